Background: an optimization exercise with open tools, aiming at small area, a short achievable clock period and few clock cycles. Do not read the settings as production practice.
RTL that was checked went through simulation tests only; none was proved equivalent to the original.
The runs stand in the order in which they began. Some may have run side by side, so a run need not build on the results above it, and the first need not be the original design.
Not every run is shown, and edits may drop behaviour that the tests do not exercise.
Only the layout flow was run in runs 2 to 4; the RTL was not checked for function there.

===== flow/config.mk =====
export PLATFORM = sky130hd
export DESIGN_NAME = ex_stage
export DESIGN_NICKNAME = ex_stage
export VERILOG_FILES = /design/flow/design.v
export SDC_FILE = /design/flow/constraint.sdc
export NUM_CORES = 4
export LEC_CHECK = 0
export CAP_MARGIN = 20
export CORE_MARGIN = 2
export CORE_UTILIZATION = 40
export SETUP_SLACK_MARGIN = 0.5
export SLEW_MARGIN = 20

===== flow/constraint.sdc =====
create_clock -name core_clock -period 17.0 [get_ports {clk}]
set_input_delay 3.4000 -clock core_clock [delete_from_list [all_inputs] [get_ports {clk}]]
set_output_delay 3.4000 -clock core_clock [all_outputs]
set_load 0.01 [all_outputs]

===== flow/design.v =====
module ex_stage #(
  parameter int unsigned DATA_W    = 32,
  parameter int unsigned STALL_IDX = 3
) (
  input  logic              clk,
  input  logic              rst,
  input  logic [5:0]        stall,
  input  logic [4:0]        exALUop,
  input  logic [DATA_W-1:0] exReg1,
  input  logic [DATA_W-1:0] exReg2,
  input  logic [4:0]        exRS1,
  input  logic [4:0]        exRS2,
  input  logic [4:0]        exWriteNum,
  input  logic              exWriteReg,
  input  logic              memWriteReg,
  input  logic [4:0]        memWriteNum,
  input  logic [DATA_W-1:0] memResult,
  input  logic              wbWriteReg,
  input  logic [4:0]        wbWriteNum,
  input  logic [DATA_W-1:0] wbResult,
  output logic [DATA_W-1:0] exResult,
  output logic [4:0]        exWriteNumOut,
  output logic              exWriteRegOut,
  output logic              stallreq
);
  localparam int unsigned CNT_W = $clog2(DATA_W);
  localparam logic [CNT_W-1:0] CNT_LAST = CNT_W'(DATA_W - 1);
  localparam logic [4:0] OP_ADD  = 5'd1,  OP_SUB  = 5'd2,  OP_AND  = 5'd3,  OP_OR   = 5'd4;
  localparam logic [4:0] OP_XOR  = 5'd5,  OP_SLL  = 5'd6,  OP_SRL  = 5'd7,  OP_SRA  = 5'd8;
  localparam logic [4:0] OP_SLT  = 5'd9,  OP_SLTU = 5'd10, OP_MUL  = 5'd11, OP_DIV  = 5'd12;
  localparam logic [4:0] OP_DIVU = 5'd13, OP_REM  = 5'd14, OP_REMU = 5'd15;
  typedef enum logic [1:0] {IDLE, BUSY, DONE} div_state_t;
  div_state_t state, next_state;
  logic [DATA_W-1:0] op1, op2, alu_res;
  logic [DATA_W-1:0] quo, rem, dsr;
  logic [CNT_W-1:0]  cnt;
  logic              want_q, neg_q, neg_r, div0;
  logic              start;
  logic              unused_stall;
  assign unused_stall = ^stall;
  always_comb begin : fwd
    op1 = exReg1;
    if (memWriteReg && memWriteNum == exRS1 && exRS1 != 5'd0)    op1 = memResult;
    else if (wbWriteReg && wbWriteNum == exRS1 && exRS1 != 5'd0) op1 = wbResult;
    op2 = exReg2;
    if (memWriteReg && memWriteNum == exRS2 && exRS2 != 5'd0)    op2 = memResult;
    else if (wbWriteReg && wbWriteNum == exRS2 && exRS2 != 5'd0) op2 = wbResult;
  end
  always_comb begin : alu
    alu_res = '0;
    case (exALUop)
      OP_ADD:  alu_res = op1 + op2;
      OP_SUB:  alu_res = op1 - op2;
      OP_AND:  alu_res = op1 & op2;
      OP_OR:   alu_res = op1 | op2;
      OP_XOR:  alu_res = op1 ^ op2;
      OP_SLL:  alu_res = op1 << op2[4:0];
      OP_SRL:  alu_res = op1 >> op2[4:0];
      OP_SRA:  alu_res = DATA_W'($signed(op1) >>> op2[4:0]);
      OP_SLT:  alu_res = DATA_W'($signed(op1) < $signed(op2));
      OP_SLTU: alu_res = DATA_W'(op1 < op2);
      OP_MUL:  alu_res = op1 * op2;
      default: alu_res = '0;
    endcase
  end
  logic              is_div, is_signed, a_neg, b_neg, start_div0;
  logic [DATA_W-1:0] a_mag, b_mag;
  assign is_div     = (exALUop == OP_DIV) || (exALUop == OP_DIVU) ||
                      (exALUop == OP_REM) || (exALUop == OP_REMU);
  assign is_signed  = (exALUop == OP_DIV) || (exALUop == OP_REM);
  assign a_neg      = is_signed & op1[DATA_W-1];
  assign b_neg      = is_signed & op2[DATA_W-1];
  assign a_mag      = a_neg ? -op1 : op1;
  assign b_mag      = b_neg ? -op2 : op2;
  assign start_div0 = (op2 == '0);
  logic [DATA_W:0]   rem_sh;
  logic [DATA_W-1:0] rem_sub, rem_nx;
  logic              fits;
  assign rem_sh  = {rem, quo[DATA_W-1]};
  assign fits    = rem_sh >= {1'b0, dsr};
  assign rem_sub = DATA_W'(rem_sh - {1'b0, dsr});
  assign rem_nx  = fits ? rem_sub : rem_sh[DATA_W-1:0];
  always_ff @(posedge clk) begin : state_reg
    if (rst) state <= IDLE;
    else     state <= next_state;
  end
  always_comb begin : fsm
    next_state = state;
    stallreq   = 1'b0;
    start      = 1'b0;
    unique case (state)
      IDLE: if (is_div) begin
        stallreq   = 1'b1;
        start      = 1'b1;
        next_state = BUSY;
      end
      BUSY: begin
        stallreq = 1'b1;
        if (cnt == CNT_LAST) next_state = DONE;
      end
      DONE: if (!stall[STALL_IDX]) next_state = IDLE;
      default: next_state = IDLE;
    endcase
    if (rst) begin
      stallreq = 1'b0;
      start    = 1'b0;
    end
  end
  always_ff @(posedge clk) begin : div_regs
    if (rst) begin
      cnt    <= '0;
      quo    <= '0;
      rem    <= '0;
      dsr    <= '0;
      want_q <= 1'b0;
      neg_q  <= 1'b0;
      neg_r  <= 1'b0;
      div0   <= 1'b0;
    end else if (start) begin
      cnt    <= '0;
      dsr    <= b_mag;
      want_q <= (exALUop == OP_DIV) || (exALUop == OP_DIVU);
      neg_q  <= a_neg ^ b_neg;
      neg_r  <= a_neg;
      div0   <= start_div0;
      quo    <= a_mag;
      rem    <= '0;
    end else if (state == BUSY) begin
      cnt <= cnt + 1'b1;
      quo <= {quo[DATA_W-2:0], fits};
      rem <= rem_nx;
    end
  end
  logic [DATA_W-1:0] q_fix, r_fix, div_res;
  assign q_fix   = div0 ? '1 : (neg_q ? -quo : quo);
  assign r_fix   = neg_r ? -rem : rem;
  assign div_res = want_q ? q_fix : r_fix;
  assign exResult      = rst ? '0 : ((state == DONE) ? div_res : alu_res);
  assign exWriteNumOut = exWriteNum;
  assign exWriteRegOut = !rst && exWriteReg && !stallreq;
endmodule

===== flow/run.sh =====
#!/bin/bash
# synth_recipe.tcl (not shown) runs the flow's synth.tcl, then flattens the netlist and writes it again
# the make line also repeats each setting of config.mk as NAME=value (left out here)
make -C /OpenROAD-flow-scripts/flow DESIGN_CONFIG=/design/flow/config.mk WORK_HOME=/design/flow/orfs CLKGATE_MAP_FILE= SYNTH_SCRIPT=/design/flow/synth_recipe.tcl finish

==> out/qor.txt, run 1 <==
Worst Skew: 0.0129 ns
via count: 36600
CTS tree: built
register area: 2140 um^2
largest net degree at the start of global routing: 63
Final Cycle Share: 0.956
Final Wtd Congestion: 1.09
I/O pins: 208
status: complete, no violations
vias in the first global route: 34600
Initial Utilization: 0.402
clk latency of the worst-skew pair: 0.37 ns
synth warn: 1
filler instances: 8456
post-synth top area share: 0.241
CP required: 13.60 ns
Worst Path Max Fanout: 7
RSZ-0062 raised after global routing: yes
Slew headroom: 0.231
Multi-input gate area: 29200 um^2
worst-margin pin slew: 1.15 ns
post-DP HPWL: 139000 um
antenna violations before repair: 8
clock root cell: clkbuf_16
total grt overflow: 0
routed len/inst: 28.1 um
IO Port Bufs: 192
CTS H-tree lvls: 3
biggest regs: dsr: 32 flops, quo: 32 flops, rem: 32 flops
drt initial violations: 4287
design area: 41400 um^2
cell area after synthesis: 34100 um^2
Main synth FF type: dfxtp_1
vias per cell: 6.04
post-route ant nets: 0
Mapped Cells: 4520
most common cell in the netlist: nor2_1
Hold Crit Class: reg -> reg
Crit path max-delay family: adder cells
syn_nets: 5358
Worst EP arrival: 12.85 ns
Setup CP Type: in -> out
CP Buf/Inv Count: 11
final net count: 5747
Cell Area, Placed: 39900 um^2
Total Routing Usage GR: 0.387
hold depth: 2
Final Max Tran Viols: 0
Worst setup EP type: output port
Worst setup SP type: input port
hold buffers post-CTS: 0
clock slew at reported path FFs: 0.07 ns
Rows: 107
CTS Sinks: 107
DR pass1 iterations: 9
first-pass GRT wire length: 245000 um
Die Span X: 296 um
Inserted Clock Buffers: 9
WP depth: 37
die area: 87600 um^2
core area: 84700 um^2
layout cell share with drive strength beyond 1: 0.153
Crit path largest cell delay: 0.60 ns
Synth area leaders: fa_1 (24%), ha_1 (9.5%), nor2_1 (7.0%)
Max Clk Rate: 0.0615 GHz
EDFF count, synth: 0
Distinct cells, synth: 101
final hold violation count: 0
min Tclk post-route: 16.25 ns
Mean Syn Cell Area: 7.54 um^2
Layout area overhead: 21.3%
register area share after synthesis: 0.0628
DRC viols: 0
max-cap violation count: 0
Die Ht: 296 um
Yosys reg bits: 107
clock tree buffer depth: 2
R2R cell count: 16
# setup viols final: 0
area leader, netlist: fa_1
drt total wl: 170000 um
Worst path slowest cell: or4_4
synth cell count leaders: nor2_1 (638), inv_1 (492), nand2_1 (439), fa_1 (411), ha_1 (258)
fraction of registers with async set/reset: 0
==> path summary, 6_finish.rpt <==
path / slack [ns] / end / from
setup / recovery: 0.75 / exResult[31] / exRS2[2]
hold / removal: 0.46 / dsr[27]$_SDFFE_PP0P_ / dsr[27]$_SDFFE_PP0P_
setup reg to reg: 12.90 / rem[30]$_SDFFE_PP0P_ / quo[31]$_SDFFE_PP0P_
hold reg to reg: 0.46 / dsr[27]$_SDFFE_PP0P_ / dsr[27]$_SDFFE_PP0P_
==> cells by family (layout without fill, tap and decap cells) <==
logic type / after synthesis / in the layout / synth area share
other: 0 / 3 / 0
flip-flops: 107 / 107 / 0.0628
adder cells (fa/ha/maj): 669 / 669 / 0.336
AO/OA/AOI/OAI: 1077 / 1078 / 0.217
AND/OR/NAND/NOR: 1470 / 1470 / 0.187
multiplexers: 111 / 111 / 0.0332
buffers and inverters: 839 / 1232 / 0.0972
XOR/XNOR: 247 / 247 / 0.0663
==> cell type report <==
cell class	instances	share of cell area
clock inverters	6	0.00175
clock buffers	10	0.00578
repair buffers	689	0.150
diodes	3	0.000182
inverters	527	0.0490
well taps	1144	0.0346
multi-input cells	3575	0.707
flip-flops and latches	107	0.0518
==> routing by layer <==
| metal | vias to the layer above | track usage | part of all wire |
|---|---|---|---|
| met5 | - | 0 | 0.00064 |
| met2 | 2181 | 0.553 | 0.40 |
| met4 | 16 | 0.194 | 0.065 |
| met1 | 17900 | 0.537 | 0.41 |
| li1 | 16100 | - | - |
| met3 | 435 | 0.101 | 0.12 |
==> worst register-to-register path: cells and delay by family, from the launching register on <==
family / cells / cell delay, ns
AO/OA/AOI/OAI: 10 / 2.89
buffers and inverters: 1 / 0.08
XOR/XNOR: 1 / 0.14
AND/OR/NAND/NOR: 2 / 0.13
adder cells (fa/ha/maj): 2 / 0.43
flip-flops: 1 / 0.37
==> what timing repair did <==
action	CTS	global route
pin swaps	16	57
endpoints found under the setup margin	11	16
cloned	1	1
setup buffers	16	34
gates resized for setup	56	121
==> placed cells by master, fill, tap and decap left out, types with 25 or more instances in the layout <==
master / count
nor2_1: 616
inv_1: 479
buf_4: 444
nand2_1: 438
fa_1: 403
ha_1: 253
o21ai_0: 219
a21oi_1: 206
xnor2_1: 203
clkdlybuf4s50_1: 170
dfxtp_1: 107
nand3_1: 96
nor3_1: 94
mux2i_1: 94
a211oi_1: 60
a21o_1: 53
o22ai_1: 42
or3_1: 39
a31oi_1: 37
a221oi_1: 36
o21ai_1: 34
buf_12: 33
a222oi_1: 30
nand2b_1: 29
o31ai_1: 28
o221ai_1: 26
a31o_2: 25
inv_2: 25
o211ai_1: 25
==> stage by stage <==
step / TNS, ns / utilization / cells / setup WS, ns / hold WS [ns]
finish: 0 / 0.488 / 6061 / 0.751 / 0.457
global route: 0 / 0.488 / 6058 / 0.486 / 0.484
CTS: 0 / 0.478 / 6022 / 0.444 / 0.459
detailed placement: -0.584 / 0.471 / 5989 / -0.302 / 0.449
global placement: -0.469 / 0.471 / 5989 / -0.260 / 0.444
floorplan: 0 / - / 4520 / 0.812 / 0.432
Testbench counts, summed over its fixed seeds: cycles 37,219.
Power of run 1 is left out: the tool's default activity adds up to more than one toggle a clock period on the data nets, which glitch-free logic cannot reach.
==> run 2, diff against run 1 <==
==> flow/design.v (replaced) <==
module ex_stage #(
  parameter int unsigned DATA_W    = 32,
  parameter int unsigned STALL_IDX = 3
) (
  input  logic              clk,
  input  logic              rst,
  input  logic [5:0]        stall,
  input  logic [4:0]        exALUop,
  input  logic [DATA_W-1:0] exReg1,
  input  logic [DATA_W-1:0] exReg2,
  input  logic [4:0]        exRS1,
  input  logic [4:0]        exRS2,
  input  logic [4:0]        exWriteNum,
  input  logic              exWriteReg,
  input  logic              memWriteReg,
  input  logic [4:0]        memWriteNum,
  input  logic [DATA_W-1:0] memResult,
  input  logic              wbWriteReg,
  input  logic [4:0]        wbWriteNum,
  input  logic [DATA_W-1:0] wbResult,
  output logic [DATA_W-1:0] exResult,
  output logic [4:0]        exWriteNumOut,
  output logic              exWriteRegOut,
  output logic              stallreq
);
  localparam int unsigned DIV_K   = 4;             
  localparam int unsigned DIV_CYC = 32 / DIV_K;    
  localparam logic [4:0] OP_ADD  = 5'd1,  OP_SUB  = 5'd2,  OP_AND  = 5'd3,  OP_OR   = 5'd4;
  localparam logic [4:0] OP_XOR  = 5'd5,  OP_SLL  = 5'd6,  OP_SRL  = 5'd7,  OP_SRA  = 5'd8;
  localparam logic [4:0] OP_SLT  = 5'd9,  OP_SLTU = 5'd10, OP_MUL  = 5'd11, OP_DIV  = 5'd12;
  localparam logic [4:0] OP_DIVU = 5'd13, OP_REM  = 5'd14, OP_REMU = 5'd15;
  typedef enum logic [1:0] {IDLE, MUL, DIV, DOUT} state_t;
  state_t state;
  logic [31:0] op1, op2;
  logic        unused_stall;
  assign unused_stall = ^stall;
  always_comb begin : fwd
    op1 = exReg1;
    if (memWriteReg && memWriteNum == exRS1 && exRS1 != 5'd0)    op1 = memResult;
    else if (wbWriteReg && wbWriteNum == exRS1 && exRS1 != 5'd0) op1 = wbResult;
    op2 = exReg2;
    if (memWriteReg && memWriteNum == exRS2 && exRS2 != 5'd0)    op2 = memResult;
    else if (wbWriteReg && wbWriteNum == exRS2 && exRS2 != 5'd0) op2 = wbResult;
  end
  logic        is_sub;
  logic [32:0] sum;
  logic        lt_s, lt_u;
  logic [31:0] sh_in, sh_rev, sh_out, sh_res;
  logic [63:0] sh_wide;
  logic        is_sll, sh_fill;
  logic [31:0] alu_res;
  assign is_sub = (exALUop == OP_SUB) || (exALUop == OP_SLT) || (exALUop == OP_SLTU);
  assign sum    = {1'b0, op1} + {1'b0, is_sub ? ~op2 : op2} + {32'd0, is_sub};
  assign lt_u   = !sum[32];
  assign lt_s   = (op1[31] ^ op2[31]) ? op1[31] : sum[31];
  assign is_sll  = (exALUop == OP_SLL);
  assign sh_fill = (exALUop == OP_SRA) & op1[31];
  always_comb begin
    for (int i = 0; i < 32; i++) sh_rev[i] = op1[31-i];
  end
  assign sh_in   = is_sll ? sh_rev : op1;
  assign sh_wide = {{32{sh_fill}}, sh_in} >> op2[4:0];
  assign sh_out  = sh_wide[31:0];
  always_comb begin
    for (int i = 0; i < 32; i++) sh_res[i] = is_sll ? sh_out[31-i] : sh_out[i];
  end
  always_comb begin : alu
    alu_res = '0;
    case (exALUop)
      OP_ADD, OP_SUB:          alu_res = sum[31:0];
      OP_AND:                  alu_res = op1 & op2;
      OP_OR:                   alu_res = op1 | op2;
      OP_XOR:                  alu_res = op1 ^ op2;
      OP_SLL, OP_SRL, OP_SRA:  alu_res = sh_res;
      OP_SLT:                  alu_res = {31'd0, lt_s};
      OP_SLTU:                 alu_res = {31'd0, lt_u};
      default:                 alu_res = '0;
    endcase
  end
  logic [31:0] ra, rq, rr;
  logic [2:0]  cnt;
  logic        want_q, neg_q, neg_r;
  logic is_mul, is_div, is_signed, a_neg, b_neg;
  assign is_mul    = (exALUop == OP_MUL);
  assign is_div    = (exALUop == OP_DIV) || (exALUop == OP_DIVU) ||
                     (exALUop == OP_REM) || (exALUop == OP_REMU);
  assign is_signed = (exALUop == OP_DIV) || (exALUop == OP_REM);
  assign a_neg     = is_signed & op1[31];
  assign b_neg     = is_signed & op2[31];
  logic [31:0] m_a, m_acc, prod;
  logic [7:0]  m_b;
  assign m_a   = ra;
  assign m_b   = rq[7:0];
  assign m_acc = rr;
  logic [31:0] pp [8];
  always_comb begin
    for (int i = 0; i < 8; i++) pp[i] = (m_a & {32{m_b[i]}}) << i;
  end
  function automatic logic [63:0] csa(input logic [31:0] x, input logic [31:0] y, input logic [31:0] z);
    logic [31:0] s, c;
    s = x ^ y ^ z;
    c = ((x & y) | (x & z) | (y & z)) << 1;
    csa = {s, c};
  endfunction
  logic [31:0] l1s0, l1c0, l1s1, l1c1, l1s2, l1c2;
  logic [31:0] l2s0, l2c0, l2s1, l2c1, l3s, l3c, l4s, l4c;
  always_comb begin
    {l1s0, l1c0} = csa(pp[0], pp[1], pp[2]);
    {l1s1, l1c1} = csa(pp[3], pp[4], pp[5]);
    {l1s2, l1c2} = csa(pp[6], pp[7], m_acc);
    {l2s0, l2c0} = csa(l1s0, l1c0, l1s1);
    {l2s1, l2c1} = csa(l1c1, l1s2, l1c2);
    {l3s, l3c}   = csa(l2s0, l2c0, l2s1);
    {l4s, l4c}   = csa(l3s, l3c, l2c1);
  end
  assign prod = l4s + l4c;
  logic mul_last;
  assign mul_last = (rq[31:8] == 24'd0);
  logic [31:0] d_r [DIV_K+1];
  logic [31:0] d_q [DIV_K+1];
  always_comb begin
    d_r[0] = rr;
    d_q[0] = rq;
    for (int i = 0; i < DIV_K; i++) begin
      logic [33:0] diff;
      diff = {1'b0, d_r[i], d_q[i][31]} - {2'b0, ra};
      d_q[i+1] = {d_q[i][30:0], !diff[33]};
      d_r[i+1] = diff[33] ? {d_r[i][30:0], d_q[i][31]} : diff[31:0];
    end
  end
  logic [31:0] a_mag, b_mag;
  assign a_mag = a_neg ? -op1 : op1;
  assign b_mag = b_neg ? -op2 : op2;
  logic        div0, d_neg;
  logic [31:0] d_sel, div_res;
  assign div0    = (ra == 32'd0);
  assign d_sel   = want_q ? rq : rr;
  assign d_neg   = want_q ? (neg_q & !div0) : neg_r;
  assign div_res = d_neg ? -d_sel : d_sel;
  always_comb begin : ctl
    stallreq = 1'b0;
    unique case (state)
      IDLE:    stallreq = is_mul | is_div;
      MUL:     stallreq = !mul_last;
      DIV:     stallreq = 1'b1;
      DOUT:    stallreq = 1'b0;
      default: stallreq = 1'b0;
    endcase
    if (rst) stallreq = 1'b0;
  end
  always_ff @(posedge clk) begin : state_reg
    if (rst) state <= IDLE;
    else begin
      unique case (state)
        IDLE:    if (is_mul) state <= MUL; else if (is_div) state <= DIV;
        MUL:     if (mul_last && !stall[STALL_IDX]) state <= IDLE;
        DIV:     if (cnt == 3'(DIV_CYC - 1)) state <= DOUT;
        DOUT:    if (!stall[STALL_IDX]) state <= IDLE;
        default: state <= IDLE;
      endcase
    end
  end
  always_ff @(posedge clk) begin : data_regs
    unique case (state)
      IDLE: begin
        cnt <= '0;
        if (is_mul) begin
          ra <= op1;
          rq <= op2;
          rr <= '0;
        end else begin
          ra     <= b_mag;
          rq     <= a_mag;
          rr     <= '0;
          want_q <= (exALUop == OP_DIV) || (exALUop == OP_DIVU);
          neg_q  <= a_neg ^ b_neg;
          neg_r  <= a_neg;
        end
      end
      MUL: if (!mul_last) begin
        ra <= ra << 8;
        rq <= rq >> 8;
        rr <= prod;
      end
      DIV: begin
        cnt <= cnt + 3'd1;
        rq  <= d_q[DIV_K];
        rr  <= d_r[DIV_K];
      end
      default: ;
    endcase
  end
  logic [31:0] res;
  always_comb begin
    unique case (state)
      MUL:     res = prod;
      DOUT:    res = div_res;
      default: res = alu_res;
    endcase
  end
  assign exResult      = rst ? '0 : res;
  assign exWriteNumOut = exWriteNum;
  assign exWriteRegOut = !rst && exWriteReg && !stallreq;
endmodule
==> run 2 against run 1 <==
Still clean. Die area is 5.2% lower. Cell count is 10% lower. Sequential cell count is 3 lower. Non-clock buffer count is 398 lower. Cell area is 14% lower. Register-to-register slack worse by 12 ns.
==> out/qor.txt, run 2 <==
final hold violation count: 0
Setup CP Type: reg -> reg
Slew headroom: 0.173
met1 usage: 0.407
Worst Path Max Fanout: 48
Worst path slowest cell: edfxtp_1
vias per cell: 6.22
clock root cell: clkbuf_16
Hold Crit Class: reg -> reg
Crit path largest cell delay: 0.76 ns
Crit. Startpoint: ra[8]$_DFFE_PP_
post-DP HPWL: 113000 um
Die Span X: 288 um
most common cell in the netlist: nand2_1
Final Cycle Share: 0.921
biggest regs: ra: 32 flops, rq: 32 flops, rr: 32 flops
I/O pins: 208
clk latency of the worst-skew pair: 0.39 ns
Worst Hold Endpoint: cnt[0]$_SDFFCE_PN0P_
R2R Path End: rr[10]$_DFFE_PP_
CTS H-tree lvls: 3
CTS tree: built
routed len/inst: 26.0 um
DRC viols: 0
min Tclk post-route: 15.66 ns
Inserted Clock Buffers: 9
Synth area leaders: fa_1 (12%), ha_1 (11%), edfxtp_1 (9.5%)
Worst setup SP type: register
EDFF count, synth: 102
hold depth: 1
# setup viols final: 0
Initial Utilization: 0.403
post-layout util: 0.443
reg-to-reg startpoint: ra[8]$_DFFE_PP_
cell area after synthesis: 32300 um^2
Rows: 104
DR pass1 iterations: 8
first-pass GRT wire length: 206000 um
final net count: 5009
clock slew at reported path FFs: 0.09 ns
R2R cell count: 51
die area: 83000 um^2
Total Routing Usage GR: 0.330
area leader, netlist: fa_1
post-route ant nets: 0
Die Ht: 288 um
fraction of registers with async set/reset: 0
Worst setup EP type: register
commonest non-fill, non-tap cell in the layout: nand2_1
CP required: 17.12 ns
IO Port Bufs: 192
hold buffers post-CTS: 0
worst-margin pin slew: 1.23 ns
gr busiest metal: met2
post-synth top area share: 0.118
RSZ-0062 raised after global routing: no
GR Util met3: 0.0567
vias in the first global route: 32000
total grt overflow: 0
grt met2 use: 0.534
Main synth FF type: edfxtp_1
Mean Syn Cell Area: 7.44 um^2
r2r setup slk: 1.34 ns
Hold Startpoint: cnt[0]$_SDFFCE_PN0P_
Layout area overhead: 9.93%
status: complete, no violations
Yosys reg bits: 104
setup TNS: 0 ns
most frequent cells in the layout: nand2_1 (494), inv_1 (393), a21oi_1 (343), o21ai_0 (278), ha_1 (275)
largest net degree at the start of global routing: 90
synth warn: 4
Final Max Tran Viols: 0
Worst Skew: 0.0136 ns
max-cap violation count: 0
core area: 80200 um^2
syn_nets: 4972
Final Wtd Congestion: 1.06
layout cell share with drive strength beyond 1: 0.0559
CTS Sinks: 104
register area share after synthesis: 0.0961
synth cell count leaders: nand2_1 (494), inv_1 (393), a21oi_1 (345), o21ai_0 (280), ha_1 (276)
antenna violations before repair: 9
Min Hold Slack: 0.576 ns
clock tree buffer depth: 2
Distinct cells, synth: 114
Max Clk Rate: 0.0639 GHz
Worst EP arrival: 15.78 ns
drt total wl: 142000 um
drt initial violations: 3442
Mapped Cells: 4337
via count: 33800
run 2: cell types whose count changed after synthesis, moves of 61 or more:
cell / delta
a21oi_1: +133
edfxtp_1: +102
mux2i_1: +69
nand3_1: +80
fa_1: -221
nor2_1: -408
dfxtp_1: -105
and2_1: +102
inv_1: -99
xor2_1: +61
run 2: metal layers:
layer  routed length [um]  vias up
met4                10700       12
met1                54900    16200
met5                   67        -
met2                64200     1677
met3                11700      455
li1                     -    15500
run 2: worst max-delay path by stage:
stage / end / slack (ns) / cells after the start
global route: rr[20]$_DFFE_PP_ / 0.55 / 51
floorplan: rr[30]$_DFFE_PP_ / 4.64 / 56
CTS: rr[20]$_DFFE_PP_ / 1.36 / 48
finish: rr[10]$_DFFE_PP_ / 1.34 / 51
global placement: rr[20]$_DFFE_PP_ / 1.43 / 48
detailed placement: rr[20]$_DFFE_PP_ / 1.44 / 48
run 2: through the flow:
| step | instances | setup WS (ns) | cell area (um^2) |
|---|---|---|---|
| after floorplan | 4337 | 4.64 | 32300 |
| after global placement | 5419 | 1.43 | 35200 |
| after detailed placement | 5419 | 1.44 | 35200 |
| after CTS | 5435 | 1.36 | 35400 |
| after global routing | 5440 | 0.545 | 35500 |
| final | 5440 | 1.34 | 35500 |
run 2: cells by family after synthesis:
| group | after synthesis | share of synthesized area |
|---|---|---|
| AOI/OAI and AO/OA | 1271 | 0.257 |
| and+or+nand+nor | 1342 | 0.198 |
| buffers and inverters | 668 | 0.0834 |
| muxes | 191 | 0.0611 |
| xor gates and xnor gates | 295 | 0.0800 |
| adders and majority gates | 466 | 0.225 |
| DFF | 104 | 0.0961 |
run 2: final cells by class:
| class | count | area, um^2 |
|---|---|---|
| well taps | 1060 | 1330 |
| fillers | 8298 | 44700 |
| flip-flops and latches | 104 | 3100 |
| repair buffers | 291 | 2670 |
| clock buffers | 9 | 225 |
| diodes | 1 | 2.50 |
| multi-input cells | 3565 | 26600 |
| inverters | 403 | 1510 |
| clock inverters | 7 | 62.6 |
run 2: repair_timing:
item | 4_1_cts | 5_1_grt
endpoints found under the setup margin | 0 | 33
endpoints found under the hold margin | 0 | 0
setup buffers | 0 | 4
gates resized for setup | 0 | 1
run 2: critical path: cells and delay by family (launching register included):
family | cells | cell delay, ns
AOI/OAI and AO/OA | 30 | 9.04
DFF | 1 | 0.76
and+or+nand+nor | 10 | 2.34
buffers and inverters | 6 | 1.42
muxes | 1 | 0.39
adders and majority gates | 4 | 1.33
Power of run 2 is left out for the same reason.
==> run 3, diff against run 2 <==
--- a/flow/design.v
+++ b/flow/design.v
@@ -129,12 +129,15 @@
     end
   end
   logic [31:0] a_mag, b_mag;
-  assign a_mag = a_neg ? -op1 : op1;
-  assign b_mag = b_neg ? -op2 : op2;
+  logic        mul_keep, a_short;
+  assign a_mag    = a_neg ? -op1 : op1;
+  assign b_mag    = b_neg ? -op2 : op2;
+  assign mul_keep = is_mul & !(op2[31:16] != 16'd0 && op1[31:16] == 16'd0);
+  assign a_short  = !is_mul & (a_mag[31:16] == 16'd0);
   logic        div0, d_neg;
   logic [31:0] d_sel, div_res;
   assign div0    = (ra == 32'd0);
-  assign d_sel   = want_q ? rq : rr;
+  assign d_sel   = want_q ? (rq | {32{div0}}) : rr;
   assign d_neg   = want_q ? (neg_q & !div0) : neg_r;
   assign div_res = d_neg ? -d_sel : d_sel;
   always_comb begin : ctl
@@ -164,14 +167,11 @@
     unique case (state)
       IDLE: begin
         cnt <= '0;
-        if (is_mul) begin
-          ra <= op1;
-          rq <= op2;
-          rr <= '0;
-        end else begin
-          ra     <= b_mag;
-          rq     <= a_mag;
-          rr     <= '0;
+        ra <= mul_keep ? op1 : b_mag;
+        rq <= mul_keep ? op2 : (a_short ? {a_mag[15:0], 16'd0} : a_mag);
+        rr <= '0;
+        if (a_short) cnt <= 3'(DIV_CYC / 2);
+        if (!is_mul) begin
           want_q <= (exALUop == OP_DIV) || (exALUop == OP_DIVU);
           neg_q  <= a_neg ^ b_neg;
           neg_r  <= a_neg;
--- a/flow/config.mk
+++ b/flow/config.mk
@@ -5,8 +5,9 @@
 export SDC_FILE = /design/flow/constraint.sdc
 export NUM_CORES = 4
 export LEC_CHECK = 0
+export ABC_AREA = 1
 export CAP_MARGIN = 20
 export CORE_MARGIN = 2
 export CORE_UTILIZATION = 40
-export SETUP_SLACK_MARGIN = 0.5
+export SETUP_SLACK_MARGIN = 5
 export SLEW_MARGIN = 20
==> run 3 against run 2 <==
Still clean on timing, DRC and antenna. Worst setup slack better by 3.8 ns. Clock skew grew 0.0082 ns. Synthesized area is 8.9% higher.
==> out/qor.txt, run 3 <==
CTS H-tree lvls: 3
Layout area overhead: 11.4%
Top cell by count, worst path: nand2_1
Mean Syn Cell Area: 5.88 um^2
status: complete, no violations
CTS Sinks: 104
met1 usage: 0.431
WP depth: 30
via count: 40700
Final Cycle Share: 0.700
fraction of registers with async set/reset: 0
antenna violations before repair: 4
CTS tree: built
layout cell share with drive strength beyond 1: 0.0556
Min Hold Slack: 0.572 ns
Synth area leaders: nand2_1 (19%), fa_1 (11%), inv_1 (10%)
min Tclk post-route: 11.89 ns
reg-to-reg startpoint: ra[7]$_SDFFCE_PP0P_
DR pass1 iterations: 7
Max Clk Rate: 0.0841 GHz
Worst Path Max Fanout: 35
filler instances: 9471
Crit. Startpoint: exRS2[2]
RSZ-0062 raised after global routing: yes
total grt overflow: 0
Multi-input gate area: 27600 um^2
vias in the first global route: 38000
Hold Crit Class: reg -> reg
Die Span X: 300 um
Worst setup EP type: output port
Inserted Clock Buffers: 9
drt total wl: 164000 um
CP required: 13.60 ns
placed cells: 7152
Worst path slowest cell: o21ai_1
Final WS setup: 5.11 ns
Worst Skew: 0.0219 ns
Initial Utilization: 0.405
Yosys reg bits: 104
I/O pins: 208
Main synth FF type: edfxtp_1
Total Routing Usage GR: 0.354
hold depth: 2
dpl ws: 4.09 ns
GR Util met3: 0.0553
grt met2 use: 0.579
clock slew at reported path FFs: 0.08 ns
largest net degree at the start of global routing: 63
Die Ht: 300 um
# setup viols final: 0
final net count: 6689
clock root cell: clkbuf_16
register area share after synthesis: 0.0883
die area: 90300 um^2
Hold Startpoint: state[1]$_SDFFE_PP0P_
post-synth top area share: 0.189
synth warn: 4
post-route ant nets: 0
core area: 86900 um^2
Crit path largest cell delay: 0.64 ns
post-route non-filler standard cell count: 7214
Slew headroom: 0.224
biggest regs: ra: 32 flops, rq: 32 flops, rr: 32 flops
Final Max Tran Viols: 0
Worst EP arrival: 8.49 ns
IO Port Bufs: 192
max-cap violation count: 0
Crit path max-delay family: simple AND/OR/NAND/NOR gates
commonest non-fill, non-tap cell in the layout: nand2_1
R2R cell count: 61
clock tree buffer depth: 2
Final Wtd Congestion: 1.10
r2r setup slk: 5.70 ns
routed len/inst: 22.7 um
first-pass GRT wire length: 241000 um
synth cell count leaders: nand2_1 (1768), inv_1 (950), nand3_1 (624), nor2_1 (413), o21ai_0 (332)
worst-margin pin slew: 1.15 ns
EDFF count, synth: 102
DRC viols: 0
post-DP HPWL: 131000 um
area leader, netlist: nand2_1
cell area after synthesis: 35200 um^2
register area: 3100 um^2
vias per cell: 5.64
setup TNS: 0 ns
final hold violation count: 0
clk latency of the worst-skew pair: 0.38 ns
most frequent cells in the layout: nand2_1 (1754), inv_1 (942), nand3_1 (621), nor2_1 (401), a21oi_1 (315)
Setup CP Type: in -> out
Distinct cells, synth: 65
gr busiest metal: met2
# diodes: 0
Worst setup SP type: input port
most common cell in the netlist: nand2_1
Rows: 108
Mapped Cells: 5977
drt initial violations: 4839
syn_nets: 6612
CP Buf/Inv Count: 6
run 3: cell count changes after synthesis, moves of 52 or more:
cell	before	now
o21ai_0	280	332
a21o_1	79	22
and2_1	112	2
mux2i_1	164	0
nor2_1	230	413
nand3_1	177	624
nand2_1	494	1768
xnor2_1	210	75
a211oi_1	65	10
inv_1	393	950
run 3: routing by layer:
layer | vias up | wire length, um
met5 | - | 28
met4 | 4 | 13600
met2 | 2104 | 73200
li1 | 19400 | -
met1 | 18700 | 63100
met3 | 520 | 13900
run 3: path summary, 6_finish.rpt:
| path | endpoint |
|---|---|
| worst max-delay path | exResult[0] |
| worst min-delay path | state[1]$_SDFFE_PP0P_ |
| worst max register to register | rr[21]$_DFFE_PP_ |
| worst min register to register | state[1]$_SDFFE_PP0P_ |
run 3: through the flow:
step / utilization / cell area (um^2)
5_1_grt: 0.451 / 39200
3_3_place_gp: 0.438 / 38100
6_report: 0.451 / 39200
3_5_place_dp: 0.438 / 38100
2_1_floorplan: - / 35200
4_1_cts: 0.446 / 38800
run 3: area by class of cell:
| class | instances | share of cell area |
|---|---|---|
| clock buffer | 9 | 0.00575 |
| clock inverter | 7 | 0.00163 |
| inverter | 971 | 0.0939 |
| multi-input combinational | 4653 | 0.705 |
| sequential | 104 | 0.0792 |
| tap | 1155 | 0.0369 |
| timing repair buffer | 314 | 0.0770 |
| timing repair inverter | 1 | 0.000192 |
run 3: worst reg2reg max path: cells and delay by family (launching register included):
family                     cells  cell delay, ns
AOI/OAI and AO/OA             14            2.80
buffers and inverters         10            1.66
and+or+nand+nor               33            4.60
adders and majority gates      4            1.52
DFF                            1            0.44
run 3: cells by family (layout without fill, tap and decap cells):
logic type	after synthesis	count (layout)	synth area share
flip-flops	104	104	0.0883
XOR/XNOR	193	193	0.0481
adder cells (fa/ha/maj)	466	466	0.206
AO/OA/AOI/OAI	930	930	0.151
AND/OR/NAND/NOR	3060	3064	0.371
buffers and inverters	1224	1302	0.136
run 3: what timing repair did:
item	CTS	global route
hold endpoints to repair	0	0
resized for setup	58	72
pin swaps	5	7
hold buffers	0	0
gates cloned	5	3
endpoints found under the setup margin	64	62
setup buffers	26	11
Power of run 3 is left out for the same reason.
==> run 4, diff against run 3 <==
--- a/flow/design.v
+++ b/flow/design.v
@@ -31,6 +31,29 @@
   localparam logic [4:0] OP_DIVU = 5'd13, OP_REM  = 5'd14, OP_REMU = 5'd15;
   typedef enum logic [1:0] {IDLE, MUL, DIV, DOUT} state_t;
   state_t state;
+  function automatic logic [63:0] bk_carry(input logic [63:0] a, input logic [63:0] b,
+                                           input logic cin, input int W);
+    logic [63:0] g, p;
+    g = a & b;
+    p = a ^ b;
+    g[0] = g[0] | (p[0] & cin);
+    for (int d = 1; d < W; d = d * 2)
+      for (int i = 2*d - 1; i < W; i = i + 2*d) begin
+        g[i] = g[i] | (p[i] & g[i-d]);
+        p[i] = p[i] & p[i-d];
+      end
+    for (int d = 32; d >= 1; d = d / 2)
+      for (int i = 3*d - 1; i < W; i = i + 2*d) begin
+        g[i] = g[i] | (p[i] & g[i-d]);
+        p[i] = p[i] & p[i-d];
+      end
+    bk_carry = {g[62:0], cin};
+  endfunction
+  function automatic logic [31:0] cneg(input logic n, input logic [31:0] x);
+    logic [63:0] c;
+    c = bk_carry({32'd0, ~x}, 64'd0, 1'b1, 32);
+    cneg = n ? (~x ^ c[31:0]) : x;
+  endfunction
   logic [31:0] op1, op2;
   logic        unused_stall;
   assign unused_stall = ^stall;
@@ -79,7 +102,7 @@
   end
   logic [31:0] ra, rq, rr;
   logic [2:0]  cnt;
-  logic        want_q, neg_q, neg_r;
+  logic        want_q, neg_q, neg_r, d_cin;
   logic is_mul, is_div, is_signed, a_neg, b_neg;
   assign is_mul    = (exALUop == OP_MUL);
   assign is_div    = (exALUop == OP_DIV) || (exALUop == OP_DIVU) ||
@@ -113,7 +136,9 @@
     {l3s, l3c}   = csa(l2s0, l2c0, l2s1);
     {l4s, l4c}   = csa(l3s, l3c, l2c1);
   end
-  assign prod = l4s + l4c;
+  logic [63:0] m_c;
+  assign m_c  = bk_carry({32'd0, l4s}, {32'd0, l4c}, 1'b0, 32);
+  assign prod = l4s ^ l4c ^ m_c[31:0];
   logic mul_last;
   assign mul_last = (rq[31:8] == 24'd0);
   logic [31:0] d_r [DIV_K+1];
@@ -122,24 +147,28 @@
     d_r[0] = rr;
     d_q[0] = rq;
     for (int i = 0; i < DIV_K; i++) begin
+      logic [63:0] x, y, c;
       logic [33:0] diff;
-      diff = {1'b0, d_r[i], d_q[i][31]} - {2'b0, ra};
+      x    = {31'd0, d_r[i], d_q[i][31]};
+      y    = {30'd0, 2'b11, ra};
+      c    = bk_carry(x, y, d_cin, 34);
+      diff = x[33:0] ^ y[33:0] ^ c[33:0];
       d_q[i+1] = {d_q[i][30:0], !diff[33]};
       d_r[i+1] = diff[33] ? {d_r[i][30:0], d_q[i][31]} : diff[31:0];
     end
   end
-  logic [31:0] a_mag, b_mag;
+  logic [31:0] a_mag, b_add;
   logic        mul_keep, a_short;
-  assign a_mag    = a_neg ? -op1 : op1;
-  assign b_mag    = b_neg ? -op2 : op2;
+  assign a_mag    = cneg(a_neg, op1);
+  assign b_add    = b_neg ? op2 : ~op2;
   assign mul_keep = is_mul & !(op2[31:16] != 16'd0 && op1[31:16] == 16'd0);
   assign a_short  = !is_mul & (a_mag[31:16] == 16'd0);
   logic        div0, d_neg;
   logic [31:0] d_sel, div_res;
-  assign div0    = (ra == 32'd0);
+  assign div0    = d_cin & (ra == 32'hFFFF_FFFF);
   assign d_sel   = want_q ? (rq | {32{div0}}) : rr;
   assign d_neg   = want_q ? (neg_q & !div0) : neg_r;
-  assign div_res = d_neg ? -d_sel : d_sel;
+  assign div_res = cneg(d_neg, d_sel);
   always_comb begin : ctl
     stallreq = 1'b0;
     unique case (state)
@@ -167,8 +196,9 @@
     unique case (state)
       IDLE: begin
         cnt <= '0;
-        ra <= mul_keep ? op1 : b_mag;
+        ra <= is_mul ? (mul_keep ? op1 : op2) : b_add;
         rq <= mul_keep ? op2 : (a_short ? {a_mag[15:0], 16'd0} : a_mag);
+        d_cin <= !b_neg;
         rr <= '0;
         if (a_short) cnt <= 3'(DIV_CYC / 2);
         if (!is_mul) begin
--- a/flow/config.mk
+++ b/flow/config.mk
@@ -8,6 +8,6 @@
 export ABC_AREA = 1
 export CAP_MARGIN = 20
 export CORE_MARGIN = 2
-export CORE_UTILIZATION = 40
+export CORE_UTILIZATION = 60
 export SETUP_SLACK_MARGIN = 5
 export SLEW_MARGIN = 20
==> run 4 against run 3 <==
Utilization up 23 points. Synthesized area down 8.3%. Highest routed layer unchanged. Register-to-register slack better by 0.05 ns. Global-route usage up 11 points. Non-clock buffer count up 3. Die area down 38%. First-iteration DRC count up 8.3%. Still clean.
==> out/qor.txt, run 4 <==
status: complete, no violations
vias per cell: 6.16
Main synth FF type: edfxtp_1
syn_nets: 5783
max-cap violation count: 0
Mapped Cells: 5050
Final WS setup: 5.02 ns
largest net degree at the start of global routing: 67
clock root cell: clkbuf_16
layout cell share with drive strength beyond 1: 0.0610
RSZ-0062 raised after global routing: yes
reg-to-reg startpoint: ra[0]$_SDFFCE_PP0P_
dpl ws: 3.40 ns
fraction of registers with async set/reset: 0
Worst Path Max Fanout: 22
gr busiest metal: met2
Worst Skew: 0.0139 ns
post-route ant nets: 0
clock slew at reported path FFs: 0.09 ns
met1 usage: 0.578
DRC viols: 0
# setup viols final: 0
most common cell in the netlist: nand2_1
Inserted Clock Buffers: 9
Final Wtd Congestion: 1.07
synth warn: 4
commonest non-fill, non-tap cell in the layout: nand2_1
Worst Hold Endpoint: cnt[0]$_SDFFCE_PN0P_
worst-margin pin slew: 1.06 ns
final hold violation count: 0
CTS H-tree lvls: 3
biggest regs: ra: 32 flops, rq: 32 flops, rr: 32 flops
die area: 55600 um^2
min Tclk post-route: 11.98 ns
Die Ht: 236 um
post-DP HPWL: 101000 um
grt met2 use: 0.726
post-synth top area share: 0.166
routed len/inst: 22.8 um
r2r setup slk: 5.75 ns
I/O pins: 208
total grt overflow: 0
drt initial violations: 5240
register area: 3130 um^2
Worst EP arrival: 8.58 ns
Worst setup EP type: output port
GR Util met3: 0.0905
Min Hold Slack: 0.591 ns
final net count: 5861
EDFF count, synth: 103
Hold Crit Class: reg -> reg
synth cell count leaders: nand2_1 (1239), inv_1 (908), nand3_1 (574), ha_1 (296), nor2_1 (278)
CTS Sinks: 105
antenna violations before repair: 7
vias in the first global route: 33500
Hold Startpoint: cnt[0]$_SDFFCE_PN0P_
R2R cell count: 63
Setup CP Type: in -> out
clk latency of the worst-skew pair: 0.39 ns
Die Span X: 236 um
Max Clk Rate: 0.0834 GHz
register area share after synthesis: 0.0971
core area: 52900 um^2
Distinct cells, synth: 63
hold depth: 1
DR pass1 iterations: 8
setup TNS: 0 ns
Multi-input gate area: 24900 um^2
Final Cycle Share: 0.705
via count: 35900
IO Port Bufs: 192
Layout area overhead: 10.9%
most frequent cells in the layout: nand2_1 (1219), inv_1 (900), nand3_1 (570), ha_1 (295), fa_1 (268)
area leader, netlist: fa_1
Slew headroom: 0.289
Final Max Tran Viols: 0
R2R Path End: rr[31]$_DFFE_PP_
filler instances: 4913
CTS tree: built
Worst setup SP type: input port
drt total wl: 133000 um
Yosys reg bits: 105
Synth area leaders: fa_1 (17%), nand2_1 (14%), ha_1 (11%)
Total Routing Usage GR: 0.468
CP required: 13.60 ns
first-pass GRT wire length: 198000 um
Initial Utilization: 0.610
clock tree buffer depth: 2
Rows: 84
cell area after synthesis: 32300 um^2
Mean Syn Cell Area: 6.39 um^2
==> run 4: cell types whose count changed after synthesis, moves of 50 or more <==
cell / before / now
nand2_1: 1768 / 1239
nor2_1: 413 / 278
a21oi_1: 321 / 231
fa_1: 190 / 268
o21ai_0: 332 / 254
o21ai_1: 35 / 92
nand3_1: 624 / 574
==> run 4: through the flow <==
stage,area (um^2),instances,util
global route,35800,5821,0.677
detailed placement,34700,5761,0.656
CTS,35200,5794,0.666
floorplan,32300,5050,-
global placement,34600,5760,0.655
finish,35800,5823,0.677
==> run 4: final cells by class <==
cell class,count,area share
Antenna cell,2,0.000140
Clock buffer,10,0.00640
Clock inverter,6,0.00168
Inverter,928,0.0984
Multi-Input combinational cell,3767,0.696
Sequential cell,105,0.0876
Tap cell,688,0.0241
Timing Repair Buffer,317,0.0858
==> run 4: cell families (layout without fill, tap and decap cells) <==
group / count (synthesis) / after routing / synth area share
simple gates: 2281 / 2286 / 0.305
compound gates: 788 / 788 / 0.139
flops: 105 / 105 / 0.0971
buf+inv: 1183 / 1261 / 0.143
fa+ha+maj: 564 / 564 / 0.281
other cells: 0 / 2 / 0
xor+xnor: 129 / 129 / 0.0350
==> run 4: routing by layer <==
metal / up-vias / wire length, um
met5: - / 65
met4: 10 / 12600
met3: 619 / 15700
met2: 2405 / 57000
met1: 16500 / 47400
li1: 16400 / -
==> run 4: worst max path at each step <==
stage	start	to	cells past startpoint
3_3_place_gp	ra[1]$_SDFFCE_PP0P_	rq[0]$_DFFE_PP_	57
6_report	exRS1[1]	exResult[31]	26
3_5_place_dp	ra[1]$_SDFFCE_PP0P_	rq[0]$_DFFE_PP_	57
2_1_floorplan	exRS2[1]	exResult[22]	27
4_1_cts	exRS2[4]	exResult[26]	29
5_1_grt	exRS1[2]	exResult[29]	25
==> run 4: timing repair <==
action,in CTS,in global routing
pin swaps,5,15
cloned,5,3
endpoints found under the setup margin,65,55
gates resized for setup,44,82
setup buffers,12,23
hold buffers,0,0
==> run 4: worst max-delay path, stage by stage <==
cell	delay (ns)
clkdlybuf4s50_1	0.59
inv_1	0.06
nand2_1	0.08
nand2_1	0.07
nor2_1	0.12
nand2_1	0.11
nor2_4	0.23
buf_6	0.24
nand2_1	0.07
nand3_1	0.21
nand2_1	0.26
inv_2	0.21
ha_1	0.33
a21oi_1	0.33
o21a_1	0.20
nand2_1	0.10
nand3_1	0.08
o311ai_0	0.11
a21oi_1	0.25
nand3_1	0.14
nand2_1	0.09
nand2_1	0.15
nand4_1	0.26
nand2_1	0.20
inv_1	0.10
clkdlybuf4s50_1	0.53
Power of run 4 is left out for the same reason.
==> run 5, diff against run 4 <==
--- a/flow/design.v
+++ b/flow/design.v
@@ -112,12 +112,29 @@
   assign b_neg     = is_signed & op2[31];
   logic [31:0] m_a, m_acc, prod;
   logic [7:0]  m_b;
+  logic        m_p;
   assign m_a   = ra;
   assign m_b   = rq[7:0];
   assign m_acc = rr;
-  logic [31:0] pp [8];
-  always_comb begin
-    for (int i = 0; i < 8; i++) pp[i] = (m_a & {32{m_b[i]}}) << i;
+  logic [31:0] pp [4];
+  logic [31:0] hot;
+  logic [8:0]  bb;
+  assign bb = {m_b, m_p};
+  always_comb begin
+    hot = '0;
+    for (int j = 0; j < 4; j++) begin
+      logic b0, b1, b2, one, two, neg;
+      logic [31:0] x;
+      b0  = bb[2*j];
+      b1  = bb[2*j+1];
+      b2  = bb[2*j+2];
+      one = b0 ^ b1;
+      two = (b2 & !b1 & !b0) | (!b2 & b1 & b0);
+      neg = b2 & !(b1 & b0);
+      x   = (({32{one}} & m_a) | ({32{two}} & (m_a << 1))) ^ {32{neg}};
+      pp[j]      = x << (2*j);
+      hot[2*j]   = neg;
+    end
   end
   function automatic logic [63:0] csa(input logic [31:0] x, input logic [31:0] y, input logic [31:0] z);
     logic [31:0] s, c;
@@ -125,22 +142,18 @@
     c = ((x & y) | (x & z) | (y & z)) << 1;
     csa = {s, c};
   endfunction
-  logic [31:0] l1s0, l1c0, l1s1, l1c1, l1s2, l1c2;
-  logic [31:0] l2s0, l2c0, l2s1, l2c1, l3s, l3c, l4s, l4c;
+  logic [31:0] l1s0, l1c0, l1s1, l1c1, l2s, l2c, l3s, l3c;
   always_comb begin
     {l1s0, l1c0} = csa(pp[0], pp[1], pp[2]);
-    {l1s1, l1c1} = csa(pp[3], pp[4], pp[5]);
-    {l1s2, l1c2} = csa(pp[6], pp[7], m_acc);
-    {l2s0, l2c0} = csa(l1s0, l1c0, l1s1);
-    {l2s1, l2c1} = csa(l1c1, l1s2, l1c2);
-    {l3s, l3c}   = csa(l2s0, l2c0, l2s1);
-    {l4s, l4c}   = csa(l3s, l3c, l2c1);
+    {l1s1, l1c1} = csa(pp[3], m_acc, hot);
+    {l2s, l2c}   = csa(l1s0, l1c0, l1s1);
+    {l3s, l3c}   = csa(l2s, l2c, l1c1);
   end
   logic [63:0] m_c;
-  assign m_c  = bk_carry({32'd0, l4s}, {32'd0, l4c}, 1'b0, 32);
-  assign prod = l4s ^ l4c ^ m_c[31:0];
+  assign m_c  = bk_carry({32'd0, l3s}, {32'd0, l3c}, 1'b0, 32);
+  assign prod = l3s ^ l3c ^ m_c[31:0];
   logic mul_last;
-  assign mul_last = (rq[31:8] == 24'd0);
+  assign mul_last = (rq[31:8] == 24'd0) && (!rq[7] || cnt == 3'd3);
   logic [31:0] d_r [DIV_K+1];
   logic [31:0] d_q [DIV_K+1];
   always_comb begin
@@ -196,6 +209,7 @@
     unique case (state)
       IDLE: begin
         cnt <= '0;
+        m_p <= 1'b0;
         ra <= is_mul ? (mul_keep ? op1 : op2) : b_add;
         rq <= mul_keep ? op2 : (a_short ? {a_mag[15:0], 16'd0} : a_mag);
         d_cin <= !b_neg;
@@ -208,6 +222,8 @@
         end
       end
       MUL: if (!mul_last) begin
+        cnt <= cnt + 3'd1;
+        m_p <= rq[7];
         ra <= ra << 8;
         rq <= rq >> 8;
         rr <= prod;
==> run 5 against run 4 <==
Worst setup slack better by 0.12 ns. Cell count is 9.2% lower. Count of clock-buffer cells in the layout is 1 lower. Hold slack worse by 0.0089 ns. First-iteration DRC count is 9.4% lower. Clock skew hardly changed. Global-route usage is 2.1 points higher. Critical path depth stayed put. Utilization is 0.58 points lower.
==> out/qor.txt, run 5 <==
RSZ-0062 raised after global routing: yes
commonest non-fill, non-tap cell in the layout: nand2_1
min Tclk post-route: 11.87 ns
first-pass GRT wire length: 195000 um
fraction of registers with async set/reset: 0
Mapped Cells: 4544
Final Cycle Share: 0.698
cell area after synthesis: 30100 um^2
Layout area overhead: 11.1%
most common cell in the netlist: nand2_1
Worst setup EP type: output port
CTS H-tree lvls: 3
I/O pins: 208
worst-margin pin slew: 1.23 ns
# setup viols final: 0
R2R cell count: 58
Mean Syn Cell Area: 6.63 um^2
filler instances: 4608
Worst Skew: 0.0142 ns
post-DP HPWL: 99700 um
Synth area leaders: ha_1 (13%), nand2_1 (11%), fa_1 (11%)
layout cell share with drive strength beyond 1: 0.0698
register area: 3160 um^2
Worst setup SP type: input port
IO Port Bufs: 192
total grt overflow: 0
Die Ht: 228 um
drt total wl: 130000 um
DR pass1 iterations: 8
Inserted Clock Buffers: 9
synth cell count leaders: nand2_1 (922), nand3_1 (631), inv_1 (516), ha_1 (322), o21ai_0 (263)
setup TNS: 0 ns
clock tree buffer depth: 2
clock slew at reported path FFs: 0.08 ns
drt initial violations: 4750
Max Clk Rate: 0.0843 GHz
hold buffers post-CTS: 0
Die Span X: 228 um
DRC viols: 0
Final Wtd Congestion: 1.12
vias in the first global route: 32500
core area: 49900 um^2
routed len/inst: 24.6 um
CTS tree: built
status: complete, no violations
clk latency of the worst-skew pair: 0.39 ns
hold depth: 1
syn_nets: 5201
largest net degree at the start of global routing: 67
post-synth top area share: 0.134
Rows: 82
Multi-input gate area: 24200 um^2
Main synth FF type: edfxtp_1
final net count: 5264
Worst Path Max Fanout: 38
most frequent cells in the layout: nand2_1 (915), nand3_1 (630), inv_1 (507), ha_1 (320), o21ai_0 (247)
biggest regs: ra: 32 flops, rq: 32 flops, rr: 32 flops
Final Max Tran Viols: 0
Total Routing Usage GR: 0.489
via count: 34600
synth warn: 4
Worst EP arrival: 8.47 ns
vias per cell: 6.54
Setup CP Type: in -> out
final hold violation count: 0
Distinct cells, synth: 67
CTS Sinks: 106
Hold Crit Class: reg -> reg
die area: 52000 um^2
register area share after synthesis: 0.105
Yosys reg bits: 106
antenna violations before repair: 4
CP required: 13.60 ns
max-cap violation count: 0
EDFF count, synth: 104
clock root cell: clkbuf_16
post-route ant nets: 0
area leader, netlist: ha_1
Initial Utilization: 0.604
Slew headroom: 0.174
run 5: timing repair:
item / CTS / global route
cloned: 6 / 2
setup buffers: 5 / 33
endpoints found under the setup margin: 56 / 54
pin swaps: 2 / 9
resized for setup: 42 / 81
run 5: cell families (layout without fill, tap and decap cells):
kind of cell,after synthesis,in the layout,share of synthesized area
adder cells (fa/ha/maj),488,488,0.244
AO/OA/AOI/OAI,927,927,0.182
AND/OR/NAND/NOR,1982,1987,0.294
other,0,4,0
buffers and inverters,806,869,0.107
flip-flops,106,106,0.105
XOR/XNOR,235,235,0.0683
run 5: layout make-up:
type | count | share of cell area
timing repair inverter | 2 | 0.000299
timing repair buffer | 289 | 0.0839
clock buffer | 9 | 0.00673
antenna | 4 | 0.000299
inverter | 562 | 0.0641
clock inverter | 7 | 0.00157
sequential | 106 | 0.0945
tap | 672 | 0.0251
multi-input combinational | 3637 | 0.723
run 5: path summary, 6_finish.rpt:
kind	to	from	slack (ns)
setup / recovery	exResult[13]	exRS2[4]	5.13
hold / removal	cnt[0]$_SDFFCE_PP0P_	cnt[0]$_SDFFCE_PP0P_	0.58
setup reg to reg	rr[9]$_DFFE_PP_	rq[31]$_DFFE_PP_	5.60
hold reg to reg	cnt[0]$_SDFFCE_PP0P_	cnt[0]$_SDFFCE_PP0P_	0.58
run 5: through the flow:
stage	cells	utilization	cell area, um^2	worst slack [ns]	hold WS, ns
6_report	5288	0.671	33500	5.13	0.582
5_1_grt	5284	0.671	33500	4.98	0.627
4_1_cts	5248	0.658	32800	5.03	0.573
3_5_place_dp	5221	0.648	32300	3.66	0.555
3_3_place_gp	5221	0.648	32300	3.94	0.556
2_1_floorplan	4544	-	30100	6.73	0.528
run 5: layer usage:
layer / GRT usage / wire length (um) / up-vias
met5: 0 / 31 / -
met4: 0.414 / 13700 / 4
met3: 0.111 / 14700 / 707
met2: 0.766 / 56000 / 2366
met1: 0.568 / 45500 / 15900
li1: - / - / 15600
run 5: critical path, cell delays in order:
cell and delay, ns:
clkdlybuf4s50_1 0.46, inv_2 0.09, nand3_1 0.10, nor2_1 0.15, nor2_1 0.08, nand2_1 0.11, buf_12 0.22, inv_6 0.12
or2_2 0.29, o211ai_1 0.10, o21ai_0 0.11, buf_4 0.19, xor2_1 0.15, ha_2 0.39, nand2_1 0.17, nor2_2 0.27
nand3_1 0.12, nand2_1 0.22, nand2_1 0.08, nand2_1 0.08, o21ai_0 0.08, a21oi_1 0.39, nor2_1 0.08, nand4_1 0.18
and2_1 0.26, clkdlybuf4s50_1 0.56
Testbench counts for the RTL of run 5, summed over its fixed seeds: cycles 25,030.
Power of run 5 is left out for the same reason.
==> run 6, diff against run 5 <==
==> flow/flow/run.sh (new file) <==
#!/bin/bash
set -euo pipefail
MARGIN=8
sed -E "s/SETUP_SLACK_MARGIN=[0-9.]+/SETUP_SLACK_MARGIN=${MARGIN}/" standard.sh > own_standard.sh
grep -q "SETUP_SLACK_MARGIN=${MARGIN}" own_standard.sh
bash own_standard.sh > flow_make.log 2>&1
==> flow/standard.sh (new file) <==
#!/bin/bash
# synth_recipe.tcl (not shown) runs the flow's synth.tcl, then flattens the netlist and writes it again
# the make line also repeats each setting of config.mk as NAME=value (left out here)
make -C /OpenROAD-flow-scripts/flow DESIGN_CONFIG=/design/flow/config.mk WORK_HOME=/design/flow/orfs CLKGATE_MAP_FILE= SYNTH_SCRIPT=/design/flow/synth_recipe.tcl "${@:-finish}"
removed: flow/run.sh
==> run 6 against run 5 <==
The flow now stops in global routing (5_1_grt). Synthesized cell count stayed put. Synthesized area did not move.
==> out/qor.txt, run 6 <==
CTS Sinks: 106
I/O pins: 208
clock tree buffer depth: 2
largest net degree at the start of global routing: 70
Rows: 82
synth cell count leaders: nand2_1 (922), nand3_1 (631), inv_1 (516), ha_1 (322), o21ai_0 (263)
post-DP HPWL: 101000 um
pin ending the worst setup path after global-route repair: rr[16]$_DFFE_PP_/D
Main synth FF type: edfxtp_1
Final Wtd Congestion: 1.06
Mapped Cells: 4544
clock root cell: clkbuf_16
Die Span X: 228 um
Total Routing Usage GR: 0.911
status: did not finish
IO Port Bufs: 192
post-synth top area share: 0.134
fraction of registers with async set/reset: 0
Yosys reg bits: 106
tool error: [ERROR GRT-0232] Routing congestion too high. Check the congestion heatmap in the GUI.
CTS H-tree lvls: 3
WEP type: register data pin
Distinct cells, synth: 67
synth warn: 4
register area share after synthesis: 0.105
cell area after synthesis: 30100 um^2
EDFF count, synth: 104
Initial Utilization: 0.604
area leader, netlist: ha_1
total grt overflow: 853
syn_nets: 5201
Inserted Clock Buffers: 9
most common cell in the netlist: nand2_1
Mean Syn Cell Area: 6.63 um^2
Die Ht: 228 um
Synth area leaders: ha_1 (13%), nand2_1 (11%), fa_1 (11%)
dpl ws: 4.16 ns
stage reached: global routing (5_1_grt)
run 6: per-layer routing:
| layer | overflow | track usage |
|---|---|---|
| met5 | 5 | 0.648 |
| met4 | 276 | 0.944 |
| met3 | 58 | 0.824 |
| met2 | 464 | 1.01 |
| met1 | 50 | 0.890 |
run 6: how the worst min path moves through the flow:
stage / from / endpoint / slack [ns]
after floorplan: state[1]$_SDFFE_PP0P_ / state[1]$_SDFFE_PP0P_ / 0.53
after global placement: cnt[0]$_SDFFCE_PP0P_ / cnt[0]$_SDFFCE_PP0P_ / 0.56
after detailed placement: cnt[0]$_SDFFCE_PP0P_ / cnt[0]$_SDFFCE_PP0P_ / 0.57
after CTS: cnt[0]$_SDFFCE_PP0P_ / cnt[0]$_SDFFCE_PP0P_ / 0.58
run 6: repair_timing:
action / in CTS
gates resized for setup: 974
pin swaps: 348
gates cloned: 52
hold endpoints to repair: 0
endpoints found under the setup margin: 99
hold buffers: 0
setup buffers: 306
run 6: cell families after synthesis:
family / count (synthesis) / synth area share
AND/OR/NAND/NOR: 1982 / 0.294
buffers and inverters: 806 / 0.107
flip-flops: 106 / 0.105
adder cells (fa/ha/maj): 488 / 0.244
AO/OA/AOI/OAI: 927 / 0.182
XOR/XNOR: 235 / 0.0683
run 6: metrics by stage:
stage          cell area, um^2  instances  hold WS [ns]   util
2_1_floorplan            30700       4544         0.528      -
3_3_place_gp             32700       5219         0.557  0.656
4_1_cts                  39700       5594         0.578  0.795
3_5_place_dp             32700       5220         0.567  0.656
==> run 7, diff against run 6 <==
--- a/flow/design.v
+++ b/flow/design.v
@@ -171,11 +171,20 @@
     end
   end
   logic [31:0] a_mag, b_add;
-  logic        mul_keep, a_short;
+  logic        mul_keep, a_short, a_tiny;
   assign a_mag    = cneg(a_neg, op1);
   assign b_add    = b_neg ? op2 : ~op2;
   assign mul_keep = is_mul & !(op2[31:16] != 16'd0 && op1[31:16] == 16'd0);
   assign a_short  = !is_mul & (a_mag[31:16] == 16'd0);
+  assign a_tiny   = a_short & (a_mag[15:8] == 8'd0);
+  logic [31:0] b_low, a_top;
+  logic        a_lt_b;
+  assign b_low = ~b_add;
+  always_comb begin
+    a_top[31] = a_mag[31];
+    for (int i = 30; i >= 0; i--) a_top[i] = a_top[i+1] | a_mag[i];
+  end
+  assign a_lt_b = |(b_low & ~a_top);
   logic        div0, d_neg;
   logic [31:0] d_sel, div_res;
   assign div0    = d_cin & (ra == 32'hFFFF_FFFF);
@@ -197,7 +206,7 @@
     if (rst) state <= IDLE;
     else begin
       unique case (state)
-        IDLE:    if (is_mul) state <= MUL; else if (is_div) state <= DIV;
+        IDLE:    if (is_mul) state <= MUL; else if (is_div) state <= a_lt_b ? DOUT : DIV;
         MUL:     if (mul_last && !stall[STALL_IDX]) state <= IDLE;
         DIV:     if (cnt == 3'(DIV_CYC - 1)) state <= DOUT;
         DOUT:    if (!stall[STALL_IDX]) state <= IDLE;
@@ -211,10 +220,12 @@
         cnt <= '0;
         m_p <= 1'b0;
         ra <= is_mul ? (mul_keep ? op1 : op2) : b_add;
-        rq <= mul_keep ? op2 : (a_short ? {a_mag[15:0], 16'd0} : a_mag);
+        rq <= mul_keep ? op2 : (a_tiny ? {a_mag[7:0], 24'd0} :
+                                a_short ? {a_mag[15:0], 16'd0} : a_mag) & {32{!(is_div & a_lt_b)}};
         d_cin <= !b_neg;
-        rr <= '0;
-        if (a_short) cnt <= 3'(DIV_CYC / 2);
+        rr <= (is_div & a_lt_b) ? a_mag : 32'd0;
+        if (a_tiny) cnt <= 3'(DIV_CYC * 3 / 4);
+        else if (a_short) cnt <= 3'(DIV_CYC / 2);
         if (!is_mul) begin
           want_q <= (exALUop == OP_DIV) || (exALUop == OP_DIVU);
           neg_q  <= a_neg ^ b_neg;
==> flow/flow/run.sh (replaced) <==
#!/bin/bash
# Own flow: the standard layout (standard.sh, unchanged synthesis and steps) with two
# settings changed on make's command line:
#  - ports are buffered with plain buf_1 cells (resizable later) instead of delay buffers.
set -euo pipefail
bash standard.sh SETUP_SLACK_MARGIN=8 \
  "BUFFER_PORTS_ARGS=-buffer_cell sky130_fd_sc_hd__buf_1" finish > flow_make.log 2>&1
--- a/flow/config.mk
+++ b/flow/config.mk
@@ -8,6 +8,7 @@
 export ABC_AREA = 1
 export CAP_MARGIN = 20
 export CORE_MARGIN = 2
-export CORE_UTILIZATION = 60
+export CORE_UTILIZATION = 50
 export SETUP_SLACK_MARGIN = 5
 export SLEW_MARGIN = 20
+export TNS_END_PERCENT = 0
==> run 7 against run 6 <==
The run now finishes clean. Synthesized area is 2.4% lower. Synthesized cell count is 3.9% lower.
==> out/qor.txt, run 7 <==
status: complete, no violations
EDFF count, synth: 104
Crit path largest cell delay: 0.51 ns
Top cell by count, worst path: o21ai_2
CTS H-tree lvls: 3
layout cell share with drive strength beyond 1: 0.123
fraction of registers with async set/reset: 0
vias per cell: 6.15
setup TNS: 0 ns
core area: 57900 um^2
register area share after synthesis: 0.108
min Tclk post-route: 11.77 ns
Worst Path Max Fanout: 33
Inserted Clock Buffers: 9
Max Clk Rate: 0.0850 GHz
Worst Skew: 0.0167 ns
total grt overflow: 0
largest net degree at the start of global routing: 68
Synth area leaders: ha_1 (14%), nand2_1 (13%), fa_1 (11%)
hold buffers post-CTS: 0
CP Buf/Inv Count: 8
Worst EP arrival: 8.37 ns
adder-cell share of the synthesized area: 0.250
clock root cell: clkbuf_16
DRC viols: 0
Mapped Cells: 4366
synth warn: 4
Rows: 88
synth cell count leaders: nand2_1 (992), inv_1 (461), o21ai_0 (389), ha_1 (322), nor2_1 (287)
biggest regs: ra: 32 flops, rq: 32 flops, rr: 32 flops
Final Cycle Share: 0.692
cell area after synthesis: 29400 um^2
Setup CP Type: in -> out
simple-gate share of the synthesized area: 0.232
via count: 32900
Worst setup EP type: output port
DR pass1 iterations: 6
Final Max Tran Viols: 0
post-synth top area share: 0.137
antenna violations before repair: 4
Distinct cells, synth: 70
Hold Crit Class: reg -> reg
worst-margin pin slew: 1.16 ns
first-pass GRT wire length: 194000 um
Total Routing Usage GR: 0.427
Slew headroom: 0.223
final net count: 5228
Die Span X: 246 um
max-cap violation count: 0
Yosys reg bits: 106
combinational family with the most area after synthesis: adder cells
# setup viols final: 0
CP required: 13.60 ns
clk latency of the worst-skew pair: 0.39 ns
Layout area overhead: 14.9%
Main synth FF type: edfxtp_1
vias in the first global route: 30900
routed len/inst: 24.7 um
syn_nets: 5023
RSZ-0062 raised after global routing: yes
xor/xnor share of the synthesized area: 0.0831
complex-gate fraction of the synthesized area: 0.224
post-route ant nets: 0
Die Ht: 246 um
IO Port Bufs: 192
most common cell in the netlist: nand2_1
post-DP HPWL: 99200 um
area leader, netlist: ha_1
Initial Utilization: 0.508
die area: 60700 um^2
clock slew at reported path FFs: 0.08 ns
commonest non-fill, non-tap cell in the layout: nand2_1
multiplexer share of the synthesized area: 0.00511
Crit path max-delay family: simple AND/OR/NAND/NOR gates
Worst setup SP type: input port
drt total wl: 132000 um
final hold violation count: 0
Worst path slowest cell: a311oi_2
clock tree buffer depth: 2
most frequent cells in the layout: nand2_1 (968), inv_1 (446), o21ai_0 (348), ha_1 (318), nor2_1 (276)
Final Wtd Congestion: 1.03
CTS Sinks: 106
I/O pins: 208
CTS tree: built
drt initial violations: 3540
Mean Syn Cell Area: 6.73 um^2
-- run 7: final timing paths --
path / from / to / slack (ns) / cells past startpoint
setup / recovery: exRS2[4] / exResult[18] / 5.23 / 31
hold / removal: state[1]$_SDFFE_PP0P_ / state[1]$_SDFFE_PP0P_ / 0.55 / 2
setup reg to reg: rq[31]$_DFFE_PP_ / rr[5]$_DFFE_PP_ / 5.54 / 79
hold reg to reg: state[1]$_SDFFE_PP0P_ / state[1]$_SDFFE_PP0P_ / 0.55 / 2
-- run 7: layout make-up --
type                    instances  area, um^2
inverters                     506        1980
flip-flops and latches        106        3160
multi-input cells            3531       24400
repair inverters                6        48.8
repair buffers                411        2900
well taps                     765         957
clock inverters                 7        63.8
diodes                          4        10.0
clock buffers                   9         225
fillers                      5854       24200
-- run 7: cell families after synthesis --
kind of cell,count (synthesis)
multiplexers,15
XOR/XNOR,278
AO/OA/AOI/OAI,1119
AND/OR/NAND/NOR,1625
flip-flops,106
adder cells (fa/ha/maj),488
buffers and inverters,735
-- run 7: metal layers --
layer | global-route usage | vias to the layer above | wire (um)
li1 | - | 15200 | -
met1 | 0.533 | 15500 | 50800
met2 | 0.676 | 1733 | 58200
met3 | 0.0474 | 438 | 10700
met4 | 0.328 | 2 | 12300
met5 | 0 | - | 13
-- run 7: worst min-delay path, delay by kind of cell, from the launching register on --
family	cells	cell delay, ns
DFF	1	0.36
and+or+nand+nor	1	0.08
AOI/OAI and AO/OA	1	0.06
-- run 7: stage by stage --
| stage | std cells | instance area (um^2) | utilization | setup slack [ns] | hold WS, ns |
|---|---|---|---|---|---|
| 2_1_floorplan | 4366 | 29600 | - | 6.06 | 0.494 |
| 3_3_place_gp | 5169 | 30800 | 0.532 | 3.09 | 0.521 |
| 3_5_place_dp | 5169 | 30800 | 0.532 | 3.03 | 0.527 |
| 4_1_cts | 5303 | 33300 | 0.575 | 5.44 | 0.539 |
| 5_1_grt | 5342 | 33800 | 0.583 | 5.06 | 0.556 |
| 6_report | 5345 | 33800 | 0.583 | 5.23 | 0.549 |
-- run 7: what timing repair did --
action,4_1_cts,5_1_grt
pin swaps,78,55
gates cloned,22,0
setup buffers,96,38
resized for setup,245,53
endpoints found under the setup margin,99,99
Testbench counts for the RTL of run 7, summed over its fixed seeds: cycles 23,534.
Power of run 7 is left out for the same reason.
==> run 8, diff against run 7 <==
--- a/flow/design.v
+++ b/flow/design.v
@@ -114,8 +114,9 @@
   logic [7:0]  m_b;
   logic        m_p;
   assign m_a   = ra;
-  assign m_b   = rq[7:0];
-  assign m_acc = rr;
+  assign m_b   = rq[31:24];
+  assign m_p   = rq[23];
+  assign m_acc = rr << 8;
   logic [31:0] pp [4];
   logic [31:0] hot;
   logic [8:0]  bb;
@@ -153,7 +154,7 @@
   assign m_c  = bk_carry({32'd0, l3s}, {32'd0, l3c}, 1'b0, 32);
   assign prod = l3s ^ l3c ^ m_c[31:0];
   logic mul_last;
-  assign mul_last = (rq[31:8] == 24'd0) && (!rq[7] || cnt == 3'd3);
+  assign mul_last = (cnt == 3'd3);
   logic [31:0] d_r [DIV_K+1];
   logic [31:0] d_q [DIV_K+1];
   always_comb begin
@@ -172,11 +173,15 @@
   end
   logic [31:0] a_mag, b_add;
   logic        mul_keep, a_short, a_tiny;
+  logic [31:0] x_in, m_in, q_in;
   assign a_mag    = cneg(a_neg, op1);
   assign b_add    = b_neg ? op2 : ~op2;
   assign mul_keep = is_mul & !(op2[31:16] != 16'd0 && op1[31:16] == 16'd0);
-  assign a_short  = !is_mul & (a_mag[31:16] == 16'd0);
-  assign a_tiny   = a_short & (a_mag[15:8] == 8'd0);
+  assign x_in     = mul_keep ? op2 : a_mag;
+  assign m_in     = mul_keep ? op1 : op2;
+  assign a_short  = (x_in[31:16] == 16'd0);
+  assign a_tiny   = a_short & (x_in[15:8] == 8'd0);
+  assign q_in     = a_tiny ? {x_in[7:0], 24'd0} : a_short ? {x_in[15:0], 16'd0} : x_in;
   logic [31:0] b_low, a_top;
   logic        a_lt_b;
   assign b_low = ~b_add;
@@ -184,6 +189,8 @@
     a_top[31] = a_mag[31];
     for (int i = 30; i >= 0; i--) a_top[i] = a_top[i+1] | a_mag[i];
   end
+  logic div_lt;
+  assign div_lt = is_div & a_lt_b;
   assign a_lt_b = |(b_low & ~a_top);
   logic        div0, d_neg;
   logic [31:0] d_sel, div_res;
@@ -217,15 +224,12 @@
   always_ff @(posedge clk) begin : data_regs
     unique case (state)
       IDLE: begin
-        cnt <= '0;
-        m_p <= 1'b0;
-        ra <= is_mul ? (mul_keep ? op1 : op2) : b_add;
-        rq <= mul_keep ? op2 : (a_tiny ? {a_mag[7:0], 24'd0} :
-                                a_short ? {a_mag[15:0], 16'd0} : a_mag) & {32{!(is_div & a_lt_b)}};
+        ra    <= is_mul ? m_in : b_add;
+        rq    <= q_in & {32{!div_lt}};
+        rr    <= div_lt ? a_mag : (m_in & {32{is_mul & q_in[31]}});
         d_cin <= !b_neg;
-        rr <= (is_div & a_lt_b) ? a_mag : 32'd0;
-        if (a_tiny) cnt <= 3'(DIV_CYC * 3 / 4);
-        else if (a_short) cnt <= 3'(DIV_CYC / 2);
+        if (is_mul) cnt <= a_tiny ? 3'd3 : a_short ? 3'd2 : 3'd0;
+        else        cnt <= a_tiny ? 3'(DIV_CYC * 3 / 4) : a_short ? 3'(DIV_CYC / 2) : 3'd0;
         if (!is_mul) begin
           want_q <= (exALUop == OP_DIV) || (exALUop == OP_DIVU);
           neg_q  <= a_neg ^ b_neg;
@@ -234,10 +238,8 @@
       end
       MUL: if (!mul_last) begin
         cnt <= cnt + 3'd1;
-        m_p <= rq[7];
-        ra <= ra << 8;
-        rq <= rq >> 8;
-        rr <= prod;
+        rq  <= rq << 8;
+        rr  <= prod;
       end
       DIV: begin
         cnt <= cnt + 3'd1;
==> flow/flow/run.sh (replaced) <==
#!/bin/bash
# Own flow: the standard layout (standard.sh, unchanged synthesis and steps), except that
# ports are buffered with plain buf_1 cells (resizable later) instead of delay buffers.
set -euo pipefail
bash standard.sh "BUFFER_PORTS_ARGS=-buffer_cell sky130_fd_sc_hd__buf_1" finish > flow_make.log 2>&1
--- a/flow/config.mk
+++ b/flow/config.mk
@@ -11,4 +11,3 @@
 export CORE_UTILIZATION = 50
 export SETUP_SLACK_MARGIN = 5
 export SLEW_MARGIN = 20
-export TNS_END_PERCENT = 0
==> run 8 against run 7 <==
Count of clock-buffer cells in the layout increased by 2. Critical path type unchanged. Critical path depth down 9. Maximum frequency shrank 0.91%.
==> out/qor.txt, run 8 <==
Final Cycle Share: 0.699
Distinct cells, synth: 65
Yosys reg bits: 105
Hold Crit Class: reg -> reg
largest net degree at the start of global routing: 98
antenna violations before repair: 2
IO Port Bufs: 192
worst-margin pin slew: 1.19 ns
register area: 3130 um^2
I/O pins: 208
Final Max Tran Viols: 0
Worst Path Max Fanout: 10
min Tclk post-route: 11.88 ns
post-DP HPWL: 97800 um
register area share after synthesis: 0.108
cell area after synthesis: 29100 um^2
drt initial violations: 2926
# diodes: 0
Multi-input gate area: 23600 um^2
drt total wl: 124000 um
Slew headroom: 0.206
Final Wtd Congestion: 1.08
routed len/inst: 23.6 um
RSZ-0062 raised after global routing: yes
vias per cell: 6.03
fraction of registers with async set/reset: 0
clock tree buffer depth: 2
synth warn: 4
# setup viols final: 0
vias in the first global route: 29200
clock root cell: clkbuf_16
Worst setup SP type: input port
Worst setup EP type: output port
CP required: 13.60 ns
Die Span X: 245 um
Max Clk Rate: 0.0842 GHz
Main synth FF type: edfxtp_1
CTS Sinks: 105
Inserted Clock Buffers: 9
hold buffers post-CTS: 0
syn_nets: 5012
synth cell count leaders: nand2_1 (1031), o21ai_0 (493), inv_1 (472), ha_1 (321), nor2_1 (237)
area leader, netlist: ha_1
Initial Utilization: 0.506
clock slew at reported path FFs: 0.08 ns
CTS tree: built
Layout area overhead: 10.1%
Worst EP arrival: 8.48 ns
Synth area leaders: ha_1 (14%), nand2_1 (13%), fa_1 (11%)
setup TNS: 0 ns
Mean Syn Cell Area: 6.67 um^2
final hold violation count: 0
max-cap violation count: 0
Worst Skew: 0.0130 ns
via count: 31600
total grt overflow: 0
post-synth top area share: 0.138
biggest regs: ra: 32 flops, rq: 32 flops, rr: 32 flops
die area: 60200 um^2
CTS H-tree lvls: 3
Mapped Cells: 4363
most frequent cells in the layout: nand2_1 (1014), inv_1 (468), o21ai_0 (459), ha_1 (317), nor2_1 (225)
filler instances: 5882
Rows: 88
Die Ht: 245 um
commonest non-fill, non-tap cell in the layout: nand2_1
first-pass GRT wire length: 180000 um
DR pass1 iterations: 6
clk latency of the worst-skew pair: 0.38 ns
Setup CP Type: in -> out
post-route ant nets: 0
DRC viols: 0
most common cell in the netlist: nand2_1
layout cell share with drive strength beyond 1: 0.0766
EDFF count, synth: 103
final net count: 5120
core area: 57600 um^2
Total Routing Usage GR: 0.396
status: complete, no violations
==> run 8: cell types whose count changed after synthesis, moves of 11 or more <==
cell	delta
o21ai_0	+104
nand4_1	+30
inv_1	+11
xor2_1	+28
nor2_1	-50
clkbuf_1	-15
a31oi_1	-19
xnor2_1	-32
a21oi_1	-38
nand2_1	+39
a22oi_1	-21
inv_2	-14
or2_2	-17
==> run 8: worst paths after layout <==
kind,start,cells after the start,end,slack (ns)
worst max-delay path,wbWriteNum[3],22,exResult[16],5.12
worst min-delay path,state[1]$_SDFFE_PP0P_,2,state[1]$_SDFFE_PP0P_,0.54
worst max register to register,d_cin$_DFFE_PP_,79,rr[18]$_DFFE_PP_,5.54
worst min register to register,state[1]$_SDFFE_PP0P_,2,state[1]$_SDFFE_PP0P_,0.54
==> run 8: through the flow <==
| step | util | hold slack (ns) | setup WS [ns] | cell area [um^2] | instances |
|---|---|---|---|---|---|
| CTS | 0.541 | 0.535 | 4.93 | 31200 | 5202 |
| global placement | 0.528 | 0.525 | 2.13 | 30400 | 5167 |
| detailed placement | 0.528 | 0.523 | 2.00 | 30400 | 5167 |
| floorplan | - | 0.494 | 5.69 | 29100 | 4363 |
| global route | 0.556 | 0.562 | 4.84 | 32000 | 5241 |
| finish | 0.556 | 0.535 | 5.12 | 32000 | 5241 |
==> run 8: worst max-delay path: stages <==
cell and delay, ns:
buf_1 0.11, inv_1 0.09, a21oi_2 0.14, nand3_1 0.14, nor3_4 0.26, nand2_4 0.16, buf_4 0.24, nand2_1 0.07
nand2_1 0.05, a21oi_1 0.89, o21ai_0 0.16, inv_1 0.11, o21ai_0 0.17, o21ai_0 0.41, o21ai_0 0.17, nand2_1 0.09
o21ai_0 0.13, o21ai_0 0.67, o221ai_1 0.34, o22ai_1 0.43, nor2_1 0.09, buf_1 0.14
==> run 8: repair_timing <==
action / in CTS / in global routing
resized for setup: 94 / 112
endpoints found under the setup margin: 56 / 54
cloned: 3 / 10
pin swaps: 8 / 41
setup buffers: 16 / 28
==> run 8: cell families (layout without fill, tap and decap cells) <==
kind of cell | count (synthesis) | count (layout) | synth area share
muxes | 5 | 5 | 0.00172
and+or+nand+nor | 1621 | 1622 | 0.233
xor gates and xnor gates | 273 | 273 | 0.0821
adders and majority gates | 480 | 480 | 0.247
DFF | 105 | 105 | 0.108
buffers and inverters | 741 | 853 | 0.102
AOI/OAI and AO/OA | 1138 | 1138 | 0.226
==> run 8: per-layer routing <==
metal	part of all wire	wire length [um]	track usage	up-vias
met5	0	0	0	-
met4	0.073	9080	0.236	0
met3	0.070	8640	0.0371	300
met2	0.46	57100	0.661	1400
met1	0.40	48900	0.496	14900
li1	-	-	-	15000
==> run 8: final cells by class <==
cell class,count,area share
Inverter,512,0.0624
Clock buffer,11,0.00789
Timing Repair Buffer,321,0.0616
Timing Repair inverter,4,0.00117
Clock inverter,5,0.00121
Multi-Input combinational cell,3518,0.738
Sequential cell,105,0.0978
Tap cell,765,0.0299
Testbench counts for the RTL of run 8, summed over its fixed seeds: cycles 23,222.
Power of run 8 is left out for the same reason.
==> run 9, diff against run 8 <==
==> flow/flow/run.sh (replaced) <==
#!/bin/bash
# Own flow: the standard layout (standard.sh, unchanged synthesis and steps) with two
# settings changed on make's command line:
#  - ports are buffered with plain buf_1 cells (resizable later) instead of delay buffers.
set -euo pipefail
bash standard.sh SETUP_SLACK_MARGIN=8 \
  "BUFFER_PORTS_ARGS=-buffer_cell sky130_fd_sc_hd__buf_1" finish > flow_make.log 2>&1
--- a/flow/config.mk
+++ b/flow/config.mk
@@ -11,3 +11,4 @@
 export CORE_UTILIZATION = 50
 export SETUP_SLACK_MARGIN = 5
 export SLEW_MARGIN = 20
+export TNS_END_PERCENT = 0
==> run 9 against run 8 <==
Critical endpoint is now exResult[28]. Clock skew down 0.0038 ns. Utilization up 2.0 points. Register-to-register slack better by 0.41 ns. Critical path type unchanged. Largest cell class unchanged.
==> out/qor.txt, run 9 <==
drt total wl: 126000 um
Inserted Clock Buffers: 9
placed cells: 5164
post-synth top area share: 0.138
synth warn: 4
Die Span X: 245 um
Synth area leaders: ha_1 (14%), nand2_1 (13%), fa_1 (11%)
first-pass GRT wire length: 188000 um
vias per cell: 6.08
# diodes: 0
r2r setup slk: 5.95 ns
Final Wtd Congestion: 1.04
DRC viols: 0
Worst EP arrival: 8.05 ns
Layout area overhead: 14.0%
syn_nets: 5012
CTS H-tree lvls: 3
post-route ant nets: 0
status: complete, no violations
setup TNS: 0 ns
design area: 33200 um^2
dpl ws: 2.50 ns
min Tclk post-route: 11.45 ns
commonest non-fill, non-tap cell in the layout: nand2_1
EDFF count, synth: 103
routed len/inst: 23.9 um
clock slew at reported path FFs: 0.08 ns
worst-margin pin slew: 1.27 ns
via count: 32200
Rows: 88
fraction of registers with async set/reset: 0
Worst path slowest cell: fa_2
layout cell share with drive strength beyond 1: 0.109
RSZ-0062 raised after global routing: yes
Worst setup SP type: input port
core area: 57600 um^2
CP required: 13.60 ns
clk latency of the worst-skew pair: 0.37 ns
synth cell count leaders: nand2_1 (1031), o21ai_0 (493), inv_1 (472), ha_1 (321), nor2_1 (237)
Die Ht: 245 um
IO Port Bufs: 192
clock tree buffer depth: 2
Crit path largest cell delay: 0.35 ns
final net count: 5171
antenna violations before repair: 2
biggest regs: ra: 32 flops, rq: 32 flops, rr: 32 flops
post-DP HPWL: 98000 um
die area: 60200 um^2
area leader, netlist: ha_1
register area: 3130 um^2
DR pass1 iterations: 7
post-route non-filler standard cell count: 5291
# setup viols final: 0
Distinct cells, synth: 65
Hold Crit Class: reg -> reg
Setup CP Type: in -> out
Final Cycle Share: 0.674
CTS tree: built
Initial Utilization: 0.506
total grt overflow: 0
Worst Path Max Fanout: 4
Final Max Tran Viols: 0
Worst setup EP type: output port
most common cell in the netlist: nand2_1
Main synth FF type: edfxtp_1
Max Clk Rate: 0.0873 GHz
largest net degree at the start of global routing: 97
Slew headroom: 0.141
CTS Sinks: 105
Yosys reg bits: 105
Mean Syn Cell Area: 6.67 um^2
cell area after synthesis: 29100 um^2
register area share after synthesis: 0.108
Final WS setup: 5.55 ns
final hold violation count: 0
most frequent cells in the layout: nand2_1 (990), inv_1 (457), o21ai_0 (446), ha_1 (313), nor2_1 (218)
Multi-input gate area: 24000 um^2
drt initial violations: 3188
Cell Area, Placed: 30400 um^2
clock root cell: clkbuf_16
filler instances: 5854
Worst Skew: 0.00923 ns
Total Routing Usage GR: 0.413
vias in the first global route: 30300
max-cap violation count: 0
I/O pins: 208
Mapped Cells: 4363
[run 9: cell counts after synthesis]
Identical to the previous run, type by type.
[run 9: worst paths after layout]
| check | start | end | depth (start not counted) |
|---|---|---|---|
| max | wbWriteNum[1] | exResult[28] | 38 |
| min | state[0]$_SDFFE_PP0P_ | state[0]$_SDFFE_PP0P_ | 2 |
| max reg2reg | rq[31]$_DFFE_PP_ | rr[1]$_DFFE_PP_ | 77 |
| min reg2reg | state[0]$_SDFFE_PP0P_ | state[0]$_SDFFE_PP0P_ | 2 |
[run 9: final cells by class]
| type | instances | area share |
|---|---|---|
| Multi-Input combinational cell | 3517 | 0.723 |
| Sequential cell | 105 | 0.0944 |
| Timing Repair Buffer | 370 | 0.0824 |
| Inverter | 512 | 0.0611 |
| Tap cell | 765 | 0.0288 |
| Clock buffer | 9 | 0.00679 |
| Clock inverter | 6 | 0.00200 |
| Timing Repair inverter | 7 | 0.00147 |
[run 9: cell families after synthesis]
family,synth area share
mux,0.00172
buf+inv,0.102
fa+ha+maj,0.247
compound gates,0.226
flops,0.108
simple gates,0.233
xor+xnor,0.0821
[run 9: per-layer routing]
metal,GRT usage,wire length [um]
met1,0.515,49400
met2,0.685,57500
met3,0.0333,8930
met4,0.272,10500
met5,0,18
[run 9: what timing repair did]
action                                  in CTS  in global routing
endpoints found under the setup margin     100                100
hold buffers                                 0                  0
gates cloned                                19                  5
setup buffers                               60                 28
resized for setup                          226                125
pin swaps                                   64                 66
[run 9: metrics by stage]
stage,util,hold slack [ns]
floorplan,-,0.494
finish,0.576,0.544
global placement,0.528,0.530
CTS,0.563,0.544
global route,0.576,0.577
detailed placement,0.528,0.533
[run 9: critical path, delay by kind of cell]
family          cells  cell delay (ns)
compound gates     12             1.71
fa+ha+maj           1             0.35
buf+inv             8             0.84
simple gates       17             1.73
Power of run 9 is left out for the same reason.
==> run 10, diff against run 9 <==
--- a/flow/config.mk
+++ b/flow/config.mk
@@ -8,7 +8,8 @@
 export ABC_AREA = 1
 export CAP_MARGIN = 20
 export CORE_MARGIN = 2
-export CORE_UTILIZATION = 50
+export CORE_UTILIZATION = 55
+export PLACE_DENSITY = 0.7
 export SETUP_SLACK_MARGIN = 5
 export SLEW_MARGIN = 20
 export TNS_END_PERCENT = 0
==> run 10 against run 9 <==
Still clean. Register-to-register slack got worse by 0.12 ns. Cell area about the same. Sequential cell count unchanged. First-iteration DRC count increased by 9.0%. Count of clock-buffer cells in the layout increased by 1. Cell count decreased by 1.2%. Critical path type unchanged.
==> out/qor.txt, run 10 <==
Initial Utilization: 0.555
CP required: 13.60 ns
Worst Path Max Fanout: 16
routed len/inst: 23.8 um
hold buffers post-CTS: 0
RSZ-0062 raised after global routing: yes
max-cap violation count: 0
Distinct cells, synth: 65
Worst setup SP type: input port
I/O pins: 208
Hold Crit Class: reg -> reg
Min Hold Slack: 0.535 ns
core area: 52400 um^2
status: complete, no violations
Worst path slowest cell: o41ai_1
Yosys reg bits: 105
Setup CP Type: in -> out
largest net degree at the start of global routing: 90
dpl ws: 2.62 ns
Worst setup EP type: output port
r2r setup slk: 5.83 ns
most common cell in the netlist: nand2_1
min Tclk post-route: 11.40 ns
commonest non-fill, non-tap cell in the layout: nand2_1
area leader, netlist: ha_1
antenna violations before repair: 0
DRC viols: 0
biggest regs: ra: 32 flops, rq: 32 flops, rr: 32 flops
clock tree buffer depth: 2
post-route ant nets: 0
Die Ht: 234 um
synth warn: 4
Worst Skew: 0.00946 ns
clk latency of the worst-skew pair: 0.38 ns
post-route non-filler standard cell count: 5228
post-synth top area share: 0.138
Layout area overhead: 13.9%
Final WS setup: 5.60 ns
Synth area leaders: ha_1 (14%), nand2_1 (13%), fa_1 (11%)
CTS tree: built
syn_nets: 5012
Main synth FF type: edfxtp_1
register area share after synthesis: 0.108
Max Clk Rate: 0.0877 GHz
Worst EP arrival: 8.00 ns
fraction of registers with async set/reset: 0
Mean Syn Cell Area: 6.67 um^2
vias per cell: 6.23
Final Max Tran Viols: 0
total grt overflow: 0
first-pass GRT wire length: 182000 um
post-DP HPWL: 93400 um
die area: 54800 um^2
via count: 32600
synth cell count leaders: nand2_1 (1031), o21ai_0 (493), inv_1 (472), ha_1 (321), nor2_1 (237)
Final Cycle Share: 0.671
vias in the first global route: 30200
worst-margin pin slew: 1.05 ns
drt total wl: 125000 um
Crit path largest cell delay: 0.60 ns
Top cell by count, worst path: o21ai_0
clock slew at reported path FFs: 0.08 ns
drt initial violations: 3475
most frequent cells in the layout: nand2_1 (987), inv_1 (461), o21ai_0 (432), ha_1 (313), nor2_1 (216)
placed cells: 5079
Rows: 84
Final Wtd Congestion: 1.06
clock root cell: clkbuf_16
Die Span X: 234 um
Inserted Clock Buffers: 9
Total Routing Usage GR: 0.442
setup TNS: 0 ns
final hold violation count: 0
Slew headroom: 0.296
EDFF count, synth: 103
# setup viols final: 0
IO Port Bufs: 192
layout cell share with drive strength beyond 1: 0.115
DR pass1 iterations: 6
CTS Sinks: 105
CTS H-tree lvls: 3
Mapped Cells: 4363
cell area after synthesis: 29100 um^2
final net count: 5184
# diodes: 0
## run 10: routing by layer
layer	routed length (um)	share of wire	global-route usage	vias to the layer above
met3	11100	0.089	0.0620	452
met4	11400	0.091	0.336	0
li1	-	-	-	15100
met1	46900	0.38	0.539	15100
met5	0	0	0	-
met2	55200	0.44	0.706	1869
## run 10: cell type report
type / instances / area [um^2]
inverter: 512 / 2030
clock inverter: 6 / 50.0
multi-input combinational: 3520 / 24100
timing repair inverter: 8 / 65.1
timing repair buffer: 379 / 2730
clock buffer: 10 / 229
sequential: 105 / 3130
fill: 5004 / 19300
tap: 688 / 861
## run 10: timing repair
| item | 4_1_cts | 5_1_grt |
|---|---|---|
| gates resized for setup | 250 | 108 |
| setup endpoints to repair | 100 | 100 |
| gates cloned | 20 | 5 |
| pin swaps | 61 | 61 |
| setup buffers | 67 | 41 |
## run 10: metrics by stage
step | util | cell area, um^2
after floorplan | - | 29200
after global placement | 0.577 | 30200
after detailed placement | 0.577 | 30200
after CTS | 0.618 | 32400
after global routing | 0.632 | 33200
final | 0.632 | 33200
## run 10: final timing paths
kind	cells after the start	end	from
worst min register to register	2	state[1]$_SDFFE_PP0P_	state[1]$_SDFFE_PP0P_
worst max register to register	79	rr[19]$_DFFE_PP_	d_cin$_DFFE_PP_
worst max-delay path	26	exResult[8]	exRS1[2]
worst min-delay path	2	state[1]$_SDFFE_PP0P_	state[1]$_SDFFE_PP0P_
## run 10: cell families after synthesis
kind of cell	share of synthesized area
compound gates	0.226
xor+xnor	0.0821
fa+ha+maj	0.247
buf+inv	0.102
flops	0.108
mux	0.00172
simple gates	0.233
## run 10: worst max-delay path, delay by kind of cell
kind,cells,cell delay (ns)
buffers and inverters,8,1.37
and+or+nand+nor,10,1.28
AOI/OAI and AO/OA,8,1.94
Power of run 10 is left out for the same reason.
==> run 11, diff against run 10 <==
--- a/flow/design.v
+++ b/flow/design.v
@@ -182,16 +182,18 @@
   assign a_short  = (x_in[31:16] == 16'd0);
   assign a_tiny   = a_short & (x_in[15:8] == 8'd0);
   assign q_in     = a_tiny ? {x_in[7:0], 24'd0} : a_short ? {x_in[15:0], 16'd0} : x_in;
-  logic [31:0] b_low, a_top;
-  logic        a_lt_b;
+  logic [31:0] b_low, a_hi, a_top, b_cmp;
+  logic        a_lt_b, quick, is_rem;
   assign b_low = ~b_add;
-  always_comb begin
-    a_top[31] = a_mag[31];
-    for (int i = 30; i >= 0; i--) a_top[i] = a_top[i+1] | a_mag[i];
-  end
-  logic div_lt;
-  assign div_lt = is_div & a_lt_b;
-  assign a_lt_b = |(b_low & ~a_top);
+  assign a_hi  = op1 ^ {32{a_neg}};
+  assign b_cmp = a_neg ? {1'b0, b_low[31:1]} : b_low;
+  always_comb begin
+    a_top[31] = a_hi[31];
+    for (int i = 30; i >= 0; i--) a_top[i] = a_top[i+1] | a_hi[i];
+  end
+  assign a_lt_b = |(b_cmp & ~a_top);
+  assign quick  = is_div & a_lt_b;
+  assign is_rem = (exALUop == OP_REM) || (exALUop == OP_REMU);
   logic        div0, d_neg;
   logic [31:0] d_sel, div_res;
   assign div0    = d_cin & (ra == 32'hFFFF_FFFF);
@@ -201,7 +203,7 @@
   always_comb begin : ctl
     stallreq = 1'b0;
     unique case (state)
-      IDLE:    stallreq = is_mul | is_div;
+      IDLE:    stallreq = is_mul | (is_div & !a_lt_b);
       MUL:     stallreq = !mul_last;
       DIV:     stallreq = 1'b1;
       DOUT:    stallreq = 1'b0;
@@ -213,7 +215,7 @@
     if (rst) state <= IDLE;
     else begin
       unique case (state)
-        IDLE:    if (is_mul) state <= MUL; else if (is_div) state <= a_lt_b ? DOUT : DIV;
+        IDLE:    if (is_mul) state <= MUL; else if (is_div & !a_lt_b) state <= DIV;
         MUL:     if (mul_last && !stall[STALL_IDX]) state <= IDLE;
         DIV:     if (cnt == 3'(DIV_CYC - 1)) state <= DOUT;
         DOUT:    if (!stall[STALL_IDX]) state <= IDLE;
@@ -225,8 +227,8 @@
     unique case (state)
       IDLE: begin
         ra    <= is_mul ? m_in : b_add;
-        rq    <= q_in & {32{!div_lt}};
-        rr    <= div_lt ? a_mag : (m_in & {32{is_mul & q_in[31]}});
+        rq    <= q_in;
+        rr    <= m_in & {32{is_mul & q_in[31]}};
         d_cin <= !b_neg;
         if (is_mul) cnt <= a_tiny ? 3'd3 : a_short ? 3'd2 : 3'd0;
         else        cnt <= a_tiny ? 3'(DIV_CYC * 3 / 4) : a_short ? 3'(DIV_CYC / 2) : 3'd0;
@@ -254,7 +256,7 @@
     unique case (state)
       MUL:     res = prod;
       DOUT:    res = div_res;
-      default: res = alu_res;
+      default: res = alu_res | (op1 & {32{quick & is_rem}});
     endcase
   end
   assign exResult      = rst ? '0 : res;
==> flow/flow/run.sh (replaced) <==
#!/bin/bash
# Own flow: the standard layout (standard.sh, unchanged synthesis and steps), except that
# ports are buffered with plain buf_1 cells (resizable later) instead of delay buffers.
set -euo pipefail
bash standard.sh "BUFFER_PORTS_ARGS=-buffer_cell sky130_fd_sc_hd__buf_1" finish > flow_make.log 2>&1
--- a/flow/config.mk
+++ b/flow/config.mk
@@ -8,8 +8,6 @@
 export ABC_AREA = 1
 export CAP_MARGIN = 20
 export CORE_MARGIN = 2
-export CORE_UTILIZATION = 55
-export PLACE_DENSITY = 0.7
+export CORE_UTILIZATION = 50
 export SETUP_SLACK_MARGIN = 5
 export SLEW_MARGIN = 20
-export TNS_END_PERCENT = 0
==> run 11 against run 10 <==
Still clean on timing, DRC and antenna. Worst setup slack worse by 0.54 ns. Hold slack better by 0.0062 ns. Die area increased by 10%. Routed wire length fell by 1.1%. Count of clock-buffer cells in the layout is 1 lower. Global-route usage decreased by 5.3 points. Synthesized cell count decreased by 1.5%. Register-to-register slack lost 0.33 ns. Clock skew fell by 0.0044 ns. Via count shrank 2.0%. Largest cell class unchanged.
==> out/qor.txt, run 11 <==
core area: 57800 um^2
met2 WL: 56200 um
Layout area overhead: 14.4%
Total Routing Usage GR: 0.389
die area: 60500 um^2
Distinct cells, synth: 73
Main synth FF type: edfxtp_1
worst-margin pin slew: 1.07 ns
syn_nets: 4947
drt total wl: 123000 um
largest net degree at the start of global routing: 56
final hold violation count: 0
Yosys reg bits: 105
via count: 31900
Die Ht: 246 um
Worst path slowest cell: a2111oi_2
RSZ-0062 raised after global routing: yes
clock tree buffer depth: 2
final net count: 5132
post-DP HPWL: 91900 um
Setup CP Type: in -> out
Mean Syn Cell Area: 6.81 um^2
Hold Crit Class: reg -> reg
routed len/inst: 23.5 um
setup TNS: 0 ns
vias in the first global route: 29300
Synth area leaders: ha_1 (14%), nand2_1 (11%), fa_1 (11%)
Slew headroom: 0.283
met3 wire len: 9200 um
DR pass1 iterations: 7
fraction of registers with async set/reset: 0
# diodes: 0
antenna violations before repair: 0
first-pass GRT wire length: 179000 um
min Tclk post-route: 11.94 ns
post-route ant nets: 0
clock root cell: clkbuf_16
Worst Skew: 0.00509 ns
Final Cycle Share: 0.702
I/O pins: 208
Mapped Cells: 4298
status: complete, no violations
R2R cell count: 78
hold depth: 2
commonest non-fill, non-tap cell in the layout: nand2_1
EDFF count, synth: 103
Worst EP arrival: 8.54 ns
wire length on met1: 49300 um
Worst Path Max Fanout: 46
Final Wtd Congestion: 1.01
IO Port Bufs: 192
total grt overflow: 0
Max Clk Rate: 0.0838 GHz
Top cell by count, worst path: buf_4
register area share after synthesis: 0.107
dpl ws: 1.82 ns
synth warn: 4
Die Span X: 246 um
vias per cell: 6.07
Initial Utilization: 0.506
Worst setup SP type: input port
drt initial violations: 3379
most common cell in the netlist: nand2_1
highest routed layer: met4
synth cell count leaders: nand2_1 (850), o21ai_0 (495), inv_1 (475), ha_1 (321), a21oi_1 (249)
DRC viols: 0
layout cell share with drive strength beyond 1: 0.124
CTS H-tree lvls: 3
max-cap violation count: 0
CP required: 13.60 ns
Worst setup EP type: output port
Rows: 88
clk latency of the worst-skew pair: 0.37 ns
cell area after synthesis: 29300 um^2
Crit path largest cell delay: 0.59 ns
area leader, netlist: ha_1
# setup viols final: 0
Inserted Clock Buffers: 9
clock slew at reported path FFs: 0.08 ns
Final Max Tran Viols: 0
most frequent cells in the layout: nand2_1 (814), inv_1 (460), o21ai_0 (441), ha_1 (313), xor2_1 (223)
CTS Sinks: 105
post-synth top area share: 0.137
biggest regs: ra: 32 flops, rq: 32 flops, rr: 32 flops
CTS tree: built
Final WS setup: 5.06 ns
[run 11: per-stage QoR]
step | instance area [um^2] | hold WS, ns | cells | utilization
CTS | 32100 | 0.538 | 5175 | 0.556
detailed placement | 30400 | 0.526 | 5086 | 0.526
global placement | 30400 | 0.520 | 5086 | 0.526
floorplan | 29300 | 0.482 | 4298 | -
finish | 33500 | 0.541 | 5253 | 0.579
global route | 33500 | 0.565 | 5253 | 0.579
[run 11: kinds of logic after synthesis]
| family | share of synthesized area |
|---|---|
| AND/OR/NAND/NOR | 0.206 |
| flip-flops | 0.107 |
| XOR/XNOR | 0.0870 |
| adder cells (fa/ha/maj) | 0.246 |
| AO/OA/AOI/OAI | 0.248 |
| buffers and inverters | 0.103 |
| multiplexers | 0.00308 |
[run 11: metal layers]
layer / vias to the layer above / track usage
li1: 15100 / -
met1: 15000 / 0.504
met2: 1565 / 0.639
met3: 306 / 0.0349
met4: 0 / 0.211
met5: - / 0
[run 11: timing repair]
item                                    in CTS  in global routing
pin swaps                                   56                 94
endpoints found under the setup margin      67                 67
gates resized for setup                    207                169
cloned                                      17                 10
endpoints found under the hold margin        0                  0
setup buffers                               56                 66
hold buffers                                 0                  0
[run 11: path summary, 6_finish.rpt]
check / start / end / slack (ns)
setup / recovery: exRS2[2] / exWriteRegOut / 5.06
hold / removal: state[0]$_SDFFE_PP0P_ / state[0]$_SDFFE_PP0P_ / 0.54
setup reg to reg: ra[0]$_DFFE_PP_ / rr[4]$_DFFE_PP_ / 5.50
hold reg to reg: state[0]$_SDFFE_PP0P_ / state[0]$_SDFFE_PP0P_ / 0.54
[run 11: worst max-delay path: cells and delay by family]
family	cells	cell delay, ns
buffers and inverters	7	1.55
and+or+nand+nor	12	1.94
AOI/OAI and AO/OA	5	1.38
xor gates and xnor gates	1	0.18
[run 11: area by class of cell]
| cell class | instances | area, um^2 |
|---|---|---|
| Sequential cell | 105 | 3130 |
| Inverter | 525 | 2090 |
| Clock inverter | 7 | 121 |
| Clock buffer | 9 | 225 |
| Fill cell | 5784 | 24300 |
| Timing Repair Buffer | 383 | 2610 |
| Timing Repair inverter | 5 | 47.5 |
| Tap cell | 765 | 957 |
| Multi-Input combinational cell | 3454 | 24300 |
Testbench counts for the RTL of run 11, summed over its fixed seeds: cycles 23,026.
Power of run 11 is left out for the same reason.
==> run 12, diff against run 11 <==
--- a/flow/design.v
+++ b/flow/design.v
@@ -23,8 +23,8 @@
   output logic              exWriteRegOut,
   output logic              stallreq
 );
-  localparam int unsigned DIV_K   = 4;             
-  localparam int unsigned DIV_CYC = 32 / DIV_K;    
+  localparam int unsigned DIV_K   = 3;             
+  localparam int unsigned DIV_CYC = 33 / DIV_K;    
   localparam logic [4:0] OP_ADD  = 5'd1,  OP_SUB  = 5'd2,  OP_AND  = 5'd3,  OP_OR   = 5'd4;
   localparam logic [4:0] OP_XOR  = 5'd5,  OP_SLL  = 5'd6,  OP_SRL  = 5'd7,  OP_SRA  = 5'd8;
   localparam logic [4:0] OP_SLT  = 5'd9,  OP_SLTU = 5'd10, OP_MUL  = 5'd11, OP_DIV  = 5'd12;
@@ -100,8 +100,9 @@
       default:                 alu_res = '0;
     endcase
   end
-  logic [31:0] ra, rq, rr;
-  logic [2:0]  cnt;
+  logic [31:0] ra, rr;
+  logic [32:0] rq;
+  logic [3:0]  cnt;
   logic        want_q, neg_q, neg_r, d_cin;
   logic is_mul, is_div, is_signed, a_neg, b_neg;
   assign is_mul    = (exALUop == OP_MUL);
@@ -154,21 +155,21 @@
   assign m_c  = bk_carry({32'd0, l3s}, {32'd0, l3c}, 1'b0, 32);
   assign prod = l3s ^ l3c ^ m_c[31:0];
   logic mul_last;
-  assign mul_last = (cnt == 3'd3);
+  assign mul_last = (cnt == 4'd3);
   logic [31:0] d_r [DIV_K+1];
-  logic [31:0] d_q [DIV_K+1];
+  logic [32:0] d_q [DIV_K+1];
   always_comb begin
     d_r[0] = rr;
     d_q[0] = rq;
     for (int i = 0; i < DIV_K; i++) begin
       logic [63:0] x, y, c;
       logic [33:0] diff;
-      x    = {31'd0, d_r[i], d_q[i][31]};
+      x    = {31'd0, d_r[i], d_q[i][32]};
       y    = {30'd0, 2'b11, ra};
       c    = bk_carry(x, y, d_cin, 34);
       diff = x[33:0] ^ y[33:0] ^ c[33:0];
-      d_q[i+1] = {d_q[i][30:0], !diff[33]};
-      d_r[i+1] = diff[33] ? {d_r[i][30:0], d_q[i][31]} : diff[31:0];
+      d_q[i+1] = {d_q[i][31:0], !diff[33]};
+      d_r[i+1] = diff[33] ? {d_r[i][30:0], d_q[i][32]} : diff[31:0];
     end
   end
   logic [31:0] a_mag, b_add;
@@ -197,7 +198,7 @@
   logic        div0, d_neg;
   logic [31:0] d_sel, div_res;
   assign div0    = d_cin & (ra == 32'hFFFF_FFFF);
-  assign d_sel   = want_q ? (rq | {32{div0}}) : rr;
+  assign d_sel   = want_q ? (rq[31:0] | {32{div0}}) : rr;
   assign d_neg   = want_q ? (neg_q & !div0) : neg_r;
   assign div_res = cneg(d_neg, d_sel);
   always_comb begin : ctl
@@ -217,7 +218,7 @@
       unique case (state)
         IDLE:    if (is_mul) state <= MUL; else if (is_div & !a_lt_b) state <= DIV;
         MUL:     if (mul_last && !stall[STALL_IDX]) state <= IDLE;
-        DIV:     if (cnt == 3'(DIV_CYC - 1)) state <= DOUT;
+        DIV:     if (cnt == 4'(DIV_CYC - 1)) state <= DOUT;
         DOUT:    if (!stall[STALL_IDX]) state <= IDLE;
         default: state <= IDLE;
       endcase
@@ -227,11 +228,11 @@
     unique case (state)
       IDLE: begin
         ra    <= is_mul ? m_in : b_add;
-        rq    <= q_in;
+        rq    <= (is_div & a_short & !a_tiny) ? {2'b0, x_in[15:0], 15'd0} : {1'b0, q_in};
         rr    <= m_in & {32{is_mul & q_in[31]}};
         d_cin <= !b_neg;
-        if (is_mul) cnt <= a_tiny ? 3'd3 : a_short ? 3'd2 : 3'd0;
-        else        cnt <= a_tiny ? 3'(DIV_CYC * 3 / 4) : a_short ? 3'(DIV_CYC / 2) : 3'd0;
+        if (is_mul) cnt <= a_tiny ? 4'd3 : a_short ? 4'd2 : 4'd0;
+        else        cnt <= a_tiny ? 4'(DIV_CYC - 3) : a_short ? 4'(DIV_CYC - 6) : 4'd0;
         if (!is_mul) begin
           want_q <= (exALUop == OP_DIV) || (exALUop == OP_DIVU);
           neg_q  <= a_neg ^ b_neg;
@@ -239,12 +240,12 @@
         end
       end
       MUL: if (!mul_last) begin
-        cnt <= cnt + 3'd1;
+        cnt <= cnt + 4'd1;
         rq  <= rq << 8;
         rr  <= prod;
       end
       DIV: begin
-        cnt <= cnt + 3'd1;
+        cnt <= cnt + 4'd1;
         rq  <= d_q[DIV_K];
         rr  <= d_r[DIV_K];
       end
==> run 12 against run 11 <==
Still clean. Via count is 5.2% lower. Register-to-register slack better by 0.58 ns. Routed wire length decreased by 4.3%. Synthesized area fell by 5.9%. Cell area shrank 8.2%. Non-clock buffer count is 45 lower.
==> out/qor.txt, run 12 <==
status: complete, no violations
Mean Syn Cell Area: 6.75 um^2
Die Ht: 239 um
R2R cell count: 72
# setup viols final: 0
synth warn: 4
Die Span X: 239 um
Slew headroom: 0.295
Hold Crit Class: reg -> reg
total grt overflow: 0
Yosys reg bits: 107
filler instances: 5670
EDFF count, synth: 105
Final Max Tran Viols: 0
register area share after synthesis: 0.116
final net count: 4818
fraction of registers with async set/reset: 0
core area: 54800 um^2
antenna violations before repair: 1
CTS tree: built
vias per cell: 6.14
Worst EP arrival: 8.58 ns
hold depth: 2
Hold Startpoint: state[0]$_SDFFE_PP0P_
worst-margin pin slew: 1.06 ns
Worst path slowest cell: fa_2
commonest non-fill, non-tap cell in the layout: nand2_1
most frequent cells in the layout: nand2_1 (886), o21ai_0 (496), inv_1 (402), ha_1 (285), nor2_1 (235)
largest net degree at the start of global routing: 68
most common cell in the netlist: nand2_1
Total Routing Usage GR: 0.405
max reg flops: 33
RSZ-0062 raised after global routing: yes
WP depth: 40
max-cap violation count: 0
Worst Hold Endpoint: state[0]$_SDFFE_PP0P_
Crit path max-delay family: simple AND/OR/NAND/NOR gates
first-pass GRT wire length: 174000 um
Top cell by count, worst path: nand2_2
Distinct cells, synth: 65
Inserted Clock Buffers: 9
drt initial violations: 3051
r2r setup slk: 6.08 ns
clock tree buffer depth: 2
clk latency of the worst-skew pair: 0.37 ns
area leader, netlist: ha_1
Rows: 86
min Tclk post-route: 11.98 ns
routed len/inst: 23.9 um
final hold violation count: 0
DR pass1 iterations: 6
CP required: 13.60 ns
Worst Path Max Fanout: 6
CTS H-tree lvls: 3
via count: 30200
die area: 57000 um^2
IO Port Bufs: 192
Worst setup SP type: input port
post-route ant nets: 0
Crit path largest cell delay: 0.40 ns
Main synth FF type: edfxtp_1
setup TNS: 0 ns
R2R Path End: rr[26]$_DFFE_PP_
Largest Register: rq
post-synth top area share: 0.132
drt total wl: 118000 um
vias in the first global route: 27900
clock root cell: clkbuf_16
I/O pins: 208
CTS Sinks: 107
clock slew at reported path FFs: 0.08 ns
DRC viols: 0
hold buffers post-CTS: 0
Layout area overhead: 11.5%
Worst Skew: 0.0126 ns
synth cell count leaders: nand2_1 (919), o21ai_0 (522), inv_1 (427), ha_1 (290), nor2_1 (253)
layout cell share with drive strength beyond 1: 0.101
biggest regs: rq: 33 flops, ra: 32 flops, rr: 32 flops
Final Wtd Congestion: 1.08
syn_nets: 4685
post-DP HPWL: 91600 um
Mapped Cells: 4084
reg-to-reg startpoint: d_cin$_DFFE_PP_
Final Cycle Share: 0.705
Setup CP Type: in -> out
CP Buf/Inv Count: 7
Synth area leaders: ha_1 (13%), nand2_1 (13%), edfxtp_1 (11%)
cell area after synthesis: 27500 um^2
Worst setup EP type: output port
Max Clk Rate: 0.0835 GHz
Initial Utilization: 0.503
[run 12: cell count changes after synthesis, moves of 16 or more]
cell     previous run  this run
inv_1             475       427
inv_2              36        20
ha_1              321       290
o21ai_1            87        50
o21ai_0           495       522
or2_0              17         1
fa_1              159       142
nand2_1           850       919
xor2_1            224       200
nor2_1            233       253
a21oi_1           249       163
nand3_1           172       145
buf_2              38        18
[run 12: layer usage]
layer  GRT usage  share of wire  vias up
met5           0              0        -
met4       0.280          0.083        0
li1            -              -    14200
met1       0.511           0.39    14300
met2       0.653           0.45     1381
met3      0.0406          0.072      321
[run 12: through the flow]
stage / util / hold slack [ns] / instances / setup slack (ns) / instance area [um^2]
after floorplan: - / 0.489 / 4084 / 5.71 / 27500
final: 0.561 / 0.541 / 4928 / 5.02 / 30700
after global routing: 0.561 / 0.563 / 4927 / 4.87 / 30700
after detailed placement: 0.524 / 0.528 / 4827 / 3.26 / 28700
after CTS: 0.548 / 0.540 / 4900 / 4.98 / 30000
after global placement: 0.524 / 0.524 / 4826 / 3.34 / 28700
[run 12: what timing repair did]
item	CTS	global route
gates resized for setup	142	158
pin swaps	36	78
hold endpoints to repair	0	0
gates cloned	8	2
endpoints found under the setup margin	67	63
setup buffers	49	24
[run 12: how the worst max path moves through the flow]
stage	startpoint	endpoint
finish	exRS1[0]	exResult[26]
global route	exRS1[0]	exResult[26]
CTS	exRS2[1]	exResult[0]
detailed placement	exRS2[0]	exResult[26]
global placement	exRS2[0]	exResult[26]
floorplan	exRS2[3]	exResult[24]
[run 12: worst reg2reg max path: cells and delay by family (launching register included)]
kind / cells / cell delay (ns)
DFF: 1 / 0.50
and+or+nand+nor: 40 / 4.14
buffers and inverters: 9 / 1.25
adders and majority gates: 4 / 1.27
AOI/OAI and AO/OA: 19 / 3.55
[run 12: final cells by class]
type	count	area, um^2	share of cell area
multi-input combinational	3297	22200	0.724
sequential	107	3190	0.104
timing repair buffer	338	2250	0.0733
inverter	461	1860	0.0604
tap	704	881	0.0287
clock buffer	9	225	0.00733
clock inverter	7	58.8	0.00191
timing repair inverter	3	21.3	0.000692
antenna	2	5.00	0.000163
[run 12: logic make-up after synthesis]
kind of cell	synth area share
and+or+nand+nor	0.215
AOI/OAI and AO/OA	0.245
buffers and inverters	0.100
adders and majority gates	0.235
xor gates and xnor gates	0.0843
DFF	0.116
muxes	0.00400
Testbench counts for the RTL of run 12, summed over its fixed seeds: cycles 24,059.
Power of run 12 is left out for the same reason.
==> run 13, diff against run 12 <==
==> flow/flow/run.sh (replaced) <==
#!/bin/bash
# Own flow: the standard layout (standard.sh, unchanged synthesis and steps) with two
# settings changed on make's command line:
#  - ports are buffered with plain buf_1 cells (resizable later) instead of delay buffers.
set -euo pipefail
bash standard.sh SETUP_SLACK_MARGIN=8 \
  "BUFFER_PORTS_ARGS=-buffer_cell sky130_fd_sc_hd__buf_1" finish > flow_make.log 2>&1
--- a/flow/config.mk
+++ b/flow/config.mk
@@ -8,6 +8,8 @@
 export ABC_AREA = 1
 export CAP_MARGIN = 20
 export CORE_MARGIN = 2
-export CORE_UTILIZATION = 50
+export CORE_UTILIZATION = 55
+export PLACE_DENSITY = 0.7
 export SETUP_SLACK_MARGIN = 5
 export SLEW_MARGIN = 20
+export TNS_END_PERCENT = 0
==> run 13 against run 12 <==
Sequential cell count unchanged. Worst setup slack got worse by 0.095 ns. Cell area decreased by 0.21%. Largest cell class unchanged. Non-clock buffer count decreased by 5. Cell count decreased by 0.77%. Via count increased by 0.81%. First-iteration DRC count increased by 8.0%. Critical path depth decreased by 16. Hold slack improved by 0.021 ns.
==> out/qor.txt, run 13 <==
Distinct cells, synth: 65
RSZ-0062 raised after global routing: yes
Largest Register: rq
min Tclk post-route: 12.07 ns
Slew headroom: 0.281
# setup viols final: 0
layout cell share with drive strength beyond 1: 0.0967
most common cell in the netlist: nand2_1
first-pass GRT wire length: 173000 um
combinational family with the most area after synthesis: compound AO/OA/AOI/OAI gates
Die Ht: 228 um
max reg flops: 33
setup TNS: 0 ns
CP Buf/Inv Count: 7
Crit. Startpoint: exRS1[2]
Worst Path Max Fanout: 30
syn_nets: 4685
IO Port Bufs: 192
max-cap violation count: 0
I/O pins: 208
vias per cell: 6.23
post-DP HPWL: 88700 um
Main synth FF type: edfxtp_1
Worst path slowest cell: o21ai_1
Hold Crit Class: reg -> reg
most frequent cells in the layout: nand2_1 (892), o21ai_0 (503), inv_1 (399), ha_1 (284), nor2_1 (235)
DRC viols: 0
Inserted Clock Buffers: 9
drt total wl: 115000 um
cell area after synthesis: 27500 um^2
Crit path max-delay family: compound AO/OA/AOI/OAI gates
total grt overflow: 0
clock tree buffer depth: 2
xor/xnor share of the synthesized area: 0.0843
simple-gate share of the synthesized area: 0.215
Final Wtd Congestion: 1.12
clock slew at reported path FFs: 0.07 ns
CP required: 13.60 ns
Mapped Cells: 4084
final hold violation count: 0
status: complete, no violations
CTS Sinks: 107
Yosys reg bits: 107
Final Max Tran Viols: 0
commonest non-fill, non-tap cell in the layout: nand2_1
reg-to-reg startpoint: d_cin$_DFFE_PP_
Min Hold Slack: 0.562 ns
register area share after synthesis: 0.116
post-synth top area share: 0.132
Final Cycle Share: 0.710
Initial Utilization: 0.554
clock root cell: clkbuf_16
Mean Syn Cell Area: 6.75 um^2
post-route ant nets: 0
worst-margin pin slew: 1.07 ns
EDFF count, synth: 105
Top cell by count, worst path: o21ai_0
clk latency of the worst-skew pair: 0.38 ns
Setup CP Type: in -> out
CP Cell Sequence: buf_1 -> inv_2 -> nand2_1 -> nand4_1 -> nor3_2 -> nand2_2 -> buf_4 -> bufbuf_16 -> o21ai_1 -> inv_1 -> o21ai_0 -> inv_1 -> o21ai_0 -> nand2_1 -> o21ai_0 -> o21ai_0 -> o21ai_0 -> o21ai_0 -> o221ai_1 -> nor3b_1 -> o21ai_0 -> nand2_1 -> nor2_1 -> buf_1
routed len/inst: 23.5 um
complex-gate fraction of the synthesized area: 0.245
# diodes: 0
Worst setup EP type: output port
final net count: 4814
Worst EP arrival: 8.67 ns
Layout area overhead: 11.3%
Die Span X: 228 um
biggest regs: rq: 33 flops, ra: 32 flops, rr: 32 flops
die area: 51900 um^2
drt initial violations: 3296
via count: 30500
Worst setup SP type: input port
Synth area leaders: ha_1 (13%), nand2_1 (13%), edfxtp_1 (11%)
CTS H-tree lvls: 3
antenna violations before repair: 1
multiplexer share of the synthesized area: 0.00400
CTS tree: built
adder-cell share of the synthesized area: 0.235
core area: 49800 um^2
Cell Area, Placed: 28800 um^2
area leader, netlist: ha_1
Max Clk Rate: 0.0828 GHz
Rows: 82
largest net degree at the start of global routing: 68
synth cell count leaders: nand2_1 (919), o21ai_0 (522), inv_1 (427), ha_1 (290), nor2_1 (253)
hold buffers post-CTS: 0
Crit path largest cell delay: 0.75 ns
design area: 30700 um^2
DR pass1 iterations: 8
fraction of registers with async set/reset: 0
Hold Startpoint: state[0]$_SDFFE_PP0P_
Worst Skew: 0.0131 ns
Total Routing Usage GR: 0.432
vias in the first global route: 28700
synth warn: 4
-- run 13: cell counts after synthesis --
No cell type changed its count.
-- run 13: worst paths after layout --
| path | to | slack (ns) | cells after the start |
|---|---|---|---|
| setup / recovery | exResult[27] | 4.93 | 24 |
| hold / removal | state[0]$_SDFFE_PP0P_ | 0.56 | 2 |
| setup reg to reg | rr[6]$_DFFE_PP_ | 5.68 | 69 |
| hold reg to reg | state[0]$_SDFFE_PP0P_ | 0.56 | 2 |
-- run 13: area by class of cell --
class                           count  area (um^2)
Timing Repair inverter              5         28.8
Sequential cell                   107         3190
Inverter                          461         1840
Multi-Input combinational cell   3296        22200
Clock buffer                        9          225
Tap cell                          672          841
Timing Repair Buffer              333         2270
Clock inverter                      7         62.6
Fill cell                        4922        19100
-- run 13: logic make-up (layout without fill, tap and decap cells) --
| kind of cell | Yosys count | in the layout |
|---|---|---|
| AO/OA/AOI/OAI | 1145 | 1145 |
| AND/OR/NAND/NOR | 1442 | 1443 |
| adder cells (fa/ha/maj) | 432 | 432 |
| flip-flops | 107 | 107 |
| buffers and inverters | 682 | 815 |
| multiplexers | 11 | 11 |
| XOR/XNOR | 265 | 265 |
-- run 13: metrics by stage --
stage	std cells	setup slack, ns	util
after detailed placement	4795	3.34	0.578
after global routing	4890	4.77	0.616
after floorplan	4084	6.01	-
after global placement	4795	3.36	0.578
final	4890	4.93	0.616
after CTS	4875	5.28	0.610
-- run 13: per-layer routing --
layer / track usage / wire length [um] / vias to the layer above
met2: 0.695 / 51600 / 1618
met3: 0.0565 / 9690 / 397
met4: 0.344 / 10800 / 2
li1: - / - / 14200
met5: 0 / 13 / -
met1: 0.523 / 43000 / 14300
-- run 13: repair_timing --
action / CTS / global route
gates cloned: 13 / 0
setup buffers: 51 / 15
endpoints found under the setup margin: 102 / 102
pin swaps: 54 / 53
gates resized for setup: 175 / 61
-- run 13: tightest hold or removal path, stage by stage (launching register included) --
cell and delay [ns]:
dfxtp_1 0.37, nand2_1 0.09, a21oi_1 0.06
Power of run 13 is left out for the same reason.
==> run 14, diff against run 13 <==
==> flow/flow/run.sh (replaced) <==
#!/bin/bash
# Own flow: the standard layout (standard.sh, unchanged synthesis and steps), except that
# ports are buffered with plain buf_1 cells (resizable later) instead of delay buffers.
set -euo pipefail
bash standard.sh "BUFFER_PORTS_ARGS=-buffer_cell sky130_fd_sc_hd__buf_1" finish > flow_make.log 2>&1
==> flow/config.mk (replaced) <==
export PLATFORM = sky130hd
export DESIGN_NAME = ex_stage
export DESIGN_NICKNAME = ex_stage
export VERILOG_FILES = /design/flow/design.v
export SDC_FILE = /design/flow/constraint.sdc
export NUM_CORES = 4
export LEC_CHECK = 0
export ABC_AREA = 1
export CAP_MARGIN = 0
export CORE_MARGIN = 2
export CORE_UTILIZATION = 50
export SETUP_SLACK_MARGIN = 5
export SLEW_MARGIN = 0
==> run 14 against run 13 <==
Critical path type unchanged. Die area rose by 9.8%. Clock skew fell by 0.0022 ns. Register-to-register slack improved by 0.31 ns. Critical endpoint is now exResult[17]. Sequential share of layout area barely moved. Count of clock-buffer cells in the layout did not move. Highest routed layer is now met4. Cell area rose by 0.20%.
==> out/qor.txt, run 14 <==
Die Span X: 239 um
die area: 57000 um^2
Largest Register: rq
Mean Syn Cell Area: 6.75 um^2
antenna violations before repair: 1
Worst Path Max Fanout: 36
Main synth FF type: edfxtp_1
area leader, netlist: ha_1
status: complete, no violations
DR pass1 iterations: 5
max reg flops: 33
Final Cycle Share: 0.701
Final Max Tran Viols: 0
IO Port Bufs: 192
CTS tree: built
final net count: 4820
Inserted Clock Buffers: 9
post-route ant nets: 0
Max Clk Rate: 0.0839 GHz
post-synth top area share: 0.132
drt initial violations: 3076
CTS Sinks: 107
placed cells: 4826
post-route non-filler standard cell count: 4929
synth warn: 4
hold buffers post-CTS: 0
largest net degree at the start of global routing: 68
CTS H-tree lvls: 3
clk latency of the worst-skew pair: 0.37 ns
DRC viols: 0
Worst setup SP type: input port
Worst setup EP type: output port
clock root cell: clkbuf_16
vias per cell: 6.12
filler instances: 5651
Hold Crit Class: reg -> reg
Total Routing Usage GR: 0.407
Layout area overhead: 11.5%
cell area after synthesis: 27500 um^2
total grt overflow: 0
clock slew at reported path FFs: 0.08 ns
fraction of registers with async set/reset: 0
setup TNS: 0 ns
Worst Skew: 0.0110 ns
routed len/inst: 23.9 um
final hold violation count: 0
Rows: 86
Slew headroom: 0.214
max-cap violation count: 0
first-pass GRT wire length: 175000 um
drt total wl: 118000 um
Final Wtd Congestion: 1.08
post-DP HPWL: 91700 um
biggest regs: rq: 33 flops, ra: 32 flops, rr: 32 flops
commonest non-fill, non-tap cell in the layout: nand2_1
EDFF count, synth: 105
worst-margin pin slew: 1.18 ns
register area: 3190 um^2
Distinct cells, synth: 65
Mapped Cells: 4084
# setup viols final: 0
most common cell in the netlist: nand2_1
synth cell count leaders: nand2_1 (919), o21ai_0 (522), inv_1 (427), ha_1 (290), nor2_1 (253)
syn_nets: 4685
min Tclk post-route: 11.92 ns
most frequent cells in the layout: nand2_1 (881), o21ai_0 (497), inv_1 (400), ha_1 (285), nor2_1 (235)
Worst EP arrival: 8.52 ns
Setup CP Type: in -> out
Synth area leaders: ha_1 (13%), nand2_1 (13%), edfxtp_1 (11%)
via count: 30200
Multi-input gate area: 22300 um^2
I/O pins: 208
core area: 54800 um^2
Initial Utilization: 0.503
RSZ-0062 raised after global routing: yes
vias in the first global route: 27900
Yosys reg bits: 107
clock tree buffer depth: 2
layout cell share with drive strength beyond 1: 0.104
Die Ht: 239 um
CP required: 13.60 ns
register area share after synthesis: 0.116
[run 14: cell types whose count changed in the layout (fill, tap and decap cells not counted), moves of 4 or more]
| cell | before | now |
|---|---|---|
| inv_2 | 33 | 29 |
| nand2_1 | 892 | 881 |
| o21ai_1 | 58 | 54 |
| inv_8 | 0 | 4 |
| buf_4 | 110 | 126 |
| nand2_2 | 30 | 38 |
| o21ai_0 | 503 | 497 |
| o21ai_2 | 25 | 33 |
| buf_12 | 14 | 8 |
| buf_1 | 172 | 167 |
[run 14: cell type report]
class                   count  share of cell area
flip-flops and latches    107               0.104
multi-input cells        3297               0.725
diodes                      1           0.0000814
inverters                 461              0.0599
repair buffers            338              0.0715
well taps                 704              0.0287
repair inverters            5             0.00122
clock buffers               9             0.00733
clock inverters             7             0.00187
[run 14: metrics by stage]
| stage | setup slack (ns) | hold slack [ns] | instance area [um^2] | util |
|---|---|---|---|---|
| 3_5_place_dp | 3.27 | 0.525 | 28700 | 0.524 |
| 6_report | 5.08 | 0.535 | 30700 | 0.561 |
| 2_1_floorplan | 5.71 | 0.489 | 27500 | - |
| 4_1_cts | 5.00 | 0.536 | 29900 | 0.547 |
| 5_1_grt | 4.88 | 0.573 | 30700 | 0.561 |
| 3_3_place_gp | 3.34 | 0.524 | 28700 | 0.524 |
[run 14: what timing repair did]
action	in CTS	in global routing
cloned	9	2
setup buffers	48	27
pin swaps	32	69
gates resized for setup	139	172
setup endpoints to repair	67	64
[run 14: path summary, 6_finish.rpt]
check,start,endpoint,slack [ns],cells past startpoint
min,state[0]$_SDFFE_PP0P_,state[0]$_SDFFE_PP0P_,0.54,2
min reg2reg,state[0]$_SDFFE_PP0P_,state[0]$_SDFFE_PP0P_,0.54,2
max reg2reg,d_cin$_DFFE_PP_,rr[4]$_DFFE_PP_,5.99,70
max,exRS1[2],exResult[17],5.08,28
[run 14: critical path: stages]
cell	delay, ns
buf_2	0.12
inv_2	0.08
nand3_2	0.10
nor3_4	0.23
nor2_2	0.11
nand2_8	0.14
buf_4	0.19
nand2_1	0.07
nand3_1	0.15
nand3_4	0.24
inv_4	0.43
buf_4	0.44
nand2_1	0.13
nand4_1	0.11
nor3_1	0.05
nand2_1	0.12
nor2_1	0.07
and3_1	0.18
o211ai_1	0.13
nand4_1	0.27
nor2_1	0.44
nand2_4	0.22
nand2_2	0.23
buf_12	0.20
o21ai_0	0.12
nand2_1	0.21
nor2_1	0.08
buf_1	0.17
[run 14: logic make-up after synthesis]
kind of cell	synth area share
AOI/OAI and AO/OA	0.245
xor gates and xnor gates	0.0843
adders and majority gates	0.235
buffers and inverters	0.100
DFF	0.116
muxes	0.00400
and+or+nand+nor	0.215
[run 14: routing by layer]
metal / vias to the layer above / global-route usage / part of all wire / wire length [um]
li1: 14200 / - / - / -
met2: 1327 / 0.654 / 0.45 / 53600
met4: 0 / 0.272 / 0.079 / 9300
met1: 14300 / 0.518 / 0.40 / 47000
met5: - / 0 / 0 / 0
met3: 306 / 0.0408 / 0.067 / 7950
Power of run 14 is left out for the same reason.
==> run 15, diff against run 14 <==
==> flow/design.v: back to that of run 11 <==
==> flow/flow/run.sh (replaced) <==
#!/bin/bash
# Own flow: the standard layout (standard.sh, unchanged synthesis and steps) with two
# settings changed on make's command line:
#  - ports are buffered with plain buf_1 cells (resizable later) instead of delay buffers.
set -euo pipefail
bash standard.sh SETUP_SLACK_MARGIN=8 \
  "BUFFER_PORTS_ARGS=-buffer_cell sky130_fd_sc_hd__buf_1" finish > flow_make.log 2>&1
--- a/flow/config.mk
+++ b/flow/config.mk
@@ -6,8 +6,10 @@
 export NUM_CORES = 4
 export LEC_CHECK = 0
 export ABC_AREA = 1
-export CAP_MARGIN = 0
+export CAP_MARGIN = 20
 export CORE_MARGIN = 2
-export CORE_UTILIZATION = 50
+export CORE_UTILIZATION = 55
+export PLACE_DENSITY = 0.7
 export SETUP_SLACK_MARGIN = 5
-export SLEW_MARGIN = 0
+export SLEW_MARGIN = 20
+export TNS_END_PERCENT = 0
==> run 15 against run 14 <==
Still clean. Hold slack lost 0.0038 ns. Critical path depth shrank 6. Synthesized cell count grew 5.2%. Non-clock buffer count grew 84. Sequential share of layout area shrank 1.1 points. Count of clock-buffer cells in the layout is the same.
==> out/qor.txt, run 15 <==
I/O pins: 208
Rows: 84
CTS tree: built
Synth area leaders: ha_1 (14%), nand2_1 (11%), fa_1 (11%)
biggest regs: ra: 32 flops, rq: 32 flops, rr: 32 flops
core area: 52600 um^2
EDFF count, synth: 103
die area: 55100 um^2
antenna violations before repair: 3
# setup viols final: 0
Initial Utilization: 0.557
Worst setup SP type: input port
Inserted Clock Buffers: 9
Total Routing Usage GR: 0.405
vias in the first global route: 29900
final hold violation count: 0
RSZ-0062 raised after global routing: yes
max-cap violation count: 0
synth cell count leaders: nand2_1 (850), o21ai_0 (495), inv_1 (475), ha_1 (321), a21oi_1 (249)
clk latency of the worst-skew pair: 0.38 ns
cell area after synthesis: 29300 um^2
Hold Crit Class: reg -> reg
area leader, netlist: ha_1
total grt overflow: 0
fraction of registers with async set/reset: 0
CP required: 13.60 ns
worst-margin pin slew: 1.09 ns
Final Max Tran Viols: 0
Worst Path Max Fanout: 33
routed len/inst: 23.0 um
CTS Sinks: 105
Distinct cells, synth: 73
Max Clk Rate: 0.0837 GHz
most frequent cells in the layout: nand2_1 (812), inv_1 (455), o21ai_0 (441), ha_1 (313), xor2_1 (223)
min Tclk post-route: 11.95 ns
clock slew at reported path FFs: 0.08 ns
clock tree buffer depth: 2
clock root cell: clkbuf_16
syn_nets: 4947
commonest non-fill, non-tap cell in the layout: nand2_1
DRC viols: 0
Final Cycle Share: 0.703
Main synth FF type: edfxtp_1
Worst EP arrival: 8.55 ns
IO Port Bufs: 192
via count: 32900
Mapped Cells: 4298
CTS H-tree lvls: 3
drt total wl: 120000 um
post-DP HPWL: 86200 um
Die Span X: 235 um
vias per cell: 6.31
final net count: 5165
hold buffers post-CTS: 0
status: complete, no violations
Worst setup EP type: output port
most common cell in the netlist: nand2_1
largest net degree at the start of global routing: 68
first-pass GRT wire length: 176000 um
Layout area overhead: 15.3%
drt initial violations: 3993
DR pass1 iterations: 6
filler instances: 4909
Mean Syn Cell Area: 6.81 um^2
register area share after synthesis: 0.107
setup TNS: 0 ns
layout cell share with drive strength beyond 1: 0.131
Setup CP Type: in -> out
Slew headroom: 0.265
Final Wtd Congestion: 1.05
synth warn: 4
Worst Skew: 0.0101 ns
Die Ht: 235 um
post-route ant nets: 0
post-synth top area share: 0.137
Yosys reg bits: 105
run 15: changes by cell type after synthesis, moves of 20 or more:
cell and change:
inv_1 +48, o21ai_1 +37, nor2_1 -20, buf_2 +20, ha_1 +31, nand2_1 -69
o21ai_0 -27, xor2_1 +24, nand3_1 +27, a21oi_1 +86
run 15: worst max-delay path, stage by stage:
cell,delay [ns]
buf_1,0.13
xor2_1,0.19
nor3_2,0.25
nand2_4,0.15
buf_4,0.18
buf_4,0.16
buf_4,0.20
o211ai_1,0.17
o21a_1,0.41
nand2_2,0.07
buf_4,0.30
xor2_1,0.25
or2_2,0.32
o2111ai_1,0.10
o2111ai_1,0.20
a2111oi_1,0.79
nand4_1,0.41
nand2_1,0.19
nand2_1,0.14
nor2_1,0.29
nor2_1,0.07
buf_1,0.13
run 15: through the flow:
step / utilization / instance area (um^2) / cells / setup WS, ns / hold slack (ns)
final: 0.642 / 33700 / 5210 / 5.05 / 0.531
after global routing: 0.642 / 33700 / 5209 / 4.79 / 0.580
after CTS: 0.616 / 32400 / 5128 / 5.08 / 0.536
after detailed placement: 0.578 / 30300 / 5009 / 1.98 / 0.525
after global placement: 0.578 / 30300 / 5009 / 2.15 / 0.521
after floorplan: - / 29300 / 4298 / 5.63 / 0.482
run 15: cell type report:
type | count | area [um^2] | share of cell area
multi-input cells | 3443 | 24100 | 0.714
repair buffers | 422 | 3210 | 0.0951
flip-flops and latches | 105 | 3130 | 0.0929
inverters | 525 | 2060 | 0.0611
well taps | 688 | 861 | 0.0255
clock buffers | 9 | 225 | 0.00668
repair inverters | 10 | 81.3 | 0.00241
clock inverters | 7 | 65.1 | 0.00193
diodes | 1 | 2.50 | 0.0000742
run 15: path summary, 6_finish.rpt:
check / start / endpoint / slack, ns / cells after the start
worst max-delay path: exRS2[4] / exWriteRegOut / 5.05 / 22
worst min-delay path: state[0]$_SDFFE_PP0P_ / state[0]$_SDFFE_PP0P_ / 0.53 / 2
worst max register to register: ra[3]$_DFFE_PP_ / rr[30]$_DFFE_PP_ / 5.24 / 88
worst min register to register: state[0]$_SDFFE_PP0P_ / state[0]$_SDFFE_PP0P_ / 0.53 / 2
run 15: cell families after synthesis:
family,count (synthesis),synth area share
AOI/OAI and AO/OA,1244,0.248
and+or+nand+nor,1418,0.206
DFF,105,0.107
adders and majority gates,480,0.246
xor gates and xnor gates,290,0.0870
buffers and inverters,752,0.103
muxes,9,0.00308
run 15: per-layer routing:
layer	GRT usage	wire length (um)	vias to the layer above
met1	0.529	44800	15200
met3	0.0629	12900	473
met5	0	28	-
met4	0.238	10200	4
li1	-	-	15100
met2	0.634	51900	2090
run 15: repair_timing:
item                                    4_1_cts  5_1_grt
pin swaps                                    60       82
setup buffers                                81       69
endpoints found under the setup margin      101      101
resized for setup                           204      167
cloned                                       22       11
Testbench counts for the RTL of run 15, summed over its fixed seeds: cycles 23,026.
Power of run 15 is left out for the same reason.
==> run 16, diff against run 15 <==
--- a/flow/design.v
+++ b/flow/design.v
@@ -23,8 +23,8 @@
   output logic              exWriteRegOut,
   output logic              stallreq
 );
-  localparam int unsigned DIV_K   = 4;             
-  localparam int unsigned DIV_CYC = 32 / DIV_K;    
+  localparam int unsigned DIV_K   = 3;             
+  localparam int unsigned DIV_CYC = 33 / DIV_K;    
   localparam logic [4:0] OP_ADD  = 5'd1,  OP_SUB  = 5'd2,  OP_AND  = 5'd3,  OP_OR   = 5'd4;
   localparam logic [4:0] OP_XOR  = 5'd5,  OP_SLL  = 5'd6,  OP_SRL  = 5'd7,  OP_SRA  = 5'd8;
   localparam logic [4:0] OP_SLT  = 5'd9,  OP_SLTU = 5'd10, OP_MUL  = 5'd11, OP_DIV  = 5'd12;
@@ -100,8 +100,9 @@
       default:                 alu_res = '0;
     endcase
   end
-  logic [31:0] ra, rq, rr;
-  logic [2:0]  cnt;
+  logic [31:0] ra, rr;
+  logic [32:0] rq;
+  logic [3:0]  cnt;
   logic        want_q, neg_q, neg_r, d_cin;
   logic is_mul, is_div, is_signed, a_neg, b_neg;
   assign is_mul    = (exALUop == OP_MUL);
@@ -154,21 +155,21 @@
   assign m_c  = bk_carry({32'd0, l3s}, {32'd0, l3c}, 1'b0, 32);
   assign prod = l3s ^ l3c ^ m_c[31:0];
   logic mul_last;
-  assign mul_last = (cnt == 3'd3);
+  assign mul_last = (cnt == 4'd3);
   logic [31:0] d_r [DIV_K+1];
-  logic [31:0] d_q [DIV_K+1];
+  logic [32:0] d_q [DIV_K+1];
   always_comb begin
     d_r[0] = rr;
     d_q[0] = rq;
     for (int i = 0; i < DIV_K; i++) begin
       logic [63:0] x, y, c;
       logic [33:0] diff;
-      x    = {31'd0, d_r[i], d_q[i][31]};
+      x    = {31'd0, d_r[i], d_q[i][32]};
       y    = {30'd0, 2'b11, ra};
       c    = bk_carry(x, y, d_cin, 34);
       diff = x[33:0] ^ y[33:0] ^ c[33:0];
-      d_q[i+1] = {d_q[i][30:0], !diff[33]};
-      d_r[i+1] = diff[33] ? {d_r[i][30:0], d_q[i][31]} : diff[31:0];
+      d_q[i+1] = {d_q[i][31:0], !diff[33]};
+      d_r[i+1] = diff[33] ? {d_r[i][30:0], d_q[i][32]} : diff[31:0];
     end
   end
   logic [31:0] a_mag, b_add;
@@ -194,10 +195,12 @@
   assign a_lt_b = |(b_cmp & ~a_top);
   assign quick  = is_div & a_lt_b;
   assign is_rem = (exALUop == OP_REM) || (exALUop == OP_REMU);
+  logic b_big;
+  assign b_big = is_div & (b_low[31:26] != 6'd0);
   logic        div0, d_neg;
   logic [31:0] d_sel, div_res;
   assign div0    = d_cin & (ra == 32'hFFFF_FFFF);
-  assign d_sel   = want_q ? (rq | {32{div0}}) : rr;
+  assign d_sel   = want_q ? (rq[31:0] | {32{div0}}) : rr;
   assign d_neg   = want_q ? (neg_q & !div0) : neg_r;
   assign div_res = cneg(d_neg, d_sel);
   always_comb begin : ctl
@@ -217,7 +220,7 @@
       unique case (state)
         IDLE:    if (is_mul) state <= MUL; else if (is_div & !a_lt_b) state <= DIV;
         MUL:     if (mul_last && !stall[STALL_IDX]) state <= IDLE;
-        DIV:     if (cnt == 3'(DIV_CYC - 1)) state <= DOUT;
+        DIV:     if (cnt == 4'(DIV_CYC - 1)) state <= DOUT;
         DOUT:    if (!stall[STALL_IDX]) state <= IDLE;
         default: state <= IDLE;
       endcase
@@ -227,11 +230,13 @@
     unique case (state)
       IDLE: begin
         ra    <= is_mul ? m_in : b_add;
-        rq    <= q_in;
-        rr    <= m_in & {32{is_mul & q_in[31]}};
+        rq    <= b_big ? {a_mag[5:0], 27'd0} :
+                 (is_div & a_short & !a_tiny) ? {2'b0, x_in[15:0], 15'd0} : {1'b0, q_in};
+        rr    <= b_big ? {6'd0, a_mag[31:6]} : (m_in & {32{is_mul & q_in[31]}});
         d_cin <= !b_neg;
-        if (is_mul) cnt <= a_tiny ? 3'd3 : a_short ? 3'd2 : 3'd0;
-        else        cnt <= a_tiny ? 3'(DIV_CYC * 3 / 4) : a_short ? 3'(DIV_CYC / 2) : 3'd0;
+        if (is_mul) cnt <= a_tiny ? 4'd3 : a_short ? 4'd2 : 4'd0;
+        else        cnt <= b_big ? 4'(DIV_CYC - 2) : a_tiny ? 4'(DIV_CYC - 3) :
+                           a_short ? 4'(DIV_CYC - 6) : 4'd0;
         if (!is_mul) begin
           want_q <= (exALUop == OP_DIV) || (exALUop == OP_DIVU);
           neg_q  <= a_neg ^ b_neg;
@@ -239,12 +244,12 @@
         end
       end
       MUL: if (!mul_last) begin
-        cnt <= cnt + 3'd1;
+        cnt <= cnt + 4'd1;
         rq  <= rq << 8;
         rr  <= prod;
       end
       DIV: begin
-        cnt <= cnt + 3'd1;
+        cnt <= cnt + 4'd1;
         rq  <= d_q[DIV_K];
         rr  <= d_r[DIV_K];
       end
==> flow/flow/run.sh (replaced) <==
#!/bin/bash
# Own flow: the standard layout (standard.sh, unchanged synthesis and steps), except that
# ports are buffered with plain buf_1 cells (resizable later) instead of delay buffers.
set -euo pipefail
bash standard.sh "BUFFER_PORTS_ARGS=-buffer_cell sky130_fd_sc_hd__buf_1" finish > flow_make.log 2>&1
--- a/flow/config.mk
+++ b/flow/config.mk
@@ -8,8 +8,6 @@
 export ABC_AREA = 1
 export CAP_MARGIN = 20
 export CORE_MARGIN = 2
-export CORE_UTILIZATION = 55
-export PLACE_DENSITY = 0.7
+export CORE_UTILIZATION = 50
 export SETUP_SLACK_MARGIN = 5
 export SLEW_MARGIN = 20
-export TNS_END_PERCENT = 0
==> run 16 against run 15 <==
Still clean on timing, DRC and antenna. Hold slack better by 0.022 ns. Sequential cell count up 2. Critical path depth up 16. Synthesized area down 1.3%. Cell area down 4.4%. Clock skew up 0.0046 ns. Worst setup slack better by 0.12 ns. Routed wire length down 0.10%. Utilization down 8.0 points. Die area up 8.4%.
==> out/qor.txt, run 16 <==
status: complete, no violations
layout cell share with drive strength beyond 1: 0.104
Worst Skew: 0.0147 ns
Initial Utilization: 0.504
Mean Syn Cell Area: 6.71 um^2
DRC viols: 0
Worst path slowest cell: fa_2
Multi-input gate area: 23500 um^2
Final Wtd Congestion: 0.987
Worst setup EP type: output port
Rows: 88
max-cap violation count: 0
Hold Crit Class: reg -> reg
final net count: 5044
commonest non-fill, non-tap cell in the layout: nand2_1
antenna violations before repair: 0
Layout area overhead: 11.6%
largest net degree at the start of global routing: 68
most common cell in the netlist: nand2_1
Synth area leaders: nand2_1 (13%), ha_1 (13%), edfxtp_1 (11%)
Total Routing Usage GR: 0.383
Die Ht: 244 um
most frequent cells in the layout: nand2_1 (995), o21ai_0 (424), inv_1 (423), ha_1 (284), nor2_1 (263)
vias in the first global route: 28800
Main synth FF type: edfxtp_1
Crit path max-delay family: simple AND/OR/NAND/NOR gates
vias per cell: 6.03
Worst Path Max Fanout: 6
Yosys reg bits: 107
Crit path largest cell delay: 0.43 ns
Mapped Cells: 4307
area leader, netlist: nand2_1
setup TNS: 0 ns
filler instances: 5948
post-synth top area share: 0.131
Worst setup SP type: input port
Cell Area, Placed: 30000 um^2
IO Port Bufs: 192
min Tclk post-route: 11.83 ns
synth warn: 4
drt total wl: 120000 um
first-pass GRT wire length: 175000 um
syn_nets: 4908
Die Span X: 244 um
biggest regs: rq: 33 flops, ra: 32 flops, rr: 32 flops
Final Cycle Share: 0.696
# setup viols final: 0
post-DP HPWL: 91300 um
clk latency of the worst-skew pair: 0.37 ns
max reg flops: 33
CTS H-tree lvls: 3
worst-margin pin slew: 1.07 ns
CTS Sinks: 107
Inserted Clock Buffers: 9
design area: 32200 um^2
synth cell count leaders: nand2_1 (1011), o21ai_0 (446), inv_1 (435), ha_1 (290), nor2_1 (281)
post-route ant nets: 0
Final Max Tran Viols: 0
Largest Register: rq
Slew headroom: 0.289
Distinct cells, synth: 72
r2r setup slk: 6.01 ns
hold buffers post-CTS: 0
Setup CP Type: in -> out
Max Clk Rate: 0.0845 GHz
register area: 3190 um^2
post-layout util: 0.562
clock tree buffer depth: 2
clock slew at reported path FFs: 0.08 ns
CP required: 13.60 ns
total grt overflow: 0
EDFF count, synth: 105
Top cell by count, worst path: nand2_2
register area share after synthesis: 0.111
Worst EP arrival: 8.43 ns
core area: 57400 um^2
CP Buf/Inv Count: 8
via count: 31500
RSZ-0062 raised after global routing: yes
final hold violation count: 0
CTS tree: built
die area: 59700 um^2
cell area after synthesis: 28900 um^2
clock root cell: clkbuf_16
fraction of registers with async set/reset: 0
routed len/inst: 23.0 um
drt initial violations: 3013
I/O pins: 208
DR pass1 iterations: 6
-- run 16: metal layers --
metal | global-route usage | routed length (um) | up-vias
met5 | 0 | 0 | -
met4 | 0.218 | 7980 | 0
met3 | 0.0261 | 8950 | 297
met2 | 0.630 | 54300 | 1528
met1 | 0.498 | 48500 | 14700
li1 | - | - | 14900
-- run 16: worst min-delay path, cell delays in order (launching register included) --
cell and delay, ns:
dfxtp_1 0.37, nand2_1 0.09, a21oi_1 0.05
-- run 16: area by class of cell --
type                       count  share of cell area
sequential                   107              0.0990
timing repair buffer         350              0.0739
clock inverter                 6             0.00144
tap                          765              0.0297
multi-input combinational   3477               0.728
antenna                        1           0.0000776
inverter                     493              0.0601
clock buffer                  10             0.00710
timing repair inverter         5             0.00113
-- run 16: cell families after synthesis --
family | after synthesis | synth area share
and+or+nand+nor | 1615 | 0.237
AOI/OAI and AO/OA | 1138 | 0.238
buffers and inverters | 726 | 0.102
adders and majority gates | 432 | 0.224
xor gates and xnor gates | 271 | 0.0828
DFF | 107 | 0.111
muxes | 18 | 0.00624
-- run 16: what timing repair did --
item / CTS / global route
gates cloned: 8 / 9
setup buffers: 30 / 52
gates resized for setup: 101 / 157
pin swaps: 15 / 57
setup endpoints to repair: 67 / 59
-- run 16: stage by stage --
stage               worst slack, ns  instances  hold slack, ns
finish                         5.17       5214           0.554
global route                   4.91       5213           0.584
CTS                            4.94       5150           0.538
detailed placement             3.72       5096           0.526
global placement               3.76       5096           0.521
floorplan                      5.40       4307           0.489
-- run 16: worst paths after layout --
kind | start | to | cells after the start
worst max-delay path | exRS2[0] | exResult[20] | 38
worst min-delay path | state[0]$_SDFFE_PP0P_ | state[0]$_SDFFE_PP0P_ | 2
worst max register to register | d_cin$_DFFE_PP_ | rr[26]$_DFFE_PP_ | 61
worst min register to register | state[0]$_SDFFE_PP0P_ | state[0]$_SDFFE_PP0P_ | 2
Testbench counts for the RTL of run 16, summed over its fixed seeds: cycles 22,718.
Power of run 16 is left out for the same reason.
==> run 17, diff against run 16 <==
--- a/flow/design.v
+++ b/flow/design.v
@@ -23,8 +23,8 @@
   output logic              exWriteRegOut,
   output logic              stallreq
 );
-  localparam int unsigned DIV_K   = 3;             
-  localparam int unsigned DIV_CYC = 33 / DIV_K;    
+  localparam int unsigned DIV_K   = 4;             
+  localparam int unsigned DIV_CYC = 32 / DIV_K;    
   localparam logic [4:0] OP_ADD  = 5'd1,  OP_SUB  = 5'd2,  OP_AND  = 5'd3,  OP_OR   = 5'd4;
   localparam logic [4:0] OP_XOR  = 5'd5,  OP_SLL  = 5'd6,  OP_SRL  = 5'd7,  OP_SRA  = 5'd8;
   localparam logic [4:0] OP_SLT  = 5'd9,  OP_SLTU = 5'd10, OP_MUL  = 5'd11, OP_DIV  = 5'd12;
@@ -100,9 +100,8 @@
       default:                 alu_res = '0;
     endcase
   end
-  logic [31:0] ra, rr;
-  logic [32:0] rq;
-  logic [3:0]  cnt;
+  logic [31:0] ra, rq, rr;
+  logic [2:0]  cnt;
   logic        want_q, neg_q, neg_r, d_cin;
   logic is_mul, is_div, is_signed, a_neg, b_neg;
   assign is_mul    = (exALUop == OP_MUL);
@@ -155,21 +154,21 @@
   assign m_c  = bk_carry({32'd0, l3s}, {32'd0, l3c}, 1'b0, 32);
   assign prod = l3s ^ l3c ^ m_c[31:0];
   logic mul_last;
-  assign mul_last = (cnt == 4'd3);
+  assign mul_last = (cnt == 3'd3);
   logic [31:0] d_r [DIV_K+1];
-  logic [32:0] d_q [DIV_K+1];
+  logic [31:0] d_q [DIV_K+1];
   always_comb begin
     d_r[0] = rr;
     d_q[0] = rq;
     for (int i = 0; i < DIV_K; i++) begin
       logic [63:0] x, y, c;
       logic [33:0] diff;
-      x    = {31'd0, d_r[i], d_q[i][32]};
+      x    = {31'd0, d_r[i], d_q[i][31]};
       y    = {30'd0, 2'b11, ra};
       c    = bk_carry(x, y, d_cin, 34);
       diff = x[33:0] ^ y[33:0] ^ c[33:0];
-      d_q[i+1] = {d_q[i][31:0], !diff[33]};
-      d_r[i+1] = diff[33] ? {d_r[i][30:0], d_q[i][32]} : diff[31:0];
+      d_q[i+1] = {d_q[i][30:0], !diff[33]};
+      d_r[i+1] = diff[33] ? {d_r[i][30:0], d_q[i][31]} : diff[31:0];
     end
   end
   logic [31:0] a_mag, b_add;
@@ -196,11 +195,11 @@
   assign quick  = is_div & a_lt_b;
   assign is_rem = (exALUop == OP_REM) || (exALUop == OP_REMU);
   logic b_big;
-  assign b_big = is_div & (b_low[31:26] != 6'd0);
+  assign b_big = is_div & (b_low[31:28] != 4'd0);
   logic        div0, d_neg;
   logic [31:0] d_sel, div_res;
   assign div0    = d_cin & (ra == 32'hFFFF_FFFF);
-  assign d_sel   = want_q ? (rq[31:0] | {32{div0}}) : rr;
+  assign d_sel   = want_q ? (rq | {32{div0}}) : rr;
   assign d_neg   = want_q ? (neg_q & !div0) : neg_r;
   assign div_res = cneg(d_neg, d_sel);
   always_comb begin : ctl
@@ -220,7 +219,7 @@
       unique case (state)
         IDLE:    if (is_mul) state <= MUL; else if (is_div & !a_lt_b) state <= DIV;
         MUL:     if (mul_last && !stall[STALL_IDX]) state <= IDLE;
-        DIV:     if (cnt == 4'(DIV_CYC - 1)) state <= DOUT;
+        DIV:     if (cnt == 3'(DIV_CYC - 1)) state <= DOUT;
         DOUT:    if (!stall[STALL_IDX]) state <= IDLE;
         default: state <= IDLE;
       endcase
@@ -230,13 +229,12 @@
     unique case (state)
       IDLE: begin
         ra    <= is_mul ? m_in : b_add;
-        rq    <= b_big ? {a_mag[5:0], 27'd0} :
-                 (is_div & a_short & !a_tiny) ? {2'b0, x_in[15:0], 15'd0} : {1'b0, q_in};
-        rr    <= b_big ? {6'd0, a_mag[31:6]} : (m_in & {32{is_mul & q_in[31]}});
+        rq    <= b_big ? {a_mag[3:0], 28'd0} : q_in;
+        rr    <= b_big ? {4'd0, a_mag[31:4]} : (m_in & {32{is_mul & q_in[31]}});
         d_cin <= !b_neg;
-        if (is_mul) cnt <= a_tiny ? 4'd3 : a_short ? 4'd2 : 4'd0;
-        else        cnt <= b_big ? 4'(DIV_CYC - 2) : a_tiny ? 4'(DIV_CYC - 3) :
-                           a_short ? 4'(DIV_CYC - 6) : 4'd0;
+        if (is_mul) cnt <= a_tiny ? 3'd3 : a_short ? 3'd2 : 3'd0;
+        else        cnt <= b_big ? 3'(DIV_CYC - 1) : a_tiny ? 3'(DIV_CYC * 3 / 4) :
+                           a_short ? 3'(DIV_CYC / 2) : 3'd0;
         if (!is_mul) begin
           want_q <= (exALUop == OP_DIV) || (exALUop == OP_DIVU);
           neg_q  <= a_neg ^ b_neg;
@@ -244,12 +242,12 @@
         end
       end
       MUL: if (!mul_last) begin
-        cnt <= cnt + 4'd1;
+        cnt <= cnt + 3'd1;
         rq  <= rq << 8;
         rr  <= prod;
       end
       DIV: begin
-        cnt <= cnt + 4'd1;
+        cnt <= cnt + 3'd1;
         rq  <= d_q[DIV_K];
         rr  <= d_r[DIV_K];
       end
==> run 17 against run 16 <==
Still clean. Clock skew is essentially flat. Sequential cell count fell by 2. First-iteration DRC count rose by 0.43%. Routed wire length is 5.6% higher. Sequential share of layout area down 0.58 points. Maximum frequency up 0.17%. Critical path depth is 1 higher. Via count rose by 1.8%. Die area rose by 1.9%. Utilization up 1.8 points. Hold slack worse by 0.0064 ns. Synthesized area grew 1.9%. Critical endpoint is now exResult[26].
==> out/qor.txt, run 17 <==
status: complete, no violations
Final Wtd Congestion: 1.05
routed len/inst: 23.9 um
CP required: 13.60 ns
RSZ-0062 raised after global routing: yes
Mapped Cells: 4316
final hold violation count: 0
Mean Syn Cell Area: 6.82 um^2
Slew headroom: 0.298
Rows: 88
design area: 33600 um^2
Initial Utilization: 0.508
post-route ant nets: 0
drt total wl: 126000 um
Min Hold Slack: 0.547 ns
EDFF count, synth: 103
Top cell by count, worst path: nand2_1
worst-margin pin slew: 1.05 ns
Yosys reg bits: 105
clock root cell: clkbuf_16
Inserted Clock Buffers: 9
Layout area overhead: 14.2%
fraction of registers with async set/reset: 0
post-DP HPWL: 98300 um
Hold Crit Class: reg -> reg
register area share after synthesis: 0.106
DRC viols: 0
R2R cell count: 89
cell area after synthesis: 29400 um^2
# setup viols final: 0
post-synth top area share: 0.136
simple-gate share of the synthesized area: 0.209
layout cell share with drive strength beyond 1: 0.125
commonest non-fill, non-tap cell in the layout: nand2_1
post-route non-filler standard cell count: 5287
end of the critical path: exResult[26]
Die Span X: 247 um
combinational family with the most area after synthesis: compound AO/OA/AOI/OAI gates
Worst Path Max Fanout: 50
Worst setup EP type: output port
I/O pins: 208
setup TNS: 0 ns
synth cell count leaders: nand2_1 (883), o21ai_0 (469), inv_1 (440), ha_1 (321), nor2_1 (277)
clk latency of the worst-skew pair: 0.38 ns
first-pass GRT wire length: 184000 um
multiplexer share of the synthesized area: 0.00612
synth warn: 4
syn_nets: 4965
vias in the first global route: 29900
Cell Area, Placed: 30700 um^2
Max Clk Rate: 0.0846 GHz
vias per cell: 6.06
clock slew at reported path FFs: 0.09 ns
filler instances: 5926
adder-cell share of the synthesized area: 0.245
Worst setup SP type: input port
r2r setup slk: 5.45 ns
drt initial violations: 3026
area leader, netlist: ha_1
xor/xnor share of the synthesized area: 0.0833
IO Port Bufs: 192
Final Max Tran Viols: 0
CTS H-tree lvls: 3
R2R Path End: rr[8]$_DFFE_PP_
CTS tree: built
die area: 60800 um^2
most common cell in the netlist: nand2_1
most frequent cells in the layout: nand2_1 (841), inv_1 (423), o21ai_0 (418), ha_1 (313), nor2_1 (259)
via count: 32000
Worst EP arrival: 8.41 ns
core area: 57900 um^2
Setup CP Type: in -> out
Main synth FF type: edfxtp_1
clock tree buffer depth: 2
# diodes: 0
CTS Sinks: 105
antenna violations before repair: 1
reg-to-reg startpoint: ra[5]$_DFFE_PP_
Die Ht: 247 um
max-cap violation count: 0
largest net degree at the start of global routing: 70
Distinct cells, synth: 72
Crit path largest cell delay: 0.37 ns
Worst Skew: 0.0148 ns
total grt overflow: 0
Final Cycle Share: 0.695
Total Routing Usage GR: 0.401
Worst path slowest cell: ha_1
DR pass1 iterations: 7
complex-gate fraction of the synthesized area: 0.253
Crit. Startpoint: exRS1[1]
Synth area leaders: ha_1 (14%), nand2_1 (11%), fa_1 (11%)
biggest regs: ra: 32 flops, rq: 32 flops, rr: 32 flops
placed cells: 5118
min Tclk post-route: 11.81 ns
final net count: 5166
run 17: area by class of cell:
class	count	area [um^2]	share of cell area
clock buffer	9	225	0.00670
clock inverter	7	96.3	0.00287
inverter	487	1920	0.0570
multi-input combinational	3497	24300	0.724
sequential	105	3130	0.0932
tap	765	957	0.0285
timing repair buffer	413	2920	0.0870
timing repair inverter	4	28.8	0.000856
run 17: how the worst min path moves through the flow:
stage,startpoint,to,slack (ns),cells past startpoint
global placement,state[0]$_SDFFE_PP0P_,state[0]$_SDFFE_PP0P_,0.53,2
floorplan,state[0]$_SDFFE_PP0P_,state[0]$_SDFFE_PP0P_,0.49,2
detailed placement,state[0]$_SDFFE_PP0P_,state[0]$_SDFFE_PP0P_,0.53,2
finish,state[0]$_SDFFE_PP0P_,state[0]$_SDFFE_PP0P_,0.55,2
CTS,state[0]$_SDFFE_PP0P_,state[0]$_SDFFE_PP0P_,0.55,2
global route,state[0]$_SDFFE_PP0P_,state[0]$_SDFFE_PP0P_,0.57,2
run 17: critical path: cells and delay by family:
| family | cells | cell delay (ns) |
|---|---|---|
| buf+inv | 6 | 0.81 |
| simple gates | 20 | 2.30 |
| compound gates | 12 | 1.48 |
| fa+ha+maj | 1 | 0.37 |
run 17: logic make-up after synthesis:
group	after synthesis
compound gates	1243
xor+xnor	280
fa+ha+maj	480
buf+inv	716
flops	105
mux	18
simple gates	1474
run 17: what timing repair did:
| item | in CTS | in global routing |
|---|---|---|
| gates resized for setup | 180 | 153 |
| setup buffers | 54 | 80 |
| cloned | 8 | 10 |
| hold buffers | 0 | 0 |
| hold endpoints to repair | 0 | 0 |
| endpoints found under the setup margin | 67 | 63 |
| pin swaps | 36 | 68 |
run 17: stage by stage:
stage	util	setup WS [ns]
after detailed placement	0.530	1.45
after global placement	0.530	1.48
after floorplan	-	5.08
final	0.581	5.19
after CTS	0.557	4.99
after global routing	0.581	4.86
run 17: metal layers:
layer,part of all wire,wire (um),GRT usage,up-vias
li1,-,-,-,15200
met1,0.40,51000,0.512,15200
met2,0.45,56900,0.653,1409
met3,0.068,8630,0.0409,300
met4,0.078,9830,0.246,0
met5,0,0,0,-
Testbench counts for the RTL of run 17, summed over its fixed seeds: cycles 22,081.
Power of run 17 is left out for the same reason.
==> run 18, diff against run 17 <==
==> flow/design.v: back to that of run 16 <==
==> flow/flow/run.sh (replaced) <==
#!/bin/bash
# Own flow: the standard layout (standard.sh, unchanged synthesis and steps) with two
# settings changed on make's command line:
#  - ports are buffered with plain buf_1 cells (resizable later) instead of delay buffers.
set -euo pipefail
bash standard.sh SETUP_SLACK_MARGIN=8 \
  "BUFFER_PORTS_ARGS=-buffer_cell sky130_fd_sc_hd__buf_1" finish > flow_make.log 2>&1
--- a/flow/config.mk
+++ b/flow/config.mk
@@ -8,6 +8,8 @@
 export ABC_AREA = 1
 export CAP_MARGIN = 20
 export CORE_MARGIN = 2
-export CORE_UTILIZATION = 50
+export CORE_UTILIZATION = 55
+export PLACE_DENSITY = 0.7
 export SETUP_SLACK_MARGIN = 5
 export SLEW_MARGIN = 20
+export TNS_END_PERCENT = 0
==> run 18 against run 17 <==
Synthesized area decreased by 1.9%. Non-clock buffer count decreased by 69. Still clean. Maximum frequency fell by 0.41%.
==> out/qor.txt, run 18 <==
setup TNS: 0 ns
fraction of registers with async set/reset: 0
vias in the first global route: 29200
register area: 3190 um^2
register area share after synthesis: 0.111
DR pass1 iterations: 8
biggest regs: rq: 33 flops, ra: 32 flops, rr: 32 flops
Hold Crit Class: reg -> reg
drt total wl: 115000 um
min Tclk post-route: 11.86 ns
Mean Syn Cell Area: 6.71 um^2
EDFF count, synth: 105
Worst setup EP type: output port
core area: 51600 um^2
R2R cell count: 60
Yosys reg bits: 107
Top cell by count, worst path: nor2_2
# diodes: 0
clock root cell: clkbuf_16
clock tree buffer depth: 2
final net count: 5037
most frequent cells in the layout: nand2_1 (1003), o21ai_0 (425), inv_1 (424), ha_1 (286), nor2_1 (263)
clock slew at reported path FFs: 0.08 ns
Mapped Cells: 4307
CTS tree: built
Crit path largest cell delay: 0.88 ns
max-cap violation count: 0
CTS H-tree lvls: 3
cell area after synthesis: 28900 um^2
DRC viols: 0
Largest Register: rq
Setup CP Type: in -> out
final hold violation count: 0
synth cell count leaders: nand2_1 (1011), o21ai_0 (446), inv_1 (435), ha_1 (290), nor2_1 (281)
syn_nets: 4908
post-synth top area share: 0.131
synth warn: 4
commonest non-fill, non-tap cell in the layout: nand2_1
drt initial violations: 4392
die area: 54400 um^2
Worst Path Max Fanout: 16
CTS Sinks: 107
Die Ht: 233 um
total grt overflow: 0
IO Port Bufs: 192
Worst EP arrival: 8.46 ns
Distinct cells, synth: 72
Inserted Clock Buffers: 9
Die Span X: 233 um
Multi-input gate area: 23400 um^2
hold buffers post-CTS: 0
first-pass GRT wire length: 172000 um
post-route ant nets: 0
Worst path slowest cell: o21ai_1
filler instances: 4888
worst-margin pin slew: 1.19 ns
most common cell in the netlist: nand2_1
CP required: 13.60 ns
Initial Utilization: 0.560
Final Cycle Share: 0.698
hold depth: 2
Synth area leaders: nand2_1 (13%), ha_1 (13%), edfxtp_1 (11%)
antenna violations before repair: 1
Max Clk Rate: 0.0843 GHz
Worst Skew: 0.0145 ns
layout cell share with drive strength beyond 1: 0.0986
Total Routing Usage GR: 0.414
Rows: 83
RSZ-0062 raised after global routing: yes
Final Max Tran Viols: 0
# setup viols final: 0
Slew headroom: 0.201
routed len/inst: 22.5 um
Layout area overhead: 10.9%
clk latency of the worst-skew pair: 0.38 ns
vias per cell: 6.22
max reg flops: 33
Worst setup SP type: input port
area leader, netlist: nand2_1
post-DP HPWL: 86500 um
status: complete, no violations
largest net degree at the start of global routing: 68
I/O pins: 208
Final Wtd Congestion: 1.02
via count: 31800
Main synth FF type: edfxtp_1
## run 18: cell types whose count changed after synthesis, moves of 28 or more
cell / before / now
a21oi_1: 233 / 168
ha_1: 321 / 290
nand2_1: 883 / 1011
nand3_1: 202 / 146
o21a_1: 39 / 9
o21bai_1: 4 / 32
## run 18: layout make-up
class,count,share of cell area
Multi-Input combinational cell,3478,0.730
Clock buffer,9,0.00703
Inverter,493,0.0600
Timing Repair inverter,3,0.000586
Clock inverter,7,0.00293
Tap cell,680,0.0265
Sequential cell,107,0.0996
Timing Repair Buffer,344,0.0737
## run 18: per-layer routing
layer | track usage | wire length, um | up-vias
li1 | - | - | 14900
met1 | 0.528 | 44300 | 14700
met2 | 0.656 | 50600 | 1854
met3 | 0.0547 | 11200 | 358
met4 | 0.272 | 9110 | 2
met5 | 0 | 13 | -
## run 18: critical path, delay by kind of cell
kind	cells	cell delay, ns
AOI/OAI and AO/OA	9	2.05
and+or+nand+nor	17	1.98
adders and majority gates	1	0.44
buffers and inverters	5	0.56
## run 18: final timing paths
| kind | startpoint | endpoint | slack [ns] |
|---|---|---|---|
| min reg2reg | state[0]$_SDFFE_PP0P_ | state[0]$_SDFFE_PP0P_ | 0.56 |
| max reg2reg | d_cin$_DFFE_PP_ | rr[6]$_DFFE_PP_ | 5.90 |
| min | state[0]$_SDFFE_PP0P_ | state[0]$_SDFFE_PP0P_ | 0.56 |
| max | exRS1[1] | exResult[0] | 5.14 |
## run 18: cell families (layout without fill, tap and decap cells)
group	count (synthesis)	count (layout)	share of synthesized area
buf+inv	726	856	0.102
flops	107	107	0.111
fa+ha+maj	432	432	0.224
xor+xnor	271	271	0.0828
compound gates	1138	1138	0.238
mux	18	18	0.00624
simple gates	1615	1619	0.237
## run 18: what timing repair did
item,in CTS,in global routing
setup buffers,46,30
hold endpoints to repair,0,0
resized for setup,139,85
pin swaps,28,57
gates cloned,14,3
setup endpoints to repair,102,102
## run 18: metrics by stage
| step | setup WS [ns] | hold slack, ns | instance area (um^2) | instances | util |
|---|---|---|---|---|---|
| 6_report | 5.14 | 0.557 | 32000 | 5121 | 0.621 |
| 5_1_grt | 4.91 | 0.587 | 32000 | 5121 | 0.621 |
| 4_1_cts | 5.38 | 0.544 | 31400 | 5086 | 0.609 |
| 3_5_place_dp | 4.00 | 0.532 | 29900 | 5010 | 0.580 |
| 3_3_place_gp | 4.14 | 0.516 | 29900 | 5010 | 0.580 |
| 2_1_floorplan | 5.67 | 0.489 | 28900 | 4307 | - |
Testbench counts for the RTL of run 18, summed over its fixed seeds: cycles 22,718.
Power of run 18 is left out for the same reason.
==> run 19, diff against run 18 <==
==> flow/flow/run.sh (replaced) <==
#!/bin/bash
# Own flow: the standard layout (standard.sh, unchanged synthesis and steps) with two
# settings changed on make's command line:
#  - ports are buffered with plain buf_1 cells (resizable later) instead of delay buffers.
set -euo pipefail
bash standard.sh SETUP_SLACK_MARGIN=6 \
  "BUFFER_PORTS_ARGS=-buffer_cell sky130_fd_sc_hd__buf_1" finish > flow_make.log 2>&1
--- a/flow/config.mk
+++ b/flow/config.mk
@@ -8,8 +8,7 @@
 export ABC_AREA = 1
 export CAP_MARGIN = 20
 export CORE_MARGIN = 2
-export CORE_UTILIZATION = 55
-export PLACE_DENSITY = 0.7
+export CORE_UTILIZATION = 50
 export SETUP_SLACK_MARGIN = 5
 export SLEW_MARGIN = 20
 export TNS_END_PERCENT = 0
==> run 19 against run 18 <==
Sequential share of layout area rose by 0.063 points. Register-to-register slack improved by 0.06 ns. Maximum frequency decreased by 0.51%. Synthesized cell count did not move. Worst setup slack worse by 0.061 ns. Routed wire length up 4.0%. Via count shrank 1.8%. Synthesized area unchanged. Still clean. Cell area shrank 0.62%. Sequential cell count stayed put. Utilization fell by 6.6 points. Highest routed layer is now met4.
==> out/qor.txt, run 19 <==
status: complete, no violations
Worst Path Max Fanout: 7
post-DP HPWL: 91500 um
post-layout util: 0.555
Final Wtd Congestion: 0.997
clk latency of the worst-skew pair: 0.37 ns
worst-margin pin slew: 1.06 ns
filler instances: 5861
CTS tree: built
dpl ws: 3.86 ns
vias in the first global route: 29300
Worst Skew: 0.0203 ns
DRC viols: 0
cell area after synthesis: 28900 um^2
Inserted Clock Buffers: 9
Crit path largest cell delay: 0.41 ns
Rows: 88
CTS Sinks: 107
final hold violation count: 0
first-pass GRT wire length: 178000 um
drt initial violations: 3309
register area: 3190 um^2
# diodes: 0
most frequent cells in the layout: nand2_1 (1002), o21ai_0 (428), inv_1 (424), ha_1 (285), nor2_1 (265)
total grt overflow: 0
# setup viols final: 0
syn_nets: 4908
post-synth top area share: 0.131
Final Max Tran Viols: 0
Max Clk Rate: 0.0839 GHz
core area: 57400 um^2
Distinct cells, synth: 72
Mapped Cells: 4307
EDFF count, synth: 105
clock slew at reported path FFs: 0.08 ns
routed len/inst: 23.1 um
Worst Hold Endpoint: state[0]$_SDFFE_PP0P_
antenna violations before repair: 0
Layout area overhead: 10.2%
register area share after synthesis: 0.111
Final Cycle Share: 0.701
Slew headroom: 0.295
max-cap violation count: 0
largest net degree at the start of global routing: 68
Yosys reg bits: 107
Worst EP arrival: 8.52 ns
max reg flops: 33
I/O pins: 208
min Tclk post-route: 11.92 ns
Hold Crit Class: reg -> reg
Worst path slowest cell: a311oi_1
most common cell in the netlist: nand2_1
Largest Register: rq
CTS H-tree lvls: 3
Final WS setup: 5.08 ns
hold depth: 2
DR pass1 iterations: 6
Top cell by count, worst path: nor2_2
vias per cell: 6.01
commonest non-fill, non-tap cell in the layout: nand2_1
reg-to-reg startpoint: d_cin$_DFFE_PP_
Initial Utilization: 0.504
post-route ant nets: 0
placed cells: 5097
clock root cell: clkbuf_16
Die Span X: 244 um
drt total wl: 120000 um
hold buffers post-CTS: 0
die area: 59700 um^2
clock tree buffer depth: 2
Worst setup EP type: output port
setup TNS: 0 ns
final net count: 5032
fraction of registers with async set/reset: 0
Main synth FF type: edfxtp_1
layout cell share with drive strength beyond 1: 0.0949
synth warn: 4
Mean Syn Cell Area: 6.71 um^2
Worst setup SP type: input port
CP required: 13.60 ns
r2r setup slk: 5.96 ns
via count: 31300
IO Port Bufs: 192
Hold Startpoint: state[0]$_SDFFE_PP0P_
Synth area leaders: nand2_1 (13%), ha_1 (13%), edfxtp_1 (11%)
Total Routing Usage GR: 0.389
synth cell count leaders: nand2_1 (1011), o21ai_0 (446), inv_1 (435), ha_1 (290), nor2_1 (281)
post-route non-filler standard cell count: 5200
biggest regs: rq: 33 flops, ra: 32 flops, rr: 32 flops
RSZ-0062 raised after global routing: yes
R2R Path End: rr[22]$_DFFE_PP_
Multi-input gate area: 23200 um^2
area leader, netlist: nand2_1
Die Ht: 244 um
R2R cell count: 61
Setup CP Type: in -> out
[run 19: layout make-up]
type                    instances  share of cell area
multi-input cells            3477               0.730
clock buffers                  11             0.00731
repair inverters                5             0.00114
clock inverters                 4             0.00165
flip-flops and latches        107               0.100
well taps                     765              0.0301
inverters                     493              0.0608
repair buffers                338              0.0691
[run 19: worst max-delay path by stage]
| stage | start | end | slack [ns] | depth (start not counted) |
|---|---|---|---|---|
| after global routing | exRS2[3] | exResult[0] | 4.84 | 40 |
| after detailed placement | wbWriteNum[3] | exResult[28] | 3.86 | 41 |
| final | exRS2[1] | exResult[20] | 5.08 | 38 |
| after CTS | wbWriteNum[1] | exResult[0] | 5.26 | 41 |
| after global placement | exRS2[1] | exResult[28] | 3.88 | 38 |
| after floorplan | exRS2[2] | exResult[28] | 5.67 | 42 |
[run 19: repair_timing]
| item | in CTS | in global routing |
|---|---|---|
| gates cloned | 13 | 4 |
| setup buffers | 34 | 37 |
| gates resized for setup | 124 | 60 |
| pin swaps | 21 | 41 |
| endpoints found under the setup margin | 67 | 67 |
[run 19: cells by family after synthesis]
logic type,count (synthesis),share of synthesized area
multiplexers,18,0.00624
AO/OA/AOI/OAI,1138,0.238
flip-flops,107,0.111
buffers and inverters,726,0.102
AND/OR/NAND/NOR,1615,0.237
XOR/XNOR,271,0.0828
adder cells (fa/ha/maj),432,0.224
[run 19: critical path, delay by kind of cell]
family                     cells  cell delay [ns]
AOI/OAI and AO/OA             12             2.06
xor gates and xnor gates       1             0.13
and+or+nand+nor               16             1.48
adders and majority gates      1             0.39
buffers and inverters          8             1.00
[run 19: metrics by stage]
stage | instance area [um^2] | hold WS [ns]
final | 31800 | 0.542
after global routing | 31800 | 0.572
after CTS | 31300 | 0.539
after detailed placement | 30100 | 0.528
after global placement | 30100 | 0.524
after floorplan | 28900 | 0.489
[run 19: routing by layer]
metal	track usage	routed length (um)	vias up
met2	0.642	54300	1504
met4	0.209	7890	0
met5	0	0	-
met3	0.0388	9330	265
met1	0.502	48400	14600
li1	-	-	14900
Power of run 19 is left out for the same reason.

-- static timing again, ports no longer ideal --
Ports are ideal in the flow. The routed layouts listed here were re-timed in OpenROAD.
Step 1: set_driving_cell puts a clkbuf_16 on clk and a buf_2 on each other input, an assumption about the parent block.
Step 2 also shifts input and output timing later by t, the mid clock arrival at the registers, as if the neighbouring blocks saw the same clock.
Slacks: no drivers / after step 1 / after step 2; pairs: no drivers / after step 1.
run | t, ns | setup slack, ns | clock arrival spread, ns | slew at the worst register clock pin (ns) | cell pins on the clock port's net
run 1 | 0.420 | 0.751 / 0.691 / 0.691 | 0.013 / 0.013 | 0.08 / 0.08 | 1
run 2 | 0.446 | 1.339 / 1.339 / 1.339 | 0.013 / 0.014 | 0.09 / 0.09 | 1
run 3 | 0.429 | 5.105 / 5.072 / 5.072 | 0.022 / 0.022 | 0.10 / 0.10 | 1
run 4 | 0.437 | 5.016 / 4.979 / 4.979 | 0.014 / 0.014 | 0.09 / 0.09 | 1
run 5 | 0.436 | 5.135 / 5.112 / 5.112 | 0.015 / 0.014 | 0.08 / 0.08 | 1
run 7 | 0.443 | 5.229 / 5.173 / 5.173 | 0.017 / 0.016 | 0.09 / 0.09 | 1
run 8 | 0.424 | 5.121 / 5.095 / 5.095 | 0.013 / 0.014 | 0.08 / 0.08 | 1
run 9 | 0.418 | 5.546 / 5.517 / 5.517 | 0.010 / 0.009 | 0.08 / 0.08 | 1
run 10 | 0.420 | 5.598 / 5.570 / 5.570 | 0.009 / 0.010 | 0.08 / 0.08 | 1
run 11 | 0.415 | 5.062 / 5.024 / 5.024 | 0.005 / 0.005 | 0.08 / 0.08 | 1
run 12 | 0.423 | 5.023 / 4.995 / 4.995 | 0.013 / 0.012 | 0.09 / 0.09 | 1
run 13 | 0.419 | 4.928 / 4.905 / 4.905 | 0.013 / 0.013 | 0.08 / 0.08 | 1
run 14 | 0.419 | 5.083 / 5.055 / 5.055 | 0.011 / 0.011 | 0.09 / 0.09 | 1
run 15 | 0.420 | 5.049 / 5.029 / 5.029 | 0.010 / 0.010 | 0.08 / 0.08 | 1
run 16 | 0.417 | 5.166 / 5.112 / 5.112 | 0.015 / 0.015 | 0.08 / 0.08 | 1
run 17 | 0.420 | 5.186 / 5.160 / 5.160 | 0.015 / 0.014 | 0.09 / 0.09 | 1
run 18 | 0.424 | 5.137 / 5.115 / 5.115 | 0.014 / 0.015 | 0.08 / 0.08 | 1
run 19 | 0.410 | 5.077 / 5.053 / 5.053 | 0.020 / 0.020 | 0.08 / 0.08 | 1
After both steps every run listed still meets setup and hold. The setup slack of run 1, which loses most, moves by -0.060 ns with the drivers and by -0.060 ns with both steps.
